Context: an optimization exercise on an open-source flow, tuned for small area and a short achievable clock period. The choices shown serve that exercise and are no tape-out recipe. In this exercise RTL edits were held to simulation tests only and were not proved equivalent to the original. Order is by start time. A run may have started before the one above it ended, and the first run may already hold edits. Some runs may be left out. An edit can pass the tests and still lose a function that they never use. Power figures rest on the tool's default switching activity, not on a simulated workload.

`flow/run.sh`:
```
#!/bin/bash
# synth_recipe.tcl (not shown) runs the flow's synth.tcl, then flattens the netlist and writes it again
# the make line also repeats each setting of config.mk as NAME=value (left out here)
make -C /OpenROAD-flow-scripts/flow DESIGN_CONFIG=/design/flow/config.mk WORK_HOME=/design/flow/orfs CLKGATE_MAP_FILE= SYNTH_SCRIPT=/design/flow/synth_recipe.tcl finish
```
`flow/config.mk`:
```
export PLATFORM = sky130hd
export DESIGN_NAME = invIp
export DESIGN_NICKNAME = invIp
export VERILOG_FILES = /design/flow/design.v
export SDC_FILE = /design/flow/constraint.sdc
export NUM_CORES = 4
export LEC_CHECK = 0
export CAP_MARGIN = 20
export CORE_MARGIN = 2
export CORE_UTILIZATION = 40
export SLEW_MARGIN = 20
```
`flow/constraint.sdc`:
```
create_clock -name core_clock -period 10.5 [get_ports {clk}]
set_input_delay 2.1000 -clock core_clock [delete_from_list [all_inputs] [get_ports {clk}]]
set_output_delay 2.1000 -clock core_clock [all_outputs]
set_load 0.01 [all_outputs]
```
`flow/design.v`:
```
package invPkg;
    typedef struct packed {
        logic [6-1:0] prime;
        logic [6-1:0] number;
    } invOperandsT;
    typedef struct packed {
        logic [6-1:0]        prime;
        logic [6-1:0]        number;
        logic [6-1:0]        dividend;
        logic [6-1:0]        divisor;
        logic signed [6-1:0] mqHigh;
        logic signed [6-1:0] mqLow;
        logic                         found;
        logic signed [6-1:0] mqResult;
        logic                         valid;
    } euclidStateT;
endpackage
`timescale 1ns/100ps
module operandLoad (
    input  logic        clk,
    input  logic        arstN,
    input  logic        inValid,
    input  invPkg::invOperandsT operands,
    output invPkg::euclidStateT state
);
    localparam int W = 6;
    logic [W-1:0] bigger;
    logic [W-1:0] smaller;
    invPkg::euclidStateT  nextState;
    always_comb begin
        if (operands.prime > operands.number) begin
            bigger  = operands.prime;
            smaller = operands.number;
        end else begin
            bigger  = operands.number;
            smaller = operands.prime;
        end
    end
    always_comb begin
        nextState          = '0;
        nextState.prime    = bigger;
        nextState.number   = smaller;
        nextState.dividend = bigger;
        nextState.divisor  = smaller;
        nextState.mqHigh   = '0;
        nextState.mqLow    = W'(1);
        nextState.found    = 1'b0;
        nextState.mqResult = '0;
        nextState.valid    = inValid;
    end
    always_ff @(posedge clk or negedge arstN) begin
        if (!arstN) begin
            state <= '0;
        end else begin
            state <= nextState;
        end
    end
endmodule
`timescale 1ns/100ps
module euclidStage #(
    parameter bit lastStage = 1'b0
) (
    input  logic        clk,
    input  logic        arstN,
    input  invPkg::euclidStateT stateIn,
    output invPkg::euclidStateT stateOut
);
    localparam int W = 6;
    logic [W-1:0]          quotient;
    logic [W-1:0]          remainder;
    logic signed [2*W:0]   coefWide;
    logic signed [W-1:0]   newCoef;
    logic                  divByZero;
    logic                  hitOne;
    invPkg::euclidStateT           nextState;
    assign divByZero = (stateIn.divisor == '0);
    always_comb begin
        quotient  = '0;
        remainder = '0;
        if (!divByZero) begin
            quotient  = stateIn.dividend / stateIn.divisor;
            remainder = stateIn.dividend % stateIn.divisor;
        end
    end
    assign hitOne = (remainder == W'(1));
    always_comb begin
        coefWide = stateIn.mqHigh - stateIn.mqLow * $signed({1'b0, quotient});
    end
    assign newCoef = coefWide[W-1:0];
    always_comb begin
        nextState = stateIn;
        if (!stateIn.found) begin
            if (divByZero) begin
                nextState.found = 1'b1;
            end else begin
                nextState.dividend = stateIn.divisor;
                nextState.divisor  = remainder;
                nextState.mqHigh   = stateIn.mqLow;
                nextState.mqLow    = newCoef;
                if (hitOne || lastStage) begin
                    nextState.found    = 1'b1;
                    nextState.mqResult = newCoef;
                end
            end
        end
    end
    always_ff @(posedge clk or negedge arstN) begin
        if (!arstN) begin
            stateOut <= '0;
        end else begin
            stateOut <= nextState;
        end
    end
endmodule
`timescale 1ns/100ps
module inverseNormalize (
    input  logic                  clk,
    input  logic                  arstN,
    input  invPkg::euclidStateT           state,
    output logic                  outValid,
    output logic [6-1:0] outInv
);
    localparam int W = 6;
    logic [W-1:0] answer;
    always_comb begin
        if (state.number == W'(1)) begin
            answer = W'(1);
        end else if (state.mqResult[W-1]) begin
            answer = state.mqResult + state.prime;
        end else begin
            answer = state.mqResult;
        end
    end
    always_ff @(posedge clk or negedge arstN) begin
        if (!arstN) begin
            outValid <= 1'b0;
        end else begin
            outValid <= state.valid;
        end
    end
    always_ff @(posedge clk or negedge arstN) begin
        if (!arstN) begin
            outInv <= '0;
        end else if (state.valid) begin
            outInv <= answer;
        end
    end
endmodule
`timescale 1ns/100ps
module invIp (
    input  logic                  clk,
    input  logic                  arstN,
    input  logic                  inValid,
    input  logic [6-1:0] in1,
    input  logic [6-1:0] in2,
    output logic                  outValid,
    output logic [6-1:0] outInv
);
    invPkg::invOperandsT operands;
    localparam int SW = 7*6 + 2;
    logic [(6+1)*SW-1:0] stageState;
    assign operands.prime  = in1;
    assign operands.number = in2;
    operandLoad loadI (
        .clk      (clk),
        .arstN    (arstN),
        .inValid  (inValid),
        .operands (operands),
        .state    (stageState[0 +: SW])
    );
    for (genvar idx = 0; idx < 6; idx++) begin : gStage
        euclidStage #(
            .lastStage (idx == 6 - 1)
        ) stageI (
            .clk      (clk),
            .arstN    (arstN),
            .stateIn  (stageState[idx*SW +: SW]),
            .stateOut (stageState[(idx+1)*SW +: SW])
        );
    end
    inverseNormalize normI (
        .clk      (clk),
        .arstN    (arstN),
        .state    (stageState[6*SW +: SW]),
        .outValid (outValid),
        .outInv   (outInv)
    );
endmodule
```
==> run summary, run 1 <==
* Status: timing/DRC/antenna clean
* Worst Slack Setup Final at 0.433 ns
* Worst-Skew Late Latency at around 0.54 ns
* DR iter-0 viols at approximately 710
* Crit path DAT at 10.47 ns
* Largest net degree at the start of global routing at ~110
* Row cnt at between 70 and 80
* Clk_skew at 0.00816 ns
* Number of remaining DRC errors at 0
* Die H at about 220 um
* R2R depth at about 40
* Register area share after synthesis at 0.350
* HPWL Detailed at around 32000 um
* Critical Path RT at ~11 ns
* Min Hold Slack at roughly 0.35 ns
* Metal3 WL at between 1000 and 1500 um
* Most frequent cells in the layout: dfrtp_1 (251), ha_1 (206), nand2_1 (198)
* Pre-CTS setup slack at -0.356 ns
* Synth Flop Type: dfrtp_1
* RR Startpoint: gStage[2].stageI.stateOut[22]
* DR vias at 13700
* Critical Path Fanout Max at 11
* Core box area at between 40000 and 50000 um^2
* Core Util, Final at 0.457
* Flops & latches, synth at ~260
* Final worst path period share at 0.959
* Crit-path slowest cell: or4_4
* Routed WL per cell at 15.8 um
* Fin crit period at ~10 ns
* Worst Hold Class: reg2reg
* Number of global-route vias before repair at 13900
* R2r setup slk at between 0.4 and 0.5 ns
* Input/output buffers at 21
* Rel. slew slack at 0.380
* CP endpoint: gStage[3].stageI.stateOut[13]
* Fmax at slightly below 100 MHz
* Netlist cell types at between 80 and 90
* Vias per cell at 5.26
* Slew @ Worst Pin at 0.930 ns
* Area growth syn-to-layout at 13.3%
* CTS tree: built
* Met2 wire length at around 21000 um
* Hold buffers post-CTS at 0
* Fraction of layout cells with a size suffix above 1 at 0.117
* Worst-path clk slew at ~0.060 ns
* Reg2reg end: gStage[3].stageI.stateOut[13]
* RSZ-0062 raised after global routing: true
* CTS buffer count at 27
* Async set-reset flop share out of synthesis at 1.00
* Drt pass-1 iters at 7
* Die ar. at about 47000 um^2
* Kind of critical path: reg2reg
* H-tree depth at 1
* Syn Inst Count at ~1900
* Worst Setup End Kind: flip-flop
* Placer Congestion at 0.907
* Commonest non-fill, non-tap cell in the layout: dfrtp_1
* Root buf cell: clkbuf_16
* Initial antenna violation count at 0
* Met1 WL at between 15000 and 20000 um
* Startpoint Class: flip-flop
* Max Buffers Root-to-Sink at 3
* Top sig layer: met4
* Starting density of the core at 0.404
* Syn_area_per_cell at 9.46 um^2
* Syn nets at 2197
* I/O Pins at 22
* Max-Cap Viols at 0
* Final global-route overflow total at 0
* First-pass GRT wire length at a little under 70000 um
* CP most frequent cell: ha_1
* Clock sinks at about 260
* Final net count at between 2000 and 2500
* Ant. Diodes at 0
* Final ANT Viol Nets at 0
* Dpl cell area at ~19000 um^2
* YS warnings at 4
* CP peak stage delay at ~0.6 ns
* Netlist Area Pre-Place at approximately 18000 um^2
* Final setup fails at 0
* Die X at roughly 220 um
* WL final at 41300 um
* Post-layout instance area at approximately 21000 um^2
* EDFF count, synth at 0
* Total GRT Usage at 0.176
* Slew Viols, Final at 0
* Critical path origin: gStage[2].stageI.stateOut[22]
* Final Hold Fails at 0
==> stage by stage <==
| stage | std cells | setup TNS [ns] |
|---|---|---|
| 6_report | 2605 | 0 |
| 5_1_grt | 2605 | -0.111 |
| 4_1_cts | 2587 | 0 |
| 3_5_place_dp | 2538 | -0.545 |
| 3_3_place_gp | 2538 | 0 |
| 2_1_floorplan | 1929 | 0 |
==> area by class of cell <==
class / count / area [um^2]
fillers: 4281 / 24500
multi-input cells: 1437 / 11200
flip-flops and latches: 255 / 6390
well taps: 600 / 751
clock buffers: 30 / 707
inverters: 185 / 694
repair buffers: 80 / 658
clock inverters: 18 / 253
==> Yosys cell counts (all sizes together), types with 15 or more instances <==
library cell	count	area [um^2]
nand2b	16	100
inv	185	694
clkbuf	46	173
nor2b	25	156
nor2	139	524
o21a	52	393
a21oi	89	445
fa	44	881
mux2	46	518
o211ai	15	118
a31oi	18	113
o22ai	16	106
xnor2	90	788
nand2	198	743
ha	209	2620
o21ai	134	674
a21o	36	270
xor2	22	193
mux2i	41	410
nand3	23	125
dfrtp	255	6380
nor3	43	236
and3	22	138
or3	16	105
==> critical path: cells and delay by family, from the launching register on <==
kind	cells	cell delay, ns
flops	1	0.45
buf+inv	2	0.13
fa+ha+maj	10	3.49
xor+xnor	2	0.31
compound gates	17	3.14
mux	1	0.37
simple gates	9	2.03
==> how the worst min path moves through the flow <==
stage | from | to | slack [ns] | cells after the start
4_1_cts | gStage[3].stageI.stateOut[34] | gStage[4].stageI.stateOut[34] | 0.35 | 0
2_1_floorplan | loadI.state[0] | gStage[0].stageI.stateOut[0] | 0.33 | 0
3_5_place_dp | gStage[0].stageI.stateOut[32] | gStage[1].stageI.stateOut[32] | 0.33 | 0
6_report | gStage[1].stageI.stateOut[39] | gStage[2].stageI.stateOut[39] | 0.35 | 0
5_1_grt | gStage[3].stageI.stateOut[40] | gStage[4].stageI.stateOut[40] | 0.35 | 0
3_3_place_gp | gStage[1].stageI.stateOut[42] | gStage[2].stageI.stateOut[42] | 0.33 | 0
==> logic make-up after synthesis <==
kind of cell,count (synthesis),synth area share
simple gates,544,0.144
compound gates,433,0.152
flops,255,0.350
fa+ha+maj,253,0.192
buf+inv,237,0.0495
xor+xnor,119,0.0624
mux,87,0.0509
other cells,1,0.000206
==> flip-flops by register name (all words and copies together) (netlist names) <==
| signal | flops |
|---|---|
| loadI.state | 13 |
| normI.outValid | 1 |
| gStage.stageI.stateOut | 235 |
| normI.outInv | 6 |
==> routing by layer <==
layer | vias up | track usage
met5 | - | 0
met4 | 0 | 0.0463
met3 | 72 | 0.0159
met2 | 220 | 0.315
met1 | 6622 | 0.228
li1 | 6792 | -
==> timing repair <==
action,CTS,global route
cloned,0,0
gates resized for setup,6,56
pin swaps,1,26
setup buffers,1,18
hold endpoints to repair,0,0
setup endpoints to repair,3,26
Power of run 1 is not shown: default switching activity piles up to over one toggle a cycle in this logic, so the estimate is an artifact.
==> run 2, diff against run 1 <==
==> flow/design.v (replaced) <==
`timescale 1ns/100ps
module inverseNormalize (
    input  logic [4:0] pHigh,   
    input  logic [5:0] number,  
    output logic [5:0] inverse
);
    always_comb begin
        inverse = 6'd0;
        case ({pHigh, number})
            11'd65: inverse = 6'd1;
            11'd66: inverse = 6'd2;
            11'd129: inverse = 6'd1;
            11'd130: inverse = 6'd3;
            11'd131: inverse = 6'd2;
            11'd132: inverse = 6'd4;
            11'd193: inverse = 6'd1;
            11'd194: inverse = 6'd4;
            11'd195: inverse = 6'd5;
            11'd196: inverse = 6'd2;
            11'd197: inverse = 6'd3;
            11'd198: inverse = 6'd6;
            11'd321: inverse = 6'd1;
            11'd322: inverse = 6'd6;
            11'd323: inverse = 6'd4;
            11'd324: inverse = 6'd3;
            11'd325: inverse = 6'd9;
            11'd326: inverse = 6'd2;
            11'd327: inverse = 6'd8;
            11'd328: inverse = 6'd7;
            11'd329: inverse = 6'd5;
            11'd330: inverse = 6'd10;
            11'd385: inverse = 6'd1;
            11'd386: inverse = 6'd7;
            11'd387: inverse = 6'd9;
            11'd388: inverse = 6'd10;
            11'd389: inverse = 6'd8;
            11'd390: inverse = 6'd11;
            11'd391: inverse = 6'd2;
            11'd392: inverse = 6'd5;
            11'd393: inverse = 6'd3;
            11'd394: inverse = 6'd4;
            11'd395: inverse = 6'd6;
            11'd396: inverse = 6'd12;
            11'd513: inverse = 6'd1;
            11'd514: inverse = 6'd9;
            11'd515: inverse = 6'd6;
            11'd516: inverse = 6'd13;
            11'd517: inverse = 6'd7;
            11'd518: inverse = 6'd3;
            11'd519: inverse = 6'd5;
            11'd520: inverse = 6'd15;
            11'd521: inverse = 6'd2;
            11'd522: inverse = 6'd12;
            11'd523: inverse = 6'd14;
            11'd524: inverse = 6'd10;
            11'd525: inverse = 6'd4;
            11'd526: inverse = 6'd11;
            11'd527: inverse = 6'd8;
            11'd528: inverse = 6'd16;
            11'd577: inverse = 6'd1;
            11'd578: inverse = 6'd10;
            11'd579: inverse = 6'd13;
            11'd580: inverse = 6'd5;
            11'd581: inverse = 6'd4;
            11'd582: inverse = 6'd16;
            11'd583: inverse = 6'd11;
            11'd584: inverse = 6'd12;
            11'd585: inverse = 6'd17;
            11'd586: inverse = 6'd2;
            11'd587: inverse = 6'd7;
            11'd588: inverse = 6'd8;
            11'd589: inverse = 6'd3;
            11'd590: inverse = 6'd15;
            11'd591: inverse = 6'd14;
            11'd592: inverse = 6'd6;
            11'd593: inverse = 6'd9;
            11'd594: inverse = 6'd18;
            11'd705: inverse = 6'd1;
            11'd706: inverse = 6'd12;
            11'd707: inverse = 6'd8;
            11'd708: inverse = 6'd6;
            11'd709: inverse = 6'd14;
            11'd710: inverse = 6'd4;
            11'd711: inverse = 6'd10;
            11'd712: inverse = 6'd3;
            11'd713: inverse = 6'd18;
            11'd714: inverse = 6'd7;
            11'd715: inverse = 6'd21;
            11'd716: inverse = 6'd2;
            11'd717: inverse = 6'd16;
            11'd718: inverse = 6'd5;
            11'd719: inverse = 6'd20;
            11'd720: inverse = 6'd13;
            11'd721: inverse = 6'd19;
            11'd722: inverse = 6'd9;
            11'd723: inverse = 6'd17;
            11'd724: inverse = 6'd15;
            11'd725: inverse = 6'd11;
            11'd726: inverse = 6'd22;
            11'd897: inverse = 6'd1;
            11'd898: inverse = 6'd15;
            11'd899: inverse = 6'd10;
            11'd900: inverse = 6'd22;
            11'd901: inverse = 6'd6;
            11'd902: inverse = 6'd5;
            11'd903: inverse = 6'd25;
            11'd904: inverse = 6'd11;
            11'd905: inverse = 6'd13;
            11'd906: inverse = 6'd3;
            11'd907: inverse = 6'd8;
            11'd908: inverse = 6'd17;
            11'd909: inverse = 6'd9;
            11'd910: inverse = 6'd27;
            11'd911: inverse = 6'd2;
            11'd912: inverse = 6'd20;
            11'd913: inverse = 6'd12;
            11'd914: inverse = 6'd21;
            11'd915: inverse = 6'd26;
            11'd916: inverse = 6'd16;
            11'd917: inverse = 6'd18;
            11'd918: inverse = 6'd4;
            11'd919: inverse = 6'd24;
            11'd920: inverse = 6'd23;
            11'd921: inverse = 6'd7;
            11'd922: inverse = 6'd19;
            11'd923: inverse = 6'd14;
            11'd924: inverse = 6'd28;
            11'd961: inverse = 6'd1;
            11'd962: inverse = 6'd16;
            11'd963: inverse = 6'd21;
            11'd964: inverse = 6'd8;
            11'd965: inverse = 6'd25;
            11'd966: inverse = 6'd26;
            11'd967: inverse = 6'd9;
            11'd968: inverse = 6'd4;
            11'd969: inverse = 6'd7;
            11'd970: inverse = 6'd28;
            11'd971: inverse = 6'd17;
            11'd972: inverse = 6'd13;
            11'd973: inverse = 6'd12;
            11'd974: inverse = 6'd20;
            11'd975: inverse = 6'd29;
            11'd976: inverse = 6'd2;
            11'd977: inverse = 6'd11;
            11'd978: inverse = 6'd19;
            11'd979: inverse = 6'd18;
            11'd980: inverse = 6'd14;
            11'd981: inverse = 6'd3;
            11'd982: inverse = 6'd24;
            11'd983: inverse = 6'd27;
            11'd984: inverse = 6'd22;
            11'd985: inverse = 6'd5;
            11'd986: inverse = 6'd6;
            11'd987: inverse = 6'd23;
            11'd988: inverse = 6'd10;
            11'd989: inverse = 6'd15;
            11'd990: inverse = 6'd30;
            11'd1153: inverse = 6'd1;
            11'd1154: inverse = 6'd19;
            11'd1155: inverse = 6'd25;
            11'd1156: inverse = 6'd28;
            11'd1157: inverse = 6'd15;
            11'd1158: inverse = 6'd31;
            11'd1159: inverse = 6'd16;
            11'd1160: inverse = 6'd14;
            11'd1161: inverse = 6'd33;
            11'd1162: inverse = 6'd26;
            11'd1163: inverse = 6'd27;
            11'd1164: inverse = 6'd34;
            11'd1165: inverse = 6'd20;
            11'd1166: inverse = 6'd8;
            11'd1167: inverse = 6'd5;
            11'd1168: inverse = 6'd7;
            11'd1169: inverse = 6'd24;
            11'd1170: inverse = 6'd35;
            11'd1171: inverse = 6'd2;
            11'd1172: inverse = 6'd13;
            11'd1173: inverse = 6'd30;
            11'd1174: inverse = 6'd32;
            11'd1175: inverse = 6'd29;
            11'd1176: inverse = 6'd17;
            11'd1177: inverse = 6'd3;
            11'd1178: inverse = 6'd10;
            11'd1179: inverse = 6'd11;
            11'd1180: inverse = 6'd4;
            11'd1181: inverse = 6'd23;
            11'd1182: inverse = 6'd21;
            11'd1183: inverse = 6'd6;
            11'd1184: inverse = 6'd22;
            11'd1185: inverse = 6'd9;
            11'd1186: inverse = 6'd12;
            11'd1187: inverse = 6'd18;
            11'd1188: inverse = 6'd36;
            11'd1281: inverse = 6'd1;
            11'd1282: inverse = 6'd21;
            11'd1283: inverse = 6'd14;
            11'd1284: inverse = 6'd31;
            11'd1285: inverse = 6'd33;
            11'd1286: inverse = 6'd7;
            11'd1287: inverse = 6'd6;
            11'd1288: inverse = 6'd36;
            11'd1289: inverse = 6'd32;
            11'd1290: inverse = 6'd37;
            11'd1291: inverse = 6'd15;
            11'd1292: inverse = 6'd24;
            11'd1293: inverse = 6'd19;
            11'd1294: inverse = 6'd3;
            11'd1295: inverse = 6'd11;
            11'd1296: inverse = 6'd18;
            11'd1297: inverse = 6'd29;
            11'd1298: inverse = 6'd16;
            11'd1299: inverse = 6'd13;
            11'd1300: inverse = 6'd39;
            11'd1301: inverse = 6'd2;
            11'd1302: inverse = 6'd28;
            11'd1303: inverse = 6'd25;
            11'd1304: inverse = 6'd12;
            11'd1305: inverse = 6'd23;
            11'd1306: inverse = 6'd30;
            11'd1307: inverse = 6'd38;
            11'd1308: inverse = 6'd22;
            11'd1309: inverse = 6'd17;
            11'd1310: inverse = 6'd26;
            11'd1311: inverse = 6'd4;
            11'd1312: inverse = 6'd9;
            11'd1313: inverse = 6'd5;
            11'd1314: inverse = 6'd35;
            11'd1315: inverse = 6'd34;
            11'd1316: inverse = 6'd8;
            11'd1317: inverse = 6'd10;
            11'd1318: inverse = 6'd27;
            11'd1319: inverse = 6'd20;
            11'd1320: inverse = 6'd40;
            11'd1345: inverse = 6'd1;
            11'd1346: inverse = 6'd22;
            11'd1347: inverse = 6'd29;
            11'd1348: inverse = 6'd11;
            11'd1349: inverse = 6'd26;
            11'd1350: inverse = 6'd36;
            11'd1351: inverse = 6'd37;
            11'd1352: inverse = 6'd27;
            11'd1353: inverse = 6'd24;
            11'd1354: inverse = 6'd13;
            11'd1355: inverse = 6'd4;
            11'd1356: inverse = 6'd18;
            11'd1357: inverse = 6'd10;
            11'd1358: inverse = 6'd40;
            11'd1359: inverse = 6'd23;
            11'd1360: inverse = 6'd35;
            11'd1361: inverse = 6'd38;
            11'd1362: inverse = 6'd12;
            11'd1363: inverse = 6'd34;
            11'd1364: inverse = 6'd28;
            11'd1365: inverse = 6'd41;
            11'd1366: inverse = 6'd2;
            11'd1367: inverse = 6'd15;
            11'd1368: inverse = 6'd9;
            11'd1369: inverse = 6'd31;
            11'd1370: inverse = 6'd5;
            11'd1371: inverse = 6'd8;
            11'd1372: inverse = 6'd20;
            11'd1373: inverse = 6'd3;
            11'd1374: inverse = 6'd33;
            11'd1375: inverse = 6'd25;
            11'd1376: inverse = 6'd39;
            11'd1377: inverse = 6'd30;
            11'd1378: inverse = 6'd19;
            11'd1379: inverse = 6'd16;
            11'd1380: inverse = 6'd6;
            11'd1381: inverse = 6'd7;
            11'd1382: inverse = 6'd17;
            11'd1383: inverse = 6'd32;
            11'd1384: inverse = 6'd14;
            11'd1385: inverse = 6'd21;
            11'd1386: inverse = 6'd42;
            11'd1473: inverse = 6'd1;
            11'd1474: inverse = 6'd24;
            11'd1475: inverse = 6'd16;
            11'd1476: inverse = 6'd12;
            11'd1477: inverse = 6'd19;
            11'd1478: inverse = 6'd8;
            11'd1479: inverse = 6'd27;
            11'd1480: inverse = 6'd6;
            11'd1481: inverse = 6'd21;
            11'd1482: inverse = 6'd33;
            11'd1483: inverse = 6'd30;
            11'd1484: inverse = 6'd4;
            11'd1485: inverse = 6'd29;
            11'd1486: inverse = 6'd37;
            11'd1487: inverse = 6'd22;
            11'd1488: inverse = 6'd3;
            11'd1489: inverse = 6'd36;
            11'd1490: inverse = 6'd34;
            11'd1491: inverse = 6'd5;
            11'd1492: inverse = 6'd40;
            11'd1493: inverse = 6'd9;
            11'd1494: inverse = 6'd15;
            11'd1495: inverse = 6'd45;
            11'd1496: inverse = 6'd2;
            11'd1497: inverse = 6'd32;
            11'd1498: inverse = 6'd38;
            11'd1499: inverse = 6'd7;
            11'd1500: inverse = 6'd42;
            11'd1501: inverse = 6'd13;
            11'd1502: inverse = 6'd11;
            11'd1503: inverse = 6'd44;
            11'd1504: inverse = 6'd25;
            11'd1505: inverse = 6'd10;
            11'd1506: inverse = 6'd18;
            11'd1507: inverse = 6'd43;
            11'd1508: inverse = 6'd17;
            11'd1509: inverse = 6'd14;
            11'd1510: inverse = 6'd26;
            11'd1511: inverse = 6'd41;
            11'd1512: inverse = 6'd20;
            11'd1513: inverse = 6'd39;
            11'd1514: inverse = 6'd28;
            11'd1515: inverse = 6'd35;
            11'd1516: inverse = 6'd31;
            11'd1517: inverse = 6'd23;
            11'd1518: inverse = 6'd46;
            11'd1665: inverse = 6'd1;
            11'd1666: inverse = 6'd27;
            11'd1667: inverse = 6'd18;
            11'd1668: inverse = 6'd40;
            11'd1669: inverse = 6'd32;
            11'd1670: inverse = 6'd9;
            11'd1671: inverse = 6'd38;
            11'd1672: inverse = 6'd20;
            11'd1673: inverse = 6'd6;
            11'd1674: inverse = 6'd16;
            11'd1675: inverse = 6'd29;
            11'd1676: inverse = 6'd31;
            11'd1677: inverse = 6'd49;
            11'd1678: inverse = 6'd19;
            11'd1679: inverse = 6'd46;
            11'd1680: inverse = 6'd10;
            11'd1681: inverse = 6'd25;
            11'd1682: inverse = 6'd3;
            11'd1683: inverse = 6'd14;
            11'd1684: inverse = 6'd8;
            11'd1685: inverse = 6'd48;
            11'd1686: inverse = 6'd41;
            11'd1687: inverse = 6'd30;
            11'd1688: inverse = 6'd42;
            11'd1689: inverse = 6'd17;
            11'd1690: inverse = 6'd51;
            11'd1691: inverse = 6'd2;
            11'd1692: inverse = 6'd36;
            11'd1693: inverse = 6'd11;
            11'd1694: inverse = 6'd23;
            11'd1695: inverse = 6'd12;
            11'd1696: inverse = 6'd5;
            11'd1697: inverse = 6'd45;
            11'd1698: inverse = 6'd39;
            11'd1699: inverse = 6'd50;
            11'd1700: inverse = 6'd28;
            11'd1701: inverse = 6'd43;
            11'd1702: inverse = 6'd7;
            11'd1703: inverse = 6'd34;
            11'd1704: inverse = 6'd4;
            11'd1705: inverse = 6'd22;
            11'd1706: inverse = 6'd24;
            11'd1707: inverse = 6'd37;
            11'd1708: inverse = 6'd47;
            11'd1709: inverse = 6'd33;
            11'd1710: inverse = 6'd15;
            11'd1711: inverse = 6'd44;
            11'd1712: inverse = 6'd21;
            11'd1713: inverse = 6'd13;
            11'd1714: inverse = 6'd35;
            11'd1715: inverse = 6'd26;
            11'd1716: inverse = 6'd52;
            11'd1857: inverse = 6'd1;
            11'd1858: inverse = 6'd30;
            11'd1859: inverse = 6'd20;
            11'd1860: inverse = 6'd15;
            11'd1861: inverse = 6'd12;
            11'd1862: inverse = 6'd10;
            11'd1863: inverse = 6'd17;
            11'd1864: inverse = 6'd37;
            11'd1865: inverse = 6'd46;
            11'd1866: inverse = 6'd6;
            11'd1867: inverse = 6'd43;
            11'd1868: inverse = 6'd5;
            11'd1869: inverse = 6'd50;
            11'd1870: inverse = 6'd38;
            11'd1871: inverse = 6'd4;
            11'd1872: inverse = 6'd48;
            11'd1873: inverse = 6'd7;
            11'd1874: inverse = 6'd23;
            11'd1875: inverse = 6'd28;
            11'd1876: inverse = 6'd3;
            11'd1877: inverse = 6'd45;
            11'd1878: inverse = 6'd51;
            11'd1879: inverse = 6'd18;
            11'd1880: inverse = 6'd32;
            11'd1881: inverse = 6'd26;
            11'd1882: inverse = 6'd25;
            11'd1883: inverse = 6'd35;
            11'd1884: inverse = 6'd19;
            11'd1885: inverse = 6'd57;
            11'd1886: inverse = 6'd2;
            11'd1887: inverse = 6'd40;
            11'd1888: inverse = 6'd24;
            11'd1889: inverse = 6'd34;
            11'd1890: inverse = 6'd33;
            11'd1891: inverse = 6'd27;
            11'd1892: inverse = 6'd41;
            11'd1893: inverse = 6'd8;
            11'd1894: inverse = 6'd14;
            11'd1895: inverse = 6'd56;
            11'd1896: inverse = 6'd31;
            11'd1897: inverse = 6'd36;
            11'd1898: inverse = 6'd52;
            11'd1899: inverse = 6'd11;
            11'd1900: inverse = 6'd55;
            11'd1901: inverse = 6'd21;
            11'd1902: inverse = 6'd9;
            11'd1903: inverse = 6'd54;
            11'd1904: inverse = 6'd16;
            11'd1905: inverse = 6'd53;
            11'd1906: inverse = 6'd13;
            11'd1907: inverse = 6'd22;
            11'd1908: inverse = 6'd42;
            11'd1909: inverse = 6'd49;
            11'd1910: inverse = 6'd47;
            11'd1911: inverse = 6'd44;
            11'd1912: inverse = 6'd39;
            11'd1913: inverse = 6'd29;
            11'd1914: inverse = 6'd58;
            11'd1921: inverse = 6'd1;
            11'd1922: inverse = 6'd31;
            11'd1923: inverse = 6'd41;
            11'd1924: inverse = 6'd46;
            11'd1925: inverse = 6'd49;
            11'd1926: inverse = 6'd51;
            11'd1927: inverse = 6'd35;
            11'd1928: inverse = 6'd23;
            11'd1929: inverse = 6'd34;
            11'd1930: inverse = 6'd55;
            11'd1931: inverse = 6'd50;
            11'd1932: inverse = 6'd56;
            11'd1933: inverse = 6'd47;
            11'd1934: inverse = 6'd48;
            11'd1935: inverse = 6'd57;
            11'd1936: inverse = 6'd42;
            11'd1937: inverse = 6'd18;
            11'd1938: inverse = 6'd17;
            11'd1939: inverse = 6'd45;
            11'd1940: inverse = 6'd58;
            11'd1941: inverse = 6'd32;
            11'd1942: inverse = 6'd25;
            11'd1943: inverse = 6'd8;
            11'd1944: inverse = 6'd28;
            11'd1945: inverse = 6'd22;
            11'd1946: inverse = 6'd54;
            11'd1947: inverse = 6'd52;
            11'd1948: inverse = 6'd24;
            11'd1949: inverse = 6'd40;
            11'd1950: inverse = 6'd59;
            11'd1951: inverse = 6'd2;
            11'd1952: inverse = 6'd21;
            11'd1953: inverse = 6'd37;
            11'd1954: inverse = 6'd9;
            11'd1955: inverse = 6'd7;
            11'd1956: inverse = 6'd39;
            11'd1957: inverse = 6'd33;
            11'd1958: inverse = 6'd53;
            11'd1959: inverse = 6'd36;
            11'd1960: inverse = 6'd29;
            11'd1961: inverse = 6'd3;
            11'd1962: inverse = 6'd16;
            11'd1963: inverse = 6'd44;
            11'd1964: inverse = 6'd43;
            11'd1965: inverse = 6'd19;
            11'd1966: inverse = 6'd4;
            11'd1967: inverse = 6'd13;
            11'd1968: inverse = 6'd14;
            11'd1969: inverse = 6'd5;
            11'd1970: inverse = 6'd11;
            11'd1971: inverse = 6'd6;
            11'd1972: inverse = 6'd27;
            11'd1973: inverse = 6'd38;
            11'd1974: inverse = 6'd26;
            11'd1975: inverse = 6'd10;
            11'd1976: inverse = 6'd12;
            11'd1977: inverse = 6'd15;
            11'd1978: inverse = 6'd20;
            11'd1979: inverse = 6'd30;
            11'd1980: inverse = 6'd60;
            default: ;
        endcase
    end
endmodule
`timescale 1ns/100ps
module invIp (
    input  logic                  clk,
    input  logic                  arstN,
    input  logic                  inValid,
    input  logic [6-1:0] in1,
    input  logic [6-1:0] in2,
    output logic                  outValid,
    output logic [6-1:0] outInv
);
    localparam int W = 6;
    localparam int L = (6 + 2);
    logic [L-1:0] validPipe;
    always_ff @(posedge clk or negedge arstN) begin
        if (!arstN) begin
            validPipe <= '0;
        end else begin
            validPipe <= {validPipe[L-2:0], inValid};
        end
    end
    assign outValid = validPipe[L-1];
    logic [W-1:0] opA;
    logic [W-1:0] opB;
    always_ff @(posedge clk) begin
        opA <= in1;
        opB <= in2;
    end
    logic [W-1:0] prime;
    logic [W-1:0] number;
    logic [W-1:0] inverse;
    assign prime  = (opA > opB) ? opA : opB;
    assign number = (opA > opB) ? opB : opA;
    inverseNormalize lutI (
        .pHigh   (prime[W-1:1]),
        .number  (number),
        .inverse (inverse)
    );
    logic [W-1:0] resPipe [L-1];
    always_ff @(posedge clk) begin
        resPipe[0] <= inverse;
        for (int i = 1; i < L - 1; i++) resPipe[i] <= resPipe[i-1];
    end
    assign outInv = resPipe[L-2];
endmodule
==> run 2 against run 1 <==
Effect of this change: the run now fails in synthesis (1_2_yosys).
==> run summary, run 2 <==
* Status: stopped before the end (was timing/DRC/antenna clean)
* Last step reached: synthesis (1_2_yosys)
* First Err: ERROR: TCL interpreter returned an error: Source files actually used in the design:
* YS warnings at 3 (was 4)
==> run 3, diff against run 2 <==
==> flow/design.v (replaced) <==
`timescale 1ns/100ps
module invTable (
    input  logic [9:0] key,
    output logic [5:0] inverse
);
  logic new_n17, new_n18, new_n19, new_n20, new_n21, new_n22, new_n23,
    new_n24, new_n25, new_n26, new_n27, new_n28, new_n29, new_n30, new_n31,
    new_n32, new_n33, new_n34, new_n35, new_n36, new_n37, new_n38, new_n39,
    new_n40, new_n41, new_n42, new_n43, new_n44, new_n45, new_n46, new_n47,
    new_n48, new_n49, new_n50, new_n51, new_n52, new_n53, new_n54, new_n55,
    new_n56, new_n57, new_n58, new_n59, new_n60, new_n61, new_n62, new_n63,
    new_n64, new_n65, new_n66, new_n67, new_n68, new_n69, new_n70, new_n71,
    new_n72, new_n73, new_n74, new_n75, new_n76, new_n77, new_n78, new_n79,
    new_n80, new_n81, new_n82, new_n83, new_n84, new_n85, new_n86, new_n87,
    new_n88, new_n89, new_n90, new_n91, new_n92, new_n93, new_n94, new_n95,
    new_n96, new_n97, new_n98, new_n99, new_n100, new_n101, new_n102,
    new_n103, new_n104, new_n105, new_n106, new_n107, new_n109, new_n110,
    new_n111, new_n112, new_n113, new_n114, new_n115, new_n116, new_n117,
    new_n118, new_n119, new_n120, new_n121, new_n122, new_n123, new_n124,
    new_n125, new_n126, new_n127, new_n128, new_n129, new_n130, new_n131,
    new_n132, new_n133, new_n134, new_n135, new_n136, new_n137, new_n138,
    new_n139, new_n140, new_n141, new_n142, new_n143, new_n144, new_n145,
    new_n146, new_n147, new_n148, new_n149, new_n150, new_n151, new_n152,
    new_n153, new_n154, new_n155, new_n156, new_n157, new_n158, new_n159,
    new_n160, new_n161, new_n162, new_n163, new_n164, new_n165, new_n166,
    new_n167, new_n168, new_n169, new_n170, new_n171, new_n172, new_n173,
    new_n174, new_n175, new_n176, new_n177, new_n178, new_n179, new_n180,
    new_n181, new_n182, new_n183, new_n184, new_n185, new_n186, new_n187,
    new_n188, new_n189, new_n190, new_n191, new_n192, new_n193, new_n194,
    new_n195, new_n196, new_n197, new_n198, new_n199, new_n200, new_n201,
    new_n202, new_n203, new_n204, new_n205, new_n206, new_n207, new_n208,
    new_n210, new_n211, new_n212, new_n213, new_n214, new_n215, new_n216,
    new_n217, new_n218, new_n219, new_n220, new_n221, new_n222, new_n223,
    new_n224, new_n225, new_n226, new_n227, new_n228, new_n229, new_n230,
    new_n231, new_n232, new_n233, new_n234, new_n235, new_n236, new_n237,
    new_n238, new_n239, new_n240, new_n241, new_n242, new_n243, new_n244,
    new_n245, new_n246, new_n247, new_n248, new_n249, new_n250, new_n251,
    new_n252, new_n253, new_n254, new_n255, new_n256, new_n257, new_n258,
    new_n259, new_n260, new_n261, new_n262, new_n263, new_n264, new_n265,
    new_n266, new_n267, new_n268, new_n269, new_n270, new_n271, new_n272,
    new_n273, new_n274, new_n275, new_n276, new_n277, new_n278, new_n279,
    new_n280, new_n281, new_n282, new_n283, new_n284, new_n285, new_n286,
    new_n287, new_n288, new_n289, new_n290, new_n291, new_n292, new_n293,
    new_n294, new_n295, new_n296, new_n297, new_n298, new_n299, new_n300,
    new_n301, new_n302, new_n303, new_n304, new_n305, new_n306, new_n307,
    new_n309, new_n310, new_n311, new_n312, new_n313, new_n314, new_n315,
    new_n316, new_n317, new_n318, new_n319, new_n320, new_n321, new_n322,
    new_n323, new_n324, new_n325, new_n326, new_n327, new_n328, new_n329,
    new_n330, new_n331, new_n332, new_n333, new_n334, new_n335, new_n336,
    new_n337, new_n338, new_n339, new_n340, new_n341, new_n342, new_n343,
    new_n344, new_n345, new_n346, new_n347, new_n348, new_n349, new_n350,
    new_n351, new_n352, new_n353, new_n354, new_n355, new_n356, new_n357,
    new_n358, new_n359, new_n360, new_n361, new_n362, new_n363, new_n364,
    new_n365, new_n366, new_n367, new_n368, new_n369, new_n370, new_n371,
    new_n372, new_n373, new_n374, new_n375, new_n376, new_n377, new_n378,
    new_n379, new_n380, new_n381, new_n382, new_n383, new_n384, new_n385,
    new_n386, new_n388, new_n389, new_n390, new_n391, new_n392, new_n393,
    new_n394, new_n395, new_n396, new_n397, new_n398, new_n399, new_n400,
    new_n401, new_n402, new_n403, new_n404, new_n405, new_n406, new_n407,
    new_n408, new_n409, new_n410, new_n411, new_n412, new_n413, new_n414,
    new_n415, new_n416, new_n417, new_n418, new_n419, new_n420, new_n421,
    new_n422, new_n423, new_n424, new_n425, new_n426, new_n427, new_n428,
    new_n429, new_n430, new_n431, new_n432, new_n433, new_n434, new_n435,
    new_n436, new_n437, new_n438, new_n439, new_n440, new_n441, new_n442,
    new_n443, new_n444, new_n445, new_n446, new_n447, new_n448, new_n449,
    new_n450, new_n451, new_n452, new_n453, new_n454, new_n455, new_n456,
    new_n457, new_n458, new_n459, new_n460, new_n461, new_n462, new_n463,
    new_n464, new_n465, new_n467, new_n468, new_n469, new_n470, new_n471,
    new_n472, new_n473, new_n474, new_n475, new_n476, new_n477, new_n478,
    new_n479, new_n480, new_n481, new_n482, new_n483, new_n484, new_n485,
    new_n486, new_n487, new_n488, new_n489, new_n490, new_n491, new_n492,
    new_n493, new_n494, new_n495, new_n496, new_n497, new_n498, new_n499,
    new_n500, new_n501, new_n502, new_n503, new_n504, new_n505, new_n506,
    new_n507, new_n508, new_n509, new_n510, new_n511, new_n512, new_n513,
    new_n514, new_n515, new_n516, new_n517, new_n518, new_n519, new_n520,
    new_n521, new_n522, new_n523, new_n524, new_n525, new_n526, new_n527,
    new_n528, new_n529, new_n530, new_n531, new_n532, new_n533, new_n534,
    new_n535, new_n536;
  assign new_n17 = key[5] & key[3];
  assign new_n18 = ~key[0] & new_n17;
  assign new_n19 = ~key[5] & ~key[3];
  assign new_n20 = key[6] & key[1];
  assign new_n21 = new_n19 & new_n20;
  assign new_n22 = ~new_n18 & ~new_n21;
  assign new_n23 = key[9] & key[7];
  assign new_n24 = ~key[5] & ~key[4];
  assign new_n25 = new_n23 & new_n24;
  assign new_n26 = key[8] & ~key[3];
  assign new_n27 = ~key[7] & new_n26;
  assign new_n28 = key[4] & ~key[2];
  assign new_n29 = ~new_n27 & ~new_n28;
  assign new_n30 = ~new_n25 & new_n29;
  assign new_n31 = ~new_n22 & ~new_n30;
  assign new_n32 = ~key[6] & ~key[5];
  assign new_n33 = key[0] & ~new_n32;
  assign new_n34 = key[6] & key[2];
  assign new_n35 = new_n33 & ~new_n34;
  assign new_n36 = ~key[7] & key[2];
  assign new_n37 = ~key[8] & new_n36;
  assign new_n38 = key[8] & ~new_n36;
  assign new_n39 = ~new_n34 & new_n38;
  assign new_n40 = ~new_n37 & ~new_n39;
  assign new_n41 = ~key[0] & new_n40;
  assign new_n42 = ~new_n35 & ~new_n41;
  assign new_n43 = ~new_n25 & ~new_n42;
  assign new_n44 = key[3] & ~key[0];
  assign new_n45 = key[6] & key[3];
  assign new_n46 = ~new_n44 & ~new_n45;
  assign new_n47 = ~key[4] & ~key[3];
  assign new_n48 = key[0] & new_n47;
  assign new_n49 = ~key[4] & ~key[2];
  assign new_n50 = ~new_n48 & ~new_n49;
  assign new_n51 = new_n46 & new_n50;
  assign new_n52 = ~new_n43 & new_n51;
  assign new_n53 = ~key[6] & key[2];
  assign new_n54 = ~new_n25 & ~new_n53;
  assign new_n55 = key[8] & key[2];
  assign new_n56 = key[4] & key[2];
  assign new_n57 = key[7] & ~new_n56;
  assign new_n58 = new_n55 & new_n57;
  assign new_n59 = ~key[6] & ~new_n58;
  assign new_n60 = ~new_n54 & ~new_n59;
  assign new_n61 = key[0] & new_n60;
  assign new_n62 = ~key[8] & key[3];
  assign new_n63 = ~new_n56 & ~new_n62;
  assign new_n64 = key[6] & key[0];
  assign new_n65 = ~new_n53 & ~new_n64;
  assign new_n66 = key[5] & new_n65;
  assign new_n67 = ~new_n63 & new_n66;
  assign new_n68 = ~new_n61 & ~new_n67;
  assign new_n69 = ~new_n52 & new_n68;
  assign new_n70 = ~key[1] & ~new_n69;
  assign new_n71 = ~key[6] & ~key[4];
  assign new_n72 = key[8] & key[6];
  assign new_n73 = ~new_n71 & ~new_n72;
  assign new_n74 = key[0] & ~new_n55;
  assign new_n75 = ~key[4] & new_n74;
  assign new_n76 = ~new_n73 & new_n75;
  assign new_n77 = ~new_n48 & ~new_n76;
  assign new_n78 = key[9] & ~key[3];
  assign new_n79 = ~key[8] & ~key[6];
  assign new_n80 = new_n49 & new_n79;
  assign new_n81 = new_n78 & new_n80;
  assign new_n82 = ~new_n77 & ~new_n81;
  assign new_n83 = key[6] & key[5];
  assign new_n84 = ~new_n27 & ~new_n83;
  assign new_n85 = key[4] & key[0];
  assign new_n86 = ~new_n84 & new_n85;
  assign new_n87 = ~key[5] & key[0];
  assign new_n88 = key[1] & ~new_n87;
  assign new_n89 = key[7] & ~key[3];
  assign new_n90 = new_n49 & new_n89;
  assign new_n91 = new_n32 & new_n90;
  assign new_n92 = ~new_n33 & ~new_n91;
  assign new_n93 = key[3] & ~key[2];
  assign new_n94 = ~key[7] & ~key[2];
  assign new_n95 = key[8] & new_n94;
  assign new_n96 = ~new_n17 & ~new_n19;
  assign new_n97 = new_n95 & new_n96;
  assign new_n98 = key[6] & ~key[4];
  assign new_n99 = ~new_n32 & ~new_n98;
  assign new_n100 = ~new_n97 & ~new_n99;
  assign new_n101 = new_n93 & ~new_n100;
  assign new_n102 = new_n92 & ~new_n101;
  assign new_n103 = ~new_n60 & new_n102;
  assign new_n104 = new_n88 & ~new_n103;
  assign new_n105 = ~new_n86 & ~new_n104;
  assign new_n106 = ~new_n82 & ~new_n105;
  assign new_n107 = ~new_n70 & ~new_n106;
  assign inverse[5] = new_n31 | ~new_n107;
  assign new_n109 = ~key[4] & ~new_n93;
  assign new_n110 = ~key[6] & ~new_n109;
  assign new_n111 = key[8] & ~key[2];
  assign new_n112 = ~key[9] & new_n111;
  assign new_n113 = key[6] & new_n112;
  assign new_n114 = key[1] & ~new_n113;
  assign new_n115 = ~new_n110 & new_n114;
  assign new_n116 = ~new_n88 & ~new_n115;
  assign new_n117 = key[9] & key[5];
  assign new_n118 = ~key[2] & ~new_n117;
  assign new_n119 = ~new_n38 & ~new_n118;
  assign new_n120 = key[7] & key[6];
  assign new_n121 = ~key[9] & ~key[5];
  assign new_n122 = new_n120 & ~new_n121;
  assign new_n123 = ~key[2] & new_n122;
  assign new_n124 = ~new_n119 & ~new_n123;
  assign new_n125 = ~key[0] & new_n47;
  assign new_n126 = ~new_n53 & new_n125;
  assign new_n127 = ~new_n124 & new_n126;
  assign new_n128 = key[2] & ~key[0];
  assign new_n129 = ~key[8] & key[5];
  assign new_n130 = new_n53 & new_n129;
  assign new_n131 = ~new_n128 & ~new_n130;
  assign new_n132 = key[7] & ~new_n98;
  assign new_n133 = key[8] & ~new_n132;
  assign new_n134 = ~key[0] & new_n129;
  assign new_n135 = ~new_n133 & ~new_n134;
  assign new_n136 = ~new_n131 & new_n135;
  assign new_n137 = ~new_n127 & ~new_n136;
  assign new_n138 = new_n47 & new_n129;
  assign new_n139 = new_n64 & new_n138;
  assign new_n140 = ~key[5] & key[3];
  assign new_n141 = key[5] & key[2];
  assign new_n142 = ~new_n140 & ~new_n141;
  assign new_n143 = ~key[8] & key[0];
  assign new_n144 = new_n142 & ~new_n143;
  assign new_n145 = ~key[9] & key[3];
  assign new_n146 = ~key[5] & new_n145;
  assign new_n147 = key[4] & new_n141;
  assign new_n148 = ~new_n146 & ~new_n147;
  assign new_n149 = ~new_n94 & new_n148;
  assign new_n150 = ~new_n144 & ~new_n149;
  assign new_n151 = ~new_n139 & ~new_n150;
  assign new_n152 = new_n137 & new_n151;
  assign new_n153 = ~new_n116 & new_n152;
  assign new_n154 = new_n23 & new_n34;
  assign new_n155 = new_n140 & new_n154;
  assign new_n156 = key[6] & new_n47;
  assign new_n157 = key[0] & ~new_n156;
  assign new_n158 = new_n36 & ~new_n157;
  assign new_n159 = key[6] & key[4];
  assign new_n160 = ~new_n71 & ~new_n159;
  assign new_n161 = new_n129 & new_n160;
  assign new_n162 = ~new_n17 & ~new_n161;
  assign new_n163 = key[4] & ~new_n162;
  assign new_n164 = ~new_n158 & ~new_n163;
  assign new_n165 = ~key[4] & ~new_n78;
  assign new_n166 = new_n94 & ~new_n165;
  assign new_n167 = new_n47 & new_n83;
  assign new_n168 = key[7] & new_n167;
  assign new_n169 = ~new_n166 & ~new_n168;
  assign new_n170 = new_n164 & new_n169;
  assign new_n171 = ~new_n155 & new_n170;
  assign new_n172 = key[0] & ~new_n171;
  assign new_n173 = key[8] & key[3];
  assign new_n174 = new_n24 & ~new_n173;
  assign new_n175 = ~new_n164 & ~new_n174;
  assign new_n176 = new_n94 & new_n98;
  assign new_n177 = new_n54 & ~new_n176;
  assign new_n178 = new_n44 & ~new_n177;
  assign new_n179 = key[2] & key[0];
  assign new_n180 = ~key[2] & ~key[0];
  assign new_n181 = ~new_n179 & ~new_n180;
  assign new_n182 = key[9] & new_n181;
  assign new_n183 = new_n138 & new_n182;
  assign new_n184 = ~new_n178 & ~new_n183;
  assign new_n185 = ~new_n175 & new_n184;
  assign new_n186 = ~new_n172 & new_n185;
  assign new_n187 = ~key[1] & new_n186;
  assign new_n188 = ~new_n153 & ~new_n187;
  assign new_n189 = ~key[4] & ~key[0];
  assign new_n190 = ~key[9] & new_n93;
  assign new_n191 = new_n47 & new_n154;
  assign new_n192 = ~key[6] & new_n89;
  assign new_n193 = new_n111 & new_n192;
  assign new_n194 = ~new_n191 & ~new_n193;
  assign new_n195 = key[8] & key[5];
  assign new_n196 = key[4] & key[3];
  assign new_n197 = ~new_n49 & ~new_n79;
  assign new_n198 = key[8] & new_n34;
  assign new_n199 = new_n197 & ~new_n198;
  assign new_n200 = ~new_n196 & ~new_n199;
  assign new_n201 = new_n195 & new_n200;
  assign new_n202 = ~key[3] & ~new_n34;
  assign new_n203 = new_n201 & ~new_n202;
  assign new_n204 = new_n194 & ~new_n203;
  assign new_n205 = ~new_n190 & new_n204;
  assign new_n206 = key[0] & ~new_n205;
  assign new_n207 = ~new_n18 & ~new_n206;
  assign new_n208 = ~new_n189 & ~new_n207;
  assign inverse[4] = new_n188 | new_n208;
  assign new_n210 = new_n71 & new_n111;
  assign new_n211 = key[3] & new_n210;
  assign new_n212 = key[4] & new_n195;
  assign new_n213 = ~new_n58 & ~new_n212;
  assign new_n214 = new_n202 & ~new_n213;
  assign new_n215 = ~new_n81 & ~new_n214;
  assign new_n216 = ~new_n211 & new_n215;
  assign new_n217 = key[7] & ~key[2];
  assign new_n218 = key[9] & ~key[8];
  assign new_n219 = ~new_n36 & ~new_n218;
  assign new_n220 = new_n47 & ~new_n219;
  assign new_n221 = ~new_n217 & ~new_n220;
  assign new_n222 = new_n24 & ~new_n221;
  assign new_n223 = ~key[5] & new_n62;
  assign new_n224 = ~new_n212 & ~new_n223;
  assign new_n225 = ~new_n138 & new_n224;
  assign new_n226 = new_n34 & ~new_n225;
  assign new_n227 = new_n55 & new_n121;
  assign new_n228 = ~key[1] & ~new_n227;
  assign new_n229 = ~new_n226 & new_n228;
  assign new_n230 = ~new_n222 & new_n229;
  assign new_n231 = new_n216 & new_n230;
  assign new_n232 = ~key[4] & new_n117;
  assign new_n233 = ~new_n78 & ~new_n232;
  assign new_n234 = ~key[6] & ~new_n233;
  assign new_n235 = ~key[2] & ~new_n19;
  assign new_n236 = ~new_n234 & new_n235;
  assign new_n237 = ~new_n36 & ~new_n83;
  assign new_n238 = ~key[7] & key[5];
  assign new_n239 = key[8] & ~new_n238;
  assign new_n240 = ~new_n237 & new_n239;
  assign new_n241 = key[3] & new_n141;
  assign new_n242 = ~new_n240 & ~new_n241;
  assign new_n243 = new_n114 & new_n242;
  assign new_n244 = ~new_n236 & new_n243;
  assign new_n245 = ~new_n231 & ~new_n244;
  assign new_n246 = key[7] & ~key[5];
  assign new_n247 = new_n56 & new_n246;
  assign new_n248 = key[3] & new_n130;
  assign new_n249 = key[0] & ~new_n97;
  assign new_n250 = key[2] & key[1];
  assign new_n251 = new_n23 & new_n250;
  assign new_n252 = new_n19 & new_n251;
  assign new_n253 = ~key[7] & key[1];
  assign new_n254 = new_n53 & new_n253;
  assign new_n255 = ~new_n252 & ~new_n254;
  assign new_n256 = new_n249 & new_n255;
  assign new_n257 = ~new_n248 & new_n256;
  assign new_n258 = ~new_n247 & new_n257;
  assign new_n259 = ~new_n245 & new_n258;
  assign new_n260 = key[7] & new_n98;
  assign new_n261 = ~new_n173 & ~new_n260;
  assign new_n262 = new_n250 & ~new_n261;
  assign new_n263 = new_n34 & new_n121;
  assign new_n264 = new_n26 & new_n263;
  assign new_n265 = ~key[0] & ~new_n94;
  assign new_n266 = ~new_n189 & ~new_n265;
  assign new_n267 = ~new_n264 & ~new_n266;
  assign new_n268 = ~new_n262 & new_n267;
  assign new_n269 = ~new_n259 & ~new_n268;
  assign new_n270 = key[3] & ~new_n98;
  assign new_n271 = key[1] & new_n17;
  assign new_n272 = ~new_n270 & ~new_n271;
  assign new_n273 = ~new_n57 & ~new_n272;
  assign new_n274 = ~key[8] & new_n34;
  assign new_n275 = ~key[5] & ~new_n274;
  assign new_n276 = new_n73 & new_n88;
  assign new_n277 = new_n275 & new_n276;
  assign new_n278 = ~new_n273 & ~new_n277;
  assign new_n279 = ~new_n269 & new_n278;
  assign new_n280 = ~key[8] & ~key[3];
  assign new_n281 = new_n250 & new_n280;
  assign new_n282 = key[1] & new_n217;
  assign new_n283 = key[2] & ~key[1];
  assign new_n284 = key[9] & new_n283;
  assign new_n285 = ~new_n282 & ~new_n284;
  assign new_n286 = ~key[6] & ~new_n285;
  assign new_n287 = ~new_n281 & ~new_n286;
  assign new_n288 = new_n189 & ~new_n287;
  assign new_n289 = new_n26 & ~new_n71;
  assign new_n290 = ~new_n62 & ~new_n289;
  assign new_n291 = key[1] & ~new_n290;
  assign new_n292 = ~key[8] & key[4];
  assign new_n293 = new_n120 & new_n173;
  assign new_n294 = ~new_n292 & ~new_n293;
  assign new_n295 = ~key[1] & ~key[0];
  assign new_n296 = ~new_n294 & new_n295;
  assign new_n297 = ~new_n159 & ~new_n296;
  assign new_n298 = ~new_n291 & new_n297;
  assign new_n299 = ~key[2] & ~new_n298;
  assign new_n300 = ~new_n288 & ~new_n299;
  assign new_n301 = key[5] & ~new_n300;
  assign new_n302 = ~key[5] & ~key[1];
  assign new_n303 = ~new_n122 & new_n302;
  assign new_n304 = key[9] & new_n64;
  assign new_n305 = new_n93 & ~new_n304;
  assign new_n306 = new_n303 & new_n305;
  assign new_n307 = ~new_n301 & ~new_n306;
  assign inverse[3] = ~new_n279 | ~new_n307;
  assign new_n309 = ~new_n121 & ~new_n238;
  assign new_n310 = new_n111 & ~new_n309;
  assign new_n311 = ~key[3] & new_n310;
  assign new_n312 = ~key[7] & ~key[5];
  assign new_n313 = ~new_n72 & new_n312;
  assign new_n314 = key[4] & new_n129;
  assign new_n315 = ~new_n313 & ~new_n314;
  assign new_n316 = key[1] & ~new_n210;
  assign new_n317 = new_n315 & new_n316;
  assign new_n318 = ~new_n311 & new_n317;
  assign new_n319 = ~key[6] & ~key[1];
  assign new_n320 = ~new_n228 & ~new_n319;
  assign new_n321 = ~new_n47 & new_n79;
  assign new_n322 = ~key[8] & new_n93;
  assign new_n323 = key[5] & new_n322;
  assign new_n324 = key[8] & key[4];
  assign new_n325 = ~key[5] & ~key[2];
  assign new_n326 = new_n324 & new_n325;
  assign new_n327 = ~new_n323 & ~new_n326;
  assign new_n328 = ~new_n146 & new_n327;
  assign new_n329 = ~new_n321 & new_n328;
  assign new_n330 = ~new_n320 & new_n329;
  assign new_n331 = ~new_n318 & ~new_n330;
  assign new_n332 = key[4] & ~new_n142;
  assign new_n333 = ~key[0] & ~new_n332;
  assign new_n334 = ~new_n331 & new_n333;
  assign new_n335 = ~new_n47 & ~new_n173;
  assign new_n336 = new_n319 & ~new_n335;
  assign new_n337 = key[3] & key[1];
  assign new_n338 = new_n129 & new_n337;
  assign new_n339 = ~new_n336 & ~new_n338;
  assign new_n340 = ~key[2] & ~new_n339;
  assign new_n341 = ~key[3] & key[1];
  assign new_n342 = new_n141 & new_n341;
  assign new_n343 = ~new_n340 & ~new_n342;
  assign new_n344 = ~new_n202 & new_n253;
  assign new_n345 = key[7] & ~new_n45;
  assign new_n346 = ~new_n111 & ~new_n345;
  assign new_n347 = ~new_n196 & ~new_n346;
  assign new_n348 = key[5] & ~new_n347;
  assign new_n349 = new_n53 & ~new_n341;
  assign new_n350 = ~key[3] & ~key[1];
  assign new_n351 = ~key[4] & ~new_n350;
  assign new_n352 = new_n95 & new_n351;
  assign new_n353 = ~new_n349 & ~new_n352;
  assign new_n354 = ~key[5] & ~new_n353;
  assign new_n355 = ~new_n348 & ~new_n354;
  assign new_n356 = ~new_n344 & new_n355;
  assign new_n357 = key[0] & ~new_n81;
  assign new_n358 = new_n356 & new_n357;
  assign new_n359 = new_n343 & new_n358;
  assign new_n360 = ~new_n334 & ~new_n359;
  assign new_n361 = new_n27 & new_n302;
  assign new_n362 = ~new_n271 & ~new_n361;
  assign new_n363 = new_n34 & ~new_n362;
  assign new_n364 = new_n195 & new_n350;
  assign new_n365 = ~new_n17 & new_n283;
  assign new_n366 = new_n111 & new_n319;
  assign new_n367 = ~new_n365 & ~new_n366;
  assign new_n368 = ~new_n364 & new_n367;
  assign new_n369 = new_n128 & new_n195;
  assign new_n370 = ~new_n75 & ~new_n369;
  assign new_n371 = ~key[3] & new_n370;
  assign new_n372 = ~new_n368 & ~new_n371;
  assign new_n373 = key[9] & key[3];
  assign new_n374 = ~new_n159 & ~new_n373;
  assign new_n375 = ~key[1] & ~new_n374;
  assign new_n376 = key[4] & new_n341;
  assign new_n377 = ~new_n375 & ~new_n376;
  assign new_n378 = new_n87 & ~new_n377;
  assign new_n379 = key[9] & ~new_n156;
  assign new_n380 = ~new_n121 & ~new_n302;
  assign new_n381 = ~new_n379 & new_n380;
  assign new_n382 = new_n128 & new_n381;
  assign new_n383 = ~new_n378 & ~new_n382;
  assign new_n384 = ~new_n372 & new_n383;
  assign new_n385 = key[7] & ~new_n384;
  assign new_n386 = ~new_n363 & ~new_n385;
  assign inverse[2] = new_n360 | ~new_n386;
  assign new_n388 = new_n145 & new_n179;
  assign new_n389 = ~key[7] & new_n19;
  assign new_n390 = ~new_n275 & ~new_n389;
  assign new_n391 = key[1] & ~new_n196;
  assign new_n392 = ~new_n143 & ~new_n182;
  assign new_n393 = ~new_n85 & new_n89;
  assign new_n394 = ~new_n392 & new_n393;
  assign new_n395 = new_n391 & ~new_n394;
  assign new_n396 = key[7] & key[3];
  assign new_n397 = key[9] & ~new_n396;
  assign new_n398 = new_n34 & ~new_n397;
  assign new_n399 = new_n27 & new_n98;
  assign new_n400 = ~new_n398 & ~new_n399;
  assign new_n401 = key[0] & ~new_n400;
  assign new_n402 = ~new_n110 & ~new_n112;
  assign new_n403 = ~key[0] & ~new_n402;
  assign new_n404 = ~new_n401 & ~new_n403;
  assign new_n405 = new_n395 & new_n404;
  assign new_n406 = ~new_n27 & ~new_n396;
  assign new_n407 = key[2] & ~new_n406;
  assign new_n408 = new_n260 & new_n373;
  assign new_n409 = new_n295 & ~new_n408;
  assign new_n410 = ~new_n407 & new_n409;
  assign new_n411 = ~new_n154 & new_n410;
  assign new_n412 = ~key[1] & key[0];
  assign new_n413 = ~key[6] & ~new_n93;
  assign new_n414 = ~new_n23 & new_n111;
  assign new_n415 = ~key[7] & ~new_n78;
  assign new_n416 = ~new_n414 & ~new_n415;
  assign new_n417 = ~new_n413 & new_n416;
  assign new_n418 = new_n412 & new_n417;
  assign new_n419 = new_n194 & new_n418;
  assign new_n420 = ~new_n411 & ~new_n419;
  assign new_n421 = ~new_n405 & new_n420;
  assign new_n422 = ~new_n390 & ~new_n421;
  assign new_n423 = ~new_n28 & ~new_n58;
  assign new_n424 = new_n350 & ~new_n423;
  assign new_n425 = ~new_n250 & ~new_n396;
  assign new_n426 = new_n71 & ~new_n425;
  assign new_n427 = ~new_n337 & new_n426;
  assign new_n428 = ~key[0] & ~new_n159;
  assign new_n429 = ~new_n173 & ~new_n283;
  assign new_n430 = ~key[7] & key[6];
  assign new_n431 = ~new_n429 & new_n430;
  assign new_n432 = new_n428 & ~new_n431;
  assign new_n433 = ~new_n427 & new_n432;
  assign new_n434 = ~key[2] & new_n78;
  assign new_n435 = ~new_n53 & ~new_n434;
  assign new_n436 = ~key[8] & key[1];
  assign new_n437 = ~new_n435 & new_n436;
  assign new_n438 = new_n433 & ~new_n437;
  assign new_n439 = ~new_n424 & new_n438;
  assign new_n440 = ~new_n322 & ~new_n391;
  assign new_n441 = key[7] & ~new_n93;
  assign new_n442 = ~key[6] & ~new_n441;
  assign new_n443 = ~new_n440 & new_n442;
  assign new_n444 = ~new_n56 & ~new_n281;
  assign new_n445 = ~new_n443 & new_n444;
  assign new_n446 = key[0] & new_n445;
  assign new_n447 = ~new_n439 & ~new_n446;
  assign new_n448 = ~new_n128 & new_n293;
  assign new_n449 = ~new_n94 & ~new_n173;
  assign new_n450 = ~key[8] & new_n48;
  assign new_n451 = new_n449 & ~new_n450;
  assign new_n452 = new_n20 & ~new_n451;
  assign new_n453 = ~new_n448 & ~new_n452;
  assign new_n454 = ~new_n447 & new_n453;
  assign new_n455 = key[5] & new_n454;
  assign new_n456 = ~new_n422 & ~new_n455;
  assign new_n457 = key[3] & new_n181;
  assign new_n458 = ~new_n143 & new_n457;
  assign new_n459 = ~key[8] & new_n180;
  assign new_n460 = ~new_n28 & ~new_n459;
  assign new_n461 = ~new_n458 & new_n460;
  assign new_n462 = new_n253 & ~new_n461;
  assign new_n463 = ~new_n200 & new_n412;
  assign new_n464 = ~new_n462 & ~new_n463;
  assign new_n465 = ~new_n456 & new_n464;
  assign inverse[1] = new_n388 | ~new_n465;
  assign new_n467 = new_n87 & ~new_n281;
  assign new_n468 = new_n53 & new_n89;
  assign new_n469 = new_n467 & ~new_n468;
  assign new_n470 = new_n324 & new_n350;
  assign new_n471 = new_n72 & new_n89;
  assign new_n472 = ~new_n159 & ~new_n471;
  assign new_n473 = new_n357 & new_n472;
  assign new_n474 = key[5] & new_n473;
  assign new_n475 = ~new_n470 & new_n474;
  assign new_n476 = ~new_n469 & ~new_n475;
  assign new_n477 = key[8] & new_n90;
  assign new_n478 = ~key[6] & new_n94;
  assign new_n479 = ~new_n322 & ~new_n478;
  assign new_n480 = ~new_n130 & new_n479;
  assign new_n481 = ~new_n477 & new_n480;
  assign new_n482 = key[1] & ~new_n481;
  assign new_n483 = key[6] & ~new_n89;
  assign new_n484 = new_n449 & new_n483;
  assign new_n485 = new_n25 & new_n93;
  assign new_n486 = key[8] & new_n141;
  assign new_n487 = ~new_n485 & ~new_n486;
  assign new_n488 = ~new_n484 & new_n487;
  assign new_n489 = ~key[1] & ~new_n488;
  assign new_n490 = ~new_n482 & ~new_n489;
  assign new_n491 = ~new_n476 & new_n490;
  assign new_n492 = new_n31 & new_n417;
  assign new_n493 = ~new_n36 & ~new_n201;
  assign new_n494 = key[3] & ~new_n493;
  assign new_n495 = ~new_n217 & ~new_n319;
  assign new_n496 = key[5] & ~new_n495;
  assign new_n497 = ~key[9] & new_n496;
  assign new_n498 = new_n120 & new_n141;
  assign new_n499 = ~new_n49 & ~new_n498;
  assign new_n500 = new_n350 & ~new_n499;
  assign new_n501 = new_n94 & new_n280;
  assign new_n502 = new_n325 & ~new_n337;
  assign new_n503 = ~new_n160 & new_n502;
  assign new_n504 = ~new_n501 & ~new_n503;
  assign new_n505 = ~new_n500 & new_n504;
  assign new_n506 = ~new_n497 & new_n505;
  assign new_n507 = ~new_n56 & ~new_n161;
  assign new_n508 = key[1] & ~new_n507;
  assign new_n509 = key[4] & new_n246;
  assign new_n510 = ~new_n95 & ~new_n196;
  assign new_n511 = ~new_n509 & new_n510;
  assign new_n512 = ~key[1] & ~new_n511;
  assign new_n513 = ~new_n508 & ~new_n512;
  assign new_n514 = new_n506 & new_n513;
  assign new_n515 = ~new_n62 & ~new_n238;
  assign new_n516 = new_n53 & ~new_n515;
  assign new_n517 = ~new_n263 & ~new_n271;
  assign new_n518 = ~new_n516 & new_n517;
  assign new_n519 = ~key[0] & new_n518;
  assign new_n520 = new_n514 & new_n519;
  assign new_n521 = ~new_n494 & new_n520;
  assign new_n522 = ~new_n492 & new_n521;
  assign new_n523 = ~new_n491 & ~new_n522;
  assign new_n524 = key[8] & ~new_n434;
  assign new_n525 = key[2] & new_n292;
  assign new_n526 = key[6] & new_n302;
  assign new_n527 = ~new_n221 & new_n526;
  assign new_n528 = ~new_n525 & ~new_n527;
  assign new_n529 = ~new_n524 & ~new_n528;
  assign new_n530 = new_n27 & ~new_n319;
  assign new_n531 = new_n20 & new_n49;
  assign new_n532 = key[7] & ~new_n531;
  assign new_n533 = key[5] & ~new_n532;
  assign new_n534 = ~new_n530 & new_n533;
  assign new_n535 = ~new_n529 & ~new_n534;
  assign new_n536 = ~new_n252 & new_n535;
  assign inverse[0] = new_n523 | ~new_n536;
endmodule
`timescale 1ns/100ps
module invIp (
    input  logic                  clk,
    input  logic                  arstN,
    input  logic                  inValid,
    input  logic [6-1:0] in1,
    input  logic [6-1:0] in2,
    output logic                  outValid,
    output logic [6-1:0] outInv
);
    localparam int W = 6;
    localparam int L = (6 + 2);
    logic [L-1:0] validPipe;
    always_ff @(posedge clk or negedge arstN) begin
        if (!arstN) begin
            validPipe <= '0;
        end else begin
            validPipe <= {validPipe[L-2:0], inValid};
        end
    end
    assign outValid = validPipe[L-1];
    logic [W-1:0] opA;
    logic [W-1:0] opB;
    always_ff @(posedge clk) begin
        opA <= in1;
        opB <= in2;
    end
    logic [W-1:0] prime;
    logic [W-1:0] number;
    logic [W-1:0] diff;
    logic [W-1:0] oddRep;
    assign prime  = (opA > opB) ? opA : opB;
    assign number = (opA > opB) ? opB : opA;
    assign diff   = prime - number;
    assign oddRep = number[0] ? number : diff;
    logic [W-2:0] pHigh1;
    logic [W-2:0] rHigh1;
    logic         negate1;
    always_ff @(posedge clk) begin
        pHigh1  <= prime[W-1:1];
        rHigh1  <= oddRep[W-1:1];
        negate1 <= ~number[0];
    end
    logic [W-1:0] rInv;
    logic [W-1:0] result;
    invTable tableI (
        .key     ({pHigh1, rHigh1}),
        .inverse (rInv)
    );
    assign result = negate1 ? {pHigh1, 1'b1} - rInv : rInv;
    logic [W-1:0] resPipe [L-2];
    always_ff @(posedge clk) begin
        resPipe[0] <= result;
        for (int i = 1; i < L - 2; i++) resPipe[i] <= resPipe[i-1];
    end
    assign outInv = resPipe[L-3];
endmodule
==> run 3 against run 2 <==
Effect of this change: now clean on timing, DRC and antenna.
==> run summary, run 3 <==
* Commonest non-fill, non-tap cell in the layout: dfxtp_1
* Main combinational cell family by area after synthesis: compound AO/OA/AOI/OAI gates
* Commonest cells in the netlist: dfxtp_1 (59), nand2_1 (54), o21ai_0 (45)
* Kind of critical path: reg2reg
* DR iter-0 viols at around 720
* Post-synthesis adder-cell area fraction at 0.0593
* Clk_skew at about 0.009 ns
* Final Hold Fails at 0
* Drt pass-1 iters at 7
* Row cnt at 38
* Die H at around 110 um
* Flops & latches, synth at 67
* Critical Path RT at 10.69 ns
* Crit path DAT at between 4 and 5 ns
* Compound-cell area share of the yosys netlist at 0.321
* Met2 wire length at 5790 um
* Dpl cell area at about 4600 um^2
* Power share of the combinational group at 0.458
* Register area share after synthesis at 0.318
* Placer Congestion at between 0.9 and 1
* Fraction of layout cells with a size suffix above 1 at 0.0866
* RSZ-0062 raised after global routing: false
* Reg power frac at 0.336
* H-tree depth at 3
* CTS buffer count at 9
* Final net count at 573
* Sw frac at 0.403
* Post-CTS Setup Inserts at 0
* Fin crit period at a little over 4 ns
* Final worst path period share at 0.394
* Max reg flops at 36
* Largest vdd supply drop at between 0.1 and 0.15 mV
* Core box area at around 11000 um^2
* Slew @ Worst Pin at ~0.84 ns
* R2R depth at 14
* Rel. slew slack at 0.433
* Syn_area_per_cell at between 8 and 9 um^2
* First-pass GRT wire length at about 21000 um
* WL final at 13100 um
* DR vias at between 4000 and 5000
* Fmax at around 240 MHz
* Post-synthesis mux area share at 0.0199
* Number of remaining DRC errors at 0
* Area leader, netlist: dfxtp_1
* Initial antenna violation count at 0
* Total GRT Usage at 0.228
* Ant. Diodes at 0
* Post-synthesis xor/xnor area fraction at 0.0141
* Die ar. at 11700 um^2
* HPWL Detailed at between 8000 and 9000 um
* Most frequent cells in the layout: dfxtp_1 (59), nand2_1 (54), o21ai_0 (45)
* I/O Pins at 22
* Top cells by area, synth: dfxtp_1 (27%), ha_1 (5.5%), o21ai_0 (5.2%), a21oi_1 (4.7%), nand2_1 (4.7%)
* Clock share of power at 0.206
* Area growth syn-to-layout at 10.1%
* Most common cell in the netlist: dfxtp_1
* Met1 WL at 5320 um
* Final ANT Viol Nets at 0
* Input/output buffers at 21
* Hold depth at 0
* Clock sinks at 67
* Pint at 0.634 mW
* Syn Inst Count at around 540
* Post-CTS sizing at 0
* Max Buffers Root-to-Sink at 2
* Worst-Skew Late Latency at roughly 0.33 ns
* Netlist Area Pre-Place at 4340 um^2
* Largest net degree at the start of global routing at between 60 and 70
* Final global-route overflow total at 0
* Worst Hold Class: reg2reg
* Number of global-route vias before repair at 4073
* Max-Cap Viols at 0
* NetSw at between 0.4 and 0.5 mW
* EDFF count, synth at 0
* Startpoint Class: flip-flop
* Synth Flop Type: dfxtp_1
* Critical Path Fanout Max at 45
* Syn nets at around 580
* Root buf cell: clkbuf_8
* Worst Setup End Kind: flip-flop
* Slew Viols, Final at 0
* Routed WL per cell at between 15 and 20 um
* Post-layout instance area at approximately 4800 um^2
* Simple-gate portion of the synthesized area at 0.194
* Status: timing/DRC/antenna clean (was stopped before the end)
* Die X at 108 um
* Top sig layer: met4
* Netlist cell types at 77
* Async set-reset flop share out of synthesis at 0.119
* Worst-path clk slew at about 0.080 ns
* Starting density of the core at 0.406
* Top cell type's share of synthesized area at 0.272
* Min Hold Slack at about 0.32 ns
* Hold buffers post-CTS at 0
* Vias per cell at between 6 and 7
* Leakage power at roughly 1.8 nW
* YS warnings at 2 (was 3)
* Largest register by flop count: resPipe
* Final setup TNS at 0 ns
* Largest registers: resPipe x36, validPipe x8
* CTS tree: built
* P per Cell Area at between 200 and 250 nW/um^2
* Metal3 WL at between 1000 and 1500 um
* Final setup fails at 0
run 3: stage by stage:
stage          utilization  total power, mW  worst slack, ns  instances
2_1_floorplan            -            0.708             7.06        543
3_3_place_gp         0.427            0.839             6.45        667
3_5_place_dp         0.427            0.836             6.46        667
4_1_cts              0.446             1.06             6.45        683
5_1_grt              0.447             1.13             6.15        683
6_report             0.447             1.06             6.36        683
run 3: final timing paths:
kind | startpoint | slack, ns | end
worst max-delay path | pHigh1[1] | 6.36 | resPipe[0][5]
worst max register to register | pHigh1[1] | 6.36 | resPipe[0][5]
worst min-delay path | resPipe[3][4] | 0.32 | resPipe[4][4]
max in group asynchronous | arstN | 8.21 | validPipe[5]
worst min register to register | resPipe[3][4] | 0.32 | resPipe[4][4]
min in group asynchronous | arstN | 2.04 | validPipe[4]
run 3: cell type report:
class | instances | area (um^2)
fillers | 1069 | 5920
flip-flops and latches | 67 | 1380
well taps | 140 | 175
multi-input cells | 408 | 2650
repair buffers | 32 | 293
clock buffers | 9 | 124
inverters | 20 | 75.1
clock inverters | 7 | 85.1
run 3: layer usage:
layer  GRT usage  up-vias
met5           0        -
met4       0.117        0
met3      0.0494       54
met2       0.355      300
met1       0.296     2026
li1            -     2004
run 3: cells by family (layout without fill, tap and decap cells):
family                   after synthesis  count (layout)
AO/OA/AOI/OAI                        201             201
AND/OR/NAND/NOR                      172             172
buffers and inverters                 68              68
flip-flops                            67              67
adder cells (fa/ha/maj)               20              20
multiplexers                           8               8
XOR/XNOR                               7               7
run 3: critical path: stages, from the launching register on:
cell and delay, ns:
dfxtp_1 0.31, buf_4 0.43, inv_1 0.36, ha_1 0.41
a22o_1 0.24, o21ai_1 0.11, o2111ai_1 0.11, a221o_1 0.35
a2111oi_2 0.55, ha_1 0.37, a21o_1 0.17, a21oi_1 0.18
xor2_1 0.15, nand2_1 0.08, xor2_1 0.17
run 3: power groups by stage:
| stage | clock, mW | sequential [mW] | combinational [mW] |
|---|---|---|---|
| 2_1_floorplan | 0 | 0.368 | 0.339 |
| 3_3_place_gp | 0 | 0.362 | 0.478 |
| 3_5_place_dp | 0 | 0.364 | 0.471 |
| 4_1_cts | 0.225 | 0.358 | 0.473 |
| 5_1_grt | 0.240 | 0.366 | 0.523 |
| 6_report | 0.218 | 0.357 | 0.487 |
==> run 4, diff against run 3 <==
--- a/flow/design.v
+++ b/flow/design.v
@@ -625,33 +625,45 @@
         opA <= in1;
         opB <= in2;
     end
-    logic [W-1:0] prime;
+    logic         aBigger;
     logic [W-1:0] number;
+    logic [W-1:0] diffAB;
+    logic [W-1:0] diffBA;
     logic [W-1:0] diff;
     logic [W-1:0] oddRep;
-    assign prime  = (opA > opB) ? opA : opB;
-    assign number = (opA > opB) ? opB : opA;
-    assign diff   = prime - number;
-    assign oddRep = number[0] ? number : diff;
+    assign aBigger = (opA > opB);
+    assign number  = aBigger ? opB : opA;
+    assign diffAB  = opA - opB;
+    assign diffBA  = opB - opA;
+    assign diff    = aBigger ? diffAB : diffBA;
+    assign oddRep  = number[0] ? number : diff;
     logic [W-2:0] pHigh1;
     logic [W-2:0] rHigh1;
     logic         negate1;
     always_ff @(posedge clk) begin
-        pHigh1  <= prime[W-1:1];
+        pHigh1  <= aBigger ? opA[W-1:1] : opB[W-1:1];
         rHigh1  <= oddRep[W-1:1];
         negate1 <= ~number[0];
     end
     logic [W-1:0] rInv;
-    logic [W-1:0] result;
     invTable tableI (
         .key     ({pHigh1, rHigh1}),
         .inverse (rInv)
     );
-    assign result = negate1 ? {pHigh1, 1'b1} - rInv : rInv;
-    logic [W-1:0] resPipe [L-2];
+    logic [W-1:0] rInv2;
+    logic [W-2:0] pHigh2;
+    logic         negate2;
+    always_ff @(posedge clk) begin
+        rInv2   <= rInv;
+        pHigh2  <= pHigh1;
+        negate2 <= negate1;
+    end
+    logic [W-1:0] result;
+    assign result = negate2 ? {pHigh2, 1'b1} - rInv2 : rInv2;
+    logic [W-1:0] resPipe [L-3];
     always_ff @(posedge clk) begin
         resPipe[0] <= result;
-        for (int i = 1; i < L - 2; i++) resPipe[i] <= resPipe[i-1];
+        for (int i = 1; i < L - 3; i++) resPipe[i] <= resPipe[i-1];
     end
-    assign outInv = resPipe[L-3];
+    assign outInv = resPipe[L-4];
 endmodule
==> flow/flow/run.sh (new file) <==
#!/bin/bash
# Standard ORFS layout (standard.sh, standard synthesis), with two changes:
# - port buffers are buf_2 instead of the resizer's default pick (a slow delay buffer);
# - repair_timing aims for extra setup slack, so the layout is optimised well below
#   the 10.5 ns constraint the design is signed off at.
set -euo pipefail
bash standard.sh \
  "BUFFER_PORTS_ARGS=-buffer_cell sky130_fd_sc_hd__buf_2" \
  SETUP_SLACK_MARGIN=7.6 \
  finish > standard.log 2>&1
==> flow/standard.sh (new file) <==
#!/bin/bash
# synth_recipe.tcl (not shown) runs the flow's synth.tcl, then flattens the netlist and writes it again
# the make line also repeats each setting of config.mk as NAME=value (left out here)
make -C /OpenROAD-flow-scripts/flow DESIGN_CONFIG=/design/flow/config.mk WORK_HOME=/design/flow/orfs CLKGATE_MAP_FILE= SYNTH_SCRIPT=/design/flow/synth_recipe.tcl "${@:-finish}"
removed: flow/run.sh
==> run 4 against run 3 <==
Effect of this change: sequential power grew 8.7%; wire length increased by 1.7%; synthesized area rose by 7.7%; first-iteration DRC count fell by 9.8%; critical endpoint is now outValid; critical path type is now reg2out; still clean on timing, DRC and antenna; register-to-register slack better by 1.5 ns.
==> run summary, run 4 <==
* Final Hold Fails at 0 (unchanged)
* Max reg flops at 30 (was 36)
* Crit path DAT at 0.82 ns (was 4.33 ns)
* Largest net degree at the start of global routing at 52 (was 61)
* Worst Hold Class: reg2reg (unchanged)
* Fraction of layout cells with a size suffix above 1 at 0.112 (was 0.0866)
* Clk_skew at 0.00552 ns (was 0.00900 ns)
* CP peak stage delay at 0.36 ns (was 0.55 ns)
* Fin cells at 715 (was 683)
* Clock sinks at 73 (was 67)
* Leakage power at 2.04 nW (was 1.83 nW)
* Row cnt at 39 (was 38)
* Largest vdd supply drop at 0.148 mV (was 0.106 mV)
* Top cells by area, synth: dfxtp_1 (28%), ha_1 (6.7%), a21oi_1 (5.5%), dfrtp_1 (4.3%), nand2_1 (3.5%) (was dfxtp_1 (27%), ha_1 (5.5%), o21ai_0 (5.2%), a21oi_1 (4.7%), nand2_1 (4.7%))
* Largest registers: resPipe x30, validPipe x8 (was resPipe x36, validPipe x8)
* Starting density of the core at 0.410 (was 0.406)
* Commonest non-fill, non-tap cell in the layout: dfxtp_1 (unchanged)
* Slew @ Worst Pin at 0.914 ns (was 0.840 ns)
* Fmax at 343 MHz (was 242 MHz)
* H-tree depth at 3 (unchanged)
* WL final at 13300 um (was 13100 um)
* First-pass GRT wire length at 21400 um (was 21000 um)
* CP bufs+invs at 1 (was 2)
* Area leader, netlist: dfxtp_1 (unchanged)
* Max-Cap Viols at 0 (unchanged)
* Fin crit period at 2.92 ns (was 4.14 ns)
* Number of global-route vias before repair at 4292 (was 4073)
* Most common cell in the netlist: dfxtp_1 (unchanged)
* Number of remaining DRC errors at 0 (unchanged)
* CTS tree: built (unchanged)
* Flops & latches, synth at 73 (was 67)
* Vias per cell at 6.29 (was 6.42)
* Placed insts at 698 (was 667)
* Kind of critical path: reg2out (was reg2reg)
* P per Cell Area at 228 nW/um^2 (was 222 nW/um^2)
* Total GRT Usage at 0.210 (was 0.228)
* Die X at 112 um (was 108 um)
* Rel. slew slack at 0.390 (was 0.433)
* Commonest cells in the netlist: dfxtp_1 (65), a21oi_1 (51), nand2_1 (44) (was dfxtp_1 (59), nand2_1 (54), o21ai_0 (45))
* Input/output buffers at 21 (unchanged)
* Final ANT Viol Nets at 0 (unchanged)
* DR iter-0 viols at 652 (was 723)
* Ant. Diodes at 0 (unchanged)
* Top cell family by delay on the critical path: flip-flops (was compound AO/OA/AOI/OAI gates)
* Syn Inst Count at 575 (was 543)
* RSZ-0062 raised after global routing: true (was false)
* Core box area at 11400 um^2 (was 10700 um^2)
* Final global-route overflow total at 0 (unchanged)
* Die H at 112 um (was 108 um)
* Root buf cell: clkbuf_16 (was clkbuf_8)
* Area growth syn-to-layout at 7.75% (was 10.1%)
* I/O Pins at 22 (unchanged)
* Register area share after synthesis at 0.321 (was 0.318)
* Final setup TNS at 0 ns (unchanged)
* Critical Path Fanout Max at 1 (was 45)
* EDFF count, synth at 0 (unchanged)
* Initial antenna violation count at 0 (unchanged)
* Largest register by flop count: resPipe (unchanged)
* Startpoint Class: flip-flop (unchanged)
* Syn nets at 618 (was 578)
* Max Buffers Root-to-Sink at 2 (unchanged)
* Worst-path clk slew at 0.06 ns (was 0.08 ns)
* Status: timing/DRC/antenna clean (unchanged)
* Slew Viols, Final at 0 (unchanged)
* DR vias at 4500 (was 4384)
* HPWL Detailed at 8530 um (was 8560 um)
* Async set-reset flop share out of synthesis at 0.110 (was 0.119)
* Netlist Area Pre-Place at 4680 um^2 (was 4340 um^2)
* Worst Setup End Kind: primary output (was flip-flop)
* Die ar. at 12600 um^2 (was 11700 um^2)
* Drt pass-1 iters at 6 (was 7)
* Cell breakdown of the critical path: buf_2 (was buf_4, inv_1, ha_1, a22o_1, o21ai_1, o2111ai_1, a221o_1, a2111oi_2, ha_1, a21o_1, a21oi_1, xor2_1, nand2_1, xor2_1)
* Crit-path slowest cell: dfrtp_1 (was a2111oi_2)
* Synth Flop Type: dfxtp_1 (unchanged)
* Syn_area_per_cell at 8.14 um^2 (was 8.00 um^2)
* Most frequent cells in the layout: dfxtp_1 (64), a21oi_1 (51), nand2_1 (44) (was dfxtp_1 (59), nand2_1 (54), o21ai_0 (45))
* YS warnings at 2 (unchanged)
* Critical Path RT at 8.40 ns (was 10.69 ns)
* Final net count at 610 (was 573)
* Top cell type's share of synthesized area at 0.278 (was 0.272)
* Final setup fails at 0 (unchanged)
* CTS buffer count at 9 (unchanged)
* Routed WL per cell at 18.6 um (was 19.1 um)
* Placer Congestion at 0.977 (was 0.960)
* Worst-Skew Late Latency at 0.33 ns (about the same)
* Final worst path period share at 0.278 (was 0.394)
* Netlist cell types at 74 (was 77)
-- run 4: cells by family after synthesis --
kind of cell               count (synthesis)  share of synthesized area
buffers and inverters                     88                     0.0941
DFF                                       73                      0.321
AOI/OAI and AO/OA                        203                      0.297
adders and majority gates                 28                     0.0797
xor gates and xnor gates                   7                     0.0131
muxes                                      5                     0.0107
and+or+nand+nor                          171                      0.185
-- run 4: metrics by stage --
step | cell area, um^2 | setup WS (ns) | hold slack, ns | total power [mW] | utilization
after floorplan | 4680 | 8.02 | 0.310 | 0.750 | -
after global placement | 4740 | 7.63 | 0.310 | 0.853 | 0.415
after detailed placement | 4740 | 7.54 | 0.312 | 0.857 | 0.415
after CTS | 5030 | 7.55 | 0.324 | 1.15 | 0.441
after global routing | 5040 | 7.54 | 0.330 | 1.23 | 0.442
final | 5040 | 7.58 | 0.325 | 1.15 | 0.442
-- run 4: path summary, 6_finish.rpt --
check                                    from       endpoint  slack (ns)  depth (start not counted)
worst max-delay path             validPipe[7]       outValid        7.58                          1
worst min-delay path            resPipe[1][4]  resPipe[2][4]        0.33                          0
worst max register to register      rHigh1[2]       rInv2[2]        7.85                          6
worst min register to register  resPipe[1][4]  resPipe[2][4]        0.33                          0
max in group asynchronous               arstN   validPipe[1]        8.74                          1
min in group asynchronous               arstN   validPipe[3]        1.60                          1
-- run 4: cell type report --
| class | instances | area (um^2) |
|---|---|---|
| clock buffers | 9 | 225 |
| clock inverters | 7 | 62.6 |
| fillers | 1156 | 6380 |
| inverters | 37 | 139 |
| multi-input cells | 415 | 2750 |
| flip-flops and latches | 73 | 1500 |
| well taps | 143 | 179 |
| repair buffers | 31 | 180 |
-- run 4: where the power goes --
| part | switching [mW] | internal [mW] | leakage [nW] |
|---|---|---|---|
| logic | 0.308 | 0.171 | 1.26 |
| registers | 0.0229 | 0.365 | 0.641 |
| clock network | 0.121 | 0.165 | 0.140 |
| total | 0.451 | 0.701 | 2.04 |
-- run 4: repair_timing --
item | in CTS | in global routing
setup endpoints to repair | 3 | 4
endpoints found under the hold margin | 0 | 0
setup buffers | 0 | 0
hold buffers | 0 | 0
cloned | 0 | 1
pin swaps | 0 | 1
gates resized for setup | 1 | 1
-- run 4: metal layers --
layer / GRT usage / vias to the layer above / wire [um]
met2: 0.310 / 300 / 5960
met5: 0 / - / 0
li1: - / 2083 / -
met4: 0.111 / 0 / 575
met1: 0.273 / 2056 / 5300
met3: 0.0697 / 61 / 1450
==> run 5, diff against run 4 <==
==> flow/run.sh (new file) <==
#!/bin/bash
# synth_recipe.tcl (not shown) runs the flow's synth.tcl, then flattens the netlist and writes it again
# the make line also repeats each setting of config.mk as NAME=value (left out here)
make -C /OpenROAD-flow-scripts/flow DESIGN_CONFIG=/design/flow/config.mk WORK_HOME=/design/flow/orfs CLKGATE_MAP_FILE= SYNTH_SCRIPT=/design/flow/synth_recipe.tcl finish
removed: flow/flow/run.sh
removed: flow/standard.sh
==> run 5 against run 4 <==
Effect of this change: still clean; utilization grew 0.90 points; synthesized area is the same; sequential cell count is the same; hold slack is essentially flat; design area grew 2.0%; register-to-register slack lost 0.32 ns; combinational power grew 3%; first-iteration DRC count grew 0.92%; maximum frequency shrank 11%; clock skew grew 0.00066 ns; largest cell class unchanged.
==> run summary, run 5 <==
* Status: timing/DRC/antenna clean (unchanged)
* Register area share after synthesis at 0.321 (unchanged)
* CTS tree: built (unchanged)
* Initial antenna violation count at 0 (unchanged)
* Netlist cell types at 74 (unchanged)
* First-pass GRT wire length at 21300 um (was 21400 um)
* Placer Congestion at 0.917 (was 0.977)
* Die H at 112 um (unchanged)
* Final global-route overflow total at 0 (unchanged)
* Input/output buffers at 21 (unchanged)
* EDFF count, synth at 0 (unchanged)
* Fin crit period at 3.27 ns (was 2.92 ns)
* Top cell type's share of synthesized area at 0.278 (unchanged)
* Area growth syn-to-layout at 9.95% (was 7.75%)
* Die X at 112 um (unchanged)
* Largest vdd supply drop at 0.115 mV (was 0.148 mV)
* Hold depth at 0 (unchanged)
* Post-CTS Setup Inserts at 0 (unchanged)
* R2R depth at 9 (was 6)
* Clock sinks at 73 (unchanged)
* Worst-Skew Late Latency at 0.33 ns (about the same)
* Worst Setup End Kind: primary output (unchanged)
* Worst Hold Class: reg2reg (unchanged)
* Max Buffers Root-to-Sink at 2 (unchanged)
* Clk_skew at 0.00618 ns (was 0.00552 ns)
* CTS buffer count at 9 (unchanged)
* R2r setup slk at 7.53 ns (was 7.85 ns)
* Number of global-route vias before repair at 4392 (was 4292)
* Final Hold Fails at 0 (unchanged)
* Core box area at 11400 um^2 (unchanged)
* Top cell family by delay on the critical path: buffers and inverters (was flip-flops)
* CP bufs+invs at 1 (unchanged)
* Ant. Diodes at 0 (unchanged)
* Most common cell in the netlist: dfxtp_1 (unchanged)
* Leakage power at 2.04 nW (about the same)
* H-tree depth at 3 (unchanged)
* Crit path DAT at 1.17 ns (was 0.82 ns)
* Final worst path period share at 0.312 (was 0.278)
* Fmax at 306 MHz (was 343 MHz)
* Total chip power at 1.18 mW (was 1.15 mW)
* Flops & latches, synth at 73 (unchanged)
* Final setup fails at 0 (unchanged)
* Rel. slew slack at 0.390 (about the same)
* HPWL Detailed at 8520 um (was 8530 um)
* Async set-reset flop share out of synthesis at 0.110 (unchanged)
* Slew @ Worst Pin at 0.915 ns (was 0.914 ns)
* Critical Path RT at 8.40 ns (about the same)
* Worst-path clk slew at 0.06 ns (about the same)
* Final setup TNS at 0 ns (unchanged)
* Die ar. at 12600 um^2 (unchanged)
* Number of remaining DRC errors at 0 (unchanged)
* P per Cell Area at 229 nW/um^2 (was 228 nW/um^2)
* Most Used Layer, Global Route: met2 (unchanged)
* Startpoint Class: flip-flop (unchanged)
* Commonest non-fill, non-tap cell in the layout: dfxtp_1 (unchanged)
* Routed WL per cell at 18.2 um (was 18.6 um)
* Met3 GRT Util at 0.0621 (was 0.0697)
* Post-CTS sizing at 0 (was 1)
* Final ANT Viol Nets at 0 (unchanged)
* CP peak stage delay at 0.53 ns (was 0.36 ns)
* Syn_area_per_cell at 8.14 um^2 (unchanged)
* Max-Cap Viols at 0 (unchanged)
* Total GRT Usage at 0.206 (was 0.210)
* Fraction of layout cells with a size suffix above 1 at 0.0718 (was 0.112)
* Cell breakdown of the critical path: clkdlybuf4s50_1 (was buf_2)
* Met1 Resource Use GR at 0.264 (was 0.273)
* DR iter-0 viols at 658 (was 652)
* Vias per cell at 6.26 (was 6.29)
* Drt pass-1 iters at 6 (unchanged)
* Final net count at 609 (was 610)
* Levels on crit path at 1 (unchanged)
* Synth Flop Type: dfxtp_1 (unchanged)
* Kind of critical path: reg2out (unchanged)
* Row cnt at 39 (unchanged)
* Met2 Track Usage GR at 0.314 (was 0.310)
* Area leader, netlist: dfxtp_1 (unchanged)
* Crit-path slowest cell: clkdlybuf4s50_1 (was dfrtp_1)
* Slew Viols, Final at 0 (unchanged)
* DR vias at 4472 (was 4500)
* Syn Inst Count at 575 (unchanged)
* RSZ-0062 raised after global routing: false (was true)
* Top cells by area, synth: dfxtp_1 (28%), ha_1 (6.7%), a21oi_1 (5.5%), dfrtp_1 (4.3%), nand2_1 (3.5%) (unchanged)
* Commonest cells in the netlist: dfxtp_1 (65), a21oi_1 (51), nand2_1 (44) (unchanged)
* Pre-CTS setup slack at 7.55 ns (was 7.54 ns)
* YS warnings at 2 (unchanged)
* Critical Path Fanout Max at 1 (unchanged)
* Largest net degree at the start of global routing at 52 (unchanged)
* Min Hold Slack at 0.325 ns (about the same)
* Hold buffers post-CTS at 0 (unchanged)
* Starting density of the core at 0.410 (unchanged)
* WL final at 13000 um (was 13300 um)
* Largest register by flop count: resPipe (unchanged)
* Worst Slack Setup Final at 7.23 ns (was 7.58 ns)
* Max reg flops at 30 (unchanged)
* Root buf cell: clkbuf_16 (unchanged)
* I/O Pins at 22 (unchanged)
* Largest registers: resPipe x30, validPipe x8 (unchanged)
* Most frequent cells in the layout: dfxtp_1 (65), a21oi_1 (51), nand2_1 (44) (was dfxtp_1 (64), a21oi_1 (51), nand2_1 (44))
* Syn nets at 618 (unchanged)
* Netlist Area Pre-Place at 4680 um^2 (unchanged)
==> run 5: area by class of cell <==
class	instances	area [um^2]
fillers	1137	6270
multi-input cells	414	2740
flip-flops and latches	73	1500
repair buffers	31	285
clock buffers	9	225
well taps	143	179
inverters	37	139
clock inverters	7	77.6
==> run 5: per-stage QoR <==
stage          utilization  instances  cell area, um^2
3_3_place_gp         0.424        698             4840
3_5_place_dp         0.424        698             4840
4_1_cts              0.451        714             5140
6_report             0.451        714             5140
5_1_grt              0.451        714             5140
2_1_floorplan            -        575             4680
==> run 5: final timing paths <==
check                         startpoint       endpoint
setup reg to reg                  opA[0]      rHigh1[3]
setup / recovery            validPipe[7]       outValid
max in group asynchronous          arstN   validPipe[2]
hold / removal             resPipe[2][4]  resPipe[3][4]
min in group asynchronous          arstN   validPipe[3]
hold reg to reg            resPipe[2][4]  resPipe[3][4]
==> run 5: cells by family after synthesis <==
group / count (synthesis) / synth area share
adder cells (fa/ha/maj): 28 / 0.0797
flip-flops: 73 / 0.321
buffers and inverters: 88 / 0.0941
XOR/XNOR: 7 / 0.0131
AO/OA/AOI/OAI: 203 / 0.297
AND/OR/NAND/NOR: 171 / 0.185
multiplexers: 5 / 0.0107
==> run 5: routing by layer <==
metal  wire (um)  vias to the layer above
met5           0                        -
li1            -                     2077
met2        5890                      291
met3        1350                       54
met1        5270                     2050
met4         491                        0
==> run 5: where the power goes <==
part | internal (mW) | switching, mW | leakage (nW)
sequential | 0.365 | 0.0235 | 0.641
combinational | 0.185 | 0.307 | 1.25
clock | 0.186 | 0.114 | 0.146
==> run 6, diff against run 5 <==
==> flow/design.v (replaced) <==
`timescale 1ns/100ps
module invTable (
    input  logic [9:0] key,
    output logic [5:0] inverse
);
  logic new_n17, new_n18, new_n19, new_n20, new_n21, new_n22, new_n23,
    new_n24, new_n25, new_n26, new_n27, new_n28, new_n29, new_n30, new_n31,
    new_n32, new_n33, new_n34, new_n35, new_n36, new_n37, new_n38, new_n39,
    new_n40, new_n41, new_n42, new_n43, new_n44, new_n45, new_n46, new_n47,
    new_n48, new_n49, new_n50, new_n51, new_n52, new_n53, new_n54, new_n55,
    new_n56, new_n57, new_n58, new_n59, new_n60, new_n61, new_n62, new_n63,
    new_n64, new_n65, new_n66, new_n67, new_n68, new_n69, new_n70, new_n71,
    new_n72, new_n73, new_n74, new_n75, new_n76, new_n77, new_n78, new_n79,
    new_n80, new_n81, new_n82, new_n83, new_n84, new_n85, new_n86, new_n87,
    new_n88, new_n89, new_n90, new_n91, new_n92, new_n93, new_n94, new_n95,
    new_n96, new_n97, new_n98, new_n99, new_n100, new_n101, new_n102,
    new_n103, new_n104, new_n105, new_n106, new_n107, new_n108, new_n109,
    new_n110, new_n111, new_n113, new_n114, new_n115, new_n116, new_n117,
    new_n118, new_n119, new_n120, new_n121, new_n122, new_n123, new_n124,
    new_n125, new_n126, new_n127, new_n128, new_n129, new_n130, new_n131,
    new_n132, new_n133, new_n134, new_n135, new_n136, new_n137, new_n138,
    new_n139, new_n140, new_n141, new_n142, new_n143, new_n144, new_n145,
    new_n146, new_n147, new_n148, new_n149, new_n150, new_n151, new_n152,
    new_n153, new_n154, new_n155, new_n156, new_n157, new_n158, new_n159,
    new_n160, new_n161, new_n162, new_n163, new_n164, new_n165, new_n166,
    new_n167, new_n168, new_n169, new_n170, new_n171, new_n172, new_n173,
    new_n174, new_n175, new_n176, new_n177, new_n178, new_n179, new_n180,
    new_n181, new_n182, new_n183, new_n184, new_n185, new_n186, new_n187,
    new_n188, new_n189, new_n190, new_n191, new_n192, new_n193, new_n194,
    new_n195, new_n196, new_n197, new_n198, new_n199, new_n200, new_n201,
    new_n202, new_n203, new_n204, new_n205, new_n206, new_n207, new_n208,
    new_n209, new_n210, new_n212, new_n213, new_n214, new_n215, new_n216,
    new_n217, new_n218, new_n219, new_n220, new_n221, new_n222, new_n223,
    new_n224, new_n225, new_n226, new_n227, new_n228, new_n229, new_n230,
    new_n231, new_n232, new_n233, new_n234, new_n235, new_n236, new_n237,
    new_n238, new_n239, new_n240, new_n241, new_n242, new_n243, new_n244,
    new_n245, new_n246, new_n247, new_n248, new_n249, new_n250, new_n251,
    new_n252, new_n253, new_n254, new_n255, new_n256, new_n257, new_n258,
    new_n259, new_n260, new_n261, new_n262, new_n263, new_n264, new_n265,
    new_n266, new_n267, new_n268, new_n269, new_n270, new_n271, new_n272,
    new_n273, new_n274, new_n275, new_n276, new_n277, new_n278, new_n279,
    new_n280, new_n281, new_n282, new_n283, new_n284, new_n285, new_n286,
    new_n287, new_n288, new_n289, new_n290, new_n291, new_n292, new_n293,
    new_n294, new_n295, new_n296, new_n297, new_n298, new_n299, new_n300,
    new_n301, new_n303, new_n304, new_n305, new_n306, new_n307, new_n308,
    new_n309, new_n310, new_n311, new_n312, new_n313, new_n314, new_n315,
    new_n316, new_n317, new_n318, new_n319, new_n320, new_n321, new_n322,
    new_n323, new_n324, new_n325, new_n326, new_n327, new_n328, new_n329,
    new_n330, new_n331, new_n332, new_n333, new_n334, new_n335, new_n336,
    new_n337, new_n338, new_n339, new_n340, new_n341, new_n342, new_n343,
    new_n344, new_n345, new_n346, new_n347, new_n348, new_n349, new_n350,
    new_n351, new_n352, new_n353, new_n354, new_n355, new_n356, new_n357,
    new_n358, new_n359, new_n360, new_n361, new_n362, new_n363, new_n364,
    new_n365, new_n366, new_n367, new_n368, new_n369, new_n370, new_n371,
    new_n372, new_n373, new_n374, new_n375, new_n376, new_n377, new_n378,
    new_n379, new_n380, new_n381, new_n383, new_n384, new_n385, new_n386,
    new_n387, new_n388, new_n389, new_n390, new_n391, new_n392, new_n393,
    new_n394, new_n395, new_n396, new_n397, new_n398, new_n399, new_n400,
    new_n401, new_n402, new_n403, new_n404, new_n405, new_n406, new_n407,
    new_n408, new_n409, new_n410, new_n411, new_n412, new_n413, new_n414,
    new_n415, new_n416, new_n417, new_n418, new_n419, new_n420, new_n421,
    new_n422, new_n423, new_n424, new_n425, new_n426, new_n427, new_n428,
    new_n429, new_n430, new_n431, new_n432, new_n433, new_n434, new_n435,
    new_n436, new_n437, new_n438, new_n439, new_n440, new_n441, new_n442,
    new_n443, new_n444, new_n445, new_n446, new_n447, new_n448, new_n449,
    new_n450, new_n451, new_n452, new_n453, new_n454, new_n455, new_n456,
    new_n457, new_n458, new_n459, new_n460, new_n461, new_n462, new_n463,
    new_n464, new_n465, new_n467, new_n468, new_n469, new_n470, new_n471,
    new_n472, new_n473, new_n474, new_n475, new_n476, new_n477, new_n478,
    new_n479, new_n480, new_n481, new_n482, new_n483, new_n484, new_n485,
    new_n486, new_n487, new_n488, new_n489, new_n490, new_n491, new_n492,
    new_n493, new_n494, new_n495, new_n496, new_n497, new_n498, new_n499,
    new_n500, new_n501, new_n502, new_n503, new_n504, new_n505, new_n506,
    new_n507, new_n508, new_n509, new_n510, new_n511, new_n512, new_n513,
    new_n514, new_n515, new_n516, new_n517, new_n518, new_n519, new_n520,
    new_n521, new_n522, new_n523, new_n524, new_n525, new_n526, new_n527,
    new_n528, new_n529, new_n530, new_n531, new_n532, new_n533, new_n534,
    new_n535, new_n536;
  assign new_n17 = key[5] & ~key[2];
  assign new_n18 = key[4] & key[3];
  assign new_n19 = new_n17 & new_n18;
  assign new_n20 = ~key[0] & ~new_n19;
  assign new_n21 = key[6] & key[5];
  assign new_n22 = key[8] & ~key[7];
  assign new_n23 = ~key[5] & ~new_n22;
  assign new_n24 = key[3] & ~new_n23;
  assign new_n25 = ~new_n21 & new_n24;
  assign new_n26 = key[6] & ~key[4];
  assign new_n27 = key[7] & ~key[3];
  assign new_n28 = ~key[4] & new_n27;
  assign new_n29 = ~key[6] & ~new_n28;
  assign new_n30 = ~new_n26 & ~new_n29;
  assign new_n31 = ~key[5] & new_n30;
  assign new_n32 = ~new_n25 & ~new_n31;
  assign new_n33 = ~key[2] & ~new_n32;
  assign new_n34 = key[8] & key[2];
  assign new_n35 = ~key[6] & ~new_n34;
  assign new_n36 = key[9] & key[7];
  assign new_n37 = ~key[5] & ~key[4];
  assign new_n38 = new_n36 & new_n37;
  assign new_n39 = key[7] & ~key[4];
  assign new_n40 = ~key[6] & new_n39;
  assign new_n41 = ~new_n38 & ~new_n40;
  assign new_n42 = ~new_n35 & ~new_n41;
  assign new_n43 = key[1] & ~new_n42;
  assign new_n44 = ~new_n33 & new_n43;
  assign new_n45 = ~key[3] & key[2];
  assign new_n46 = new_n36 & new_n45;
  assign new_n47 = new_n37 & new_n46;
  assign new_n48 = key[7] & ~key[6];
  assign new_n49 = ~key[3] & new_n48;
  assign new_n50 = new_n34 & new_n49;
  assign new_n51 = ~key[1] & ~new_n50;
  assign new_n52 = key[8] & ~key[2];
  assign new_n53 = key[4] & ~key[3];
  assign new_n54 = new_n52 & new_n53;
  assign new_n55 = ~key[7] & new_n45;
  assign new_n56 = ~key[8] & new_n55;
  assign new_n57 = ~new_n54 & ~new_n56;
  assign new_n58 = new_n51 & new_n57;
  assign new_n59 = ~new_n47 & new_n58;
  assign new_n60 = ~new_n44 & ~new_n59;
  assign new_n61 = new_n20 & ~new_n60;
  assign new_n62 = key[5] & key[1];
  assign new_n63 = ~key[4] & ~key[3];
  assign new_n64 = key[9] & ~key[8];
  assign new_n65 = new_n63 & new_n64;
  assign new_n66 = ~key[6] & key[2];
  assign new_n67 = ~key[3] & new_n26;
  assign new_n68 = ~new_n66 & ~new_n67;
  assign new_n69 = new_n65 & new_n68;
  assign new_n70 = ~key[8] & ~key[6];
  assign new_n71 = key[3] & ~new_n70;
  assign new_n72 = ~new_n52 & new_n71;
  assign new_n73 = ~new_n69 & ~new_n72;
  assign new_n74 = new_n62 & ~new_n73;
  assign new_n75 = ~key[1] & new_n42;
  assign new_n76 = key[6] & ~key[3];
  assign new_n77 = ~key[2] & key[1];
  assign new_n78 = key[2] & ~key[1];
  assign new_n79 = ~new_n77 & ~new_n78;
  assign new_n80 = new_n76 & ~new_n79;
  assign new_n81 = key[8] & ~key[3];
  assign new_n82 = ~key[7] & new_n81;
  assign new_n83 = ~key[6] & ~key[1];
  assign new_n84 = key[5] & ~new_n83;
  assign new_n85 = ~new_n82 & ~new_n84;
  assign new_n86 = ~new_n80 & new_n85;
  assign new_n87 = key[4] & ~new_n86;
  assign new_n88 = ~new_n75 & ~new_n87;
  assign new_n89 = ~key[6] & ~key[5];
  assign new_n90 = ~key[4] & ~key[2];
  assign new_n91 = ~key[1] & ~new_n90;
  assign new_n92 = ~new_n63 & new_n91;
  assign new_n93 = new_n89 & new_n92;
  assign new_n94 = new_n88 & ~new_n93;
  assign new_n95 = key[0] & new_n94;
  assign new_n96 = ~new_n74 & new_n95;
  assign new_n97 = ~new_n61 & ~new_n96;
  assign new_n98 = ~key[5] & new_n22;
  assign new_n99 = ~new_n38 & ~new_n98;
  assign new_n100 = key[6] & key[1];
  assign new_n101 = ~key[3] & new_n100;
  assign new_n102 = ~new_n99 & new_n101;
  assign new_n103 = key[4] & key[2];
  assign new_n104 = key[6] & key[0];
  assign new_n105 = ~key[8] & key[3];
  assign new_n106 = ~new_n104 & new_n105;
  assign new_n107 = ~new_n103 & ~new_n106;
  assign new_n108 = key[5] & ~key[1];
  assign new_n109 = ~new_n66 & new_n108;
  assign new_n110 = ~new_n107 & new_n109;
  assign new_n111 = ~new_n102 & ~new_n110;
  assign inverse[5] = new_n97 | ~new_n111;
  assign new_n113 = ~key[5] & ~key[1];
  assign new_n114 = key[9] & new_n104;
  assign new_n115 = key[3] & key[2];
  assign new_n116 = key[7] & new_n115;
  assign new_n117 = new_n114 & new_n116;
  assign new_n118 = new_n113 & ~new_n117;
  assign new_n119 = key[4] & new_n76;
  assign new_n120 = ~new_n81 & ~new_n119;
  assign new_n121 = key[4] & new_n120;
  assign new_n122 = key[0] & new_n39;
  assign new_n123 = new_n76 & new_n122;
  assign new_n124 = ~key[2] & ~key[0];
  assign new_n125 = key[2] & key[0];
  assign new_n126 = ~new_n124 & ~new_n125;
  assign new_n127 = new_n65 & new_n126;
  assign new_n128 = new_n108 & ~new_n127;
  assign new_n129 = ~new_n123 & new_n128;
  assign new_n130 = ~new_n121 & new_n129;
  assign new_n131 = key[7] & ~new_n70;
  assign new_n132 = ~key[0] & ~new_n26;
  assign new_n133 = new_n131 & new_n132;
  assign new_n134 = key[5] & ~key[4];
  assign new_n135 = ~key[8] & ~key[0];
  assign new_n136 = ~key[5] & ~new_n135;
  assign new_n137 = ~new_n134 & ~new_n136;
  assign new_n138 = ~new_n133 & ~new_n137;
  assign new_n139 = key[2] & ~new_n138;
  assign new_n140 = ~key[7] & ~key[2];
  assign new_n141 = key[5] & ~new_n68;
  assign new_n142 = ~new_n140 & ~new_n141;
  assign new_n143 = ~key[8] & ~new_n142;
  assign new_n144 = key[3] & ~key[2];
  assign new_n145 = ~key[4] & ~new_n144;
  assign new_n146 = ~key[6] & ~new_n145;
  assign new_n147 = key[8] & key[6];
  assign new_n148 = ~key[9] & ~key[2];
  assign new_n149 = new_n147 & new_n148;
  assign new_n150 = ~new_n146 & ~new_n149;
  assign new_n151 = ~key[5] & ~new_n150;
  assign new_n152 = ~new_n143 & ~new_n151;
  assign new_n153 = key[0] & ~new_n152;
  assign new_n154 = key[1] & ~new_n153;
  assign new_n155 = ~new_n139 & new_n154;
  assign new_n156 = ~new_n130 & ~new_n155;
  assign new_n157 = ~key[5] & key[3];
  assign new_n158 = key[9] & ~new_n140;
  assign new_n159 = new_n157 & ~new_n158;
  assign new_n160 = ~new_n156 & ~new_n159;
  assign new_n161 = ~new_n118 & ~new_n160;
  assign new_n162 = ~key[3] & key[1];
  assign new_n163 = key[6] & key[2];
  assign new_n164 = ~key[8] & new_n163;
  assign new_n165 = new_n42 & ~new_n163;
  assign new_n166 = key[7] & key[6];
  assign new_n167 = ~new_n64 & ~new_n166;
  assign new_n168 = key[5] & new_n90;
  assign new_n169 = ~new_n167 & new_n168;
  assign new_n170 = ~new_n165 & ~new_n169;
  assign new_n171 = ~new_n164 & new_n170;
  assign new_n172 = new_n162 & ~new_n171;
  assign new_n173 = key[3] & ~key[1];
  assign new_n174 = ~new_n38 & ~new_n66;
  assign new_n175 = new_n173 & ~new_n174;
  assign new_n176 = ~key[1] & new_n144;
  assign new_n177 = key[2] & key[1];
  assign new_n178 = ~key[3] & new_n177;
  assign new_n179 = ~new_n176 & ~new_n178;
  assign new_n180 = new_n26 & ~new_n179;
  assign new_n181 = key[8] & key[3];
  assign new_n182 = new_n37 & ~new_n181;
  assign new_n183 = new_n78 & ~new_n182;
  assign new_n184 = ~new_n180 & ~new_n183;
  assign new_n185 = ~key[7] & ~new_n184;
  assign new_n186 = new_n20 & ~new_n185;
  assign new_n187 = ~new_n175 & new_n186;
  assign new_n188 = ~new_n172 & new_n187;
  assign new_n189 = key[8] & key[5];
  assign new_n190 = ~key[7] & ~key[1];
  assign new_n191 = new_n63 & new_n190;
  assign new_n192 = ~new_n189 & ~new_n191;
  assign new_n193 = new_n163 & ~new_n192;
  assign new_n194 = new_n49 & new_n52;
  assign new_n195 = key[9] & ~new_n134;
  assign new_n196 = ~new_n64 & new_n144;
  assign new_n197 = ~new_n195 & new_n196;
  assign new_n198 = ~new_n194 & ~new_n197;
  assign new_n199 = key[9] & ~key[3];
  assign new_n200 = new_n39 & new_n163;
  assign new_n201 = ~key[1] & new_n140;
  assign new_n202 = ~new_n200 & ~new_n201;
  assign new_n203 = new_n199 & ~new_n202;
  assign new_n204 = key[4] & ~key[1];
  assign new_n205 = new_n140 & new_n204;
  assign new_n206 = key[0] & ~new_n205;
  assign new_n207 = ~new_n203 & new_n206;
  assign new_n208 = new_n198 & new_n207;
  assign new_n209 = ~new_n193 & new_n208;
  assign new_n210 = ~new_n188 & ~new_n209;
  assign inverse[4] = new_n161 | new_n210;
  assign new_n212 = new_n17 & new_n82;
  assign new_n213 = ~key[6] & ~key[4];
  assign new_n214 = new_n181 & new_n213;
  assign new_n215 = ~new_n37 & ~new_n214;
  assign new_n216 = key[7] & ~key[2];
  assign new_n217 = ~new_n65 & ~new_n216;
  assign new_n218 = ~new_n55 & new_n217;
  assign new_n219 = ~new_n215 & ~new_n218;
  assign new_n220 = ~new_n141 & ~new_n157;
  assign new_n221 = new_n164 & ~new_n220;
  assign new_n222 = ~key[9] & key[8];
  assign new_n223 = ~key[5] & key[2];
  assign new_n224 = new_n222 & new_n223;
  assign new_n225 = new_n53 & new_n189;
  assign new_n226 = ~new_n224 & ~new_n225;
  assign new_n227 = ~new_n69 & new_n226;
  assign new_n228 = new_n51 & new_n227;
  assign new_n229 = ~new_n221 & new_n228;
  assign new_n230 = ~new_n219 & new_n229;
  assign new_n231 = new_n166 & new_n189;
  assign new_n232 = key[5] & key[2];
  assign new_n233 = ~key[4] & key[1];
  assign new_n234 = ~new_n232 & new_n233;
  assign new_n235 = ~new_n162 & ~new_n234;
  assign new_n236 = ~key[9] & key[5];
  assign new_n237 = ~new_n157 & ~new_n236;
  assign new_n238 = ~key[2] & ~new_n21;
  assign new_n239 = new_n237 & new_n238;
  assign new_n240 = ~new_n149 & new_n239;
  assign new_n241 = key[7] & ~key[5];
  assign new_n242 = new_n199 & new_n241;
  assign new_n243 = ~key[7] & ~key[6];
  assign new_n244 = key[2] & ~new_n243;
  assign new_n245 = ~new_n242 & new_n244;
  assign new_n246 = ~new_n98 & new_n245;
  assign new_n247 = ~new_n240 & ~new_n246;
  assign new_n248 = ~new_n235 & ~new_n247;
  assign new_n249 = ~new_n231 & new_n248;
  assign new_n250 = ~new_n230 & ~new_n249;
  assign new_n251 = new_n103 & new_n241;
  assign new_n252 = ~new_n17 & ~new_n34;
  assign new_n253 = new_n25 & new_n252;
  assign new_n254 = ~new_n251 & ~new_n253;
  assign new_n255 = ~new_n250 & new_n254;
  assign new_n256 = ~new_n212 & new_n255;
  assign new_n257 = key[0] & ~new_n256;
  assign new_n258 = new_n26 & ~new_n62;
  assign new_n259 = ~key[3] & ~new_n124;
  assign new_n260 = ~new_n258 & ~new_n259;
  assign new_n261 = ~key[7] & ~new_n63;
  assign new_n262 = new_n260 & new_n261;
  assign new_n263 = new_n177 & new_n181;
  assign new_n264 = ~key[8] & new_n162;
  assign new_n265 = key[9] & new_n83;
  assign new_n266 = ~new_n264 & ~new_n265;
  assign new_n267 = key[2] & ~new_n266;
  assign new_n268 = key[6] & ~new_n181;
  assign new_n269 = ~new_n100 & ~new_n268;
  assign new_n270 = ~new_n83 & new_n216;
  assign new_n271 = new_n269 & new_n270;
  assign new_n272 = ~new_n267 & ~new_n271;
  assign new_n273 = new_n134 & ~new_n272;
  assign new_n274 = new_n76 & new_n224;
  assign new_n275 = ~key[8] & ~key[2];
  assign new_n276 = key[6] & ~new_n275;
  assign new_n277 = ~new_n213 & ~new_n276;
  assign new_n278 = ~key[5] & new_n277;
  assign new_n279 = ~new_n200 & ~new_n278;
  assign new_n280 = key[1] & ~new_n279;
  assign new_n281 = ~new_n274 & ~new_n280;
  assign new_n282 = ~new_n273 & new_n281;
  assign new_n283 = ~new_n263 & new_n282;
  assign new_n284 = ~key[0] & ~new_n283;
  assign new_n285 = new_n81 & ~new_n213;
  assign new_n286 = ~new_n105 & ~new_n285;
  assign new_n287 = key[1] & ~new_n286;
  assign new_n288 = key[6] & key[4];
  assign new_n289 = new_n135 & new_n204;
  assign new_n290 = ~new_n288 & ~new_n289;
  assign new_n291 = ~new_n287 & new_n290;
  assign new_n292 = new_n17 & ~new_n291;
  assign new_n293 = key[6] & new_n36;
  assign new_n294 = ~new_n114 & ~new_n293;
  assign new_n295 = new_n113 & new_n144;
  assign new_n296 = new_n294 & new_n295;
  assign new_n297 = key[4] & new_n115;
  assign new_n298 = ~new_n296 & ~new_n297;
  assign new_n299 = ~new_n292 & new_n298;
  assign new_n300 = ~new_n284 & new_n299;
  assign new_n301 = ~new_n262 & new_n300;
  assign inverse[3] = new_n257 | ~new_n301;
  assign new_n303 = key[3] & key[1];
  assign new_n304 = new_n241 & ~new_n303;
  assign new_n305 = new_n100 & new_n232;
  assign new_n306 = ~new_n304 & ~new_n305;
  assign new_n307 = key[4] & key[0];
  assign new_n308 = ~new_n83 & new_n307;
  assign new_n309 = key[3] & ~new_n148;
  assign new_n310 = ~new_n124 & new_n309;
  assign new_n311 = ~new_n308 & ~new_n310;
  assign new_n312 = ~new_n306 & ~new_n311;
  assign new_n313 = key[9] & ~new_n76;
  assign new_n314 = key[7] & ~new_n313;
  assign new_n315 = ~key[4] & ~key[0];
  assign new_n316 = ~new_n314 & new_n315;
  assign new_n317 = key[4] & new_n157;
  assign new_n318 = ~new_n232 & ~new_n317;
  assign new_n319 = ~key[0] & new_n318;
  assign new_n320 = ~new_n316 & ~new_n319;
  assign new_n321 = ~key[9] & new_n237;
  assign new_n322 = ~new_n213 & ~new_n321;
  assign new_n323 = new_n52 & ~new_n322;
  assign new_n324 = key[1] & ~new_n243;
  assign new_n325 = ~new_n62 & ~new_n324;
  assign new_n326 = ~key[8] & ~new_n241;
  assign new_n327 = ~new_n134 & new_n326;
  assign new_n328 = ~new_n212 & ~new_n327;
  assign new_n329 = ~new_n325 & new_n328;
  assign new_n330 = ~new_n323 & new_n329;
  assign new_n331 = ~new_n203 & new_n330;
  assign new_n332 = new_n17 & new_n105;
  assign new_n333 = ~key[9] & new_n157;
  assign new_n334 = ~new_n63 & new_n70;
  assign new_n335 = ~new_n333 & ~new_n334;
  assign new_n336 = ~new_n332 & new_n335;
  assign new_n337 = new_n48 & new_n144;
  assign new_n338 = key[4] & new_n52;
  assign new_n339 = ~key[5] & new_n338;
  assign new_n340 = ~new_n337 & ~new_n339;
  assign new_n341 = ~key[1] & ~new_n274;
  assign new_n342 = new_n340 & new_n341;
  assign new_n343 = new_n336 & new_n342;
  assign new_n344 = ~new_n331 & ~new_n343;
  assign new_n345 = ~new_n320 & ~new_n344;
  assign new_n346 = ~new_n27 & ~new_n48;
  assign new_n347 = ~new_n52 & new_n346;
  assign new_n348 = ~new_n18 & ~new_n347;
  assign new_n349 = ~new_n178 & new_n348;
  assign new_n350 = key[5] & ~new_n349;
  assign new_n351 = ~key[7] & key[1];
  assign new_n352 = new_n62 & new_n275;
  assign new_n353 = ~new_n351 & ~new_n352;
  assign new_n354 = ~key[3] & ~new_n163;
  assign new_n355 = ~new_n353 & ~new_n354;
  assign new_n356 = ~key[3] & ~key[1];
  assign new_n357 = new_n90 & ~new_n356;
  assign new_n358 = new_n98 & new_n357;
  assign new_n359 = new_n66 & new_n157;
  assign new_n360 = key[0] & ~new_n359;
  assign new_n361 = ~new_n358 & new_n360;
  assign new_n362 = ~new_n69 & new_n361;
  assign new_n363 = ~new_n90 & ~new_n144;
  assign new_n364 = ~new_n223 & new_n363;
  assign new_n365 = new_n83 & ~new_n105;
  assign new_n366 = ~new_n364 & new_n365;
  assign new_n367 = new_n362 & ~new_n366;
  assign new_n368 = ~new_n355 & new_n367;
  assign new_n369 = ~new_n350 & new_n368;
  assign new_n370 = ~new_n345 & ~new_n369;
  assign new_n371 = ~new_n27 & new_n268;
  assign new_n372 = ~new_n189 & ~new_n371;
  assign new_n373 = new_n78 & ~new_n372;
  assign new_n374 = new_n98 & new_n373;
  assign new_n375 = new_n126 & new_n189;
  assign new_n376 = ~key[8] & new_n125;
  assign new_n377 = ~new_n375 & ~new_n376;
  assign new_n378 = new_n356 & ~new_n377;
  assign new_n379 = new_n39 & new_n378;
  assign new_n380 = ~new_n374 & ~new_n379;
  assign new_n381 = ~new_n370 & new_n380;
  assign inverse[2] = new_n312 | ~new_n381;
  assign new_n383 = ~key[4] & ~new_n135;
  assign new_n384 = ~key[2] & ~new_n383;
  assign new_n385 = key[3] & new_n126;
  assign new_n386 = ~new_n275 & new_n385;
  assign new_n387 = ~new_n384 & ~new_n386;
  assign new_n388 = new_n351 & ~new_n387;
  assign new_n389 = ~new_n148 & new_n264;
  assign new_n390 = key[4] & new_n177;
  assign new_n391 = ~key[1] & new_n53;
  assign new_n392 = ~new_n390 & ~new_n391;
  assign new_n393 = ~new_n389 & new_n392;
  assign new_n394 = ~new_n126 & ~new_n393;
  assign new_n395 = key[8] & new_n28;
  assign new_n396 = ~key[0] & new_n78;
  assign new_n397 = new_n395 & new_n396;
  assign new_n398 = ~new_n394 & ~new_n397;
  assign new_n399 = ~key[8] & new_n177;
  assign new_n400 = ~new_n173 & ~new_n178;
  assign new_n401 = ~new_n190 & new_n315;
  assign new_n402 = ~new_n400 & new_n401;
  assign new_n403 = ~key[6] & ~new_n402;
  assign new_n404 = ~new_n399 & new_n403;
  assign new_n405 = new_n122 & new_n264;
  assign new_n406 = ~new_n181 & ~new_n405;
  assign new_n407 = ~new_n122 & ~new_n124;
  assign new_n408 = ~key[1] & new_n407;
  assign new_n409 = ~new_n406 & ~new_n408;
  assign new_n410 = ~new_n79 & ~new_n125;
  assign new_n411 = ~key[7] & new_n410;
  assign new_n412 = ~new_n132 & ~new_n411;
  assign new_n413 = ~new_n409 & new_n412;
  assign new_n414 = ~new_n404 & ~new_n413;
  assign new_n415 = key[8] & ~new_n233;
  assign new_n416 = new_n144 & ~new_n415;
  assign new_n417 = ~new_n351 & ~new_n416;
  assign new_n418 = ~key[6] & key[0];
  assign new_n419 = ~new_n417 & new_n418;
  assign new_n420 = key[5] & ~new_n419;
  assign new_n421 = ~new_n414 & new_n420;
  assign new_n422 = new_n398 & new_n421;
  assign new_n423 = new_n45 & ~new_n307;
  assign new_n424 = ~new_n316 & ~new_n423;
  assign new_n425 = new_n293 & ~new_n424;
  assign new_n426 = ~key[7] & ~new_n199;
  assign new_n427 = ~new_n36 & new_n52;
  assign new_n428 = ~new_n426 & ~new_n427;
  assign new_n429 = key[0] & ~new_n428;
  assign new_n430 = ~key[1] & ~new_n429;
  assign new_n431 = ~key[0] & ~new_n22;
  assign new_n432 = new_n259 & ~new_n431;
  assign new_n433 = ~new_n116 & ~new_n432;
  assign new_n434 = ~new_n104 & ~new_n433;
  assign new_n435 = new_n430 & ~new_n434;
  assign new_n436 = ~new_n425 & new_n435;
  assign new_n437 = new_n28 & ~new_n222;
  assign new_n438 = ~new_n34 & new_n437;
  assign new_n439 = key[0] & new_n438;
  assign new_n440 = ~new_n46 & ~new_n146;
  assign new_n441 = ~key[0] & ~new_n440;
  assign new_n442 = new_n124 & new_n222;
  assign new_n443 = key[1] & ~new_n18;
  assign new_n444 = ~new_n442 & new_n443;
  assign new_n445 = ~key[4] & new_n82;
  assign new_n446 = ~key[9] & key[2];
  assign new_n447 = ~new_n116 & ~new_n446;
  assign new_n448 = ~new_n445 & new_n447;
  assign new_n449 = new_n104 & ~new_n448;
  assign new_n450 = new_n444 & ~new_n449;
  assign new_n451 = ~new_n441 & new_n450;
  assign new_n452 = ~new_n439 & new_n451;
  assign new_n453 = ~new_n436 & ~new_n452;
  assign new_n454 = ~new_n55 & new_n164;
  assign new_n455 = ~key[5] & ~new_n454;
  assign new_n456 = ~new_n453 & new_n455;
  assign new_n457 = ~new_n422 & ~new_n456;
  assign new_n458 = key[2] & new_n147;
  assign new_n459 = ~new_n70 & ~new_n458;
  assign new_n460 = ~new_n18 & ~new_n459;
  assign new_n461 = new_n91 & ~new_n460;
  assign new_n462 = key[3] & new_n446;
  assign new_n463 = ~new_n461 & ~new_n462;
  assign new_n464 = key[0] & ~new_n463;
  assign new_n465 = ~new_n457 & ~new_n464;
  assign inverse[1] = new_n388 | ~new_n465;
  assign new_n467 = ~new_n49 & ~new_n264;
  assign new_n468 = new_n17 & new_n60;
  assign new_n469 = ~new_n169 & ~new_n223;
  assign new_n470 = ~new_n468 & new_n469;
  assign new_n471 = ~new_n467 & ~new_n470;
  assign new_n472 = ~new_n77 & ~new_n169;
  assign new_n473 = ~new_n83 & new_n105;
  assign new_n474 = ~new_n243 & ~new_n473;
  assign new_n475 = ~new_n395 & new_n474;
  assign new_n476 = ~new_n472 & ~new_n475;
  assign new_n477 = new_n70 & new_n232;
  assign new_n478 = ~new_n130 & new_n477;
  assign new_n479 = ~new_n476 & ~new_n478;
  assign new_n480 = ~key[4] & ~new_n395;
  assign new_n481 = new_n21 & ~new_n480;
  assign new_n482 = new_n38 & new_n176;
  assign new_n483 = ~new_n481 & ~new_n482;
  assign new_n484 = key[0] & new_n483;
  assign new_n485 = new_n479 & new_n484;
  assign new_n486 = ~new_n373 & new_n485;
  assign new_n487 = ~new_n471 & new_n486;
  assign new_n488 = ~key[3] & ~new_n241;
  assign new_n489 = new_n204 & ~new_n488;
  assign new_n490 = ~new_n83 & ~new_n216;
  assign new_n491 = new_n236 & ~new_n490;
  assign new_n492 = ~new_n489 & ~new_n491;
  assign new_n493 = new_n166 & new_n356;
  assign new_n494 = ~new_n243 & ~new_n493;
  assign new_n495 = new_n232 & ~new_n494;
  assign new_n496 = ~key[0] & ~new_n495;
  assign new_n497 = ~new_n390 & new_n496;
  assign new_n498 = key[8] & new_n351;
  assign new_n499 = key[9] & ~new_n498;
  assign new_n500 = new_n163 & ~new_n499;
  assign new_n501 = new_n162 & new_n288;
  assign new_n502 = ~new_n500 & ~new_n501;
  assign new_n503 = ~key[5] & ~new_n502;
  assign new_n504 = new_n89 & ~new_n303;
  assign new_n505 = ~new_n356 & ~new_n504;
  assign new_n506 = ~new_n242 & new_n505;
  assign new_n507 = new_n90 & ~new_n506;
  assign new_n508 = ~new_n105 & new_n140;
  assign new_n509 = ~new_n498 & new_n508;
  assign new_n510 = ~new_n507 & ~new_n509;
  assign new_n511 = ~new_n62 & ~new_n189;
  assign new_n512 = ~new_n63 & ~new_n78;
  assign new_n513 = ~key[6] & ~new_n512;
  assign new_n514 = new_n120 & ~new_n513;
  assign new_n515 = ~new_n511 & new_n514;
  assign new_n516 = new_n115 & ~new_n131;
  assign new_n517 = ~new_n515 & ~new_n516;
  assign new_n518 = new_n510 & new_n517;
  assign new_n519 = ~new_n503 & new_n518;
  assign new_n520 = new_n497 & new_n519;
  assign new_n521 = new_n492 & new_n520;
  assign new_n522 = ~new_n487 & ~new_n521;
  assign new_n523 = new_n189 & new_n233;
  assign new_n524 = new_n113 & ~new_n181;
  assign new_n525 = ~new_n222 & new_n524;
  assign new_n526 = ~new_n523 & ~new_n525;
  assign new_n527 = key[6] & ~new_n217;
  assign new_n528 = ~new_n526 & new_n527;
  assign new_n529 = new_n81 & ~new_n83;
  assign new_n530 = ~key[7] & key[5];
  assign new_n531 = ~new_n529 & new_n530;
  assign new_n532 = new_n177 & new_n242;
  assign new_n533 = ~key[8] & new_n103;
  assign new_n534 = ~new_n532 & ~new_n533;
  assign new_n535 = ~new_n531 & new_n534;
  assign new_n536 = ~new_n528 & new_n535;
  assign inverse[0] = new_n522 | ~new_n536;
endmodule
`timescale 1ns/100ps
module invIp (
    input  logic                  clk,
    input  logic                  arstN,
    input  logic                  inValid,
    input  logic [6-1:0] in1,
    input  logic [6-1:0] in2,
    output logic                  outValid,
    output logic [6-1:0] outInv
);
    localparam int W = 6;
    localparam int L = (6 + 2);
    logic [L-1:0] validPipe;
    always_ff @(posedge clk or negedge arstN) begin
        if (!arstN) begin
            validPipe <= '0;
        end else begin
            validPipe <= {validPipe[L-2:0], inValid};
        end
    end
    assign outValid = validPipe[L-1];
    logic [W-1:0] opA;
    logic [W-1:0] opB;
    always_ff @(posedge clk) begin
        opA <= in1;
        opB <= in2;
    end
    logic [W:0]   diff;
    logic         aBigger;
    logic [W-1:0] number;
    logic [W-2:0] absHigh;
    logic [W-2:0] oddRepHigh;
    assign diff    = {1'b0, opA} - {1'b0, opB};
    assign aBigger = ~diff[W];
    assign number  = aBigger ? opB : opA;
    assign absHigh = aBigger ? diff[W-1:1] : ~diff[W-1:1];
    assign oddRepHigh = number[0] ? number[W-1:1] : absHigh;
    logic [W-2:0] pHigh1;
    logic [W-2:0] rHigh1;
    logic         negate1;
    always_ff @(posedge clk) begin
        pHigh1  <= aBigger ? opA[W-1:1] : opB[W-1:1];
        rHigh1  <= oddRepHigh;
        negate1 <= ~number[0];
    end
    logic [W-1:0] rInv;
    invTable tableI (
        .key     ({pHigh1, rHigh1}),
        .inverse (rInv)
    );
    logic [W-1:0] rInv2;
    logic [W-2:0] pHigh2;
    logic         negate2;
    always_ff @(posedge clk) begin
        rInv2   <= rInv;
        pHigh2  <= pHigh1;
        negate2 <= negate1;
    end
    logic [W-1:0] result;
    assign result = negate2 ? {pHigh2, 1'b1} - rInv2 : rInv2;
    logic [W-1:0] resPipe [L-3];
    always_ff @(posedge clk) begin
        resPipe[0] <= result;
        for (int i = 1; i < L - 3; i++) resPipe[i] <= resPipe[i-1];
    end
    assign outInv = resPipe[L-4];
endmodule
==> flow/flow/run.sh (new file) <==
#!/bin/bash
# Standard ORFS layout (standard.sh, standard synthesis), with these changes:
# - no full/half-adder extraction in synthesis (ADDER_MAP_FILE empty) and ABC's area script;
# - port buffers are buf_2 instead of the resizer's default pick (a slow delay buffer);
# - repair_timing aims for extra setup slack, so the layout is optimised well below
#   the 10.5 ns constraint the design is signed off at.
set -euo pipefail
bash standard.sh \
  ADDER_MAP_FILE= \
  ABC_AREA=1 \
  "BUFFER_PORTS_ARGS=-buffer_cell sky130_fd_sc_hd__buf_2" \
  SETUP_SLACK_MARGIN=7.6 \
  finish > standard.log 2>&1
==> flow/standard.sh (new file) <==
#!/bin/bash
# synth_recipe.tcl (not shown) runs the flow's synth.tcl, then flattens the netlist and writes it again
# the make line also repeats each setting of config.mk as NAME=value (left out here)
make -C /OpenROAD-flow-scripts/flow DESIGN_CONFIG=/design/flow/config.mk WORK_HOME=/design/flow/orfs CLKGATE_MAP_FILE= SYNTH_SCRIPT=/design/flow/synth_recipe.tcl "${@:-finish}"
removed: flow/run.sh
==> run 6 against run 5 <==
Effect of this change: clock skew grew 0.0085 ns; clock power shrank 25%; non-clock buffer count fell by 3; sequential share of layout area up 4.4 points; critical path type unchanged; register-to-register slack better by 0.44 ns; combinational power down 11%; sequential power grew 5%.
==> run summary, run 6 <==
* Root buf cell: clkbuf_8 (was clkbuf_16)
* Core box area at 9860 um^2 (was 11400 um^2)
* Critical Path RT at 8.40 ns (about the same)
* WL final at 14800 um (was 13000 um)
* Slew Viols, Final at 0 (unchanged)
* Post-CTS Setup Inserts at 0 (unchanged)
* Largest registers: resPipe x30, validPipe x8 (unchanged)
* Final global-route overflow total at 0 (unchanged)
* CTS tree: built (unchanged)
* Largest net degree at the start of global routing at 26 (was 52)
* Most frequent cells in the layout: nand2_1 (192), nor2_1 (73), dfxtp_1 (63) (was dfxtp_1 (65), a21oi_1 (51), nand2_1 (44))
* Flops & latches, synth at 73 (unchanged)
* Placer Congestion at 1.12 (was 0.917)
* Ant. Diodes at 0 (unchanged)
* Clk_skew at 0.0147 ns (was 0.00618 ns)
* Area of the multi-input gates at 2190 um^2 (was 2740 um^2)
* Max-Cap Viols at 0 (unchanged)
* Die H at 105 um (was 112 um)
* Hold depth at 0 (unchanged)
* Async set-reset flop share out of synthesis at 0.110 (unchanged)
* DR iter-0 viols at 645 (was 658)
* Clock sinks at 73 (unchanged)
* CP peak stage delay at 0.36 ns (was 0.53 ns)
* Syn Inst Count at 635 (was 575)
* HPWL Detailed at 10700 um (was 8520 um)
* Area growth syn-to-layout at 9.55% (was 9.95%)
* Reg2reg end: rInv2[3] (was rHigh1[3])
* Syn_area_per_cell at 6.44 um^2 (was 8.14 um^2)
* Register area share after synthesis at 0.367 (was 0.321)
* Worst-path clk slew at 0.09 ns (was 0.06 ns)
* Startpoint Class: flip-flop (unchanged)
* H-tree depth at 3 (unchanged)
* Worst hold path endpoint: resPipe[2][5] (was resPipe[3][4])
* Total chip power at 1.07 mW (was 1.18 mW)
* Largest vdd supply drop at 0.117 mV (was 0.115 mV)
* Max reg flops at 30 (unchanged)
* Number of global-route vias before repair at 4399 (was 4392)
* Flip-flop and latch area at 1500 um^2 (about the same)
* Worst-Skew Late Latency at 0.34 ns (was 0.33 ns)
* YS warnings at 2 (unchanged)
* RSZ-0062 raised after global routing: true (was false)
* Netlist cell types at 40 (was 74)
* I/O Pins at 22 (unchanged)
* Cell breakdown of the critical path: buf_2 (was clkdlybuf4s50_1)
* Fraction of layout cells with a size suffix above 1 at 0.0890 (was 0.0718)
* RR Startpoint: rHigh1[3] (was opA[0])
* Synth Flop Type: dfxtp_1 (unchanged)
* Drt pass-1 iters at 6 (unchanged)
* Initial antenna violation count at 0 (unchanged)
* Area leader, netlist: dfxtp_1 (unchanged)
* Total GRT Usage at 0.271 (was 0.206)
* Routed WL per cell at 18.9 um (was 18.2 um)
* Final worst path period share at 0.280 (was 0.312)
* DR vias at 4620 (was 4472)
* Input/output buffers at 21 (unchanged)
* Kind of critical path: reg2out (unchanged)
* Final net count at 662 (was 609)
* Top cell family by delay on the critical path: flip-flops (was buffers and inverters)
* HP Start: resPipe[1][5] (was resPipe[2][4])
* Vias per cell at 5.89 (was 6.26)
* Leakage power at 2.16 nW (was 2.04 nW)
* Max Buffers Root-to-Sink at 2 (unchanged)
* Status: timing/DRC/antenna clean (unchanged)
* Worst Setup End Kind: primary output (unchanged)
* Final setup TNS at 0 ns (unchanged)
* Die ar. at 11000 um^2 (was 12600 um^2)
* CP bufs+invs at 1 (unchanged)
* Worst Hold Class: reg2reg (unchanged)
* First-pass GRT wire length at 23100 um (was 21300 um)
* Final Hold Fails at 0 (unchanged)
* Row cnt at 36 (was 39)
* EDFF count, synth at 0 (unchanged)
* Crit path DAT at 0.84 ns (was 1.17 ns)
* Commonest cells in the netlist: nand2_1 (192), nor2_1 (73), dfxtp_1 (65) (was dfxtp_1 (65), a21oi_1 (51), nand2_1 (44))
* Top cells by area, synth: dfxtp_1 (32%), nand2_1 (18%), o21ai_0 (6.7%), nor2_1 (6.7%), inv_1 (5.7%) (was dfxtp_1 (28%), ha_1 (6.7%), a21oi_1 (5.5%), dfrtp_1 (4.3%), nand2_1 (3.5%))
* Critical Path Fanout Max at 1 (unchanged)
* Core Util, Final at 0.454 (was 0.451)
* Die X at 105 um (was 112 um)
* R2r setup slk at 7.97 ns (was 7.53 ns)
* Slew @ Worst Pin at 0.834 ns (was 0.915 ns)
* Netlist Area Pre-Place at 4090 um^2 (was 4680 um^2)
* Fill cells at 1035 (was 1137)
* R2R depth at 9 (unchanged)
* Starting density of the core at 0.414 (was 0.410)
* Commonest non-fill, non-tap cell in the layout: nand2_1 (was dfxtp_1)
* P per Cell Area at 240 nW/um^2 (was 229 nW/um^2)
* Crit-path slowest cell: dfrtp_1 (was clkdlybuf4s50_1)
* Most common cell in the netlist: nand2_1 (was dfxtp_1)
* Syn nets at 650 (was 618)
* CTS buffer count at 9 (unchanged)
* Final setup fails at 0 (unchanged)
* Fmax at 341 MHz (was 306 MHz)
* Number of remaining DRC errors at 0 (unchanged)
* Largest register by flop count: resPipe (unchanged)
* Fin crit period at 2.94 ns (was 3.27 ns)
* Top cell type's share of synthesized area at 0.318 (was 0.278)
* Final ANT Viol Nets at 0 (unchanged)
* Rel. slew slack at 0.443 (was 0.390)
==> run 6: cell types whose count changed in the layout (fill, tap and decap cells not counted), moves of 12 or more <==
cell and delta:
nand3_1 +31, ha_1 -25, a21oi_1 -21, nand2_1 +148
nor2_1 +30, o21ai_0 +23, inv_1 +29, nor2b_1 -12
clkdlybuf4s50_1 -21, buf_2 +19, nand2b_1 -17
==> run 6: layer usage <==
layer,routed length (um),global-route usage
met1,5640,0.328
met2,6430,0.423
met3,1710,0.0643
met4,1030,0.186
met5,0,0
==> run 6: through the flow <==
| step | cell area (um^2) | hold WS [ns] | instances | worst slack [ns] |
|---|---|---|---|---|
| 2_1_floorplan | 4090 | 0.310 | 635 | 8.02 |
| 3_3_place_gp | 4260 | 0.310 | 769 | 7.94 |
| 3_5_place_dp | 4260 | 0.312 | 769 | 7.93 |
| 4_1_cts | 4460 | 0.332 | 785 | 7.55 |
| 5_1_grt | 4480 | 0.328 | 785 | 7.52 |
| 6_report | 4480 | 0.325 | 785 | 7.56 |
==> run 6: repair_timing <==
item / 4_1_cts / 5_1_grt
hold endpoints to repair: 0 / 0
resized for setup: 0 / 4
pin swaps: 0 / 0
endpoints found under the setup margin: 1 / 5
gates cloned: 0 / 0
hold buffers: 0 / 0
==> run 6: worst register-to-register path, delay by kind of cell, from the launching register on <==
kind / cells / cell delay, ns
AO/OA/AOI/OAI: 3 / 0.54
flip-flops: 1 / 0.85
AND/OR/NAND/NOR: 6 / 1.03
==> run 6: final cells by class <==
type | count | area share
clock inverters | 7 | 0.0173
flip-flops and latches | 73 | 0.336
inverters | 66 | 0.0553
well taps | 133 | 0.0372
multi-input cells | 469 | 0.489
repair buffers | 28 | 0.0380
clock buffers | 9 | 0.0277
==> run 6: kinds of logic (layout without fill, tap and decap cells) <==
family,count (synthesis),in the layout,synth area share
buffers and inverters,93,110,0.0974
xor gates and xnor gates,11,11,0.0254
AOI/OAI and AO/OA,128,128,0.181
DFF,73,73,0.367
and+or+nand+nor,330,330,0.329
==> run 6: how the worst max path moves through the flow <==
stage                            start       end  depth (start not counted)  slack [ns]
final                     validPipe[7]  outValid                          1        7.56
after detailed placement  validPipe[7]  outValid                          1        7.93
after CTS                 validPipe[7]  outValid                          1        7.55
after global placement    validPipe[7]  outValid                          1        7.94
after global routing      validPipe[7]  outValid                          1        7.52
after floorplan           validPipe[7]  outValid                          0        8.02
==> run 6: where the power goes <==
part | internal (mW) | total, mW | switching, mW
registers | 0.364 | 0.407 | 0.0431
logic | 0.132 | 0.441 | 0.309
clock network | 0.112 | 0.225 | 0.113
total | 0.609 | 1.07 | 0.465
==> run 7, diff against run 6 <==
==> flow/flow/run.sh (replaced) <==
#!/bin/bash
# Layout flow: standard.sh (ORFS, standard synthesis) with these changes:
# - synthesis without full/half-adder extraction (ADDER_MAP_FILE empty), ABC area script;
# - after synthesis the combinational logic is re-mapped by ABC with an area-oriented
#   script (flow/remap.ys, flow/area.script); every flip-flop keeps its instance name and cell;
# - port buffers are buf_2 instead of the resizer's default pick (a slow delay buffer);
# - repair_timing aims for extra setup slack, so the layout is optimised well below
#   the 10.5 ns constraint the design is signed off at.
# Each step's output goes to its own log in this folder (ORFS's per-step logs are under orfs/logs).
set -euo pipefail
HERE=$(pwd)
ARGS=(ADDER_MAP_FILE= ABC_AREA=1 "BUFFER_PORTS_ARGS=-buffer_cell sky130_fd_sc_hd__buf_2" SETUP_SLACK_MARGIN=7.6)
RES=$HERE/orfs/results/sky130hd/invIp/base

bash standard.sh "${ARGS[@]}" synth > synth.log 2>&1

cp $RES/1_2_yosys.v $HERE/1_2_yosys.standard.v
LIB=$FLOW_HOME/platforms/sky130hd/lib/sky130_fd_sc_hd__tt_025C_1v80.lib \
NETLIST_IN=$HERE/1_2_yosys.standard.v NETLIST_OUT=$RES/1_2_yosys.v \
REPORT_DIR=$HERE ABC_SCRIPT=$HERE/flow/area.script \
  yosys -c $HERE/flow/remap.ys > remap.log 2>&1
rm -f $RES/1_synth.odb $RES/1_synth.sdc

bash standard.sh "${ARGS[@]}" finish > standard.log 2>&1
==> flow/flow/area.script (new file) <==
strash
dc2
&get -n
&deepsyn -T 20
&put
dch
map -a
topo
stime -c
==> flow/flow/remap.ys (new file) <==
# Re-map the combinational logic of ORFS's synthesized netlist with ABC's area flow.
yosys -import
# Flip-flops (and tie cells) are kept as they are, under the same instance names.
read_liberty -ignore_miss_func $::env(LIB)
blackbox sky130_fd_sc_hd__df* sky130_fd_sc_hd__conb_1
read_verilog $::env(NETLIST_IN)
hierarchy -top invIp
flatten
hierarchy -top invIp
opt_clean -purge
read_liberty -lib -overwrite $::env(LIB)
tee -o $::env(REPORT_DIR)/remap_before.txt stat -liberty $::env(LIB)
abc -liberty $::env(LIB) -dont_use *probe* -dont_use *lpflow* -script $::env(ABC_SCRIPT)
splitnets
opt_clean -purge
hilomap -singleton -hicell sky130_fd_sc_hd__conb_1 HI -locell sky130_fd_sc_hd__conb_1 LO
insbuf -buf sky130_fd_sc_hd__buf_4 A X
opt_clean -purge
tee -o $::env(REPORT_DIR)/remap_after.txt stat -liberty $::env(LIB)
check -assert
# left out here: hide names made inside functions
write_verilog -noattr -nohex -nodec $::env(NETLIST_OUT)
==> run 7 against run 6 <==
Effect of this change: total power fell by 9.7%; highest routed layer unchanged; critical path type is now reg2reg; clock power fell by 8.9%; first-iteration DRC count rose by 18%; synthesized cell count fell by 19%; still clean on timing, DRC and antenna; critical endpoint is now rInv2[0]; utilization rose by 2.4 points; combinational power fell by 15%; non-clock buffer count rose by 4; hold slack improved by 0.0035 ns.
==> run summary, run 7 <==
* CTS buffer count at 9 (unchanged)
* Syn_area_per_cell at 7.15 um^2 (was 6.44 um^2)
* Initial antenna violation count at 0 (unchanged)
* Hold buffers post-CTS at 0 (unchanged)
* Final setup fails at 0 (unchanged)
* Final ANT Viol Nets at 0 (unchanged)
* Worst Setup End Kind: flip-flop (was primary output)
* NetSw at 0.405 mW (was 0.465 mW)
* Max Buffers Root-to-Sink at 2 (unchanged)
* Final global-route overflow total at 0 (unchanged)
* Fmax at 338 MHz (was 341 MHz)
* Clk_skew at 0.00799 ns (was 0.0147 ns)
* Total GRT Usage at 0.277 (was 0.271)
* Syn nets at 528 (was 650)
* Placer Congestion at 1.05 (was 1.12)
* Critical Path RT at 10.79 ns (was 8.40 ns)
* Area growth syn-to-layout at 14.8% (was 9.55%)
* Max-Cap Viols at 0 (unchanged)
* Largest register by flop count: resPipe (unchanged)
* Die ar. at 9960 um^2 (was 11000 um^2)
* Clock share of power at 0.211 (was 0.210)
* CTS tree: built (unchanged)
* Final Hold Fails at 0 (unchanged)
* Number of remaining DRC errors at 0 (unchanged)
* Clock sinks at 73 (unchanged)
* Row cnt at 34 (was 36)
* First-pass GRT wire length at 21100 um (was 23100 um)
* Number of global-route vias before repair at 4001 (was 4399)
* Sw frac at 0.418 (was 0.433)
* Kind of critical path: reg2reg (was reg2out)
* Commonest non-fill, non-tap cell in the layout: nor2_1 (was nand2_1)
* Input/output buffers at 21 (unchanged)
* Worst-Skew Late Latency at 0.35 ns (was 0.34 ns)
* Total chip power at 0.969 mW (was 1.07 mW)
* Ant. Diodes at 0 (unchanged)
* WL final at 13600 um (was 14800 um)
* Drt pass-1 iters at 9 (was 6)
* Final setup TNS at 0 ns (unchanged)
* Pint at 0.564 mW (was 0.609 mW)
* Fin crit period at 2.95 ns (was 2.94 ns)
* I/O Pins at 22 (unchanged)
* Worst-path clk slew at 0.08 ns (was 0.09 ns)
* Leakage power at 1.59 nW (was 2.16 nW)
* Reg power frac at 0.401 (was 0.379)
* Status: timing/DRC/antenna clean (unchanged)
* Largest registers: resPipe x30, validPipe x8 (unchanged)
* DR vias at 4272 (was 4620)
* Final net count at 571 (was 662)
* Fraction of layout cells with a size suffix above 1 at 0.112 (was 0.0890)
* Most frequent cells in the layout: nor2_1 (91), clkinv_1 (67), dfxtp_1 (65) (was nand2_1 (192), nor2_1 (73), dfxtp_1 (63))
* Power share of the combinational group at 0.388 (was 0.411)
* H-tree depth at 3 (unchanged)
* DR iter-0 viols at 760 (was 645)
* Netlist Area Pre-Place at 3670 um^2 (was 4090 um^2)
* Syn Inst Count at 513 (was 635)
* Startpoint Class: flip-flop (unchanged)
* YS warnings at 2 (unchanged)
* P per Cell Area at 230 nW/um^2 (was 240 nW/um^2)
* Metal3 WL at 2010 um (was 1710 um)
* Crit path DAT at 3.25 ns (was 0.84 ns)
* Top sig layer: met4 (unchanged)
* Largest vdd supply drop at 0.0883 mV (was 0.117 mV)
* Fill cells at 896 (was 1035)
* Final worst path period share at 0.281 (was 0.280)
* Worst Hold Class: reg2reg (unchanged)
* Routed WL per cell at 20.3 um (was 18.9 um)
* Rel. slew slack at 0.562 (was 0.443)
* HPWL Detailed at 9510 um (was 10700 um)
* Slew Viols, Final at 0 (unchanged)
* Vias per cell at 6.39 (was 5.89)
* Die X at 99.8 um (was 105 um)
* Critical Path Fanout Max at 15 (was 1)
* Root buf cell: clkbuf_8 (unchanged)
* Slew @ Worst Pin at 0.655 ns (was 0.834 ns)
* RSZ-0062 raised after global routing: true (unchanged)
* Starting density of the core at 0.417 (was 0.414)
* Core box area at 8810 um^2 (was 9860 um^2)
* Die H at 99.8 um (was 105 um)
* Max reg flops at 30 (unchanged)
* Largest net degree at the start of global routing at 27 (was 26)
* Met1 WL at 5020 um (was 5640 um)
* Met2 wire length at 5530 um (was 6430 um)
run 7: metrics by stage:
step                      instances  utilization  hold slack [ns]  area (um^2)  setup WS [ns]
after global routing            669        0.478            0.335         4210           7.47
after floorplan                 513            -            0.310         3670           7.94
after global placement          652        0.453            0.310         3990           7.43
after detailed placement        652        0.453            0.312         3990           7.40
after CTS                       668        0.474            0.326         4180           7.55
final                           669        0.478            0.329         4210           7.55
run 7: power groups by stage:
stage                     Combinational, mW  Sequential [mW]  Clock (mW)
after detailed placement              0.350            0.395           0
after CTS                             0.352            0.390       0.212
after floorplan                       0.206            0.413           0
after global placement                0.368            0.396           0
final                                 0.376            0.388       0.205
after global routing                  0.401            0.397       0.225
run 7: area by class of cell:
class,count,area (um^2),area share
timing repair buffer,32,188,0.0446
sequential,73,1500,0.357
clock buffer,9,124,0.0294
tap,108,135,0.0321
multi-input combinational,369,1930,0.458
inverter,71,274,0.0651
clock inverter,7,61.3,0.0146
run 7: worst paths after layout:
path                                     from             to  slack [ns]  depth (start not counted)
worst max-delay path                pHigh1[2]       rInv2[0]        7.55                         12
worst min-delay path            resPipe[0][0]  resPipe[1][0]        0.33                          0
worst max register to register      pHigh1[2]       rInv2[0]        7.55                         12
worst min register to register  resPipe[0][0]  resPipe[1][0]        0.33                          0
max in group asynchronous               arstN   validPipe[1]        8.78                          1
min in group asynchronous               arstN   validPipe[7]        1.57                          1
run 7: per-layer routing:
metal	GRT usage	vias up
li1	-	1905
met1	0.342	1876
met2	0.412	379
met3	0.107	112
met4	0.160	0
met5	0	-
run 7: worst max-delay path: stages, from the launching register on:
cell and delay [ns]:
dfxtp_1 0.32, buf_4 0.24, clkinv_1 0.46, nor2_1 0.23, clkinv_1 0.20, nor2_1 0.18
o211ai_1 0.12, a21oi_1 0.29, o32ai_1 0.16, nor3_1 0.29, o32a_2 0.24, o22ai_1 0.07
nand4_1 0.09
run 7: what timing repair did:
item,4_1_cts,5_1_grt
setup buffers,0,1
pin swaps,0,1
resized for setup,4,8
setup endpoints to repair,6,15
==> run 8, diff against run 7 <==
--- a/flow/flow/run.sh
+++ b/flow/flow/run.sh
@@ -1,7 +1,7 @@
 #!/bin/bash
 # Layout flow: standard.sh (ORFS, standard synthesis) with these changes:
 # - synthesis without full/half-adder extraction (ADDER_MAP_FILE empty), ABC area script;
-# - after synthesis the combinational logic is re-mapped by ABC with an area-oriented
+# - after synthesis the combinational logic is re-mapped by ABC (delay-bounded mapping after area optimisation)
 #   script (flow/remap.ys, flow/area.script); every flip-flop keeps its instance name and cell;
 # - port buffers are buf_2 instead of the resizer's default pick (a slow delay buffer);
 # - repair_timing aims for extra setup slack, so the layout is optimised well below
@@ -9,7 +9,7 @@
 # Each step's output goes to its own log in this folder (ORFS's per-step logs are under orfs/logs).
 set -euo pipefail
 HERE=$(pwd)
-ARGS=(ADDER_MAP_FILE= ABC_AREA=1 "BUFFER_PORTS_ARGS=-buffer_cell sky130_fd_sc_hd__buf_2" SETUP_SLACK_MARGIN=7.6)
+ARGS=(ADDER_MAP_FILE= ABC_AREA=1 "BUFFER_PORTS_ARGS=-buffer_cell sky130_fd_sc_hd__buf_2" SETUP_SLACK_MARGIN=7.7)
 RES=$HERE/orfs/results/sky130hd/invIp/base
 
 bash standard.sh "${ARGS[@]}" synth > synth.log 2>&1
==> flow/flow/area.script (replaced) <==
strash
dc2
&get -n
&deepsyn -T 20
&put
dch
map -D 1200
topo
stime -c
==> run 8 against run 7 <==
Effect of this change: cell count is 0.90% lower; largest cell class unchanged; sequential power is 6.4% higher; total power increased by 0.82%; first-iteration DRC count up 3.7%; clock-buffer cell count is the same; critical path type is now reg2out; clock skew is 0.012 ns higher; register-to-register slack better by 0.11 ns.
==> run summary, run 8 <==
* Root buf cell: clkbuf_8 (unchanged)
* Number of remaining DRC errors at 0 (unchanged)
* Largest register by flop count: resPipe (unchanged)
* Hold depth at 0 (unchanged)
* Fmax at 341 MHz (was 338 MHz)
* Slew @ Worst Pin at 0.619 ns (was 0.655 ns)
* Worst Slack Setup Final at 7.57 ns (was 7.55 ns)
* Most frequent cells in the layout: nand2_1 (107), nor2_1 (72), dfxtp_1 (59) (was nor2_1 (91), clkinv_1 (67), dfxtp_1 (65))
* Critical Path RT at 8.40 ns (was 10.79 ns)
* CP peak stage delay at 0.37 ns (was 0.46 ns)
* Worst-path clk slew at 0.08 ns (about the same)
* Placer Congestion at 1.11 (was 1.05)
* Area growth syn-to-layout at 13.3% (was 14.8%)
* Total GRT Usage at 0.288 (was 0.277)
* CTS tree: built (unchanged)
* Clock sinks at 73 (unchanged)
* Dpl cell area at 3940 um^2 (was 3990 um^2)
* First-pass GRT wire length at 21700 um (was 21100 um)
* Number of global-route vias before repair at 4068 (was 4001)
* R2R depth at 8 (was 12)
* Worst-Skew Late Latency at 0.35 ns (about the same)
* RSZ-0062 raised after global routing: true (unchanged)
* Max Buffers Root-to-Sink at 2 (unchanged)
* CP bufs+invs at 1 (was 3)
* CTS buffer count at 9 (unchanged)
* Worst hold path endpoint: resPipe[3][2] (was resPipe[1][0])
* Core box area at 8810 um^2 (unchanged)
* Leakage power at 1.62 nW (was 1.59 nW)
* DR vias at 4373 (was 4272)
* Final setup fails at 0 (unchanged)
* Row cnt at 34 (unchanged)
* Syn_area_per_cell at 7.14 um^2 (was 7.15 um^2)
* Kind of critical path: reg2out (was reg2reg)
* Worst Hold Class: reg2reg (unchanged)
* Ant. Diodes at 0 (unchanged)
* Syn Inst Count at 514 (was 513)
* Largest net degree at the start of global routing at 24 (was 27)
* Syn nets at 529 (was 528)
* Critical Path Fanout Max at 1 (was 15)
* P per Cell Area at 235 nW/um^2 (was 230 nW/um^2)
* R2r setup slk at 7.66 ns (was 7.55 ns)
* Vias per cell at 6.60 (was 6.39)
* Pre-CTS setup slack at 7.24 ns (was 7.40 ns)
* H-tree depth at 3 (unchanged)
* Max-Cap Viols at 0 (unchanged)
* Final global-route overflow total at 0 (unchanged)
* Metal3 WL at 1970 um (was 2010 um)
* DR iter-0 viols at 788 (was 760)
* Drt pass-1 iters at 7 (was 9)
* Reg2reg end: rInv2[3] (was rInv2[0])
* Worst Setup End Kind: primary output (was flip-flop)
* Rel. slew slack at 0.586 (was 0.562)
* Starting density of the core at 0.417 (about the same)
* Final Hold Fails at 0 (unchanged)
* HP Start: resPipe[2][2] (was resPipe[0][0])
* Startpoint Class: flip-flop (unchanged)
* Max reg flops at 30 (unchanged)
* Critical path origin: validPipe[7] (was pHigh1[2])
* Final setup TNS at 0 ns (unchanged)
* Initial antenna violation count at 0 (unchanged)
* Final worst path period share at 0.279 (was 0.281)
* Fill cells at 912 (was 896)
* Met1 WL at 5190 um (was 5020 um)
* Die ar. at 9950 um^2 (was 9960 um^2)
* Clk_skew at 0.0198 ns (was 0.00799 ns)
* Top cell family by delay on the critical path: flip-flops (was buffers and inverters)
* Routed WL per cell at 21.5 um (was 20.3 um)
* Flip-flop and latch area at 1510 um^2 (was 1500 um^2)
* Final net count at 565 (was 571)
* Fin crit period at 2.93 ns (was 2.95 ns)
* Netlist Area Pre-Place at 3670 um^2 (about the same)
* Die H at 99.8 um (about the same)
* Status: timing/DRC/antenna clean (unchanged)
* Input/output buffers at 21 (unchanged)
* Met2 wire length at 5920 um (was 5530 um)
* Top sig layer: met4 (unchanged)
* Die X at 99.8 um (about the same)
* Crit-path slowest cell: dfrtp_1 (was clkinv_1)
* Crit path DAT at 0.83 ns (was 3.25 ns)
* YS warnings at 2 (unchanged)
* Fraction of layout cells with a size suffix above 1 at 0.106 (was 0.112)
* Post-CTS Setup Inserts at 0 (unchanged)
* Largest registers: resPipe x30, validPipe x8 (unchanged)
* WL final at 14300 um (was 13600 um)
* I/O Pins at 22 (unchanged)
* HPWL Detailed at 10200 um (was 9510 um)
* Final ANT Viol Nets at 0 (unchanged)
* Largest vdd supply drop at 0.0973 mV (was 0.0883 mV)
* Cell breakdown of the critical path: buf_2 (was buf_4, clkinv_1, nor2_1, clkinv_1, nor2_1, o211ai_1, a21oi_1, o32ai_1, nor3_1, o32a_2, o22ai_1, nand4_1)
* Slew Viols, Final at 0 (unchanged)
* Commonest non-fill, non-tap cell in the layout: nand2_1 (was nor2_1)
* Hold buffers post-CTS at 0 (unchanged)
* RR Startpoint: rHigh1[3] (was pHigh1[2])
* Post-layout instance area at 4160 um^2 (was 4210 um^2)
* Area of the multi-input gates at 1950 um^2 (was 1930 um^2)
## run 8: stage by stage
step,util,power (mW),hold WS [ns],cells
floorplan,-,0.618,0.310,514
global placement,0.447,0.760,0.310,647
detailed placement,0.447,0.744,0.313,647
CTS,0.469,0.956,0.335,663
global route,0.472,1.03,0.326,663
finish,0.472,0.977,0.333,663
## run 8: timing repair
| action | 4_1_cts | 5_1_grt |
|---|---|---|
| resized for setup | 5 | 10 |
| pin swaps | 0 | 0 |
| setup endpoints to repair | 13 | 13 |
| endpoints found under the hold margin | 0 | 0 |
## run 8: power by group
part           internal [mW]  switching (mW)  total (mW)
Sequential             0.364          0.0492       0.413
Combinational          0.110           0.244       0.354
Clock                 0.0908           0.119       0.210
## run 8: worst max-delay path by stage
stage / cells past startpoint / slack [ns] / end
after global placement: 11 / 6.96 / rInv2[0]
after global routing: 1 / 7.52 / outValid
after floorplan: 0 / 8.02 / outValid
after detailed placement: 9 / 7.24 / rInv2[3]
final: 1 / 7.57 / outValid
after CTS: 1 / 7.55 / outValid
## run 8: cell type report
cell class                 count  area share
multi-input combinational    384       0.470
sequential                    73       0.363
inverter                      57      0.0563
timing repair buffer          25      0.0340
tap                          108      0.0325
clock buffer                   9      0.0298
clock inverter                 7      0.0147
## run 8: per-layer routing
metal / up-vias / track usage
li1: 1891 / -
met1: 1941 / 0.350
met2: 415 / 0.430
met3: 126 / 0.100
met4: 0 / 0.193
met5: - / 0
==> run 9, diff against run 8 <==
--- a/flow/design.v
+++ b/flow/design.v
@@ -619,49 +619,45 @@
         end
     end
     assign outValid = validPipe[L-1];
-    logic [W-1:0] opA;
-    logic [W-1:0] opB;
-    always_ff @(posedge clk) begin
-        opA <= in1;
-        opB <= in2;
-    end
-    logic [W:0]   diff;
     logic         aBigger;
-    logic [W-1:0] number;
-    logic [W-2:0] absHigh;
-    logic [W-2:0] oddRepHigh;
-    assign diff    = {1'b0, opA} - {1'b0, opB};
-    assign aBigger = ~diff[W];
-    assign number  = aBigger ? opB : opA;
-    assign absHigh = aBigger ? diff[W-1:1] : ~diff[W-1:1];
-    assign oddRepHigh = number[0] ? number[W-1:1] : absHigh;
-    logic [W-2:0] pHigh1;
-    logic [W-2:0] rHigh1;
-    logic         negate1;
+    logic [W-2:0] diffAB;
+    logic [W-2:0] diffBA;
+    logic [W-2:0] pHigh;
+    logic [W-2:0] nHigh;
+    logic         nOdd;
+    assign aBigger = (in1 > in2);
+    assign diffAB  = in1[W-1:1] - in2[W-1:1];
+    assign diffBA  = in2[W-1:1] - in1[W-1:1];
+    assign pHigh   = aBigger ? in1[W-1:1] : in2[W-1:1];
+    assign nHigh   = aBigger ? in2[W-1:1] : in1[W-1:1];
+    assign nOdd    = aBigger ? in2[0] : in1[0];
+    logic [W-2:0] pHigh0;
+    logic [W-2:0] rHigh0;
+    logic         negate0;
     always_ff @(posedge clk) begin
-        pHigh1  <= aBigger ? opA[W-1:1] : opB[W-1:1];
-        rHigh1  <= oddRepHigh;
-        negate1 <= ~number[0];
+        pHigh0  <= pHigh;
+        rHigh0  <= nOdd ? nHigh : (aBigger ? diffAB : diffBA);
+        negate0 <= ~nOdd;
     end
     logic [W-1:0] rInv;
     invTable tableI (
-        .key     ({pHigh1, rHigh1}),
+        .key     ({pHigh0, rHigh0}),
         .inverse (rInv)
     );
-    logic [W-1:0] rInv2;
-    logic [W-2:0] pHigh2;
-    logic         negate2;
+    logic [W-1:0] rInv1;
+    logic [W-2:0] pHigh1;
+    logic         negate1;
     always_ff @(posedge clk) begin
-        rInv2   <= rInv;
-        pHigh2  <= pHigh1;
-        negate2 <= negate1;
+        rInv1   <= rInv;
+        pHigh1  <= pHigh0;
+        negate1 <= negate0;
     end
     logic [W-1:0] result;
-    assign result = negate2 ? {pHigh2, 1'b1} - rInv2 : rInv2;
-    logic [W-1:0] resPipe [L-3];
+    assign result = negate1 ? {pHigh1, 1'b1} - rInv1 : rInv1;
+    logic [W-1:0] resPipe [L-2];
     always_ff @(posedge clk) begin
         resPipe[0] <= result;
-        for (int i = 1; i < L - 3; i++) resPipe[i] <= resPipe[i-1];
+        for (int i = 1; i < L - 2; i++) resPipe[i] <= resPipe[i-1];
     end
-    assign outInv = resPipe[L-4];
+    assign outInv = resPipe[L-3];
 endmodule
--- a/flow/flow/run.sh
+++ b/flow/flow/run.sh
@@ -1,8 +1,8 @@
 #!/bin/bash
 # Layout flow: standard.sh (ORFS, standard synthesis) with these changes:
 # - synthesis without full/half-adder extraction (ADDER_MAP_FILE empty), ABC area script;
-# - after synthesis the combinational logic is re-mapped by ABC (delay-bounded mapping after area optimisation)
-#   script (flow/remap.ys, flow/area.script); every flip-flop keeps its instance name and cell;
+# - after synthesis the combinational logic is re-mapped by ABC (area optimisation, then
+#   delay-bounded mapping: flow/remap.ys, flow/area.script); every flip-flop keeps its name and cell;
 # - port buffers are buf_2 instead of the resizer's default pick (a slow delay buffer);
 # - repair_timing aims for extra setup slack, so the layout is optimised well below
 #   the 10.5 ns constraint the design is signed off at.
==> run 9 against run 8 <==
Effect of this change: maximum frequency down 12%; critical path depth up 14; sequential cell count down 6; via count down 1.5%; worst setup slack worse by 0.41 ns; clock skew down 0.011 ns; register-to-register slack worse by 0.09 ns; clock-buffer cell count unchanged; design area up 6.3%; total power up 3.0%; utilization up 4.0 points; cell count up 1.8%.
==> run summary, run 9 <==
* Starting density of the core at 0.408 (was 0.417)
* Largest register by flop count: resPipe (unchanged)
* Largest registers: resPipe x36, validPipe x8, rInv1 x6 (was resPipe x30, validPipe x8)
* Row cnt at 34 (unchanged)
* Number of global-route vias before repair at 4026 (was 4068)
* Clk_skew at 0.00904 ns (was 0.0198 ns)
* Fin crit period at 3.34 ns (was 2.93 ns)
* Crit-path slowest cell: o21ai_4 (was dfrtp_1)
* Final setup TNS at 0 ns (unchanged)
* I/O Pins at 22 (unchanged)
* Area growth syn-to-layout at 25.3% (was 13.3%)
* CP peak stage delay at 0.24 ns (was 0.37 ns)
* RSZ-0062 raised after global routing: true (unchanged)
* Drt pass-1 iters at 8 (was 7)
* Core box area at 8640 um^2 (was 8810 um^2)
* Max reg flops at 36 (was 30)
* Cell breakdown of the critical path: buf_12, clkinv_16, nor2_4, nor2_4, o21ai_4, nand4_1, buf_6, o21ai_4, nand3_2, o21ai_2, nand2_2, o21ai_2, o21ai_1, nand2_1, o32ai_1 (was buf_2)
* Max Buffers Root-to-Sink at 2 (unchanged)
* Slew @ Worst Pin at 0.826 ns (was 0.619 ns)
* Worst-Skew Late Latency at 0.33 ns (was 0.35 ns)
* P per Cell Area at 228 nW/um^2 (was 235 nW/um^2)
* Worst Hold Class: reg2reg (unchanged)
* Largest vdd supply drop at 0.115 mV (was 0.0973 mV)
* Critical Path Fanout Max at 7 (was 1)
* Syn Inst Count at 508 (was 514)
* Fraction of layout cells with a size suffix above 1 at 0.189 (was 0.106)
* Input/output buffers at 21 (unchanged)
* Placer Congestion at 1.12 (was 1.11)
* Netlist Area Pre-Place at 3530 um^2 (was 3670 um^2)
* Routed WL per cell at 19.3 um (was 21.5 um)
* Dpl cell area at 3950 um^2 (was 3940 um^2)
* Total chip power at 1.01 mW (was 0.977 mW)
* Syn nets at 523 (was 529)
* Final worst path period share at 0.318 (was 0.279)
* Initial antenna violation count at 0 (unchanged)
* Fmax at 299 MHz (was 341 MHz)
* First-pass GRT wire length at 20400 um (was 21700 um)
* Final net count at 577 (was 565)
* Syn_area_per_cell at 6.94 um^2 (was 7.14 um^2)
* CTS buffer count at 9 (unchanged)
* Hold buffers post-CTS at 0 (unchanged)
* Final setup fails at 0 (unchanged)
* Die X at 97.9 um (was 99.8 um)
* H-tree depth at 3 (unchanged)
* Top cell family by delay on the critical path: compound AO/OA/AOI/OAI gates (was flip-flops)
* Die ar. at 9590 um^2 (was 9950 um^2)
* Clock sinks at 67 (was 73)
* CP bufs+invs at 3 (was 1)
* Die H at 97.9 um (was 99.8 um)
* DR iter-0 viols at 769 (was 788)
* HPWL Detailed at 9030 um (was 10200 um)
* Number of remaining DRC errors at 0 (unchanged)
* Kind of critical path: in2reg (was reg2out)
* Root buf cell: clkbuf_8 (unchanged)
* Post-layout instance area at 4420 um^2 (was 4160 um^2)
* Most frequent cells in the layout: nor2_1 (78), nand2_1 (74), dfxtp_1 (57) (was nand2_1 (107), nor2_1 (72), dfxtp_1 (59))
* Final global-route overflow total at 0 (unchanged)
* Rel. slew slack at 0.448 (was 0.586)
* YS warnings at 2 (unchanged)
* Leakage power at 1.71 nW (was 1.62 nW)
* Commonest non-fill, non-tap cell in the layout: nor2_1 (was nand2_1)
* Final Hold Fails at 0 (unchanged)
* Status: timing/DRC/antenna clean (unchanged)
* WL final at 13000 um (was 14300 um)
* Worst-path clk slew at 0.08 ns (about the same)
* Vias per cell at 6.38 (was 6.60)
* Startpoint Class: input pin (was flip-flop)
* Worst Setup End Kind: flip-flop (was primary output)
* DR vias at 4308 (was 4373)
* Crit path DAT at 3.55 ns (was 0.83 ns)
* Ant. Diodes at 0 (unchanged)
* Final ANT Viol Nets at 0 (unchanged)
* CTS tree: built (unchanged)
* Max-Cap Viols at 0 (unchanged)
* Total GRT Usage at 0.269 (was 0.288)
* Slew Viols, Final at 0 (unchanged)
* Critical Path RT at 10.71 ns (was 8.40 ns)
* Largest net degree at the start of global routing at 22 (was 24)
==> run 9: path summary, 6_finish.rpt <==
kind,cells after the start,endpoint,slack [ns],startpoint
min in group asynchronous,1,validPipe[1],1.59,arstN
min,0,negate1,0.33,negate0
max reg2reg,8,rInv1[3],7.57,rHigh0[4]
max,15,rHigh0[2],7.16,in1[2]
max in group asynchronous,1,validPipe[5],8.75,arstN
min reg2reg,0,negate1,0.33,negate0
==> run 9: per-stage QoR <==
stage                     cells  setup slack [ns]  hold WS, ns   util
final                       675              7.16        0.325  0.512
after global routing        675              7.03        0.329  0.512
after CTS                   670              7.18        0.326  0.502
after detailed placement    644              6.49        0.312  0.458
after global placement      644              6.59        0.310  0.458
after floorplan             508              6.95        0.310      -
==> run 9: layout make-up <==
cell class	instances	area, um^2
fillers	844	4220
multi-input cells	372	2060
flip-flops and latches	67	1380
inverters	69	337
repair buffers	43	305
well taps	108	135
clock buffers	9	124
clock inverters	7	80.1
==> run 9: what timing repair did <==
action                                  CTS  global route
setup buffers                            10             5
resized for setup                        26            16
endpoints found under the setup margin   21            21
pin swaps                                 8             2
==> run 9: worst reg2reg max path: cells and delay by family (launching register included) <==
kind            cells  cell delay [ns]
flops               1             0.86
buf+inv             1             0.44
simple gates        3             0.50
compound gates      4             0.98
==> run 9: per-layer routing <==
| metal | global-route usage | vias to the layer above | wire length, um |
|---|---|---|---|
| li1 | - | 1904 | - |
| met1 | 0.338 | 1875 | 4640 |
| met2 | 0.392 | 399 | 5470 |
| met3 | 0.110 | 130 | 2010 |
| met4 | 0.146 | 0 | 908 |
| met5 | 0 | - | 0 |
==> run 9: power breakdown <==
group          switching [mW]  internal (mW)  total, mW
clock                   0.100          0.114      0.214
combinational           0.282          0.130      0.412
sequential             0.0299          0.350      0.380

[static timing again, ports no longer ideal]
The flow's constraints put no driver on any port. The routed layouts listed below were extracted and timed again, unchanged, in two steps.
Step 1, drivers: a clkbuf_16 drives clk and a buf_2 each remaining input, both assumed.
Step 2 also shifts input and output timing later by t, the mid clock arrival at the registers, as if the neighbouring blocks saw the same clock.
Three values: ideal, step 1, step 2; two values: the first two.
run	t (ns)	setup WS [ns]	pins driven straight from the clock port
run 1	0.593	0.433 / 0.433 / 0.433	1
run 3	0.361	6.363 / 6.363 / 6.363	1
run 4	0.361	7.582 / 7.548 / 7.847	1
run 5	0.359	7.227 / 7.193 / 7.528	1
run 6	0.365	7.564 / 7.532 / 7.897	1
run 7	0.379	7.546 / 7.527 / 7.546	1
run 8	0.371	7.568 / 7.537 / 7.660	1
run 9	0.350	7.160 / 7.120 / 6.770	1
After both steps every run listed still meets setup and hold. The setup slack of run 9, which loses most, moves by -0.040 ns with the drivers and by -0.390 ns with both steps.
